Context: an optimization exercise on an open-source flow, tuned for a short achievable clock period and few clock cycles. The choices shown serve that exercise and are no tape-out recipe. In this exercise RTL edits were held to simulation tests only and were not proved equivalent to the original. The runs stand in the order in which they began. Some may have run side by side, so a run need not build on the results above it, and the first need not be the original design. Some runs may be left out. An edit can pass the tests and still lose a function that they never use. Power and IR drop assume default switching activity.

--- flow/run.sh ---
#!/bin/bash
# synth_recipe.tcl (not shown) runs the flow's synth.tcl, then flattens the netlist and writes it again
# the make line also repeats each setting of config.mk as NAME=value (left out here)
make -C /OpenROAD-flow-scripts/flow DESIGN_CONFIG=/design/flow/config.mk WORK_HOME=/design/flow/orfs CLKGATE_MAP_FILE= SYNTH_SCRIPT=/design/flow/synth_recipe.tcl finish
--- flow/config.mk ---
export PLATFORM = sky130hd
export DESIGN_NAME = mipsCpu
export DESIGN_NICKNAME = mipsCpu
export VERILOG_FILES = /design/flow/design.v
export SDC_FILE = /design/flow/constraint.sdc
export NUM_CORES = 4
export LEC_CHECK = 0
export CAP_MARGIN = 20
export CORE_MARGIN = 2
export CORE_UTILIZATION = 40
export PLACE_DENSITY = 0.45
export SLEW_MARGIN = 20
--- flow/constraint.sdc ---
create_clock -name core_clock -period 11.0 [get_ports {clk}]
set_input_delay 2.2000 -clock core_clock [delete_from_list [all_inputs] [get_ports {clk}]]
set_output_delay 2.2000 -clock core_clock [all_outputs]
set_load 0.01 [all_outputs]
--- flow/design.v ---
`default_nettype none
package cpuPkg;
	localparam int DATA_WIDTH = 32;
	localparam int REG_ADDR_WIDTH = 5;
	localparam int OPCODE_WIDTH = 6;
	localparam int FUNCT_WIDTH = 6;
	localparam int ALU_OP_WIDTH = 3;
	localparam int STATE_WIDTH = 9;
	localparam logic [ALU_OP_WIDTH-1:0] ALU_AND = 3'b000;
	localparam logic [ALU_OP_WIDTH-1:0] ALU_OR = 3'b001;
	localparam logic [ALU_OP_WIDTH-1:0] ALU_ADD = 3'b010;
	localparam logic [ALU_OP_WIDTH-1:0] ALU_SLTU = 3'b011;
	localparam logic [ALU_OP_WIDTH-1:0] ALU_XOR = 3'b100;
	localparam logic [ALU_OP_WIDTH-1:0] ALU_SUB = 3'b110;
	localparam logic [ALU_OP_WIDTH-1:0] ALU_SLT = 3'b111;
	localparam logic [OPCODE_WIDTH-1:0] OP_SPECIAL = 6'b000000;
	localparam logic [OPCODE_WIDTH-1:0] OP_J = 6'b000010;
	localparam logic [OPCODE_WIDTH-1:0] OP_JAL = 6'b000011;
	localparam logic [OPCODE_WIDTH-1:0] OP_BEQ = 6'b000100;
	localparam logic [OPCODE_WIDTH-1:0] OP_BNE = 6'b000101;
	localparam logic [OPCODE_WIDTH-1:0] OP_ADDIU = 6'b001001;
	localparam logic [OPCODE_WIDTH-1:0] OP_SLTI = 6'b001010;
	localparam logic [OPCODE_WIDTH-1:0] OP_SLTIU = 6'b001011;
	localparam logic [OPCODE_WIDTH-1:0] OP_ANDI = 6'b001100;
	localparam logic [OPCODE_WIDTH-1:0] OP_ORI = 6'b001101;
	localparam logic [OPCODE_WIDTH-1:0] OP_XORI = 6'b001110;
	localparam logic [OPCODE_WIDTH-1:0] OP_LUI = 6'b001111;
	localparam logic [OPCODE_WIDTH-1:0] OP_LW = 6'b100011;
	localparam logic [OPCODE_WIDTH-1:0] OP_SW = 6'b101011;
	localparam logic [FUNCT_WIDTH-1:0] FN_SLL = 6'b000000;
	localparam logic [FUNCT_WIDTH-1:0] FN_SRL = 6'b000010;
	localparam logic [FUNCT_WIDTH-1:0] FN_SRA = 6'b000011;
	localparam logic [FUNCT_WIDTH-1:0] FN_SLLV = 6'b000100;
	localparam logic [FUNCT_WIDTH-1:0] FN_SRLV = 6'b000110;
	localparam logic [FUNCT_WIDTH-1:0] FN_SRAV = 6'b000111;
	localparam logic [FUNCT_WIDTH-1:0] FN_JR = 6'b001000;
	localparam logic [FUNCT_WIDTH-1:0] FN_ADD = 6'b100000;
	localparam logic [FUNCT_WIDTH-1:0] FN_SUB = 6'b100010;
	localparam logic [FUNCT_WIDTH-1:0] FN_AND = 6'b100100;
	localparam logic [FUNCT_WIDTH-1:0] FN_OR = 6'b100101;
	localparam logic [FUNCT_WIDTH-1:0] FN_XOR = 6'b100110;
	localparam logic [FUNCT_WIDTH-1:0] FN_SLT = 6'b101010;
	localparam logic [FUNCT_WIDTH-1:0] FN_SLTU = 6'b101011;
	localparam logic [STATE_WIDTH-1:0] ST_INIT = 9'b000000001;
	localparam logic [STATE_WIDTH-1:0] ST_IF = 9'b000000010;
	localparam logic [STATE_WIDTH-1:0] ST_IW = 9'b000000100;
	localparam logic [STATE_WIDTH-1:0] ST_ID = 9'b000001000;
	localparam logic [STATE_WIDTH-1:0] ST_EX = 9'b000010000;
	localparam logic [STATE_WIDTH-1:0] ST_LD = 9'b000100000;
	localparam logic [STATE_WIDTH-1:0] ST_ST = 9'b001000000;
	localparam logic [STATE_WIDTH-1:0] ST_RDW = 9'b010000000;
	localparam logic [STATE_WIDTH-1:0] ST_WB = 9'b100000000;
	localparam logic [REG_ADDR_WIDTH-1:0] REG_RA = 5'd31;  
	typedef struct packed {
		logic [OPCODE_WIDTH-1:0] opcode;
		logic [REG_ADDR_WIDTH-1:0] rs;
		logic [REG_ADDR_WIDTH-1:0] rt;
		logic [REG_ADDR_WIDTH-1:0] rd;
		logic [4:0] shamt;
		logic [FUNCT_WIDTH-1:0] funct;
	} instRType_t;
	typedef struct packed {
		logic [OPCODE_WIDTH-1:0] opcode;
		logic [REG_ADDR_WIDTH-1:0] rs;
		logic [REG_ADDR_WIDTH-1:0] rt;
		logic [15:0] imm16;
	} instIType_t;
	typedef union packed {
		instRType_t r;
		instIType_t i;
	} instWord_u;
endpackage
`default_nettype wire
`timescale 1ns/1ps
`default_nettype none
import cpuPkg::*;
module alu (
	input logic [DATA_WIDTH-1:0] a,
	input logic [DATA_WIDTH-1:0] b,
	input logic [ALU_OP_WIDTH-1:0] aluOp,
	input logic isShift,
	input logic shiftByReg,
	input logic [4:0] shamt,
	output logic [DATA_WIDTH-1:0] result,
	output logic zero
);
	logic [4:0] shiftAmt;
	assign shiftAmt = shiftByReg ? a[4:0] : shamt;  
	always_comb begin
		if (isShift) begin
			case (aluOp[1:0])
				2'b10: result = b >> shiftAmt;
				2'b11: result = $signed(b) >>> shiftAmt;
				default: result = b << shiftAmt;
			endcase
		end else begin
			case (aluOp)
				ALU_AND: result = a & b;
				ALU_OR: result = a | b;
				ALU_XOR: result = a ^ b;
				ALU_ADD: result = a + b;
				ALU_SUB: result = a - b;
				ALU_SLT: result = {{(DATA_WIDTH-1){1'b0}}, $signed(a) < $signed(b)};
				ALU_SLTU: result = {{(DATA_WIDTH-1){1'b0}}, a < b};
				default: result = a + b;
			endcase
		end
	end
	assign zero = (result == '0);  
endmodule
`default_nettype wire
`timescale 1ns/1ps
`default_nettype none
import cpuPkg::*;
module regFile (
	input logic clk,
	input logic [REG_ADDR_WIDTH-1:0] raddr1,
	input logic [REG_ADDR_WIDTH-1:0] raddr2,
	input logic wen,
	input logic [REG_ADDR_WIDTH-1:0] waddr,
	input logic [DATA_WIDTH-1:0] wdata,
	output logic [DATA_WIDTH-1:0] rdata1,
	output logic [DATA_WIDTH-1:0] rdata2
);
	logic [DATA_WIDTH-1:0] regs [2**REG_ADDR_WIDTH];
	always_ff @(posedge clk) begin
		if (wen)
			regs[waddr] <= wdata;
	end
	assign rdata1 = (raddr1 == '0) ? '0 : regs[raddr1];
	assign rdata2 = (raddr2 == '0) ? '0 : regs[raddr2];
endmodule
`default_nettype wire
`timescale 1ns/1ps
`default_nettype none
import cpuPkg::*;
module instDecode (
	input cpuPkg::instWord_u inst,
	output logic [ALU_OP_WIDTH-1:0] aluOp,
	output logic isShift,
	output logic shiftByReg,
	output logic immZeroExt,
	output logic isBranch,
	output logic branchOnEqual,
	output logic isJump,
	output logic jumpReg,
	output logic isLink,
	output logic isLoad,
	output logic isStore,
	output logic isLui,
	output logic destIsRd,
	output logic writesReg,
	output logic isNop,
	output logic [REG_ADDR_WIDTH-1:0] rs,
	output logic [REG_ADDR_WIDTH-1:0] rt,
	output logic [REG_ADDR_WIDTH-1:0] rd,
	output logic [4:0] shamt,
	output logic [15:0] imm16,
	output logic [25:0] jumpIndex
);
	logic [OPCODE_WIDTH-1:0] opcode;
	logic [FUNCT_WIDTH-1:0] funct;
	assign opcode = inst.i.opcode;
	assign funct = inst.r.funct;
	assign rs = inst.r.rs;
	assign rt = inst.i.rt;
	assign rd = isLink ? REG_RA : inst.r.rd;
	assign shamt = inst.r.shamt;
	assign imm16 = inst.i.imm16;
	assign jumpIndex = {inst.i.rs, inst.i.rt, inst.i.imm16};
	assign isNop = (inst == '0);
	always_comb begin
		aluOp = ALU_ADD;
		isShift = 1'b0;
		shiftByReg = 1'b0;
		immZeroExt = 1'b0;
		isBranch = 1'b0;
		branchOnEqual = 1'b0;
		isJump = 1'b0;
		jumpReg = 1'b0;
		isLink = 1'b0;
		isLoad = 1'b0;
		isStore = 1'b0;
		isLui = 1'b0;
		destIsRd = 1'b0;
		writesReg = 1'b0;
		case (opcode)
			OP_SPECIAL: begin
				destIsRd = 1'b1;
				writesReg = 1'b1;
				case (funct)
					FN_SLL, FN_SRL, FN_SRA, FN_SLLV, FN_SRLV, FN_SRAV: begin
						isShift = 1'b1;
						shiftByReg = funct[2];
						aluOp = {1'b0, funct[1:0]};  
					end
					FN_JR: begin
						isJump = 1'b1;
						jumpReg = 1'b1;
						writesReg = 1'b0;
					end
					FN_ADD: aluOp = ALU_ADD;
					FN_SUB: aluOp = ALU_SUB;
					FN_AND: aluOp = ALU_AND;
					FN_OR: aluOp = ALU_OR;
					FN_XOR: aluOp = ALU_XOR;
					FN_SLT: aluOp = ALU_SLT;
					FN_SLTU: aluOp = ALU_SLTU;
					default: writesReg = 1'b0;
				endcase
			end
			OP_J: isJump = 1'b1;
			OP_JAL: begin
				isJump = 1'b1;
				isLink = 1'b1;
				destIsRd = 1'b1;  
				writesReg = 1'b1;
			end
			OP_BEQ, OP_BNE: begin
				isBranch = 1'b1;
				branchOnEqual = (opcode == OP_BEQ);
				aluOp = ALU_SUB;
			end
			OP_ADDIU: writesReg = 1'b1;
			OP_SLTI: begin
				aluOp = ALU_SLT;
				writesReg = 1'b1;
			end
			OP_SLTIU: begin
				aluOp = ALU_SLTU;
				writesReg = 1'b1;
			end
			OP_ANDI, OP_ORI, OP_XORI: begin
				aluOp = (opcode == OP_ANDI) ? ALU_AND : (opcode == OP_ORI) ? ALU_OR : ALU_XOR;
				immZeroExt = 1'b1;
				writesReg = 1'b1;
			end
			OP_LUI: begin
				isLui = 1'b1;
				writesReg = 1'b1;
			end
			OP_LW: begin
				isLoad = 1'b1;
				writesReg = 1'b1;
			end
			OP_SW: isStore = 1'b1;
			default: writesReg = 1'b0;
		endcase
	end
endmodule
`default_nettype wire
`timescale 1ns/1ps
`default_nettype none
import cpuPkg::*;
module cpuCtrl (
	input logic clk,
	input logic rst,
	input logic instReqReady,
	input logic instValid,
	input logic memReqReady,
	input logic readDataValid,
	input logic isNop,
	input logic isBranch,
	input logic isJump,
	input logic isLink,
	input logic isLoad,
	input logic isStore,
	output logic instReqValid,
	output logic instReady,
	output logic memRead,
	output logic memWrite,
	output logic readDataReady,
	output logic irWrite,
	output logic pcWrite,
	output logic pcWriteCond,
	output logic aluSrcA,
	output logic [1:0] aluSrcB,
	output logic useAddAlu,
	output logic holdExec,
	output logic mdrWrite,
	output logic regWrite
);
	logic [STATE_WIDTH-1:0] state;
	logic [STATE_WIDTH-1:0] stateNext;
	logic inInit, inIf, inIw, inId, inEx, inLd, inSt, inRdw, inWb;
	assign inInit = |(state & ST_INIT);
	assign inIf = |(state & ST_IF);
	assign inIw = |(state & ST_IW);
	assign inId = |(state & ST_ID);
	assign inEx = |(state & ST_EX);
	assign inLd = |(state & ST_LD);
	assign inSt = |(state & ST_ST);
	assign inRdw = |(state & ST_RDW);
	assign inWb = |(state & ST_WB);
	always_ff @(posedge clk) begin
		if (rst)
			state <= ST_INIT;
		else
			state <= stateNext;
	end
	always_comb begin
		stateNext = ST_IF;
		case (1'b1)
			inInit: stateNext = ST_IF;
			inIf: stateNext = instReqReady ? ST_IW : ST_IF;
			inIw: stateNext = instValid ? ST_ID : ST_IW;
			inId: stateNext = isNop ? ST_IF : ST_EX;
			inEx: begin
				if (isBranch || (isJump && !isLink))
					stateNext = ST_IF;  
				else if (isStore)
					stateNext = ST_ST;
				else if (isLoad)
					stateNext = ST_LD;
				else
					stateNext = ST_WB;
			end
			inLd: stateNext = memReqReady ? ST_RDW : ST_LD;
			inSt: stateNext = memReqReady ? ST_IF : ST_ST;
			inRdw: stateNext = readDataValid ? ST_WB : ST_RDW;
			inWb: stateNext = ST_IF;
			default: stateNext = ST_IF;
		endcase
	end
	assign instReqValid = inIf;
	assign instReady = inInit || inIw;
	assign memRead = inLd;
	assign memWrite = inSt;
	assign readDataReady = inInit || inRdw;
	assign irWrite = inIw && instValid;
	assign pcWrite = (inIw && instValid) || (inEx && isJump);
	assign pcWriteCond = inEx && isBranch;
	assign useAddAlu = inIw || inId || (inEx && isLink);
	assign aluSrcA = inEx && !isLink;
	assign aluSrcB = (inIw || (inEx && isLink)) ? 2'b01 :
		inId ? 2'b11 :
		(inEx && !isBranch) ? 2'b10 : 2'b00;
	assign holdExec = inLd || inSt || inRdw;  
	assign mdrWrite = inRdw && readDataValid;
	assign regWrite = inWb;
endmodule
`default_nettype wire
`timescale 1ns/1ps
`default_nettype none
import cpuPkg::*;
module cpuDatapath (
	input logic clk,
	input logic rst,
	input logic [DATA_WIDTH-1:0] instruction,
	input logic [DATA_WIDTH-1:0] readData,
	input logic irWrite,
	input logic pcWrite,
	input logic pcWriteCond,
	input logic aluSrcA,
	input logic [1:0] aluSrcB,
	input logic useAddAlu,
	input logic holdExec,
	input logic mdrWrite,
	input logic regWrite,
	input logic [ALU_OP_WIDTH-1:0] aluOp,
	input logic isShift,
	input logic immZeroExt,
	input logic branchOnEqual,
	input logic isJump,
	input logic jumpReg,
	input logic isLoad,
	input logic isLui,
	input logic destIsRd,
	input logic writesReg,
	input logic [REG_ADDR_WIDTH-1:0] rt,
	input logic [REG_ADDR_WIDTH-1:0] rd,
	input logic [15:0] imm16,
	input logic [25:0] jumpIndex,
	input logic [DATA_WIDTH-1:0] aluResult,
	input logic aluZero,
	input logic [DATA_WIDTH-1:0] rfRdata1,
	input logic [DATA_WIDTH-1:0] rfRdata2,
	output cpuPkg::instWord_u inst,
	output logic [DATA_WIDTH-1:0] aluA,
	output logic [DATA_WIDTH-1:0] aluB,
	output logic [ALU_OP_WIDTH-1:0] aluOpSel,
	output logic aluShift,
	output logic [DATA_WIDTH-1:0] pc,
	output logic [DATA_WIDTH-1:0] address,
	output logic [DATA_WIDTH-1:0] writeData,
	output logic rfWen,
	output logic [REG_ADDR_WIDTH-1:0] rfWaddr,
	output logic [DATA_WIDTH-1:0] rfWdata
);
	logic [DATA_WIDTH-1:0] aluOut;  
	logic [DATA_WIDTH-1:0] mdr;
	logic [DATA_WIDTH-1:0] immExt;
	logic [DATA_WIDTH-1:0] branchOff;
	logic [DATA_WIDTH-1:0] pcNext;
	logic branchTaken;
	assign immExt = immZeroExt ? {16'h0, imm16} : {{16{imm16[15]}}, imm16};
	assign branchOff = {{14{imm16[15]}}, imm16, 2'b00};
	assign aluA = aluSrcA ? rfRdata1 : pc;
	always_comb begin
		case (aluSrcB)
			2'b00: aluB = rfRdata2;
			2'b01: aluB = 32'd4;
			2'b10: aluB = destIsRd ? rfRdata2 : immExt;  
			default: aluB = branchOff;
		endcase
	end
	assign aluOpSel = useAddAlu ? ALU_ADD : aluOp;
	assign aluShift = isShift && !useAddAlu;
	assign branchTaken = pcWriteCond && (aluZero == branchOnEqual);
	assign pcNext = irWrite ? aluResult :
		!isJump ? aluOut :
		jumpReg ? rfRdata1 : {pc[31:28], jumpIndex, 2'b00};
	always_ff @(posedge clk) begin
		if (rst)
			pc <= '0;
		else if (pcWrite || branchTaken)
			pc <= pcNext;
	end
	always_ff @(posedge clk) begin
		if (irWrite)
			inst <= instruction;
		if (!holdExec)
			aluOut <= aluResult;
		if (mdrWrite)
			mdr <= readData;
	end
	assign address = {aluOut[DATA_WIDTH-1:2], 2'b00};  
	assign writeData = rfRdata2;
	assign rfWen = regWrite && writesReg;
	assign rfWaddr = destIsRd ? rd : rt;
	assign rfWdata = isLoad ? mdr : isLui ? {imm16, 16'h0} : aluOut;
endmodule
`default_nettype wire
`timescale 1ns/1ps
`default_nettype none
import cpuPkg::*;
module mipsCpu (
	input logic clk,
	input logic rst,
	output logic [DATA_WIDTH-1:0] pc,
	output logic instReqValid,
	input logic instReqReady,
	input logic [DATA_WIDTH-1:0] instruction,
	input logic instValid,
	output logic instReady,
	output logic [DATA_WIDTH-1:0] address,
	output logic memWrite,
	output logic memRead,
	output logic [DATA_WIDTH-1:0] writeData,
	input logic memReqReady,
	input logic [DATA_WIDTH-1:0] readData,
	input logic readDataValid,
	output logic readDataReady,
	output logic rfWen,
	output logic [REG_ADDR_WIDTH-1:0] rfWaddr,
	output logic [DATA_WIDTH-1:0] rfWdata,
	output logic [DATA_WIDTH-1:0] retirePc
);
	logic irWrite, pcWrite, pcWriteCond, aluSrcA, useAddAlu, holdExec, mdrWrite, regWrite;
	logic [1:0] aluSrcB;
	cpuPkg::instWord_u inst;
	logic [ALU_OP_WIDTH-1:0] aluOp;
	logic isShift, shiftByReg, immZeroExt, isBranch, branchOnEqual, isJump, jumpReg;
	logic isLink, isLoad, isStore, isLui, destIsRd, writesReg, isNop;
	logic [REG_ADDR_WIDTH-1:0] rs, rt, rd;
	logic [4:0] shamt;
	logic [15:0] imm16;
	logic [25:0] jumpIndex;
	logic [DATA_WIDTH-1:0] aluA, aluB, aluResult, rfRdata1, rfRdata2;
	logic [ALU_OP_WIDTH-1:0] aluOpSel;
	logic aluShift, aluZero;
	cpuCtrl cpuCtrl_i (.*);
	instDecode instDecode_i (.*);
	cpuDatapath cpuDatapath_i (.*);
	alu alu_i (
		.a(aluA),
		.b(aluB),
		.aluOp(aluOpSel),
		.isShift(aluShift),
		.shiftByReg(shiftByReg),
		.shamt(shamt),
		.result(aluResult),
		.zero(aluZero)
	);
	regFile regFile_i (
		.clk(clk),
		.raddr1(rs),
		.raddr2(rt),
		.wen(rfWen),
		.waddr(rfWaddr),
		.wdata(rfWdata),
		.rdata1(rfRdata1),
		.rdata2(rfRdata2)
	);
	assign retirePc = pc;  
endmodule
`default_nettype wire
==> flow_metrics.env, run 1 <==
export IMPL_grt_pass1_vias=48623
export IMPL_clkLatencyLatePin_ns=0.81
export IMPL_swShare_pct=25.5
export IMPL_ctsLongestPathBuffers=3
export IMPL_seq_area_frac_synth_pct=53.0
export IMPL_synthFlopType="edfxtp_1"
export IMPL_fin_util_pct=46.3
export IMPL_grt_antenna_before_repair=15
export IMPL_design_area_um2=75200
export IMPL_period_share_pct=93.0
export IMPL_critPathMaxFanout=39
export IMPL_die_area_um2=167000
export IMPL_synth_top_area_share_pct=51.4
export IMPL_ios=241
export IMPL_post_cts_buffers=0
export IMPL_root_buffer="clkbuf_16"
export IMPL_ys_ff_latch=1171
export IMPL_seq_area_um2=34700
export IMPL_worstRegToRegCells=26
export IMPL_num_rows=148
export IMPL_final_nets=5215
export IMPL_critPathRequiredTime_ns=11.69
export IMPL_switchingPower_mw=2.68
export IMPL_area_growth_pct=15.0
export IMPL_synth_edf_count=1120
export IMPL_core_um2=163000
export IMPL_ys_warn_count=5
export IMPL_critical_path_startpoint_type="flop"
export IMPL_hpwlAfterDp_um=213000
export IMPL_die_h_um=408
export IMPL_internal_power_mw=7.82
export IMPL_yosys_area_share_simple_pct=8.42
export IMPL_cts_tree="done"
export IMPL_routabilityCongestion=1.03
export IMPL_async_reset_ff_share_pct=0
export IMPL_tns_ns=0
export IMPL_start_util_pct=40.2
export IMPL_p_comb_share_pct=8.8
export IMPL_maxSlewHeadroom_pct=20.1
export IMPL_hold_viol=0
export IMPL_cellPowerDensity_nw_per_um2=140
export IMPL_avgViaCountPerCell=6.85
export IMPL_drc_errors=0
export IMPL_netlist_area_um2=65400
export IMPL_rsz0062_at_grt="false"
export IMPL_power_leakage_nw=25.0
export IMPL_syn_inst=4868
export IMPL_portBuffers=238
export IMPL_n_fill_cell=14732
export IMPL_synth_comb_area_leader="multiplexers"
export IMPL_share_clk_of_total_power_pct=43.5
export IMPL_grt_overflow_total=0
export IMPL_r2r_slack_ns=0.77
export IMPL_synth_compound_area_share_pct=12.1
export IMPL_hold_depth=1
export IMPL_htreeDepth=4
export IMPL_ant_nets=0
export IMPL_min_to="cpuCtrl_i.state[2]$_SDFF_PP0_"
export IMPL_grt_pass1_wl_um=421000
export IMPL_min_from="cpuCtrl_i.state[0]$_SDFF_PP1_"
export IMPL_cts_hold_fix_buffers=0
export IMPL_fmax_ghz=0.0978
export IMPL_worst_slew_pin_slew_ns=1.20
export IMPL_synth_largest_area_cell="edfxtp_1"
export IMPL_drtIter0Drc=7332
export IMPL_cts_buffers=140
export IMPL_total_power_mw=10.5
export IMPL_cts_reportedPaths_clkPinSlew_ns=0.06
export IMPL_place_area_um2=70700
export IMPL_synth_area_per_cell_um2=13.4
export IMPL_wl_um=311000
export IMPL_r2r_end="cpuDatapath_i.pc[20]$_SDFFE_PP0P_"
export IMPL_synth_area_top_cells="edfxtp_1, mux4_2, mux2i_1"
export IMPL_synthAdderAreaFrac_pct=1.90
export IMPL_seqPwrFrac_pct=47.7
export IMPL_synthDistinctLibCells=110
export IMPL_hp_class="reg2reg"
export IMPL_synth_mux_area_share_pct=20.4
export IMPL_outcome="no timing/DRC/antenna violations"
export IMPL_max_cap_violations=0
export IMPL_dieWidth_um=408
export IMPL_grt_max_degree=86
export IMPL_multiInputGateArea_um2=28700
export IMPL_grt_use_total_pct=36.6
export IMPL_num_vias=50312
export IMPL_worstPathArrival_ns=10.92
export IMPL_finClkSkew_ns=0.0537
export IMPL_clock_sinks=1171
export IMPL_drive_above_1_share_pct=21.0
export IMPL_vdd_drop_max_mv=0.211
export IMPL_wl_per_cell_um=42.4
export IMPL_critPathKind="reg2reg"
export IMPL_worst_setup_path_end_kind="flop"
export IMPL_synth_xor_xnor_area_share_pct=0.201
export IMPL_cts_resized=0
export IMPL_drt_pass1_iterations=6
export IMPL_min_period_ns=10.23
export IMPL_slew_viol_final=0
export IMPL_report_final_setup_viol=0
-- state kept, by name, summed over array words and instances, names as in the netlist, named ones only --
| name | cells |
|---|---|
| cpuCtrl_i.state | 9 |
| cpuDatapath_i.aluOut | 32 |
| cpuDatapath_i.inst | 32 |
| cpuDatapath_i.mdr | 32 |
| cpuDatapath_i.pc | 32 |
| regFile_i.regs | 1024 |
-- cells in the mapped netlist (all sizes together), types with 36 or more instances --
cell,count
a211oi,83
a21oi,277
a22oi,132
a311oi,36
a31oi,36
buf,238
clkbuf,194
dfxtp,51
edfxtp,1120
ha,96
inv,109
mux2i,249
mux4,476
nand2,410
nand3,94
nor2,272
nor2b,45
nor3,96
o211ai,68
o21ai,167
o22ai,51
or3,37
-- power groups by stage --
stage / Combinational (mW) / Clock, mW / Sequential (mW)
floorplan: 0.473 / 0 / 5.07
global placement: 0.902 / 0 / 5.10
detailed placement: 0.900 / 0 / 5.10
CTS: 0.903 / 4.62 / 5.00
global route: 0.959 / 4.79 / 5.00
finish: 0.924 / 4.57 / 5.00
-- worst max path at each step --
stage / end / start / depth (start not counted) / slack (ns)
after floorplan: cpuDatapath_i.pc[25]$_SDFFE_PP0P_ / flop / 33 / 3.07
after global placement: cpuDatapath_i.pc[26]$_SDFFE_PP0P_ / flop / 28 / 0.55
after detailed placement: cpuDatapath_i.pc[19]$_SDFFE_PP0P_ / flop / 26 / 0.98
after CTS: cpuDatapath_i.pc[20]$_SDFFE_PP0P_ / flop / 26 / 0.92
after global routing: cpuDatapath_i.pc[19]$_SDFFE_PP0P_ / flop / 26 / 0.46
final: cpuDatapath_i.pc[20]$_SDFFE_PP0P_ / flop / 26 / 0.77
-- metal layers --
layer | share of wire (%) | track usage (%) | up-vias
li1 | - | - | 20005
met1 | 40 | 49.6 | 26552
met2 | 45 | 55.9 | 3141
met3 | 9.9 | 9.04 | 606
met4 | 5.3 | 16.2 | 8
met5 | 0.018 | 0 | -
-- critical path, cell delays in order, from the launching register on --
cell and delay, ns:
dfxtp_4 0.81, buf_12 0.38, and2_2 0.80, a22oi_1 0.15
nand3_1 0.17, nand4_1 0.42, a222oi_1 1.01, inv_1 0.20
ha_1 0.45, nand2_1 0.15, nor4_1 0.44, o211ai_1 0.17
o31ai_1 0.80, o41ai_1 0.20, o31ai_1 0.43, and2_1 0.23
o211ai_1 0.16, a221oi_1 0.28, o21ai_0 0.20, o21ai_0 0.44
nor3b_1 0.28, nand4b_1 0.33, nor2_1 0.37, a211oi_4 0.12
buf_4 0.28, or3_1 0.41, a311oi_2 0.26
-- final cells by class --
type / instances / area share (%)
sequential: 1171 / 46.1
clock inverter: 73 / 0.920
multi-input combinational: 3155 / 38.1
timing repair buffer: 468 / 5.67
tap: 2175 / 3.62
inverter: 111 / 0.554
clock buffer: 180 / 4.98
antenna: 10 / 0.0333
-- through the flow --
| step | hold WS [ns] | cells | setup WS, ns |
|---|---|---|---|
| finish | 0.538 | 7343 | 0.770 |
| global route | 0.553 | 7335 | 0.459 |
| CTS | 0.530 | 7333 | 0.925 |
| detailed placement | 0.505 | 7080 | 0.980 |
| global placement | 0.509 | 7077 | 0.546 |
| floorplan | 0.445 | 4869 | 3.07 |
-- placed cells by master, fill, tap and decap left out, types with 36 or more instances in the layout --
cell	count
mux4_2	470
mux2i_1	249
buf_4	218
ha_1	96
o22ai_1	51
clkbuf_16	143
o211ai_1	67
nand3_1	94
o21ai_0	141
nor2_4	38
dfxtp_1	41
edfxtp_1	1120
or3_1	37
inv_1	107
nand2_1	397
nor2_1	230
a211oi_1	79
clkdlybuf4s50_1	237
a31oi_1	36
a21oi_1	267
nor2b_1	41
nor3_1	91
a22oi_1	131
-- cells by family (layout without fill, tap and decap cells) --
family	Yosys count	after routing
buf+inv	543	832
fa+ha+maj	98	98
other cells	1	12
xor+xnor	15	15
flops	1171	1171
mux	732	732
compound gates	1149	1149
simple gates	1159	1159
Testbench counts, summed over its fixed seeds: cycles 47,345.
==> run 2, diff against run 1 <==
==> flow/design.v (replaced) <==
`default_nettype none
package cpuPkg;
	localparam int DATA_WIDTH = 32;
	localparam int REG_ADDR_WIDTH = 5;
endpackage
`default_nettype wire
`timescale 1ns/1ps
`default_nettype none
module alu (
	input logic [31:0] a,
	input logic [31:0] b,
	input logic [4:0] sh,
	input logic sub,
	input logic selAdd,
	input logic selAnd,
	input logic selOr,
	input logic selXor,
	input logic selSlt,
	input logic selSltu,
	input logic selSll,
	input logic selSrl,
	input logic selSra,
	output logic [31:0] result
);
	logic [32:0] sum;
	logic slt, sltu;
	logic signed [32:0] rIn;
	logic [32:0] rOut;
	logic [31:0] lOut;
	assign sum = {1'b0, a} + {1'b0, b ^ {32{sub}}} + {32'd0, sub};
	assign sltu = ~sum[32];
	assign slt = (a[31] ^ b[31]) ? a[31] : sum[31];
	assign rIn = {selSra & b[31], b};
	assign rOut = rIn >>> sh;
	assign lOut = b << sh;
	assign result = ({32{selAdd}} & sum[31:0]) |
		({32{selAnd}} & (a & b)) |
		({32{selOr}} & (a | b)) |
		({32{selXor}} & (a ^ b)) |
		{31'd0, (selSlt & slt) | (selSltu & sltu)} |
		({32{selSll}} & lOut) |
		({32{selSrl | selSra}} & rOut[31:0]);
endmodule
`default_nettype wire
`timescale 1ns/1ps
`default_nettype none
module regFile (
	input logic clk,
	input logic [4:0] raddr1,
	input logic [4:0] raddr2,
	input logic wen,
	input logic [4:0] waddr,
	input logic [31:0] wdata,
	output logic [31:0] rdata1,
	output logic [31:0] rdata2
);
	logic [31:0] regs [1:31];
	always_ff @(posedge clk) begin
		if (wen && waddr != 5'd0)
			regs[waddr] <= wdata;
	end
	assign rdata1 = (raddr1 == 5'd0) ? 32'd0 : regs[raddr1];
	assign rdata2 = (raddr2 == 5'd0) ? 32'd0 : regs[raddr2];
endmodule
`default_nettype wire
`timescale 1ns/1ps
`default_nettype none
module instDecode (
	input logic [31:0] ins,
	output logic usesA,
	output logic usesB,
	output logic wr,
	output logic [4:0] dst,
	output logic isLw,
	output logic isSw,
	output logic isBr,
	output logic isBne,
	output logic isJr,
	output logic isJal,
	output logic sub,
	output logic selAdd,
	output logic selAnd,
	output logic selOr,
	output logic selXor,
	output logic selSlt,
	output logic selSltu,
	output logic selSll,
	output logic selSrl,
	output logic selSra,
	output logic shv,
	output logic aPc,
	output logic aZero,
	output logic bImm,
	output logic bZext,
	output logic bLui,
	output logic bEight
);
	logic [5:0] op, fn;
	logic nz;
	assign op = ins[31:26];
	assign fn = ins[5:0];
	assign nz = (ins != 32'd0);
	always_comb begin
		usesA = 1'b0;
		usesB = 1'b0;
		wr = 1'b0;
		dst = ins[20:16];
		isLw = 1'b0;
		isSw = 1'b0;
		isBr = 1'b0;
		isBne = 1'b0;
		isJr = 1'b0;
		isJal = 1'b0;
		sub = 1'b0;
		selAdd = 1'b0;
		selAnd = 1'b0;
		selOr = 1'b0;
		selXor = 1'b0;
		selSlt = 1'b0;
		selSltu = 1'b0;
		selSll = 1'b0;
		selSrl = 1'b0;
		selSra = 1'b0;
		shv = 1'b0;
		aPc = 1'b0;
		aZero = 1'b0;
		bImm = 1'b0;
		bZext = 1'b0;
		bLui = 1'b0;
		bEight = 1'b0;
		case (op)
			6'h00: begin
				dst = ins[15:11];
				case (fn)
					6'h00: begin wr = nz; usesB = 1'b1; selSll = 1'b1; end
					6'h02: begin wr = 1'b1; usesB = 1'b1; selSrl = 1'b1; end
					6'h03: begin wr = 1'b1; usesB = 1'b1; selSra = 1'b1; end
					6'h04: begin wr = 1'b1; usesA = 1'b1; usesB = 1'b1; shv = 1'b1; selSll = 1'b1; end
					6'h06: begin wr = 1'b1; usesA = 1'b1; usesB = 1'b1; shv = 1'b1; selSrl = 1'b1; end
					6'h07: begin wr = 1'b1; usesA = 1'b1; usesB = 1'b1; shv = 1'b1; selSra = 1'b1; end
					6'h08: begin usesA = 1'b1; isJr = 1'b1; end
					6'h20: begin wr = 1'b1; usesA = 1'b1; usesB = 1'b1; selAdd = 1'b1; end
					6'h22: begin wr = 1'b1; usesA = 1'b1; usesB = 1'b1; selAdd = 1'b1; sub = 1'b1; end
					6'h24: begin wr = 1'b1; usesA = 1'b1; usesB = 1'b1; selAnd = 1'b1; end
					6'h25: begin wr = 1'b1; usesA = 1'b1; usesB = 1'b1; selOr = 1'b1; end
					6'h26: begin wr = 1'b1; usesA = 1'b1; usesB = 1'b1; selXor = 1'b1; end
					6'h2a: begin wr = 1'b1; usesA = 1'b1; usesB = 1'b1; selSlt = 1'b1; sub = 1'b1; end
					6'h2b: begin wr = 1'b1; usesA = 1'b1; usesB = 1'b1; selSltu = 1'b1; sub = 1'b1; end
					default: ;
				endcase
			end
			6'h03: begin
				wr = 1'b1;
				dst = 5'd31;
				isJal = 1'b1;
				aPc = 1'b1;
				bEight = 1'b1;
				selAdd = 1'b1;
			end
			6'h04: begin isBr = 1'b1; usesA = 1'b1; usesB = 1'b1; end
			6'h05: begin isBr = 1'b1; isBne = 1'b1; usesA = 1'b1; usesB = 1'b1; end
			6'h09: begin wr = 1'b1; usesA = 1'b1; bImm = 1'b1; selAdd = 1'b1; end
			6'h0a: begin wr = 1'b1; usesA = 1'b1; bImm = 1'b1; selSlt = 1'b1; sub = 1'b1; end
			6'h0b: begin wr = 1'b1; usesA = 1'b1; bImm = 1'b1; selSltu = 1'b1; sub = 1'b1; end
			6'h0c: begin wr = 1'b1; usesA = 1'b1; bImm = 1'b1; bZext = 1'b1; selAnd = 1'b1; end
			6'h0d: begin wr = 1'b1; usesA = 1'b1; bImm = 1'b1; bZext = 1'b1; selOr = 1'b1; end
			6'h0e: begin wr = 1'b1; usesA = 1'b1; bImm = 1'b1; bZext = 1'b1; selXor = 1'b1; end
			6'h0f: begin wr = 1'b1; aZero = 1'b1; bLui = 1'b1; selAdd = 1'b1; end
			6'h23: begin wr = 1'b1; usesA = 1'b1; isLw = 1'b1; end
			6'h2b: begin usesA = 1'b1; usesB = 1'b1; isSw = 1'b1; end
			default: ;
		endcase
	end
endmodule
`default_nettype wire
`timescale 1ns/1ps
`default_nettype none
import cpuPkg::*;
module mipsCpu (
	input logic clk,
	input logic rst,
	output logic [DATA_WIDTH-1:0] pc,
	output logic instReqValid,
	input logic instReqReady,
	input logic [DATA_WIDTH-1:0] instruction,
	input logic instValid,
	output logic instReady,
	output logic [DATA_WIDTH-1:0] address,
	output logic memWrite,
	output logic memRead,
	output logic [DATA_WIDTH-1:0] writeData,
	input logic memReqReady,
	input logic [DATA_WIDTH-1:0] readData,
	input logic readDataValid,
	output logic readDataReady,
	output logic rfWen,
	output logic [REG_ADDR_WIDTH-1:0] rfWaddr,
	output logic [DATA_WIDTH-1:0] rfWdata,
	output logic [DATA_WIDTH-1:0] retirePc
);
	logic [31:0] fpc, rpc, lastLink;
	logic reqV;
	logic [2:0] outst, drop;
	logic q0V, q1V, q2V;
	logic [31:0] q0Ins, q1Ins, q2Ins, q0Pc, q1Pc, q2Pc, q0Pt, q1Pt, q2Pt;
	logic eV, eUsesA, eUsesB, eWr, eIsLw, eIsSw, eIsBr, eIsBne, eIsJr, ePredT, eOffNz;
	logic eSub, eSelAdd, eSelAnd, eSelOr, eSelXor, eSelSlt, eSelSltu, eSelSll, eSelSrl, eSelSra, eShv;
	logic [4:0] eRs, eRt, eRd, eShamt;
	logic [31:0] eOpA, eOpB, eImm, eBtgt, ePc4, ePt, eNpc;
	logic fAM, fAW, fAR, fBM, fBW, fBR;
	logic mV, mIsLw, wV, wIsLw, rV, rIsLw, rOk;
	logic [4:0] mRd, wRd, rRd;
	logic [31:0] mRes, wRes, rRes, mNpc, wNpc, rNpc;
	logic mq0Rd, mq0Wr, mq1Rd, mq1Wr;
	logic [31:0] mq0Addr, mq0Data, mq1Addr, mq1Data;
	logic [31:0] ldq [4];
	logic [1:0] ldqHead, ldqTail;
	logic [2:0] ldqCnt;
	assign pc = fpc;
	assign instReqValid = reqV;
	assign instReady = 1'b1;
	assign readDataReady = 1'b1;
	assign memRead = mq0Rd;
	assign memWrite = mq0Wr;
	assign address = mq0Addr;
	assign writeData = mq0Data;
	assign rfWen = rOk;
	assign rfWaddr = rRd;
	assign rfWdata = rRes;
	assign retirePc = rNpc;
	logic stallR, stallE, advE;
	assign stallR = rV & ~rOk;
	assign stallE = eV & (((fAM | fBM) & mIsLw) | ((fAW | fBW) & wIsLw) |
		((eIsLw | eIsSw) & (mq1Rd | mq1Wr)));
	assign advE = ~stallR & ~stallE;
	logic dUsesA, dUsesB, dWr, dIsLw, dIsSw, dIsBr, dIsBne, dIsJr, dIsJal;
	logic dSub, dSelAdd, dSelAnd, dSelOr, dSelXor, dSelSlt, dSelSltu, dSelSll, dSelSrl, dSelSra, dShv;
	logic dAPc, dAZero, dBImm, dBZext, dBLui, dBEight;
	logic [4:0] dDst, dRs, dRt;
	logic [31:0] rfA, rfB, dRsVal, dRtVal, dOpA, dOpB, dSext, dPc4, dBtgt, dJtgt;
	logic dPredT;
	instDecode instDecode_i (
		.ins(q0Ins), .usesA(dUsesA), .usesB(dUsesB), .wr(dWr), .dst(dDst), .isLw(dIsLw),
		.isSw(dIsSw), .isBr(dIsBr), .isBne(dIsBne), .isJr(dIsJr), .isJal(dIsJal), .sub(dSub),
		.selAdd(dSelAdd), .selAnd(dSelAnd), .selOr(dSelOr), .selXor(dSelXor), .selSlt(dSelSlt),
		.selSltu(dSelSltu), .selSll(dSelSll), .selSrl(dSelSrl), .selSra(dSelSra), .shv(dShv),
		.aPc(dAPc), .aZero(dAZero), .bImm(dBImm), .bZext(dBZext), .bLui(dBLui), .bEight(dBEight)
	);
	assign dRs = q0Ins[25:21];
	assign dRt = q0Ins[20:16];
	regFile regFile_i (
		.clk(clk), .raddr1(dRs), .raddr2(dRt), .wen(rV & ~stallR), .waddr(rRd), .wdata(rRes),
		.rdata1(rfA), .rdata2(rfB)
	);
	assign dRsVal = (rV && rRd == dRs && dRs != 5'd0) ? rRes : rfA;
	assign dRtVal = (rV && rRd == dRt && dRt != 5'd0) ? rRes : rfB;
	assign dSext = {{16{q0Ins[15]}}, q0Ins[15:0]};
	assign dOpA = dAPc ? q0Pc : dAZero ? 32'd0 : dRsVal;
	assign dOpB = dBEight ? 32'd8 : dBLui ? {q0Ins[15:0], 16'd0} :
		dBImm ? (dBZext ? {16'd0, q0Ins[15:0]} : dSext) : dRtVal;
	assign dPc4 = q0Pc + 32'd4;
	assign dBtgt = dPc4 + {dSext[29:0], 2'b00};
	assign dJtgt = {dPc4[31:28], q0Ins[25:0], 2'b00};
	assign dPredT = dIsBr & q0Ins[15];  
	logic [31:0] aFwd, bFwd, aluRes, agu;
	logic [4:0] shAmt;
	logic taken, mispredict, redirE;
	logic [31:0] tgtE;
	assign aFwd = ({32{fAM}} & mRes) | ({32{fAW}} & wRes) | ({32{fAR}} & rRes) |
		({32{~(fAM | fAW | fAR)}} & eOpA);
	assign bFwd = ({32{fBM}} & mRes) | ({32{fBW}} & wRes) | ({32{fBR}} & rRes) |
		({32{~(fBM | fBW | fBR)}} & eOpB);
	assign shAmt = eShv ? aFwd[4:0] : eShamt;
	alu alu_i (
		.a(aFwd), .b(bFwd), .sh(shAmt), .sub(eSub), .selAdd(eSelAdd), .selAnd(eSelAnd),
		.selOr(eSelOr), .selXor(eSelXor), .selSlt(eSelSlt), .selSltu(eSelSltu),
		.selSll(eSelSll), .selSrl(eSelSrl), .selSra(eSelSra), .result(aluRes)
	);
	assign agu = aFwd + eImm;
	assign taken = (aFwd == bFwd) ^ eIsBne;
	assign mispredict = (eIsBr & ((taken & ~ePredT & eOffNz) | (~taken & ePredT))) |
		(eIsJr & (aFwd != ePt));
	assign redirE = eV & advE & mispredict;
	assign tgtE = eIsJr ? aFwd : taken ? eBtgt : ePc4;
	logic pushM;
	assign pushM = eV & advE & (eIsLw | eIsSw);
	logic reqAcc, inLive, inIsJ, inIsJr, inIsJal, redirD, redirI, redir, inQ, deq;
	logic [31:0] rpc4, tgtI, tgt;
	logic [2:0] outstN, dropN, liveN;
	assign reqAcc = reqV & instReqReady;
	assign inLive = instValid & (drop == 3'd0);
	assign inIsJ = (instruction[31:27] == 5'b00001);  
	assign inIsJal = (instruction[31:26] == 6'h03);
	assign inIsJr = (instruction[31:26] == 6'h00) & (instruction[5:0] == 6'h08);
	assign rpc4 = rpc + 32'd4;
	assign tgtI = inIsJr ? lastLink : {rpc4[31:28], instruction[25:0], 2'b00};
	assign redirD = q0V & dPredT & advE & ~redirE;
	assign inQ = inLive & ~redirE & ~redirD;
	assign redirI = inQ & (inIsJ | inIsJr);
	assign redir = redirE | redirD | redirI;
	assign tgt = redirE ? tgtE : redirD ? dBtgt : tgtI;
	assign deq = q0V & advE;
	assign outstN = outst + {2'b0, reqAcc} - {2'b0, instValid};
	assign dropN = redir ? outstN : (drop - {2'b0, instValid & (drop != 3'd0)});
	assign liveN = outstN - dropN;
	logic a0V, a1V, a2V;
	logic [31:0] a0Ins, a1Ins, a2Ins, a0Pc, a1Pc, a2Pc, a0Pt, a1Pt, a2Pt;
	logic n0V, n1V, n2V;
	logic [1:0] cntN;
	always_comb begin
		if (deq) begin
			{a0V, a0Ins, a0Pc, a0Pt} = {q1V, q1Ins, q1Pc, q1Pt};
			{a1V, a1Ins, a1Pc, a1Pt} = {q2V, q2Ins, q2Pc, q2Pt};
			{a2V, a2Ins, a2Pc, a2Pt} = {1'b0, q2Ins, q2Pc, q2Pt};
		end else begin
			{a0V, a0Ins, a0Pc, a0Pt} = {q0V, q0Ins, q0Pc, q0Pt};
			{a1V, a1Ins, a1Pc, a1Pt} = {q1V, q1Ins, q1Pc, q1Pt};
			{a2V, a2Ins, a2Pc, a2Pt} = {q2V, q2Ins, q2Pc, q2Pt};
		end
		n0V = ~(redirE | redirD) & (a0V | inQ);
		n1V = ~(redirE | redirD) & (a1V | (a0V & inQ));
		n2V = ~(redirE | redirD) & (a2V | (a1V & inQ));
	end
	assign cntN = {1'b0, n0V} + {1'b0, n1V} + {1'b0, n2V};
	always_ff @(posedge clk) begin
		if (rst) begin
			fpc <= 32'd0;
			rpc <= 32'd0;
			lastLink <= 32'd0;
			reqV <= 1'b1;
			outst <= 3'd0;
			drop <= 3'd0;
			q0V <= 1'b0;
			q1V <= 1'b0;
			q2V <= 1'b0;
		end else begin
			fpc <= redir ? tgt : reqAcc ? fpc + 32'd4 : fpc;
			rpc <= redir ? tgt : inQ ? rpc4 : rpc;
			if (inQ & inIsJal)
				lastLink <= rpc + 32'd8;
			outst <= outstN;
			drop <= dropN;
			reqV <= (redirE | redirD) ? 1'b1 : ({1'b0, cntN} + liveN <= 3'd2);
			q0V <= n0V;
			q1V <= n1V;
			q2V <= n2V;
		end
		{q0Ins, q0Pc, q0Pt} <= a0V ? {a0Ins, a0Pc, a0Pt} : {instruction, rpc, lastLink};
		{q1Ins, q1Pc, q1Pt} <= a1V ? {a1Ins, a1Pc, a1Pt} : {instruction, rpc, lastLink};
		{q2Ins, q2Pc, q2Pt} <= a2V ? {a2Ins, a2Pc, a2Pt} : {instruction, rpc, lastLink};
	end
	logic nEUsesA, nEUsesB, nMV, nWV, nRV;
	logic [4:0] nERs, nERt, nMRd, nWRd, nRRd;
	always_comb begin
		if (advE) begin
			nEUsesA = q0V & ~redirE & dUsesA;
			nEUsesB = q0V & ~redirE & dUsesB;
			nERs = dRs;
			nERt = dRt;
		end else begin
			nEUsesA = eUsesA;
			nEUsesB = eUsesB;
			nERs = eRs;
			nERt = eRt;
		end
		if (stallR) begin
			{nMV, nMRd} = {mV, mRd};
			{nWV, nWRd} = {wV, wRd};
			{nRV, nRRd} = {rV, rRd};
		end else begin
			{nMV, nMRd} = {eV & advE & eWr, eRd};
			{nWV, nWRd} = {mV, mRd};
			{nRV, nRRd} = {wV, wRd};
		end
	end
	logic nfAM, nfAW, nfAR, nfBM, nfBW, nfBR;
	assign nfAM = nEUsesA & (nERs != 5'd0) & nMV & (nMRd == nERs);
	assign nfAW = nEUsesA & (nERs != 5'd0) & ~nfAM & nWV & (nWRd == nERs);
	assign nfAR = nEUsesA & (nERs != 5'd0) & ~nfAM & ~nfAW & nRV & (nRRd == nERs);
	assign nfBM = nEUsesB & (nERt != 5'd0) & nMV & (nMRd == nERt);
	assign nfBW = nEUsesB & (nERt != 5'd0) & ~nfBM & nWV & (nWRd == nERt);
	assign nfBR = nEUsesB & (nERt != 5'd0) & ~nfBM & ~nfBW & nRV & (nRRd == nERt);
	always_ff @(posedge clk) begin
		if (rst) begin
			eV <= 1'b0;
			fAM <= 1'b0;
			fAW <= 1'b0;
			fAR <= 1'b0;
			fBM <= 1'b0;
			fBW <= 1'b0;
			fBR <= 1'b0;
		end else begin
			fAM <= nfAM;
			fAW <= nfAW;
			fAR <= nfAR;
			fBM <= nfBM;
			fBW <= nfBW;
			fBR <= nfBR;
			if (advE)
				eV <= q0V & ~redirE;
		end
		if (advE) begin
			eUsesA <= dUsesA;
			eUsesB <= dUsesB;
			eWr <= dWr;
			eIsLw <= dIsLw;
			eIsSw <= dIsSw;
			eIsBr <= dIsBr;
			eIsBne <= dIsBne;
			eIsJr <= dIsJr;
			ePredT <= dPredT;
			eOffNz <= (q0Ins[15:0] != 16'd0);
			eSub <= dSub;
			eSelAdd <= dSelAdd;
			eSelAnd <= dSelAnd;
			eSelOr <= dSelOr;
			eSelXor <= dSelXor;
			eSelSlt <= dSelSlt;
			eSelSltu <= dSelSltu;
			eSelSll <= dSelSll;
			eSelSrl <= dSelSrl;
			eSelSra <= dSelSra;
			eShv <= dShv;
			eRs <= dRs;
			eRt <= dRt;
			eRd <= dDst;
			eShamt <= q0Ins[10:6];
			eOpA <= dOpA;
			eOpB <= dOpB;
			eImm <= dSext;
			eBtgt <= dBtgt;
			ePc4 <= dPc4;
			ePt <= q0Pt;
			eNpc <= dIsJal ? dJtgt : dPc4;
		end else begin
			eOpA <= aFwd;
			eOpB <= bFwd;
		end
	end
	logic popM;
	assign popM = (mq0Rd | mq0Wr) & memReqReady;
	always_ff @(posedge clk) begin
		if (rst) begin
			mq0Rd <= 1'b0;
			mq0Wr <= 1'b0;
			mq1Rd <= 1'b0;
			mq1Wr <= 1'b0;
		end else begin
			if (popM) begin
				if (mq1Rd | mq1Wr) begin
					{mq0Rd, mq0Wr, mq0Addr, mq0Data} <= {mq1Rd, mq1Wr, mq1Addr, mq1Data};
				end else begin
					{mq0Rd, mq0Wr} <= {pushM & eIsLw, pushM & eIsSw};
					{mq0Addr, mq0Data} <= {agu[31:2], 2'b00, bFwd};
				end
				mq1Rd <= 1'b0;
				mq1Wr <= 1'b0;
			end else if (mq0Rd | mq0Wr) begin
				if (~(mq1Rd | mq1Wr)) begin
					{mq1Rd, mq1Wr} <= {pushM & eIsLw, pushM & eIsSw};
					{mq1Addr, mq1Data} <= {agu[31:2], 2'b00, bFwd};
				end
			end else begin
				{mq0Rd, mq0Wr} <= {pushM & eIsLw, pushM & eIsSw};
				{mq0Addr, mq0Data} <= {agu[31:2], 2'b00, bFwd};
			end
		end
	end
	logic wLoad, ldqEmpty, ldqPop, ldqPush;
	assign wLoad = wV & wIsLw;
	assign ldqEmpty = (ldqCnt == 3'd0);
	assign ldqPop = ~stallR & wLoad & ~ldqEmpty;
	assign ldqPush = readDataValid & ~stallR & ~(wLoad & ldqEmpty);
	always_ff @(posedge clk) begin
		if (rst) begin
			mV <= 1'b0;
			wV <= 1'b0;
			rV <= 1'b0;
			rOk <= 1'b0;
			ldqHead <= 2'd0;
			ldqTail <= 2'd0;
			ldqCnt <= 3'd0;
		end else begin
			if (!stallR) begin
				mV <= eV & advE & eWr;
				wV <= mV;
				rV <= wV;
				rOk <= wV & (~wIsLw | ~ldqEmpty | readDataValid);
			end else if (readDataValid)
				rOk <= 1'b1;
			if (ldqPush)
				ldqTail <= ldqTail + 2'd1;
			if (ldqPop)
				ldqHead <= ldqHead + 2'd1;
			ldqCnt <= ldqCnt + {2'b0, ldqPush} - {2'b0, ldqPop};
		end
		if (ldqPush)
			ldq[ldqTail] <= readData;
		if (!stallR) begin
			mRd <= eRd;
			mIsLw <= eIsLw;
			mRes <= aluRes;
			mNpc <= eNpc;
			wRd <= mRd;
			wIsLw <= mIsLw;
			wRes <= mRes;
			wNpc <= mNpc;
			rRd <= wRd;
			rIsLw <= wIsLw;
			rNpc <= wNpc;
			rRes <= ~wIsLw ? wRes : ~ldqEmpty ? ldq[ldqHead] : readData;
		end else if (readDataValid)
			rRes <= readData;
	end
endmodule
`default_nettype wire
==> flow_metrics.env, run 2 <==
export IMPL_cts_buffers=236
export IMPL_slew_viol_final=0
export IMPL_synth_mux_area_share_pct=16.2
export IMPL_worst_setup_path_end_kind="flop"
export IMPL_grt_use_total_pct=31.8
export IMPL_cts_hold_fix_buffers=0
export IMPL_drc_errors=0
export IMPL_ys_ff_latch=2123
export IMPL_cts_reportedPaths_clkPinSlew_ns=0.06
export IMPL_fin_util_pct=45.9
export IMPL_routabilityCongestion=0.977
export IMPL_critPathKind="reg2reg"
export IMPL_outcome="no timing/DRC/antenna violations"
export IMPL_grt_overflow_total=0
export IMPL_num_rows=187
export IMPL_post_place_ws_ns=3.20
export IMPL_n_fill_cell=22807
export IMPL_grt_pass1_wl_um=580000
export IMPL_regMostFlops="regFile_i.regs"
export IMPL_fmax_ghz=0.125
export IMPL_report_final_setup_viol=0
export IMPL_seq_area_um2=61600
export IMPL_ys_warn_count=3
export IMPL_hold_viol=0
export IMPL_period_share_pct=72.8
export IMPL_ctsLongestPathBuffers=3
export IMPL_dieWidth_um=513
export IMPL_yosys_area_share_simple_pct=6.63
export IMPL_max_cap_violations=0
export IMPL_wl_per_cell_um=38.2
export IMPL_num_vias=71224
export IMPL_synth_top_area_share_pct=55.2
export IMPL_synthAdderAreaFrac_pct=2.19
export IMPL_seq_area_frac_synth_pct=59.3
export IMPL_synth_edf_count=1909
export IMPL_multiInputGateArea_um2=40100
export IMPL_area_growth_pct=14.5
export IMPL_synth_area_top_cells="edfxtp_1, mux4_2, dfxtp_1"
export IMPL_avgViaCountPerCell=6.39
export IMPL_synth_area_per_cell_um2=14.1
export IMPL_worst_slew_pin_slew_ns=1.19
export IMPL_yosysMostFrequentCell="edfxtp_1"
export IMPL_root_buffer="clkbuf_16"
export IMPL_cts_tree="done"
export IMPL_wl_um=426000
export IMPL_synth_xor_xnor_area_share_pct=2.10
export IMPL_maxSlewHeadroom_pct=19.6
export IMPL_reg_top3="regFile_i.regs x992, ldq x128"
export IMPL_grt_pass1_vias=67965
export IMPL_ant_nets=0
export IMPL_layout_commonest_cell="edfxtp_1"
export IMPL_clock_sinks=2123
export IMPL_finClkSkew_ns=0.0937
export IMPL_die_area_um2=264000
export IMPL_htreeDepth=4
export IMPL_layout_common_cells="edfxtp_1, mux4_2, a21oi_1"
export IMPL_die_h_um=513
export IMPL_synthFlopType="edfxtp_1"
export IMPL_drive_above_1_share_pct=17.6
export IMPL_drt_pass1_iterations=12
export IMPL_async_reset_ff_share_pct=0
export IMPL_power_leakage_nw=41.7
export IMPL_worstPathArrival_ns=8.76
export IMPL_grt_max_degree=121
export IMPL_synth_comb_area_leader="multiplexers"
export IMPL_rsz0062_at_grt="false"
export IMPL_netlist_area_um2=104000
export IMPL_final_nets=7767
export IMPL_start_util_pct=40.1
export IMPL_post_cts_buffers=0
export IMPL_hpwlAfterDp_um=283000
export IMPL_syn_inst=7348
export IMPL_min_period_ns=8.01
export IMPL_ios=241
export IMPL_setup_slack_ns=2.99
export IMPL_portBuffers=238
export IMPL_tns_ns=0
export IMPL_vdd_drop_max_mv=0.180
export IMPL_critical_path_startpoint_type="flop"
export IMPL_cellPowerDensity_nw_per_um2=179
export IMPL_drtIter0Drc=10390
export IMPL_grt_antenna_before_repair=43
export IMPL_clkLatencyLatePin_ns=0.94
export IMPL_critPathRequiredTime_ns=11.76
export IMPL_synth_compound_area_share_pct=11.0
export IMPL_core_um2=259000
export IMPL_synth_largest_area_cell="edfxtp_1"
export IMPL_synth_commonest_cells="edfxtp_1, mux4_2, nor2_1, a21oi_1, nand2_1"
export IMPL_hp_class="reg2reg"
export IMPL_synthDistinctLibCells=95
export IMPL_cts_resized=0
export IMPL_critPathMaxFanout=54
export IMPL_largest_reg_flops=992
==> run 2: layout make-up <==
class	instances	area share, %
multi-input cells	4548	33.7
flip-flops and latches	2123	51.9
diodes	9	0.0190
clock buffers	291	5.24
clock inverters	156	1.55
inverters	138	0.449
repair buffers	472	3.57
well taps	3402	3.58
==> run 2: worst paths after layout <==
check | startpoint | endpoint | slack [ns] | cells after the start
worst max-delay path | fAR$_SDFF_PP0_ | reqV$_SDFF_PP1_ | 2.99 | 24
worst min-delay path | mNpc[22]$_DFFE_PN_ | wNpc[22]$_DFFE_PN_ | 0.40 | 0
worst max register to register | fAR$_SDFF_PP0_ | reqV$_SDFF_PP1_ | 2.99 | 24
worst min register to register | mNpc[22]$_DFFE_PN_ | wNpc[22]$_DFFE_PN_ | 0.40 | 0
==> run 2: metrics by stage <==
step	cells	hold slack, ns	cell area (µm²)	power, mW
6_report	11139	0.397	119000	21.3
5_1_grt	11131	0.408	119000	21.9
4_1_cts	11128	0.397	119000	21.4
3_5_place_dp	10681	0.405	111000	13.1
3_3_place_gp	10678	0.401	111000	13.1
2_1_floorplan	7349	0.400	104000	11.5
==> run 2: kinds of logic (layout without fill, tap and decap cells) <==
group | after synthesis | in the layout
other cells | 1 | 11
compound gates | 1706 | 1706
simple gates | 1484 | 1484
buf+inv | 678 | 1057
flops | 2123 | 2123
xor+xnor | 249 | 249
mux | 929 | 929
fa+ha+maj | 178 | 178
==> run 2: power breakdown <==
part           total (mW)  internal (mW)  switching, mW
Clock                8.24           4.74           3.50
Sequential           9.48           9.27          0.211
Combinational        3.56           1.20           2.36
Total                21.3           15.2           6.07
==> run 2: metal layers <==
layer  up-vias  GRT usage, %  wire length [µm]
met4        18          9.44             13900
met2      3469          47.3            187000
met1     37435          46.8            188000
met5         -             0               124
li1      29722             -                 -
met3       580          6.43             36800
==> run 2: worst max-delay path, cell delays in order (launching register included) <==
cell       delay (ns)
dfxtp_2          0.49
buf_4            0.38
a222oi_1         0.70
nand2_1          0.70
ha_1             0.53
nor4_1           0.36
nand4_1          0.41
o21a_1           0.36
or3b_2           0.50
a2111oi_2        0.38
buf_4            0.26
a211oi_4         0.06
buf_4            0.34
nor2_1           0.17
a21oi_1          0.07
ha_1             0.34
fa_1             0.44
inv_1            0.07
ha_1             0.14
inv_1            0.06
fa_1             0.43
xnor2_1          0.18
xnor2_1          0.16
xnor2_1          0.15
o211ai_1         0.09
Testbench counts for the RTL of run 2, summed over its fixed seeds: cycles 12,201.
==> run 3, diff against run 2 <==
--- a/flow/design.v
+++ b/flow/design.v
@@ -199,15 +199,25 @@
 	output logic [DATA_WIDTH-1:0] retirePc
 );
 	logic [31:0] fpc, rpc, lastLink;
+	logic [3:0] btbV;
+	logic [29:0] btbTag [4];
+	logic [29:0] btbTgt [4];
+	logic [1:0] btbRr;
+	logic [29:0] rqPc [4];
+	logic [3:0] rqBtb;
+	logic [1:0] rqHead, rqTail;
+	logic q0Btb, q1Btb, q2Btb;
 	logic reqV;
 	logic [2:0] outst, drop;
 	logic q0V, q1V, q2V;
-	logic [31:0] q0Ins, q1Ins, q2Ins, q0Pc, q1Pc, q2Pc, q0Pt, q1Pt, q2Pt;
-	logic eV, eUsesA, eUsesB, eWr, eIsLw, eIsSw, eIsBr, eIsBne, eIsJr, ePredT, eOffNz;
+	logic [31:0] q0Ins, q1Ins, q2Ins, q0Pc4, q1Pc4, q2Pc4, q0Pt, q1Pt, q2Pt;
+	logic eV, eUsesA, eUsesB, eWr, eIsLw, eIsSw, eIsJr;
 	logic eSub, eSelAdd, eSelAnd, eSelOr, eSelXor, eSelSlt, eSelSltu, eSelSll, eSelSrl, eSelSra, eShv;
 	logic [4:0] eRs, eRt, eRd, eShamt;
-	logic [31:0] eOpA, eOpB, eImm, eBtgt, ePc4, ePt, eNpc;
-	logic fAM, fAW, fAR, fBM, fBW, fBR;
+	logic [31:0] eOpA, eOpB, eImm, eAltTgt, eNpc;
+	logic eMisEq, eMisNe;
+	logic byA, waitA, byB, waitB;
+	logic [1:0] posA, posB;
 	logic mV, mIsLw, wV, wIsLw, rV, rIsLw, rOk;
 	logic [4:0] mRd, wRd, rRd;
 	logic [31:0] mRes, wRes, rRes, mNpc, wNpc, rNpc;
@@ -216,6 +226,10 @@
 	logic [31:0] ldq [4];
 	logic [1:0] ldqHead, ldqTail;
 	logic [2:0] ldqCnt;
+	logic ldqEmpty;
+	assign ldqEmpty = (ldqCnt == 3'd0);
+	logic [31:0] ldqData;
+	assign ldqData = ldq[ldqHead];
 	assign pc = fpc;
 	assign instReqValid = reqV;
 	assign instReady = 1'b1;
@@ -230,15 +244,15 @@
 	assign retirePc = rNpc;
 	logic stallR, stallE, advE;
 	assign stallR = rV & ~rOk;
-	assign stallE = eV & (((fAM | fBM) & mIsLw) | ((fAW | fBW) & wIsLw) |
-		((eIsLw | eIsSw) & (mq1Rd | mq1Wr)));
+	assign stallE = eV & (waitA | waitB | ((eIsLw | eIsSw) & (mq1Rd | mq1Wr)));
 	assign advE = ~stallR & ~stallE;
 	logic dUsesA, dUsesB, dWr, dIsLw, dIsSw, dIsBr, dIsBne, dIsJr, dIsJal;
 	logic dSub, dSelAdd, dSelAnd, dSelOr, dSelXor, dSelSlt, dSelSltu, dSelSll, dSelSrl, dSelSra, dShv;
 	logic dAPc, dAZero, dBImm, dBZext, dBLui, dBEight;
 	logic [4:0] dDst, dRs, dRt;
 	logic [31:0] rfA, rfB, dRsVal, dRtVal, dOpA, dOpB, dSext, dPc4, dBtgt, dJtgt;
-	logic dPredT;
+	logic dPredT, dOffNz;
+	assign dOffNz = (q0Ins[15:0] != 16'd0);
 	instDecode instDecode_i (
 		.ins(q0Ins), .usesA(dUsesA), .usesB(dUsesB), .wr(dWr), .dst(dDst), .isLw(dIsLw),
 		.isSw(dIsSw), .isBr(dIsBr), .isBne(dIsBne), .isJr(dIsJr), .isJal(dIsJal), .sub(dSub),
@@ -252,24 +266,48 @@
 		.clk(clk), .raddr1(dRs), .raddr2(dRt), .wen(rV & ~stallR), .waddr(rRd), .wdata(rRes),
 		.rdata1(rfA), .rdata2(rfB)
 	);
-	assign dRsVal = (rV && rRd == dRs && dRs != 5'd0) ? rRes : rfA;
-	assign dRtVal = (rV && rRd == dRt && dRt != 5'd0) ? rRes : rfB;
+	logic dANz, dAHitE, dAHitM, dAHitW, dAHitR, dALate, dABy, dAWait;
+	logic [1:0] dAPos;
+	logic [31:0] dACap;
+	assign dANz = dUsesA & (dRs != 5'd0);
+	assign dAHitE = dANz & eV & eWr & (eRd == dRs);
+	assign dAHitM = dANz & mV & (mRd == dRs);
+	assign dAHitW = dANz & wV & (wRd == dRs);
+	assign dAHitR = dANz & rV & (rRd == dRs);
+	assign dACap = dAHitM ? mRes : dAHitW ? (wIsLw ? ldqData : wRes) : dAHitR ? rRes : rfA;
+	assign dALate = ~dAHitM & dAHitW & wIsLw & ldqEmpty;
+	assign dABy = dAHitE & ~eIsLw;
+	assign dAWait = (dAHitE & eIsLw) | (~dAHitE & dAHitM & mIsLw) |
+		(~dAHitE & dALate & ~readDataValid);
+	assign dAPos = dAHitE ? 2'd0 : dAHitM ? 2'd1 : 2'd2;
+	logic dBNz, dBHitE, dBHitM, dBHitW, dBHitR, dBLate, dBBy, dBWait;
+	logic [1:0] dBPos;
+	logic [31:0] dBCap;
+	assign dBNz = dUsesB & (dRt != 5'd0);
+	assign dBHitE = dBNz & eV & eWr & (eRd == dRt);
+	assign dBHitM = dBNz & mV & (mRd == dRt);
+	assign dBHitW = dBNz & wV & (wRd == dRt);
+	assign dBHitR = dBNz & rV & (rRd == dRt);
+	assign dBCap = dBHitM ? mRes : dBHitW ? (wIsLw ? ldqData : wRes) : dBHitR ? rRes : rfB;
+	assign dBLate = ~dBHitM & dBHitW & wIsLw & ldqEmpty;
+	assign dBBy = dBHitE & ~eIsLw;
+	assign dBWait = (dBHitE & eIsLw) | (~dBHitE & dBHitM & mIsLw) |
+		(~dBHitE & dBLate & ~readDataValid);
+	assign dBPos = dBHitE ? 2'd0 : dBHitM ? 2'd1 : 2'd2;
 	assign dSext = {{16{q0Ins[15]}}, q0Ins[15:0]};
-	assign dOpA = dAPc ? q0Pc : dAZero ? 32'd0 : dRsVal;
-	assign dOpB = dBEight ? 32'd8 : dBLui ? {q0Ins[15:0], 16'd0} :
-		dBImm ? (dBZext ? {16'd0, q0Ins[15:0]} : dSext) : dRtVal;
-	assign dPc4 = q0Pc + 32'd4;
+	assign dOpA = dALate ? readData : dAPc ? q0Pc4 : dAZero ? 32'd0 : dACap;
+	assign dOpB = dBLate ? readData : dBEight ? 32'd4 : dIsJr ? q0Pt : dBLui ? {q0Ins[15:0], 16'd0} :
+		dBImm ? (dBZext ? {16'd0, q0Ins[15:0]} : dSext) : dBCap;
+	assign dPc4 = q0Pc4;
 	assign dBtgt = dPc4 + {dSext[29:0], 2'b00};
 	assign dJtgt = {dPc4[31:28], q0Ins[25:0], 2'b00};
-	assign dPredT = dIsBr & q0Ins[15];  
+	assign dPredT = dIsBr & dOffNz & (q0Ins[15] | (dIsBne ^ (dRs == dRt)));
 	logic [31:0] aFwd, bFwd, aluRes, agu;
 	logic [4:0] shAmt;
 	logic taken, mispredict, redirE;
 	logic [31:0] tgtE;
-	assign aFwd = ({32{fAM}} & mRes) | ({32{fAW}} & wRes) | ({32{fAR}} & rRes) |
-		({32{~(fAM | fAW | fAR)}} & eOpA);
-	assign bFwd = ({32{fBM}} & mRes) | ({32{fBW}} & wRes) | ({32{fBR}} & rRes) |
-		({32{~(fBM | fBW | fBR)}} & eOpB);
+	assign aFwd = byA ? mRes : eOpA;
+	assign bFwd = byB ? mRes : eOpB;
 	assign shAmt = eShv ? aFwd[4:0] : eShamt;
 	alu alu_i (
 		.a(aFwd), .b(bFwd), .sh(shAmt), .sub(eSub), .selAdd(eSelAdd), .selAnd(eSelAnd),
@@ -277,55 +315,106 @@
 		.selSll(eSelSll), .selSrl(eSelSrl), .selSra(eSelSra), .result(aluRes)
 	);
 	assign agu = aFwd + eImm;
-	assign taken = (aFwd == bFwd) ^ eIsBne;
-	assign mispredict = (eIsBr & ((taken & ~ePredT & eOffNz) | (~taken & ePredT))) |
-		(eIsJr & (aFwd != ePt));
-	assign redirE = eV & advE & mispredict;
-	assign tgtE = eIsJr ? aFwd : taken ? eBtgt : ePc4;
+	assign taken = (aFwd == bFwd);
+	assign mispredict = eV & (taken ? eMisEq : eMisNe);
+	assign redirE = advE & mispredict;
+	assign tgtE = eIsJr ? aFwd : eAltTgt;
 	logic pushM;
 	assign pushM = eV & advE & (eIsLw | eIsSw);
-	logic reqAcc, inLive, inIsJ, inIsJr, inIsJal, redirD, redirI, redir, inQ, deq;
-	logic [31:0] rpc4, tgtI, tgt;
-	logic [2:0] outstN, dropN, liveN;
+	logic reqAcc, inLive, inIsJ, inIsJr, inIsJal, redirD, inQ, deq;
+	logic [31:0] rpc4, tgtI;
+	logic [2:0] outstN;
 	assign reqAcc = reqV & instReqReady;
 	assign inLive = instValid & (drop == 3'd0);
 	assign inIsJ = (instruction[31:27] == 5'b00001);  
 	assign inIsJal = (instruction[31:26] == 6'h03);
 	assign inIsJr = (instruction[31:26] == 6'h00) & (instruction[5:0] == 6'h08);
+	logic inBtb;
+	assign rpc = {rqPc[rqHead], 2'b00};
+	assign inBtb = rqBtb[rqHead];
 	assign rpc4 = rpc + 32'd4;
+	logic [3:0] btbHitV;
+	logic btbHit;
+	logic [29:0] btbT;
+	always_comb begin
+		btbT = 30'd0;
+		for (int i = 0; i < 4; i++) begin
+			btbHitV[i] = btbV[i] & (btbTag[i] == fpc[31:2]);
+			btbT = btbT | ({30{btbHitV[i]}} & btbTgt[i]);
+		end
+	end
+	assign btbHit = |btbHitV;
 	assign tgtI = inIsJr ? lastLink : {rpc4[31:28], instruction[25:0], 2'b00};
-	assign redirD = q0V & dPredT & advE & ~redirE;
-	assign inQ = inLive & ~redirE & ~redirD;
-	assign redirI = inQ & (inIsJ | inIsJr);
-	assign redir = redirE | redirD | redirI;
-	assign tgt = redirE ? tgtE : redirD ? dBtgt : tgtI;
+	logic redirI0, redirED;
+	logic [2:0] dropI;
+	logic dBtbBad;
+	assign dBtbBad = q0Btb & ~dPredT & (q0Ins[31:27] != 5'b00001) & ~dIsJr;
+	assign redirD = q0V & dBtbBad & advE;
+	assign redirED = redirE | redirD;
+	logic btbFill;
+	assign btbFill = q0V & dPredT & ~q0Btb & advE;
+	logic [31:0] seqN, baseN, lowN, edN, fpcN, jTgtI;
+	logic inJ, inJr;
+	assign seqN = btbHit ? {btbT, 2'b00} : fpc + 32'd4;
+	assign baseN = reqAcc ? seqN : fpc;
+	assign jTgtI = {rpc4[31:28], instruction[25:0], 2'b00};
+	assign inJ = inLive & inIsJ;
+	assign inJr = inLive & inIsJr;
+	assign lowN = inJ ? jTgtI : inJr ? lastLink : inBr ? inBtgt : baseN;
+	assign edN = redirE ? tgtE : (dBtbBad ? dPc4 : dBtgt);
+	assign fpcN = redirED ? edN : lowN;
+	assign inQ = inLive;
+	logic inIsBr, inPredT, inBr;
+	logic [31:0] inBtgt;
+	assign inIsBr = (instruction[31:27] == 5'b00010);
+	assign inPredT = inIsBr & (instruction[15:0] != 16'd0) &
+		(instruction[15] | (instruction[26] ^ (instruction[25:21] == instruction[20:16])));
+	assign inBtgt = rpc4 + {{14{instruction[15]}}, instruction[15:0], 2'b00};
+	assign inBr = inLive & inPredT & ~inBtb;
+	assign redirI0 = inLive & (inIsJ | inIsJr) | inBr;
 	assign deq = q0V & advE;
 	assign outstN = outst + {2'b0, reqAcc} - {2'b0, instValid};
-	assign dropN = redir ? outstN : (drop - {2'b0, instValid & (drop != 3'd0)});
-	assign liveN = outstN - dropN;
+	assign dropI = redirI0 ? outstN : (drop - {2'b0, instValid & (drop != 3'd0)});
 	logic a0V, a1V, a2V;
 	logic [31:0] a0Ins, a1Ins, a2Ins, a0Pc, a1Pc, a2Pc, a0Pt, a1Pt, a2Pt;
+	logic a0Btb, a1Btb, a2Btb;
+	logic [31:0] dPcm;
+	assign dPcm = q0Pc4 - 32'd4;
 	logic n0V, n1V, n2V;
-	logic [1:0] cntN;
 	always_comb begin
 		if (deq) begin
-			{a0V, a0Ins, a0Pc, a0Pt} = {q1V, q1Ins, q1Pc, q1Pt};
-			{a1V, a1Ins, a1Pc, a1Pt} = {q2V, q2Ins, q2Pc, q2Pt};
-			{a2V, a2Ins, a2Pc, a2Pt} = {1'b0, q2Ins, q2Pc, q2Pt};
+			{a0V, a0Ins, a0Pc, a0Pt, a0Btb} = {q1V, q1Ins, q1Pc4, q1Pt, q1Btb};
+			{a1V, a1Ins, a1Pc, a1Pt, a1Btb} = {q2V, q2Ins, q2Pc4, q2Pt, q2Btb};
+			{a2V, a2Ins, a2Pc, a2Pt, a2Btb} = {1'b0, q2Ins, q2Pc4, q2Pt, q2Btb};
 		end else begin
-			{a0V, a0Ins, a0Pc, a0Pt} = {q0V, q0Ins, q0Pc, q0Pt};
-			{a1V, a1Ins, a1Pc, a1Pt} = {q1V, q1Ins, q1Pc, q1Pt};
-			{a2V, a2Ins, a2Pc, a2Pt} = {q2V, q2Ins, q2Pc, q2Pt};
+			{a0V, a0Ins, a0Pc, a0Pt, a0Btb} = {q0V, q0Ins, q0Pc4, q0Pt, q0Btb};
+			{a1V, a1Ins, a1Pc, a1Pt, a1Btb} = {q1V, q1Ins, q1Pc4, q1Pt, q1Btb};
+			{a2V, a2Ins, a2Pc, a2Pt, a2Btb} = {q2V, q2Ins, q2Pc4, q2Pt, q2Btb};
 		end
-		n0V = ~(redirE | redirD) & (a0V | inQ);
-		n1V = ~(redirE | redirD) & (a1V | (a0V & inQ));
-		n2V = ~(redirE | redirD) & (a2V | (a1V & inQ));
+		n0V = a0V | inQ;
+		n1V = a1V | (a0V & inQ);
+		n2V = a2V | (a1V & inQ);
+	end
+	logic [2:0] qCnt, live, total;
+	logic reqOkI, reqOkN;
+	assign qCnt = {2'b0, q0V} + {2'b0, q1V} + {2'b0, q2V};
+	assign live = outst - drop;
+	assign total = qCnt + live;
+	assign reqOkI = deq ? (qCnt <= 3'd2) : (qCnt <= 3'd1);
+	always_comb begin
+		case ({reqAcc, deq})
+			2'b10: reqOkN = (total <= 3'd1);
+			2'b01: reqOkN = (total <= 3'd3);
+			default: reqOkN = (total <= 3'd2);
+		endcase
 	end
-	assign cntN = {1'b0, n0V} + {1'b0, n1V} + {1'b0, n2V};
 	always_ff @(posedge clk) begin
 		if (rst) begin
 			fpc <= 32'd0;
-			rpc <= 32'd0;
+			rqHead <= 2'd0;
+			rqTail <= 2'd0;
+			btbV <= 4'd0;
+			btbRr <= 2'd0;
 			lastLink <= 32'd0;
 			reqV <= 1'b1;
 			outst <= 3'd0;
@@ -334,70 +423,110 @@
 			q1V <= 1'b0;
 			q2V <= 1'b0;
 		end else begin
-			fpc <= redir ? tgt : reqAcc ? fpc + 32'd4 : fpc;
-			rpc <= redir ? tgt : inQ ? rpc4 : rpc;
-			if (inQ & inIsJal)
-				lastLink <= rpc + 32'd8;
+			fpc <= fpcN;
+			if (reqAcc) begin
+				rqBtb[rqTail] <= btbHit;
+				rqTail <= rqTail + 2'd1;
+			end
+			if (instValid)
+				rqHead <= rqHead + 2'd1;
+			if (btbFill) begin
+				btbV[btbRr] <= 1'b1;
+				btbRr <= btbRr + 2'd1;
+			end
+			if (inLive & inIsJal)  
+				lastLink <= rpc4 + 32'd4;
 			outst <= outstN;
-			drop <= dropN;
-			reqV <= (redirE | redirD) ? 1'b1 : ({1'b0, cntN} + liveN <= 3'd2);
-			q0V <= n0V;
-			q1V <= n1V;
-			q2V <= n2V;
-		end
-		{q0Ins, q0Pc, q0Pt} <= a0V ? {a0Ins, a0Pc, a0Pt} : {instruction, rpc, lastLink};
-		{q1Ins, q1Pc, q1Pt} <= a1V ? {a1Ins, a1Pc, a1Pt} : {instruction, rpc, lastLink};
-		{q2Ins, q2Pc, q2Pt} <= a2V ? {a2Ins, a2Pc, a2Pt} : {instruction, rpc, lastLink};
-	end
-	logic nEUsesA, nEUsesB, nMV, nWV, nRV;
-	logic [4:0] nERs, nERt, nMRd, nWRd, nRRd;
-	always_comb begin
-		if (advE) begin
-			nEUsesA = q0V & ~redirE & dUsesA;
-			nEUsesB = q0V & ~redirE & dUsesB;
-			nERs = dRs;
-			nERt = dRt;
-		end else begin
-			nEUsesA = eUsesA;
-			nEUsesB = eUsesB;
-			nERs = eRs;
-			nERt = eRt;
+			drop <= redirED ? outstN : dropI;
+			reqV <= redirED | (redirI0 ? reqOkI : reqOkN);
+			q0V <= n0V & ~redirED;
+			q1V <= n1V & ~redirED;
+			q2V <= n2V & ~redirED;
 		end
-		if (stallR) begin
-			{nMV, nMRd} = {mV, mRd};
-			{nWV, nWRd} = {wV, wRd};
-			{nRV, nRRd} = {rV, rRd};
-		end else begin
-			{nMV, nMRd} = {eV & advE & eWr, eRd};
-			{nWV, nWRd} = {mV, mRd};
-			{nRV, nRRd} = {wV, wRd};
+		{q0Ins, q0Pc4, q0Pt, q0Btb} <= a0V ? {a0Ins, a0Pc, a0Pt, a0Btb} : {instruction, rpc4, lastLink, inBtb};
+		{q1Ins, q1Pc4, q1Pt, q1Btb} <= a1V ? {a1Ins, a1Pc, a1Pt, a1Btb} : {instruction, rpc4, lastLink, inBtb};
+		{q2Ins, q2Pc4, q2Pt, q2Btb} <= a2V ? {a2Ins, a2Pc, a2Pt, a2Btb} : {instruction, rpc4, lastLink, inBtb};
+		if (reqAcc)
+			rqPc[rqTail] <= fpc[31:2];
+		if (btbFill) begin
+			btbTag[btbRr] <= dPcm[31:2];
+			btbTgt[btbRr] <= dBtgt[31:2];
 		end
 	end
-	logic nfAM, nfAW, nfAR, nfBM, nfBW, nfBR;
-	assign nfAM = nEUsesA & (nERs != 5'd0) & nMV & (nMRd == nERs);
-	assign nfAW = nEUsesA & (nERs != 5'd0) & ~nfAM & nWV & (nWRd == nERs);
-	assign nfAR = nEUsesA & (nERs != 5'd0) & ~nfAM & ~nfAW & nRV & (nRRd == nERs);
-	assign nfBM = nEUsesB & (nERt != 5'd0) & nMV & (nMRd == nERt);
-	assign nfBW = nEUsesB & (nERt != 5'd0) & ~nfBM & nWV & (nWRd == nERt);
-	assign nfBR = nEUsesB & (nERt != 5'd0) & ~nfBM & ~nfBW & nRV & (nRRd == nERt);
 	always_ff @(posedge clk) begin
 		if (rst) begin
 			eV <= 1'b0;
-			fAM <= 1'b0;
-			fAW <= 1'b0;
-			fAR <= 1'b0;
-			fBM <= 1'b0;
-			fBW <= 1'b0;
-			fBR <= 1'b0;
+			eMisEq <= 1'b0;
+			eMisNe <= 1'b0;
+			waitA <= 1'b0;
+			waitB <= 1'b0;
 		end else begin
-			fAM <= nfAM;
-			fAW <= nfAW;
-			fAR <= nfAR;
-			fBM <= nfBM;
-			fBW <= nfBW;
-			fBR <= nfBR;
-			if (advE)
+			if (advE) begin
 				eV <= q0V & ~redirE;
+				eMisEq <= dIsBr & (dIsBne ? dPredT : (~dPredT & dOffNz));
+				eMisNe <= dIsJr | (dIsBr & (dIsBne ? (~dPredT & dOffNz) : dPredT));
+				byA <= dABy;
+				waitA <= dAWait;
+				posA <= dAPos;
+				byB <= dBBy;
+				waitB <= dBWait;
+				posB <= dBPos;
+			end else begin
+				if (stallR) begin
+					if (waitA & posA == 2'd2 & readDataValid) begin
+						eOpA <= readData;
+						waitA <= 1'b0;
+					end
+				end else if (byA) begin
+					eOpA <= mRes;
+					byA <= 1'b0;
+				end else if (waitA) begin
+					case (posA)
+						2'd0: posA <= 2'd1;
+						2'd1: begin
+							if (!ldqEmpty) begin
+								eOpA <= ldqData;
+								waitA <= 1'b0;
+							end else if (readDataValid) begin
+								eOpA <= readData;
+								waitA <= 1'b0;
+							end else
+								posA <= 2'd2;
+						end
+						default: begin
+							eOpA <= rRes;
+							waitA <= 1'b0;
+						end
+					endcase
+				end
+				if (stallR) begin
+					if (waitB & posB == 2'd2 & readDataValid) begin
+						eOpB <= readData;
+						waitB <= 1'b0;
+					end
+				end else if (byB) begin
+					eOpB <= mRes;
+					byB <= 1'b0;
+				end else if (waitB) begin
+					case (posB)
+						2'd0: posB <= 2'd1;
+						2'd1: begin
+							if (!ldqEmpty) begin
+								eOpB <= ldqData;
+								waitB <= 1'b0;
+							end else if (readDataValid) begin
+								eOpB <= readData;
+								waitB <= 1'b0;
+							end else
+								posB <= 2'd2;
+						end
+						default: begin
+							eOpB <= rRes;
+							waitB <= 1'b0;
+						end
+					endcase
+				end
+			end
 		end
 		if (advE) begin
 			eUsesA <= dUsesA;
@@ -405,11 +534,8 @@
 			eWr <= dWr;
 			eIsLw <= dIsLw;
 			eIsSw <= dIsSw;
-			eIsBr <= dIsBr;
-			eIsBne <= dIsBne;
 			eIsJr <= dIsJr;
-			ePredT <= dPredT;
-			eOffNz <= (q0Ins[15:0] != 16'd0);
+			eAltTgt <= dPredT ? dPc4 : dBtgt;
 			eSub <= dSub;
 			eSelAdd <= dSelAdd;
 			eSelAnd <= dSelAnd;
@@ -428,13 +554,7 @@
 			eOpA <= dOpA;
 			eOpB <= dOpB;
 			eImm <= dSext;
-			eBtgt <= dBtgt;
-			ePc4 <= dPc4;
-			ePt <= q0Pt;
 			eNpc <= dIsJal ? dJtgt : dPc4;
-		end else begin
-			eOpA <= aFwd;
-			eOpB <= bFwd;
 		end
 	end
 	logic popM;
@@ -466,9 +586,8 @@
 			end
 		end
 	end
-	logic wLoad, ldqEmpty, ldqPop, ldqPush;
+	logic wLoad, ldqPop, ldqPush;
 	assign wLoad = wV & wIsLw;
-	assign ldqEmpty = (ldqCnt == 3'd0);
 	assign ldqPop = ~stallR & wLoad & ~ldqEmpty;
 	assign ldqPush = readDataValid & ~stallR & ~(wLoad & ldqEmpty);
 	always_ff @(posedge clk) begin
@@ -508,7 +627,7 @@
 			rRd <= wRd;
 			rIsLw <= wIsLw;
 			rNpc <= wNpc;
-			rRes <= ~wIsLw ? wRes : ~ldqEmpty ? ldq[ldqHead] : readData;
+			rRes <= ~wIsLw ? wRes : ~ldqEmpty ? ldqData : readData;
 		end else if (readDataValid)
 			rRes <= readData;
 	end
==> flow/flow/run.sh (new file) <==
#!/bin/bash
set -euo pipefail
bash standard.sh SETUP_SLACK_MARGIN=8 finish > make_finish.log 2>&1
==> flow/standard.sh (new file) <==
#!/bin/bash
# synth_recipe.tcl (not shown) runs the flow's synth.tcl, then flattens the netlist and writes it again
# the make line also repeats each setting of config.mk as NAME=value (left out here)
make -C /OpenROAD-flow-scripts/flow DESIGN_CONFIG=/design/flow/config.mk WORK_HOME=/design/flow/orfs CLKGATE_MAP_FILE= SYNTH_SCRIPT=/design/flow/synth_recipe.tcl "${@:-finish}"
removed: flow/run.sh
==> flow_metrics.env, run 3 <==
export IMPL_outcome="no timing/DRC/antenna violations"
export IMPL_report_final_setup_viol=0
export IMPL_max_cap_violations=0
export IMPL_finClkSkew_ns=0.0586
export IMPL_netlist_area_um2=119000
export IMPL_wl_um=573000
export IMPL_core_um2=296000
export IMPL_synth_xor_xnor_area_share_pct=3.10
export IMPL_tns_ns=0
export IMPL_layout_commonest_cell="edfxtp_1"
export IMPL_worstPathArrival_ns=5.28
export IMPL_avgViaCountPerCell=6.45
export IMPL_drt_pass1_iterations=7
export IMPL_ys_warn_count=3
export IMPL_yosysMostFrequentCell="edfxtp_1"
export IMPL_cellPowerDensity_nw_per_um2=184
export IMPL_num_rows=200
export IMPL_yosys_area_share_simple_pct=6.82
export IMPL_area_growth_pct=33.5
export IMPL_synth_largest_area_cell="edfxtp_1"
export IMPL_cts_tree="done"
export IMPL_clkLatencyLatePin_ns=0.93
export IMPL_ios=241
export IMPL_async_reset_ff_share_pct=0
export IMPL_synthDistinctLibCells=105
export IMPL_cts_reportedPaths_clkPinSlew_ns=0.06
export IMPL_regMostFlops="regFile_i.regs"
export IMPL_slew_viol_final=0
export IMPL_grt_pass1_vias=86541
export IMPL_synth_comb_area_leader="multiplexers"
export IMPL_grt_use_total_pct=36.8
export IMPL_dieWidth_um=549
export IMPL_seq_area_um2=70300
export IMPL_final_nets=10215
export IMPL_power_leakage_nw=56.9
export IMPL_n_fill_cell=24696
export IMPL_drive_above_1_share_pct=38.4
export IMPL_period_share_pct=40.7
export IMPL_multiInputGateArea_um2=53600
export IMPL_grt_overflow_total=0
export IMPL_fmax_ghz=0.223
export IMPL_grt_max_degree=81
export IMPL_cts_hold_fix_buffers=0
export IMPL_hpwlAfterDp_um=328000
export IMPL_worst_setup_path_end_kind="flop"
export IMPL_drc_errors=0
export IMPL_layout_common_cells="edfxtp_1, buf_4, nand2_1"
export IMPL_seq_area_frac_synth_pct=59.1
export IMPL_synthFlopType="edfxtp_1"
export IMPL_hold_viol=0
export IMPL_synth_area_per_cell_um2=14.0
export IMPL_synth_area_top_cells="edfxtp_1, mux4_2, ha_1"
export IMPL_drtIter0Drc=12209
export IMPL_clock_sinks=2376
export IMPL_wl_per_cell_um=40.6
export IMPL_die_area_um2=301000
export IMPL_largest_reg_flops=992
export IMPL_root_buffer="clkbuf_16"
export IMPL_die_h_um=549
export IMPL_critPathKind="in2reg"
export IMPL_critPathMaxFanout=4
export IMPL_rsz0062_at_grt="true"
export IMPL_grt_antenna_before_repair=77
export IMPL_ys_ff_latch=2376
export IMPL_routabilityCongestion=0.955
export IMPL_hp_class="reg2reg"
export IMPL_cts_buffers=283
export IMPL_reg_top3="regFile_i.regs x992, ldq x128"
export IMPL_syn_inst=8505
export IMPL_critical_path_startpoint_type="input port"
export IMPL_synth_commonest_cells="edfxtp_1, nand2_1, mux4_2, o21ai_0, nor2_1"
export IMPL_ctsLongestPathBuffers=4
export IMPL_critPathRequiredTime_ns=11.80
export IMPL_min_period_ns=4.48
export IMPL_portBuffers=236
export IMPL_synth_compound_area_share_pct=10.6
export IMPL_synthAdderAreaFrac_pct=2.45
export IMPL_total_power_mw=29.1
export IMPL_synth_top_area_share_pct=57.2
export IMPL_maxSlewHeadroom_pct=17.7
export IMPL_num_vias=91061
export IMPL_synth_mux_area_share_pct=15.4
export IMPL_start_util_pct=40.1
export IMPL_synth_edf_count=2260
export IMPL_worst_slew_pin_slew_ns=1.23
export IMPL_ant_nets=0
export IMPL_grt_pass1_wl_um=755000
export IMPL_vdd_drop_max_mv=0.127
export IMPL_htreeDepth=5
-- run 3: cell count changes in the layout (fill, tap and decap cells not counted), sizes merged, moves of 69 or more --
cell,before,now
mux2,46,117
o22ai,97,20
nand2,457,723
clkbuf,293,392
clkdlybuf4s50,237,36
xnor2,178,300
a211oi,132,63
o21ai,297,494
buf,233,1576
dfxtp,214,116
edfxtp,1909,2260
-- run 3: layer usage --
layer / GRT usage [%] / part of all wire [%] / up-vias / wire, µm
met5: 0.855 / 0.13 / - / 763
met4: 19.0 / 6.3 / 44 / 36300
met3: 9.17 / 10 / 1378 / 57200
met2: 55.2 / 44 / 5439 / 252000
met1: 49.4 / 40 / 47572 / 227000
li1: - / - / 36628 / -
-- run 3: logic make-up (layout without fill, tap and decap cells) --
kind of cell               Yosys count  after routing
DFF                               2376           2376
AOI/OAI and AO/OA                 1916           1917
and+or+nand+nor                   1779           1794
muxes                             1012           1012
buffers and inverters              776           2391
xor gates and xnor gates           416            416
adders and majority gates          228            228
other                                2             46
-- run 3: final cells by class --
class	count	share of cell area [%]
sequential	2376	44.4
timing repair inverter	2	0.0205
tap	3939	3.11
inverter	178	0.533
timing repair buffer	1705	12.4
clock inverter	138	0.873
clock buffer	368	4.76
multi-input combinational	5371	33.9
antenna	42	0.0663
-- run 3: worst paths after layout --
path / startpoint / slack (ns) / cells past startpoint / endpoint
setup / recovery: instValid / 6.52 / 14 / fpc[11]$_SDFFE_PP0P_
hold / removal: mNpc[15]$_DFFE_PN_ / 0.41 / 0 / wNpc[15]$_DFFE_PN_
setup reg to reg: flop / 6.55 / 20 / fpc[31]$_SDFFE_PP0P_
hold reg to reg: mNpc[15]$_DFFE_PN_ / 0.41 / 0 / wNpc[15]$_DFFE_PN_
-- run 3: worst max-delay path, stage by stage --
cell       delay, ns
buf_8           0.08
or4b_4          0.55
or4_4           0.55
buf_4           0.19
buf_6           0.12
buf_6           0.12
nor2_4          0.13
nand4_1         0.21
buf_6           0.23
o22ai_1         0.22
nor2_1          0.09
a211oi_2        0.25
a2111oi_4       0.08
a32o_1          0.24
-- run 3: report_power, final --
part	total, mW	switching [mW]	internal (mW)
clock	9.28	4.02	5.26
combinational	8.55	5.08	3.47
sequential	11.3	0.342	10.9
-- run 3: through the flow --
stage          instance area (µm²)  hold slack (ns)  utilization, %  std cells  setup WS [ns]
6_report                    158000            0.412            53.5      14119           6.52
2_1_floorplan               119000            0.400               -       8507           6.04
5_1_grt                     158000            0.418            53.5      14097           6.47
3_5_place_dp                127000            0.405            42.9      12405           3.77
3_3_place_gp                127000            0.402            42.9      12403           3.89
4_1_cts                     154000            0.409            51.9      13829           6.59
-- run 3: repair_timing --
item,4_1_cts,5_1_grt
resized for setup,2597,522
pin swaps,348,368
cloned,106,32
endpoints found under the setup margin,2405,1126
setup buffers,812,216
Testbench counts for the RTL of run 3, summed over its fixed seeds: cycles 11,369.
==> run 4, diff against run 3 <==
--- a/flow/design.v
+++ b/flow/design.v
@@ -349,7 +349,7 @@
 	logic [2:0] dropI;
 	logic dBtbBad;
 	assign dBtbBad = q0Btb & ~dPredT & (q0Ins[31:27] != 5'b00001) & ~dIsJr;
-	assign redirD = q0V & dBtbBad & advE;
+	assign redirD = q0V & ((dPredT & ~q0Btb) | dBtbBad) & advE;
 	assign redirED = redirE | redirD;
 	logic btbFill;
 	assign btbFill = q0V & dPredT & ~q0Btb & advE;
@@ -360,18 +360,11 @@
 	assign jTgtI = {rpc4[31:28], instruction[25:0], 2'b00};
 	assign inJ = inLive & inIsJ;
 	assign inJr = inLive & inIsJr;
-	assign lowN = inJ ? jTgtI : inJr ? lastLink : inBr ? inBtgt : baseN;
+	assign lowN = inJ ? jTgtI : inJr ? lastLink : baseN;
 	assign edN = redirE ? tgtE : (dBtbBad ? dPc4 : dBtgt);
 	assign fpcN = redirED ? edN : lowN;
 	assign inQ = inLive;
-	logic inIsBr, inPredT, inBr;
-	logic [31:0] inBtgt;
-	assign inIsBr = (instruction[31:27] == 5'b00010);
-	assign inPredT = inIsBr & (instruction[15:0] != 16'd0) &
-		(instruction[15] | (instruction[26] ^ (instruction[25:21] == instruction[20:16])));
-	assign inBtgt = rpc4 + {{14{instruction[15]}}, instruction[15:0], 2'b00};
-	assign inBr = inLive & inPredT & ~inBtb;
-	assign redirI0 = inLive & (inIsJ | inIsJr) | inBr;
+	assign redirI0 = inLive & (inIsJ | inIsJr);
 	assign deq = q0V & advE;
 	assign outstN = outst + {2'b0, reqAcc} - {2'b0, instValid};
 	assign dropI = redirI0 ? outstN : (drop - {2'b0, instValid & (drop != 3'd0)});
==> flow_metrics.env, run 4 <==
export IMPL_outcome="no timing/DRC/antenna violations"
export IMPL_yosys_area_share_simple_pct=6.58
export IMPL_grt_pass1_vias=85431
export IMPL_report_final_setup_viol=0
export IMPL_drc_errors=0
export IMPL_layout_commonest_cell="edfxtp_1"
export IMPL_netlist_area_um2=117000
export IMPL_path_cells="buf_6 > buf_12 > mux2i_4 > or3_4 > and2_4 > fa_2 > a21o_1 > a21o_1 > a211oi_4 > o31ai_4 > a32oi_4 > buf_12 > or4_4 > a21oi_4 > a221oi_4 > nor4b_1 > or3_1"
export IMPL_avgViaCountPerCell=6.52
export IMPL_synth_edf_count=2260
export IMPL_crit_buf_inv=3
export IMPL_wl_um=568000
export IMPL_synthAdderAreaFrac_pct=2.10
export IMPL_maxSlewHeadroom_pct=9.93
export IMPL_htreeDepth=5
export IMPL_worst_slew_pin_slew_ns=1.35
export IMPL_syn_inst=8284
export IMPL_ctsLongestPathBuffers=4
export IMPL_dieWidth_um=546
export IMPL_clock_sinks=2376
export IMPL_multiInputGateArea_um2=53600
export IMPL_final_nets=9975
export IMPL_wl_per_cell_um=41.0
export IMPL_seq_area_um2=70300
export IMPL_grt_antenna_before_repair=82
export IMPL_critPathKind="reg2reg"
export IMPL_core_um2=291000
export IMPL_num_vias=90462
export IMPL_yosysMostFrequentCell="edfxtp_1"
export IMPL_largest_reg_flops=992
export IMPL_seq_area_frac_synth_pct=59.8
export IMPL_slew_viol_final=0
export IMPL_period_share_pct=39.0
export IMPL_cts_buffers=281
export IMPL_ys_warn_count=3
export IMPL_cts_tree="done"
export IMPL_die_h_um=546
export IMPL_portBuffers=236
export IMPL_worstPathArrival_ns=4.95
export IMPL_path_delay_family="compound AO/OA/AOI/OAI gates"
export IMPL_synth_commonest_cells="edfxtp_1, nand2_1, mux4_2, nor2_1, clkbuf_1"
export IMPL_area_growth_pct=34.8
export IMPL_layout_common_cells="edfxtp_1, buf_4, mux4_2"
export IMPL_synth_comb_area_leader="multiplexers"
export IMPL_reg_top3="regFile_i.regs x992, ldq x128"
export IMPL_hold_viol=0
export IMPL_rsz0062_at_grt="true"
export IMPL_post_place_ws_ns=4.97
export IMPL_num_rows=198
export IMPL_async_reset_ff_share_pct=0
export IMPL_synth_area_per_cell_um2=14.2
export IMPL_ant_nets=0
export IMPL_cts_reportedPaths_clkPinSlew_ns=0.06
export IMPL_worst_setup_path_end_kind="flop"
export IMPL_vdd_drop_max_mv=0.143
export IMPL_critPathMaxFanout=5
export IMPL_drt_pass1_iterations=9
export IMPL_hpwlAfterDp_um=319000
export IMPL_n_fill_cell=23976
export IMPL_critPathRequiredTime_ns=11.65
export IMPL_total_power_mw=29.3
export IMPL_clkLatencyLatePin_ns=0.95
export IMPL_root_buffer="clkbuf_16"
export IMPL_finClkSkew_ns=0.0558
export IMPL_r2r_slack_ns=6.71
export IMPL_cellPowerDensity_nw_per_um2=185
export IMPL_synth_area_top_cells="edfxtp_1, mux4_2, mux2i_1"
export IMPL_fmax_ghz=0.233
export IMPL_fin_util_pct=54.3
export IMPL_grt_overflow_total=0
export IMPL_synth_mux_area_share_pct=16.1
export IMPL_ys_ff_latch=2376
export IMPL_ios=241
export IMPL_synth_compound_area_share_pct=10.1
export IMPL_max_cap_violations=0
export IMPL_setup_slack_ns=6.71
export IMPL_regMostFlops="regFile_i.regs"
export IMPL_synth_largest_area_cell="edfxtp_1"
export IMPL_drtIter0Drc=13089
export IMPL_start_util_pct=40.3
export IMPL_min_period_ns=4.29
export IMPL_synth_xor_xnor_area_share_pct=2.87
export IMPL_routabilityCongestion=0.962
export IMPL_die_area_um2=298000
export IMPL_power_leakage_nw=56.4
export IMPL_cp_slowest_cell="edfxtp_1"
export IMPL_cts_hold_fix_buffers=0
export IMPL_tns_ns=0
export IMPL_grt_pass1_wl_um=752000
export IMPL_whs_ns=0.406
export IMPL_synthFlopType="edfxtp_1"
export IMPL_synth_top_area_share_pct=57.8
export IMPL_max_stage_delay_ns=0.43
export IMPL_drive_above_1_share_pct=40.8
export IMPL_hp_class="reg2reg"
export IMPL_synthDistinctLibCells=97
export IMPL_critical_path_startpoint_type="flop"
export IMPL_grt_use_total_pct=36.9
export IMPL_grt_max_degree=119
==> run 4: changes by cell type after synthesis, moves of 16 or more <==
| cell | change |
|---|---|
| xnor2_1 | -74 |
| o211ai_1 | -51 |
| nand2_1 | -49 |
| o21ai_0 | -47 |
| xor2_1 | +45 |
| a22oi_1 | +40 |
| mux2_2 | +40 |
| a21oi_1 | -35 |
| ha_1 | -34 |
| a221oi_1 | -32 |
| o22ai_1 | +21 |
| a221o_1 | +17 |
| a21o_1 | -16 |
| o31ai_1 | +16 |
==> run 4: kinds of logic (layout without fill, tap and decap cells) <==
group,count (synthesis),after routing
and+or+nand+nor,1708,1747
other,2,40
AOI/OAI and AO/OA,1789,1790
DFF,2376,2376
xor gates and xnor gates,384,384
buffers and inverters,768,2372
adders and majority gates,193,193
muxes,1064,1064
==> run 4: layout make-up <==
cell class	instances	share of cell area, %
diodes	36	0.0569
clock buffers	370	4.76
clock inverters	131	0.744
inverters	174	0.498
multi-input cells	5182	33.8
flip-flops and latches	2376	44.4
well taps	3900	3.08
repair buffers	1694	12.6
repair inverters	3	0.0190
==> run 4: repair_timing <==
item,in CTS,in global routing
resized for setup,2339,567
pin swaps,292,330
setup buffers,796,258
endpoints found under the setup margin,2667,1034
cloned,141,16
==> run 4: final timing paths <==
check / from / endpoint / cells after the start
worst max-delay path: byB$_SDFFCE_PN0P_ / mRes[30]$_DFFE_PN_ / 17
worst min-delay path: mNpc[30]$_DFFE_PN_ / wNpc[30]$_DFFE_PN_ / 0
worst max register to register: byB$_SDFFCE_PN0P_ / mRes[30]$_DFFE_PN_ / 17
worst min register to register: mNpc[30]$_DFFE_PN_ / wNpc[30]$_DFFE_PN_ / 0
==> run 4: report_power, final <==
group | internal [mW] | switching [mW] | total [mW]
clock network | 5.16 | 4.00 | 9.16
logic | 3.54 | 5.28 | 8.82
registers | 11.0 | 0.373 | 11.3
==> run 4: stage by stage <==
stage	area (µm²)	instances
final	158000	13866
after CTS	153000	13556
after detailed placement	127000	12118
after global placement	127000	12114
after floorplan	120000	8286
after global routing	158000	13844
==> run 4: layer usage <==
metal	up-vias	GRT usage (%)	wire [µm]
met3	1407	10.6	63300
met1	47502	49.7	223000
li1	35917	-	-
met5	-	0	664
met4	50	16.1	32400
met2	5586	55.5	249000
Testbench counts for the RTL of run 4, summed over its fixed seeds: cycles 11,614.
==> run 5, diff against run 4 <==
--- a/flow/design.v
+++ b/flow/design.v
@@ -198,12 +198,12 @@
 	output logic [DATA_WIDTH-1:0] rfWdata,
 	output logic [DATA_WIDTH-1:0] retirePc
 );
-	logic [31:0] fpc, rpc, lastLink;
+	logic [31:0] fpc, lastLink;
 	logic [3:0] btbV;
 	logic [29:0] btbTag [4];
 	logic [29:0] btbTgt [4];
 	logic [1:0] btbRr;
-	logic [29:0] rqPc [4];
+	logic [29:0] rqPc4 [4];  
 	logic [3:0] rqBtb;
 	logic [1:0] rqHead, rqTail;
 	logic q0Btb, q1Btb, q2Btb;
@@ -330,9 +330,8 @@
 	assign inIsJal = (instruction[31:26] == 6'h03);
 	assign inIsJr = (instruction[31:26] == 6'h00) & (instruction[5:0] == 6'h08);
 	logic inBtb;
-	assign rpc = {rqPc[rqHead], 2'b00};
 	assign inBtb = rqBtb[rqHead];
-	assign rpc4 = rpc + 32'd4;
+	assign rpc4 = {rqPc4[rqHead], 2'b00};
 	logic [3:0] btbHitV;
 	logic btbHit;
 	logic [29:0] btbT;
@@ -349,22 +348,34 @@
 	logic [2:0] dropI;
 	logic dBtbBad;
 	assign dBtbBad = q0Btb & ~dPredT & (q0Ins[31:27] != 5'b00001) & ~dIsJr;
-	assign redirD = q0V & ((dPredT & ~q0Btb) | dBtbBad) & advE;
+	assign redirD = q0V & dBtbBad & advE;
 	assign redirED = redirE | redirD;
 	logic btbFill;
 	assign btbFill = q0V & dPredT & ~q0Btb & advE;
-	logic [31:0] seqN, baseN, lowN, edN, fpcN, jTgtI;
+	logic [31:0] fpc4, seqN, baseN, lowN, edN, fpcN, jTgtI;
 	logic inJ, inJr;
-	assign seqN = btbHit ? {btbT, 2'b00} : fpc + 32'd4;
+	assign fpc4 = fpc + 32'd4;
+	assign seqN = btbHit ? {btbT, 2'b00} : fpc4;
 	assign baseN = reqAcc ? seqN : fpc;
 	assign jTgtI = {rpc4[31:28], instruction[25:0], 2'b00};
 	assign inJ = inLive & inIsJ;
 	assign inJr = inLive & inIsJr;
-	assign lowN = inJ ? jTgtI : inJr ? lastLink : baseN;
+	logic [31:0] tgtIw;
+	logic inTake;
+	assign tgtIw = inIsJ ? jTgtI : inIsJr ? lastLink : inBtgt;
+	assign inTake = (inIsJ | inIsJr | (inPredT & ~inBtb)) & inLive;
+	assign lowN = inTake ? tgtIw : baseN;
 	assign edN = redirE ? tgtE : (dBtbBad ? dPc4 : dBtgt);
 	assign fpcN = redirED ? edN : lowN;
 	assign inQ = inLive;
-	assign redirI0 = inLive & (inIsJ | inIsJr);
+	logic inIsBr, inPredT, inBr;
+	logic [31:0] inBtgt;
+	assign inIsBr = (instruction[31:27] == 5'b00010);
+	assign inPredT = inIsBr & (instruction[15:0] != 16'd0) &
+		(instruction[15] | (instruction[26] ^ (instruction[25:21] == instruction[20:16])));
+	assign inBtgt = rpc4 + {{14{instruction[15]}}, instruction[15:0], 2'b00};
+	assign inBr = inLive & inPredT & ~inBtb;
+	assign redirI0 = inLive & (inIsJ | inIsJr) | inBr;
 	assign deq = q0V & advE;
 	assign outstN = outst + {2'b0, reqAcc} - {2'b0, instValid};
 	assign dropI = redirI0 ? outstN : (drop - {2'b0, instValid & (drop != 3'd0)});
@@ -440,7 +451,7 @@
 		{q1Ins, q1Pc4, q1Pt, q1Btb} <= a1V ? {a1Ins, a1Pc, a1Pt, a1Btb} : {instruction, rpc4, lastLink, inBtb};
 		{q2Ins, q2Pc4, q2Pt, q2Btb} <= a2V ? {a2Ins, a2Pc, a2Pt, a2Btb} : {instruction, rpc4, lastLink, inBtb};
 		if (reqAcc)
-			rqPc[rqTail] <= fpc[31:2];
+			rqPc4[rqTail] <= fpc4[31:2];
 		if (btbFill) begin
 			btbTag[btbRr] <= dPcm[31:2];
 			btbTgt[btbRr] <= dBtgt[31:2];
==> flow_metrics.env, run 5 <==
export IMPL_outcome="no timing/DRC/antenna violations"
export IMPL_synth_largest_area_cell="edfxtp_1"
export IMPL_wl_per_cell_um=40.4
export IMPL_synth_edf_count=2260
export IMPL_die_area_um2=300000
export IMPL_largest_reg_flops=992
export IMPL_grt_overflow_total=0
export IMPL_routabilityCongestion=0.990
export IMPL_grt_max_degree=94
export IMPL_period_share_pct=38.4
export IMPL_grt_pass1_vias=84596
export IMPL_critPathKind="reg2reg"
export IMPL_critical_path_startpoint_type="flop"
export IMPL_yosysMostFrequentCell="edfxtp_1"
export IMPL_ctsLongestPathBuffers=4
export IMPL_ios=241
export IMPL_drtIter0Drc=13735
export IMPL_n_fill_cell=24338
export IMPL_vdd_drop_max_mv=0.169
export IMPL_syn_inst=8415
export IMPL_die_h_um=548
export IMPL_synth_top_area_share_pct=57.3
export IMPL_clkLatencyLatePin_ns=0.93
export IMPL_worst_slew_pin_slew_ns=1.17
export IMPL_start_util_pct=40.3
export IMPL_clock_sinks=2376
export IMPL_setup_slack_ns=6.78
export IMPL_cellPowerDensity_nw_per_um2=180
export IMPL_worstPathArrival_ns=5.06
export IMPL_finClkSkew_ns=0.0524
export IMPL_power_leakage_nw=56.7
export IMPL_seq_area_frac_synth_pct=59.3
export IMPL_max_cap_violations=0
export IMPL_ys_warn_count=3
export IMPL_slew_viol_final=0
export IMPL_critPathRequiredTime_ns=11.84
export IMPL_final_nets=10083
export IMPL_avgViaCountPerCell=6.48
export IMPL_grt_antenna_before_repair=60
export IMPL_cts_tree="done"
export IMPL_root_buffer="clkbuf_16"
export IMPL_wl_um=564000
export IMPL_drc_errors=0
export IMPL_min_period_ns=4.22
export IMPL_synthDistinctLibCells=102
export IMPL_hpwlAfterDp_um=328000
export IMPL_synth_area_top_cells="edfxtp_1, mux4_2, mux2i_1"
export IMPL_synth_area_per_cell_um2=14.1
export IMPL_area_growth_pct=34.0
export IMPL_ant_nets=0
export IMPL_placedCellCount=12235
export IMPL_synth_commonest_cells="edfxtp_1, nand2_1, mux4_2, nor2_1, a21oi_1"
export IMPL_async_reset_ff_share_pct=0
export IMPL_reg_top3="regFile_i.regs x992, ldq x128"
export IMPL_layout_commonest_cell="edfxtp_1"
export IMPL_grt_use_total_pct=36.3
export IMPL_cts_buffers=282
export IMPL_tns_ns=0
export IMPL_fmax_ghz=0.237
export IMPL_maxSlewHeadroom_pct=21.5
export IMPL_htreeDepth=5
export IMPL_seq_area_um2=70300
export IMPL_worst_setup_path_end_kind="flop"
export IMPL_synthFlopType="edfxtp_1"
export IMPL_multiInputGateArea_um2=53400
export IMPL_drt_pass1_iterations=9
export IMPL_ys_ff_latch=2376
export IMPL_post_place_ws_ns=4.70
export IMPL_rsz0062_at_grt="true"
export IMPL_netlist_area_um2=118000
export IMPL_layout_cells_non_filler=13958
export IMPL_critPathMaxFanout=7
export IMPL_portBuffers=236
export IMPL_dieWidth_um=548
export IMPL_num_vias=90511
export IMPL_core_um2=294000
export IMPL_hold_viol=0
export IMPL_grt_pass1_wl_um=744000
export IMPL_num_rows=199
export IMPL_cts_reportedPaths_clkPinSlew_ns=0.06
export IMPL_report_final_setup_viol=0
export IMPL_regMostFlops="regFile_i.regs"
export IMPL_drive_above_1_share_pct=38.8
export IMPL_hp_class="reg2reg"
export IMPL_layout_common_cells="edfxtp_1, buf_4, nand2_1"
run 5: cell count changes after synthesis, moves of 54 or more:
cell	change
a22o_1	+54
clkbuf_1	-122
a211oi_1	+92
o21ai_0	-77
nor2_1	+72
buf_2	+147
mux2_2	-139
mux2i_1	+118
run 5: area by class of cell:
type / instances / area share [%]
Sequential cell: 2376 / 44.3
Multi-Input combinational cell: 5307 / 33.7
Timing Repair Buffer: 1669 / 12.8
Clock buffer: 344 / 4.68
Tap cell: 3919 / 3.09
Clock inverter: 160 / 0.948
Inverter: 152 / 0.419
Antenna cell: 27 / 0.0426
Timing Repair inverter: 4 / 0.0205
run 5: path summary, 6_finish.rpt:
path	from	to	slack [ns]	depth (start not counted)
worst max-delay path	byB$_SDFFCE_PN0P_	fpc[22]$_SDFFE_PP0P_	6.78	18
worst min-delay path	mNpc[8]$_DFFE_PN_	wNpc[8]$_DFFE_PN_	0.42	0
worst max register to register	byB$_SDFFCE_PN0P_	fpc[22]$_SDFFE_PP0P_	6.78	18
worst min register to register	mNpc[8]$_DFFE_PN_	wNpc[8]$_DFFE_PN_	0.42	0
run 5: what timing repair did:
action | CTS | global route
hold buffers | 0 | 0
setup buffers | 732 | 282
cloned | 153 | 25
hold endpoints to repair | 0 | 0
pin swaps | 345 | 288
setup endpoints to repair | 2629 | 1219
resized for setup | 2386 | 537
run 5: cells by family after synthesis:
group | after synthesis | synth area share [%]
adder cells (fa/ha/maj) | 221 | 2.39
buffers and inverters | 759 | 2.68
multiplexers | 1047 | 15.7
AND/OR/NAND/NOR | 1797 | 6.78
other | 2 | 0.00634
XOR/XNOR | 399 | 2.95
flip-flops | 2376 | 59.3
AO/OA/AOI/OAI | 1814 | 10.2
run 5: power by group:
part	total, mW	switching (mW)	internal (mW)
clock	9.32	4.04	5.27
combinational	7.88	4.71	3.17
sequential	11.3	0.401	10.9
run 5: routing by layer:
metal  global-route usage (%)  wire, µm  vias to the layer above
met4                     13.9     26000                       20
met1                     53.1    236000                    47667
met3                     8.46     62300                     1054
li1                         -         -                    36234
met5                        0       122                        -
met2                     52.4    239000                     5536
run 5: worst max-delay path, stage by stage (launching register included):
cell       delay (ns)
edfxtp_1         0.38
buf_6            0.15
buf_12           0.12
buf_16           0.17
buf_12           0.15
mux2i_4          0.28
ha_4             0.25
nor4_4           0.39
nand4_1          0.27
nor2_2           0.28
mux2_4           0.20
buf_4            0.11
buf_12           0.10
nand2_8          0.07
bufbuf_16        0.32
nand2_1          0.13
o22ai_1          0.09
nor3_1           0.47
a22o_1           0.21
run 5: through the flow:
step                      area (µm²)  hold WS (ns)  total power [mW]  util [%]
after CTS                     153000         0.417              27.9      52.0
after floorplan               121000         0.400              14.4         -
after global placement        127000         0.401              17.0      43.3
after detailed placement      127000         0.405              17.0      43.3
after global routing          159000         0.423              29.2      53.9
final                         159000         0.416              28.5      53.9
Testbench counts for the RTL of run 5, summed over its fixed seeds: cycles 11,369.
==> run 6, diff against run 5 <==
--- a/flow/design.v
+++ b/flow/design.v
@@ -202,6 +202,8 @@
 	logic [3:0] btbV;
 	logic [29:0] btbTag [4];
 	logic [29:0] btbTgt [4];
+	logic [3:0] btbRet;  
+	logic [29:0] rqNext [4];  
 	logic [1:0] btbRr;
 	logic [29:0] rqPc4 [4];  
 	logic [3:0] rqBtb;
@@ -343,6 +345,8 @@
 		end
 	end
 	assign btbHit = |btbHitV;
+	logic retHit;
+	assign retHit = |(btbHitV & btbRet);
 	assign tgtI = inIsJr ? lastLink : {rpc4[31:28], instruction[25:0], 2'b00};
 	logic redirI0, redirED;
 	logic [2:0] dropI;
@@ -351,11 +355,11 @@
 	assign redirD = q0V & dBtbBad & advE;
 	assign redirED = redirE | redirD;
 	logic btbFill;
-	assign btbFill = q0V & dPredT & ~q0Btb & advE;
+	assign btbFill = q0V & (dPredT | dIsJr) & ~q0Btb & advE;
 	logic [31:0] fpc4, seqN, baseN, lowN, edN, fpcN, jTgtI;
 	logic inJ, inJr;
 	assign fpc4 = fpc + 32'd4;
-	assign seqN = btbHit ? {btbT, 2'b00} : fpc4;
+	assign seqN = btbHit ? (retHit ? lastLink : {btbT, 2'b00}) : fpc4;
 	assign baseN = reqAcc ? seqN : fpc;
 	assign jTgtI = {rpc4[31:28], instruction[25:0], 2'b00};
 	assign inJ = inLive & inIsJ;
@@ -363,7 +367,7 @@
 	logic [31:0] tgtIw;
 	logic inTake;
 	assign tgtIw = inIsJ ? jTgtI : inIsJr ? lastLink : inBtgt;
-	assign inTake = (inIsJ | inIsJr | (inPredT & ~inBtb)) & inLive;
+	assign inTake = (inIsJ | ((inIsJr | inPredT) & ~inBtb)) & inLive;
 	assign lowN = inTake ? tgtIw : baseN;
 	assign edN = redirE ? tgtE : (dBtbBad ? dPc4 : dBtgt);
 	assign fpcN = redirED ? edN : lowN;
@@ -375,7 +379,9 @@
 		(instruction[15] | (instruction[26] ^ (instruction[25:21] == instruction[20:16])));
 	assign inBtgt = rpc4 + {{14{instruction[15]}}, instruction[15:0], 2'b00};
 	assign inBr = inLive & inPredT & ~inBtb;
-	assign redirI0 = inLive & (inIsJ | inIsJr) | inBr;
+	assign redirI0 = inLive & (inIsJ | (inIsJr & ~inBtb)) | inBr;
+	logic [31:0] inPt;
+	assign inPt = inBtb ? {rqNext[rqHead], 2'b00} : lastLink;
 	assign deq = q0V & advE;
 	assign outstN = outst + {2'b0, reqAcc} - {2'b0, instValid};
 	assign dropI = redirI0 ? outstN : (drop - {2'b0, instValid & (drop != 3'd0)});
@@ -447,14 +453,16 @@
 			q1V <= n1V & ~redirED;
 			q2V <= n2V & ~redirED;
 		end
-		{q0Ins, q0Pc4, q0Pt, q0Btb} <= a0V ? {a0Ins, a0Pc, a0Pt, a0Btb} : {instruction, rpc4, lastLink, inBtb};
-		{q1Ins, q1Pc4, q1Pt, q1Btb} <= a1V ? {a1Ins, a1Pc, a1Pt, a1Btb} : {instruction, rpc4, lastLink, inBtb};
-		{q2Ins, q2Pc4, q2Pt, q2Btb} <= a2V ? {a2Ins, a2Pc, a2Pt, a2Btb} : {instruction, rpc4, lastLink, inBtb};
+		{q0Ins, q0Pc4, q0Pt, q0Btb} <= a0V ? {a0Ins, a0Pc, a0Pt, a0Btb} : {instruction, rpc4, inPt, inBtb};
+		{q1Ins, q1Pc4, q1Pt, q1Btb} <= a1V ? {a1Ins, a1Pc, a1Pt, a1Btb} : {instruction, rpc4, inPt, inBtb};
+		{q2Ins, q2Pc4, q2Pt, q2Btb} <= a2V ? {a2Ins, a2Pc, a2Pt, a2Btb} : {instruction, rpc4, inPt, inBtb};
 		if (reqAcc)
 			rqPc4[rqTail] <= fpc4[31:2];
+			rqNext[rqTail] <= seqN[31:2];
 		if (btbFill) begin
 			btbTag[btbRr] <= dPcm[31:2];
 			btbTgt[btbRr] <= dBtgt[31:2];
+			btbRet[btbRr] <= dIsJr;
 		end
 	end
 	always_ff @(posedge clk) begin
==> flow_metrics.env, run 6 <==
export IMPL_netlist_area_um2=124000
export IMPL_whs_ns=0.415
export IMPL_placedCellCount=12723
export IMPL_slew_viol_final=0
export IMPL_synth_area_per_cell_um2=14.3
export IMPL_worstRegToRegCells=16
export IMPL_yosys_area_share_simple_pct=6.13
export IMPL_min_period_ns=4.59
export IMPL_r2r_slack_ns=6.41
export IMPL_cts_tree="done"
export IMPL_critPathRequiredTime_ns=11.63
export IMPL_finClkSkew_ns=0.0677
export IMPL_power_leakage_nw=58.2
export IMPL_clkLatencyLatePin_ns=0.93
export IMPL_async_reset_ff_share_pct=0
export IMPL_hpwlAfterDp_um=349000
export IMPL_yosysMostFrequentCell="edfxtp_1"
export IMPL_cellPowerDensity_nw_per_um2=185
export IMPL_critPathKind="reg2reg"
export IMPL_core_um2=308000
export IMPL_synth_largest_area_cell="edfxtp_1"
export IMPL_design_area_um2=164000
export IMPL_grt_use_total_pct=36.6
export IMPL_syn_inst=8674
export IMPL_post_place_ws_ns=4.13
export IMPL_synth_compound_area_share_pct=9.92
export IMPL_tns_ns=0
export IMPL_fmax_ghz=0.218
export IMPL_ios=241
export IMPL_synth_comb_area_leader="multiplexers"
export IMPL_cts_reportedPaths_clkPinSlew_ns=0.06
export IMPL_r2r_end="mRes[30]$_DFFE_PN_"
export IMPL_place_area_um2=134000
export IMPL_num_rows=204
export IMPL_avgViaCountPerCell=6.52
export IMPL_die_area_um2=314000
export IMPL_clock_sinks=2500
export IMPL_wl_um=594000
export IMPL_grt_max_degree=72
export IMPL_fin_util_pct=53.2
export IMPL_maxSlewHeadroom_pct=13.5
export IMPL_rsz0062_at_grt="true"
export IMPL_setup_slack_ns=6.41
export IMPL_synthDistinctLibCells=96
export IMPL_ant_nets=0
export IMPL_cp_startpoint="byB$_SDFFCE_PN0P_"
export IMPL_grt_pass1_wl_um=783000
export IMPL_rr_startpoint="byB$_SDFFCE_PN0P_"
export IMPL_layout_common_cells="edfxtp_1, buf_4, mux4_2"
export IMPL_drtIter0Drc=14058
export IMPL_endpoint="mRes[30]$_DFFE_PN_"
export IMPL_seq_area_um2=74000
export IMPL_n_fill_cell=25665
export IMPL_ys_ff_latch=2500
export IMPL_worst_slew_pin_slew_ns=1.30
export IMPL_ctsLongestPathBuffers=4
export IMPL_total_power_mw=30.3
export IMPL_die_h_um=560
export IMPL_synth_mux_area_share_pct=16.7
export IMPL_drc_errors=0
export IMPL_critical_path_startpoint_type="flop"
export IMPL_largest_reg_flops=992
export IMPL_portBuffers=236
export IMPL_seq_area_frac_synth_pct=59.7
export IMPL_report_final_setup_viol=0
export IMPL_root_buffer="clkbuf_16"
export IMPL_ys_warn_count=3
export IMPL_final_nets=10248
export IMPL_synth_edf_count=2384
export IMPL_multiInputGateArea_um2=55700
export IMPL_area_growth_pct=32.5
export IMPL_critPathMaxFanout=4
export IMPL_vdd_drop_max_mv=0.138
export IMPL_dieWidth_um=560
export IMPL_period_share_pct=41.8
export IMPL_layout_commonest_cell="edfxtp_1"
export IMPL_synth_commonest_cells="edfxtp_1, mux4_2, nor2_1, nand2_1, a21oi_1"
export IMPL_layout_cells_non_filler=14336
export IMPL_worstPathArrival_ns=5.23
export IMPL_synthFlopType="edfxtp_1"
export IMPL_drive_above_1_share_pct=38.5
export IMPL_grt_antenna_before_repair=54
export IMPL_synth_area_top_cells="edfxtp_1, mux4_2, mux2i_1"
export IMPL_synth_top_area_share_pct=57.8
export IMPL_worst_setup_path_end_kind="flop"
export IMPL_regMostFlops="regFile_i.regs"
export IMPL_outcome="no timing/DRC/antenna violations"
export IMPL_htreeDepth=5
export IMPL_grt_overflow_total=0
export IMPL_num_vias=93453
export IMPL_synthAdderAreaFrac_pct=2.24
export IMPL_grt_pass1_vias=87601
export IMPL_drt_pass1_iterations=8
export IMPL_start_util_pct=40.1
export IMPL_hold_viol=0
export IMPL_reg_top3="regFile_i.regs x992, ldq x128"
export IMPL_wl_per_cell_um=41.5
export IMPL_routabilityCongestion=0.948
export IMPL_max_cap_violations=0
export IMPL_cts_buffers=295
export IMPL_hp_class="reg2reg"
export IMPL_synth_xor_xnor_area_share_pct=2.70
## run 6: logic make-up after synthesis
group	after synthesis
fa+ha+maj	217
other cells	2
mux	1217
flops	2500
xor+xnor	381
compound gates	1845
simple gates	1700
buf+inv	812
## run 6: worst min path at each step
stage / start / end / depth (start not counted)
2_1_floorplan: eNpc[10]$_DFFE_PP_ / mNpc[10]$_DFFE_PN_ / 0
3_3_place_gp: wNpc[31]$_DFFE_PN_ / rNpc[31]$_DFFE_PN_ / 0
3_5_place_dp: eNpc[13]$_DFFE_PP_ / mNpc[13]$_DFFE_PN_ / 0
4_1_cts: wNpc[6]$_DFFE_PN_ / rNpc[6]$_DFFE_PN_ / 0
5_1_grt: mNpc[9]$_DFFE_PN_ / wNpc[9]$_DFFE_PN_ / 0
6_report: eNpc[13]$_DFFE_PP_ / mNpc[13]$_DFFE_PN_ / 0
## run 6: final cells by class
type	instances	share of cell area (%)
flip-flops and latches	2500	45.1
multi-input cells	5404	34.0
repair buffers	1570	11.6
clock buffers	383	4.83
well taps	4120	3.14
clock inverters	143	0.845
inverters	189	0.481
diodes	26	0.0397
repair inverters	1	0.00534
## run 6: layer usage
metal | global-route usage [%] | vias up | routed length (µm)
li1 | - | 37146 | -
met1 | 51.7 | 49369 | 242000
met2 | 53.9 | 5765 | 258000
met3 | 8.76 | 1143 | 63700
met4 | 15.4 | 30 | 30400
met5 | 0 | - | 205
## run 6: critical path, cell delays in order, from the launching register on
cell	delay (ns)
edfxtp_1	0.45
buf_4	0.18
buf_12	0.14
buf_16	0.15
mux2i_4	0.20
xnor2_2	0.19
fa_2	0.41
a21o_1	0.20
a21oi_4	0.21
o21ai_2	0.09
a211o_4	0.36
o311a_4	0.34
o21ai_4	0.17
a21oi_4	0.12
a221o_1	0.41
nor4b_2	0.18
or4b_4	0.50
## run 6: what timing repair did
item | 4_1_cts | 5_1_grt
hold buffers | 0 | 0
setup endpoints to repair | 2468 | 1192
gates resized for setup | 2426 | 490
setup buffers | 640 | 255
cloned | 145 | 20
pin swaps | 328 | 291
## run 6: where the power goes
| group | total [mW] | switching, mW | leakage (nW) | internal, mW |
|---|---|---|---|---|
| Clock | 9.72 | 4.20 | 4.52 | 5.52 |
| Sequential | 12.2 | 0.496 | 24.2 | 11.7 |
| Combinational | 8.43 | 5.11 | 29.4 | 3.32 |
Testbench counts for the RTL of run 6, summed over its fixed seeds: cycles 11,330.
==> run 7, diff against run 6 <==
--- a/flow/design.v
+++ b/flow/design.v
@@ -202,8 +202,6 @@
 	logic [3:0] btbV;
 	logic [29:0] btbTag [4];
 	logic [29:0] btbTgt [4];
-	logic [3:0] btbRet;  
-	logic [29:0] rqNext [4];  
 	logic [1:0] btbRr;
 	logic [29:0] rqPc4 [4];  
 	logic [3:0] rqBtb;
@@ -317,7 +315,11 @@
 		.selSll(eSelSll), .selSrl(eSelSrl), .selSra(eSelSra), .result(aluRes)
 	);
 	assign agu = aFwd + eImm;
-	assign taken = (aFwd == bFwd);
+	logic eqOO, eqMO, eqOM;
+	assign eqOO = (eOpA == eOpB);
+	assign eqMO = (mRes == eOpB);
+	assign eqOM = (eOpA == mRes);
+	assign taken = byA ? (byB | eqMO) : (byB ? eqOM : eqOO);
 	assign mispredict = eV & (taken ? eMisEq : eMisNe);
 	assign redirE = advE & mispredict;
 	assign tgtE = eIsJr ? aFwd : eAltTgt;
@@ -345,8 +347,6 @@
 		end
 	end
 	assign btbHit = |btbHitV;
-	logic retHit;
-	assign retHit = |(btbHitV & btbRet);
 	assign tgtI = inIsJr ? lastLink : {rpc4[31:28], instruction[25:0], 2'b00};
 	logic redirI0, redirED;
 	logic [2:0] dropI;
@@ -355,11 +355,11 @@
 	assign redirD = q0V & dBtbBad & advE;
 	assign redirED = redirE | redirD;
 	logic btbFill;
-	assign btbFill = q0V & (dPredT | dIsJr) & ~q0Btb & advE;
+	assign btbFill = q0V & dPredT & ~q0Btb & advE;
 	logic [31:0] fpc4, seqN, baseN, lowN, edN, fpcN, jTgtI;
 	logic inJ, inJr;
 	assign fpc4 = fpc + 32'd4;
-	assign seqN = btbHit ? (retHit ? lastLink : {btbT, 2'b00}) : fpc4;
+	assign seqN = btbHit ? {btbT, 2'b00} : fpc4;
 	assign baseN = reqAcc ? seqN : fpc;
 	assign jTgtI = {rpc4[31:28], instruction[25:0], 2'b00};
 	assign inJ = inLive & inIsJ;
@@ -367,7 +367,7 @@
 	logic [31:0] tgtIw;
 	logic inTake;
 	assign tgtIw = inIsJ ? jTgtI : inIsJr ? lastLink : inBtgt;
-	assign inTake = (inIsJ | ((inIsJr | inPredT) & ~inBtb)) & inLive;
+	assign inTake = (inIsJ | inIsJr | (inPredT & ~inBtb)) & inLive;
 	assign lowN = inTake ? tgtIw : baseN;
 	assign edN = redirE ? tgtE : (dBtbBad ? dPc4 : dBtgt);
 	assign fpcN = redirED ? edN : lowN;
@@ -379,9 +379,7 @@
 		(instruction[15] | (instruction[26] ^ (instruction[25:21] == instruction[20:16])));
 	assign inBtgt = rpc4 + {{14{instruction[15]}}, instruction[15:0], 2'b00};
 	assign inBr = inLive & inPredT & ~inBtb;
-	assign redirI0 = inLive & (inIsJ | (inIsJr & ~inBtb)) | inBr;
-	logic [31:0] inPt;
-	assign inPt = inBtb ? {rqNext[rqHead], 2'b00} : lastLink;
+	assign redirI0 = inLive & (inIsJ | inIsJr) | inBr;
 	assign deq = q0V & advE;
 	assign outstN = outst + {2'b0, reqAcc} - {2'b0, instValid};
 	assign dropI = redirI0 ? outstN : (drop - {2'b0, instValid & (drop != 3'd0)});
@@ -453,16 +451,14 @@
 			q1V <= n1V & ~redirED;
 			q2V <= n2V & ~redirED;
 		end
-		{q0Ins, q0Pc4, q0Pt, q0Btb} <= a0V ? {a0Ins, a0Pc, a0Pt, a0Btb} : {instruction, rpc4, inPt, inBtb};
-		{q1Ins, q1Pc4, q1Pt, q1Btb} <= a1V ? {a1Ins, a1Pc, a1Pt, a1Btb} : {instruction, rpc4, inPt, inBtb};
-		{q2Ins, q2Pc4, q2Pt, q2Btb} <= a2V ? {a2Ins, a2Pc, a2Pt, a2Btb} : {instruction, rpc4, inPt, inBtb};
+		{q0Ins, q0Pc4, q0Pt, q0Btb} <= a0V ? {a0Ins, a0Pc, a0Pt, a0Btb} : {instruction, rpc4, lastLink, inBtb};
+		{q1Ins, q1Pc4, q1Pt, q1Btb} <= a1V ? {a1Ins, a1Pc, a1Pt, a1Btb} : {instruction, rpc4, lastLink, inBtb};
+		{q2Ins, q2Pc4, q2Pt, q2Btb} <= a2V ? {a2Ins, a2Pc, a2Pt, a2Btb} : {instruction, rpc4, lastLink, inBtb};
 		if (reqAcc)
 			rqPc4[rqTail] <= fpc4[31:2];
-			rqNext[rqTail] <= seqN[31:2];
 		if (btbFill) begin
 			btbTag[btbRr] <= dPcm[31:2];
 			btbTgt[btbRr] <= dBtgt[31:2];
-			btbRet[btbRr] <= dIsJr;
 		end
 	end
 	always_ff @(posedge clk) begin
==> flow_metrics.env, run 7 <==
export IMPL_whs_ns=0.416
export IMPL_synth_largest_area_cell="edfxtp_1"
export IMPL_ios=241
export IMPL_regMostFlops="regFile_i.regs"
export IMPL_synth_area_top_cells="edfxtp_1, mux4_2, mux2i_1"
export IMPL_portBuffers=236
export IMPL_avgViaCountPerCell=6.50
export IMPL_share_clk_of_total_power_pct=32.6
export IMPL_htreeDepth=5
export IMPL_max_cap_violations=0
export IMPL_clock_sinks=2376
export IMPL_slew_viol_final=0
export IMPL_grt_max_degree=94
export IMPL_wl_um=560000
export IMPL_netlist_area_um2=120000
export IMPL_rsz0062_at_grt="true"
export IMPL_ys_warn_count=3
export IMPL_synth_top_area_share_pct=56.6
export IMPL_critPathRequiredTime_ns=11.61
export IMPL_hpwlAfterDp_um=324000
export IMPL_root_buffer="clkbuf_16"
export IMPL_synth_area_per_cell_um2=14.1
export IMPL_power_leakage_nw=56.0
export IMPL_die_h_um=551
export IMPL_cts_tree="done"
export IMPL_grt_overflow_total=0
export IMPL_cellPowerDensity_nw_per_um2=182
export IMPL_worst_setup_path_end_kind="flop"
export IMPL_async_reset_ff_share_pct=0
export IMPL_p_comb_share_pct=28.0
export IMPL_ys_ff_latch=2376
export IMPL_switchingPower_mw=9.14
export IMPL_synth_comb_area_leader="multiplexers"
export IMPL_met3_usage_pct=8.60
export IMPL_ctsLongestPathBuffers=4
export IMPL_fmax_ghz=0.244
export IMPL_drt_pass1_iterations=10
export IMPL_syn_inst=8515
export IMPL_core_um2=298000
export IMPL_yosys_area_share_simple_pct=6.64
export IMPL_internal_power_mw=19.5
export IMPL_drive_above_1_share_pct=37.1
export IMPL_cts_reportedPaths_clkPinSlew_ns=0.06
export IMPL_routabilityCongestion=0.945
export IMPL_critPathKind="reg2reg"
export IMPL_wl_per_cell_um=40.2
export IMPL_synth_mux_area_share_pct=15.7
export IMPL_layout_commonest_cell="edfxtp_1"
export IMPL_seq_area_frac_synth_pct=58.6
export IMPL_grt_pass1_vias=84973
export IMPL_drtIter0Drc=12701
export IMPL_area_growth_pct=31.5
export IMPL_synth_edf_count=2260
export IMPL_report_final_setup_viol=0
export IMPL_num_rows=200
export IMPL_tns_ns=0
export IMPL_seqPwrFrac_pct=39.4
export IMPL_r2r_slack_ns=6.90
export IMPL_min_from="eNpc[25]$_DFFE_PP_"
export IMPL_hp_class="reg2reg"
export IMPL_worstPathArrival_ns=4.71
export IMPL_ant_nets=0
export IMPL_grt_antenna_before_repair=60
export IMPL_min_to="mNpc[25]$_DFFE_PN_"
export IMPL_drc_errors=0
export IMPL_finClkSkew_ns=0.0844
export IMPL_r2r_end="mRes[29]$_DFFE_PN_"
export IMPL_clkLatencyLatePin_ns=0.95
export IMPL_dieWidth_um=551
export IMPL_reg_top3="regFile_i.regs x992, ldq x128"
export IMPL_synth_commonest_cells="edfxtp_1, nand2_1, mux4_2, nor2_1, a21oi_1"
export IMPL_maxSlewHeadroom_pct=10.6
export IMPL_cts_buffers=281
export IMPL_synth_compound_area_share_pct=10.7
export IMPL_vdd_drop_max_mv=0.172
export IMPL_grtUsageMet2_pct=52.8
export IMPL_layout_common_cells="edfxtp_1, buf_4, mux4_2"
export IMPL_synthDistinctLibCells=115
export IMPL_hold_depth=0
export IMPL_swShare_pct=31.9
export IMPL_synthFlopType="edfxtp_1"
export IMPL_yosysMostFrequentCell="edfxtp_1"
export IMPL_busiest_layer="met2"
export IMPL_die_area_um2=304000
export IMPL_min_period_ns=4.10
export IMPL_final_nets=10031
export IMPL_outcome="no timing/DRC/antenna violations"
export IMPL_rr_startpoint="byA$_SDFFCE_PN0P_"
export IMPL_period_share_pct=37.3
export IMPL_critical_path_startpoint_type="flop"
export IMPL_start_util_pct=40.3
export IMPL_grt_use_total_pct=35.8
export IMPL_grt_pass1_wl_um=741000
export IMPL_worst_slew_pin_slew_ns=1.33
export IMPL_synthAdderAreaFrac_pct=2.36
export IMPL_worstRegToRegCells=17
export IMPL_grtUsageMet1_pct=50.4
export IMPL_synth_xor_xnor_area_share_pct=3.23
export IMPL_hold_viol=0
export IMPL_largest_reg_flops=992
export IMPL_num_vias=90465
export IMPL_critPathMaxFanout=8
[run 7: cell count changes after synthesis, moves of 60 or more]
cell      before   now
nand2_1      549   664
o31ai_1       25    85
xor2_1        97   178
mux2i_1      481   295
edfxtp_1    2384  2260
nor2_1       628   566
[run 7: timing repair]
item                                     CTS  global route
setup buffers                            687           196
hold buffers                               0             0
pin swaps                                343           332
endpoints found under the setup margin  2609           966
cloned                                   151            12
resized for setup                       2327           534
[run 7: per-layer routing]
metal	vias to the layer above	share of wire (%)
met4	44	5.2
met2	5400	43
met5	-	0.10
li1	36343	-
met3	1140	10
met1	47538	41
[run 7: cell type report]
type	count	area, µm²
Timing Repair Buffer	1538	18700
Clock inverter	142	1530
Timing Repair inverter	2	32.5
Tap cell	3939	4930
Clock buffer	360	7460
Multi-Input combinational cell	5401	53900
Antenna cell	24	60.1
Inverter	140	636
Sequential cell	2376	70300
Fill cell	24710	140000
[run 7: power groups by stage]
| stage | logic (mW) | clock network, mW | registers, mW |
|---|---|---|---|
| 2_1_floorplan | 3.16 | 0 | 11.4 |
| 3_3_place_gp | 5.62 | 0 | 11.5 |
| 3_5_place_dp | 5.63 | 0 | 11.6 |
| 4_1_cts | 7.38 | 9.46 | 11.3 |
| 5_1_grt | 8.27 | 9.79 | 11.3 |
| 6_report | 8.03 | 9.35 | 11.3 |
[run 7: logic make-up after synthesis]
| group | Yosys count |
|---|---|
| AOI/OAI and AO/OA | 1923 |
| adders and majority gates | 221 |
| and+or+nand+nor | 1752 |
| muxes | 1036 |
| other | 2 |
| xor gates and xnor gates | 442 |
| buffers and inverters | 763 |
| DFF | 2376 |
[run 7: critical path, cell delays in order, from the launching register on]
cell and delay (ns):
edfxtp_1 0.44, buf_12 0.19, buf_8 0.13, nand2_1 0.10, a21boi_2 0.18, buf_6 0.18, clkinvlp_4 0.15, ha_4 0.26
a21o_1 0.16, a21o_1 0.22, a221oi_4 0.40, nand2_2 0.11, o211ai_2 0.23, o21ai_2 0.08, o31a_1 0.34, a21oi_2 0.19
mux2i_1 0.10, a211o_1 0.34
[run 7: how the worst max path moves through the flow]
stage               slack, ns                   end         startpoint  cells past startpoint
detailed placement       5.11  fpc[22]$_SDFFE_PP0P_    instruction[23]                     11
CTS                      6.91   fpc[5]$_SDFFE_PP0P_    instruction[26]                     10
finish                   6.90    mRes[29]$_DFFE_PN_  byA$_SDFFCE_PN0P_                     17
global placement         5.09   fpc[4]$_SDFFE_PP0P_     instruction[1]                     12
global route             6.75    mRes[30]$_DFFE_PN_  byB$_SDFFCE_PN0P_                     17
floorplan                6.50  mq1Addr[0]$_DFFE_PP_                rst                      3
[run 7: stage by stage]
step                instance area (µm²)  util (%)  cells  total power, mW  setup WS [ns]
floorplan                        122000         -   8517             14.6           6.50
global placement                 129000      43.2  12345             17.2           5.09
detailed placement               129000      43.2  12347             17.2           5.11
CTS                              153000      51.5  13687             28.1           6.91
global route                     158000      53.0  13904             29.4           6.75
finish                           158000      53.0  13922             28.7           6.90
Testbench counts for the RTL of run 7, summed over its fixed seeds: cycles 11,369.
==> run 8, diff against run 7 <==
--- a/flow/design.v
+++ b/flow/design.v
@@ -468,6 +468,8 @@
 			eMisNe <= 1'b0;
 			waitA <= 1'b0;
 			waitB <= 1'b0;
+			byA <= 1'b0;
+			byB <= 1'b0;
 		end else begin
 			if (advE) begin
 				eV <= q0V & ~redirE;
@@ -480,14 +482,14 @@
 				waitB <= dBWait;
 				posB <= dBPos;
 			end else begin
-				if (stallR) begin
+				byA <= 1'b0;
+				if (byA)
+					eOpA <= mRes;
+				else if (stallR) begin
 					if (waitA & posA == 2'd2 & readDataValid) begin
 						eOpA <= readData;
 						waitA <= 1'b0;
 					end
-				end else if (byA) begin
-					eOpA <= mRes;
-					byA <= 1'b0;
 				end else if (waitA) begin
 					case (posA)
 						2'd0: posA <= 2'd1;
@@ -507,14 +509,14 @@
 						end
 					endcase
 				end
-				if (stallR) begin
+				byB <= 1'b0;
+				if (byB)
+					eOpB <= mRes;
+				else if (stallR) begin
 					if (waitB & posB == 2'd2 & readDataValid) begin
 						eOpB <= readData;
 						waitB <= 1'b0;
 					end
-				end else if (byB) begin
-					eOpB <= mRes;
-					byB <= 1'b0;
 				end else if (waitB) begin
 					case (posB)
 						2'd0: posB <= 2'd1;
==> flow_metrics.env, run 8 <==
export IMPL_synth_area_per_cell_um2=13.8
export IMPL_ant_nets=0
export IMPL_seq_area_frac_synth_pct=58.5
export IMPL_synth_mux_area_share_pct=15.7
export IMPL_tns_ns=0
export IMPL_synthFlopType="edfxtp_1"
export IMPL_netlist_area_um2=120000
export IMPL_yosys_area_share_simple_pct=6.59
export IMPL_whs_ns=0.413
export IMPL_reg_top3="regFile_i.regs x992, ldq x128"
export IMPL_synth_commonest_cells="edfxtp_1, nand2_1, mux4_2, a21oi_1, nor2_1"
export IMPL_ys_ff_latch=2376
export IMPL_hp_class="reg2reg"
export IMPL_vdd_drop_max_mv=0.138
export IMPL_slew_viol_final=0
export IMPL_hold_viol=0
export IMPL_async_reset_ff_share_pct=0
export IMPL_r2r_slack_ns=6.88
export IMPL_max_cap_violations=0
export IMPL_synth_xor_xnor_area_share_pct=3.27
export IMPL_largest_reg_flops=992
export IMPL_root_buffer="clkbuf_16"
export IMPL_cts_reportedPaths_clkPinSlew_ns=0.06
export IMPL_syn_inst=8692
export IMPL_maxSlewHeadroom_pct=8.47
export IMPL_setup_slack_ns=6.81
export IMPL_design_area_um2=162000
export IMPL_grt_overflow_total=0
export IMPL_core_um2=299000
export IMPL_die_area_um2=304000
export IMPL_grt_pass1_vias=87244
export IMPL_hpwlAfterDp_um=329000
export IMPL_clock_sinks=2376
export IMPL_avgViaCountPerCell=6.47
export IMPL_report_final_setup_viol=0
export IMPL_dieWidth_um=552
export IMPL_htreeDepth=5
export IMPL_cts_tree="done"
export IMPL_multiInputGateArea_um2=55200
export IMPL_post_place_ws_ns=4.50
export IMPL_critPathRequiredTime_ns=11.82
export IMPL_placedCellCount=12498
export IMPL_synthAdderAreaFrac_pct=2.35
export IMPL_wl_um=567000
export IMPL_start_util_pct=40.1
export IMPL_fmax_ghz=0.238
export IMPL_final_nets=10347
export IMPL_layout_commonest_cell="edfxtp_1"
export IMPL_finClkSkew_ns=0.0396
export IMPL_ctsLongestPathBuffers=4
export IMPL_worstPathArrival_ns=5.01
export IMPL_total_power_mw=29.4
export IMPL_synth_comb_area_leader="multiplexers"
export IMPL_die_h_um=552
export IMPL_outcome="no timing/DRC/antenna violations"
export IMPL_critPathMaxFanout=4
export IMPL_cts_buffers=280
export IMPL_grt_antenna_before_repair=53
export IMPL_drc_errors=0
export IMPL_cts_hold_fix_buffers=0
export IMPL_worst_slew_pin_slew_ns=1.36
export IMPL_drtIter0Drc=12595
export IMPL_power_leakage_nw=57.4
export IMPL_grt_pass1_wl_um=753000
export IMPL_ys_warn_count=3
export IMPL_critPathKind="in2reg"
export IMPL_n_fill_cell=24581
export IMPL_worst_setup_path_end_kind="flop"
export IMPL_place_area_um2=129000
export IMPL_min_period_ns=4.19
export IMPL_regMostFlops="regFile_i.regs"
export IMPL_drive_above_1_share_pct=39.7
export IMPL_grt_max_degree=78
export IMPL_rsz0062_at_grt="true"
export IMPL_wl_per_cell_um=39.8
export IMPL_critical_path_startpoint_type="input port"
export IMPL_seq_area_um2=70300
export IMPL_layout_cells_non_filler=14255
export IMPL_ios=241
export IMPL_num_vias=92254
export IMPL_area_growth_pct=34.7
export IMPL_cellPowerDensity_nw_per_um2=182
export IMPL_synthDistinctLibCells=98
export IMPL_synth_largest_area_cell="edfxtp_1"
export IMPL_fin_util_pct=54.0
export IMPL_clkLatencyLatePin_ns=0.94
export IMPL_num_rows=201
export IMPL_synth_top_area_share_pct=56.5
export IMPL_layout_common_cells="edfxtp_1, buf_4, nand2_1"
export IMPL_routabilityCongestion=0.974
export IMPL_synth_edf_count=2258
export IMPL_synth_area_top_cells="edfxtp_1, mux4_2, mux2i_1"
export IMPL_yosysMostFrequentCell="edfxtp_1"
export IMPL_grt_use_total_pct=36.2
export IMPL_drt_pass1_iterations=7
export IMPL_synth_compound_area_share_pct=10.9
export IMPL_portBuffers=236
export IMPL_period_share_pct=38.1
-- run 8: changes by cell type in the layout (fill, tap and decap cells not counted), moves of 31 or more --
| cell | previous run | this run |
|---|---|---|
| a211oi_1 | 57 | 89 |
| a222oi_1 | 47 | 11 |
| a22oi_2 | 5 | 37 |
| buf_12 | 196 | 234 |
| buf_4 | 702 | 781 |
| buf_6 | 291 | 330 |
| mux2_4 | 18 | 58 |
| mux2i_1 | 225 | 186 |
| nand2_1 | 610 | 656 |
| nor2_1 | 476 | 419 |
| o221ai_2 | 4 | 35 |
| o31ai_1 | 46 | 5 |
| xor2_1 | 151 | 114 |
-- run 8: metal layers --
metal  global-route usage, %  vias up  wire length, µm
li1                        -    37133                -
met1                    51.0    48395           232000
met2                    52.6     5517           243000
met3                    9.50     1191            62000
met4                    16.1       18            30300
met5                       0        -              126
-- run 8: final cells by class --
cell class                 instances  share of cell area, %
clock inverter                   132                  0.817
multi-input combinational       5512                   34.2
timing repair inverter             3                 0.0163
inverter                         145                  0.428
antenna                           24                 0.0372
timing repair buffer            1738                   13.2
sequential                      2376                   43.5
clock buffer                     367                   4.69
tap                             3958                   3.07
-- run 8: timing repair --
action | in CTS | in global routing
endpoints found under the setup margin | 2734 | 1190
pin swaps | 385 | 321
setup buffers | 820 | 246
gates resized for setup | 2583 | 564
gates cloned | 147 | 21
-- run 8: final timing paths --
kind,depth (start not counted),endpoint,start
worst max-delay path,15,fpc[28]$_SDFFE_PP0P_,instruction[0]
worst min register to register,0,rNpc[2]$_DFFE_PN_,wNpc[2]$_DFFE_PN_
worst min-delay path,0,rNpc[2]$_DFFE_PN_,wNpc[2]$_DFFE_PN_
worst max register to register,14,fpc[28]$_SDFFE_PP0P_,flop
-- run 8: cell families after synthesis --
kind of cell / count (synthesis)
AOI/OAI and AO/OA: 1998
xor gates and xnor gates: 448
adders and majority gates: 221
buffers and inverters: 819
DFF: 2376
muxes: 1066
other: 2
and+or+nand+nor: 1762
-- run 8: power breakdown --
part / switching [mW] / internal, mW / total [mW]
combinational: 5.09 / 3.62 / 8.72
sequential: 0.416 / 10.9 / 11.4
clock: 3.99 / 5.33 / 9.32
-- run 8: worst max-delay path: stages --
cell and delay, ns:
buf_12 0.11, ha_4 0.15, inv_2 0.04, fa_2 0.22, nor2b_4 0.05, o31a_1 0.27, o41a_1 0.39, a21oi_4 0.27
o21ai_2 0.12, a31o_2 0.24, a32oi_4 0.22, mux2i_2 0.40, nor4_2 0.07, nor3_1 0.18, nor2_1 0.06
Testbench counts for the RTL of run 8, summed over its fixed seeds: cycles 11,369.
==> run 9, diff against run 8 <==
--- a/flow/design.v
+++ b/flow/design.v
@@ -638,8 +638,8 @@
 			rIsLw <= wIsLw;
 			rNpc <= wNpc;
 			rRes <= ~wIsLw ? wRes : ~ldqEmpty ? ldqData : readData;
-		end else if (readDataValid)
-			rRes <= readData;
+		end else
+			rRes <= readData;  
 	end
 endmodule
 `default_nettype wire
==> flow_metrics.env, run 9 <==
export IMPL_area_growth_pct=33.2
export IMPL_multiInputGateArea_um2=54400
export IMPL_ctsLongestPathBuffers=4
export IMPL_syn_inst=8541
export IMPL_drc_errors=0
export IMPL_synth_edf_count=2226
export IMPL_slew_viol_final=0
export IMPL_outcome="no timing/DRC/antenna violations"
export IMPL_hold_depth=0
export IMPL_clock_sinks=2376
export IMPL_ios=241
export IMPL_ant_nets=0
export IMPL_portBuffers=236
export IMPL_final_nets=10132
export IMPL_htreeDepth=5
export IMPL_clkLatencyLatePin_ns=0.95
export IMPL_reg_top3="regFile_i.regs x992, ldq x128"
export IMPL_hpwlAfterDp_um=326000
export IMPL_wl_per_cell_um=40.1
export IMPL_finClkSkew_ns=0.0553
export IMPL_whs_ns=0.398
export IMPL_grt_antenna_before_repair=59
export IMPL_rsz0062_at_grt="true"
export IMPL_n_fill_cell=24639
export IMPL_placedCellCount=12357
export IMPL_cellPowerDensity_nw_per_um2=181
export IMPL_min_period_ns=4.21
export IMPL_grt_pass1_wl_um=743000
export IMPL_seq_area_frac_synth_pct=58.7
export IMPL_num_rows=200
export IMPL_cts_hold_fix_buffers=0
export IMPL_seq_area_um2=70100
export IMPL_tns_ns=0
export IMPL_wl_um=561000
export IMPL_post_place_ws_ns=4.73
export IMPL_cts_buffers=278
export IMPL_die_area_um2=302000
export IMPL_grt_pass1_vias=85211
export IMPL_ys_warn_count=3
export IMPL_max_cap_violations=0
export IMPL_hold_viol=0
export IMPL_total_power_mw=28.7
export IMPL_vdd_drop_max_mv=0.128
export IMPL_fmax_ghz=0.238
export IMPL_grt_use_total_pct=36.1
export IMPL_die_h_um=549
export IMPL_start_util_pct=40.1
export IMPL_worst_setup_path_end_kind="flop"
export IMPL_max_stage_delay_ns=0.39
export IMPL_hp_class="reg2reg"
export IMPL_routabilityCongestion=0.951
export IMPL_power_leakage_nw=56.5
export IMPL_avgViaCountPerCell=6.50
export IMPL_critical_path_startpoint_type="input port"
export IMPL_ys_ff_latch=2376
export IMPL_worstPathArrival_ns=5.00
export IMPL_dieWidth_um=549
export IMPL_report_final_setup_viol=0
export IMPL_synth_top_area_share_pct=56.2
export IMPL_path_cells="buf_4 > ha_4 > nor2b_2 > o31a_1 > o41a_1 > o31ai_4 > buf_4 > a21bo_4 > o211ai_1 > o211ai_1 > xor2_1 > a211oi_2 > a2111oi_2 > a21oi_1"
export IMPL_grt_overflow_total=0
export IMPL_setup_slack_ns=6.79
export IMPL_drt_pass1_iterations=6
export IMPL_synthDistinctLibCells=94
export IMPL_synth_area_top_cells="edfxtp_1, mux4_2, mux2i_1"
export IMPL_synth_commonest_cells="edfxtp_1, nand2_1, mux4_2, nor2_1, a21oi_1"
export IMPL_period_share_pct=38.3
export IMPL_grt_max_degree=86
export IMPL_cts_reportedPaths_clkPinSlew_ns=0.06
export IMPL_core_um2=296000
export IMPL_drive_above_1_share_pct=39.0
export IMPL_root_buffer="clkbuf_16"
export IMPL_critPathRequiredTime_ns=11.79
export IMPL_largest_reg_flops=992
export IMPL_cts_tree="done"
export IMPL_yosysMostFrequentCell="edfxtp_1"
export IMPL_regMostFlops="regFile_i.regs"
export IMPL_async_reset_ff_share_pct=0
export IMPL_worstRegToRegCells=16
export IMPL_layout_commonest_cell="edfxtp_1"
export IMPL_critPathKind="in2reg"
export IMPL_worst_slew_pin_slew_ns=1.26
export IMPL_netlist_area_um2=119000
export IMPL_num_vias=91046
export IMPL_synth_largest_area_cell="edfxtp_1"
export IMPL_cp_slowest_cell="o41a_1"
export IMPL_maxSlewHeadroom_pct=15.8
export IMPL_drtIter0Drc=13574
export IMPL_synth_area_per_cell_um2=13.9
export IMPL_synthFlopType="edfxtp_1"
export IMPL_layout_cells_non_filler=14013
export IMPL_layout_common_cells="edfxtp_1, buf_4, mux4_2"
export IMPL_critPathMaxFanout=6
[run 9: repair_timing]
item,CTS,global route
cloned,153,22
gates resized for setup,2458,541
endpoints found under the setup margin,2222,1287
pin swaps,399,381
setup buffers,712,256
[run 9: cell families after synthesis]
family / share of synthesized area [%]
DFF: 58.7
other: 0.00632
adders and majority gates: 2.38
and+or+nand+nor: 6.55
muxes: 15.4
AOI/OAI and AO/OA: 10.9
xor gates and xnor gates: 3.37
buffers and inverters: 2.59
[run 9: worst max-delay path, delay by kind of cell]
kind	cells	cell delay, ns
AO/OA/AOI/OAI	9	1.78
buffers and inverters	2	0.33
XOR/XNOR	1	0.27
adder cells (fa/ha/maj)	1	0.26
AND/OR/NAND/NOR	1	0.16
[run 9: power breakdown]
part	switching (mW)	total, mW	leakage [nW]	internal [mW]
Sequential	0.407	11.3	22.9	10.9
Combinational	4.82	8.19	29.3	3.37
Clock	3.98	9.22	4.26	5.24
[run 9: final timing paths]
path | start | endpoint | slack [ns]
max | instruction[2] | fpc[24]$_SDFFE_PP0P_ | 6.79
min | eNpc[13]$_DFFE_PP_ | mNpc[13]$_DFFE_PN_ | 0.40
max reg2reg | byB$_SDFF_PP0_ | mRes[28]$_DFFE_PN_ | 7.01
min reg2reg | eNpc[13]$_DFFE_PP_ | mNpc[13]$_DFFE_PN_ | 0.40
[run 9: per-stage QoR]
step / utilization (%) / area (µm²)
after detailed placement: 43.3 / 128000
after global routing: 53.4 / 158000
final: 53.5 / 158000
after CTS: 51.7 / 153000
after global placement: 43.3 / 128000
after floorplan: - / 122000
[run 9: final cells by class]
| cell class | instances | area share, % |
|---|---|---|
| Antenna cell | 28 | 0.0442 |
| Clock buffer | 350 | 4.64 |
| Clock inverter | 135 | 0.911 |
| Inverter | 139 | 0.392 |
| Multi-Input combinational cell | 5423 | 34.3 |
| Sequential cell | 2376 | 44.2 |
| Tap cell | 3939 | 3.11 |
| Timing Repair Buffer | 1620 | 12.3 |
| Timing Repair inverter | 3 | 0.0213 |
[run 9: layer usage]
metal	vias up	GRT usage, %	part of all wire (%)
li1	36533	-	-
met1	47635	51.2	42
met2	5676	53.0	43
met3	1176	8.32	10
met4	26	15.6	5.1
met5	-	0	0.047
Testbench counts for the RTL of run 9, summed over its fixed seeds: cycles 11,369.
==> run 10, diff against run 9 <==
--- a/flow/design.v
+++ b/flow/design.v
@@ -377,7 +377,13 @@
 	assign inIsBr = (instruction[31:27] == 5'b00010);
 	assign inPredT = inIsBr & (instruction[15:0] != 16'd0) &
 		(instruction[15] | (instruction[26] ^ (instruction[25:21] == instruction[20:16])));
-	assign inBtgt = rpc4 + {{14{instruction[15]}}, instruction[15:0], 2'b00};
+	logic [16:0] inLo;
+	logic [13:0] hiP1, hiM1, inHi;
+	assign inLo = {1'b0, rpc4[17:2]} + {1'b0, instruction[15:0]};
+	assign hiP1 = rpc4[31:18] + 14'd1;
+	assign hiM1 = rpc4[31:18] - 14'd1;
+	assign inHi = instruction[15] ? (inLo[16] ? rpc4[31:18] : hiM1) : (inLo[16] ? hiP1 : rpc4[31:18]);
+	assign inBtgt = {inHi, inLo[15:0], 2'b00};
 	assign inBr = inLive & inPredT & ~inBtb;
 	assign redirI0 = inLive & (inIsJ | inIsJr) | inBr;
 	assign deq = q0V & advE;
==> flow_metrics.env, run 10 <==
export IMPL_max_stage_delay_ns=0.53
export IMPL_die_area_um2=304000
export IMPL_met2_length_um=241000
export IMPL_internal_power_mw=19.7
export IMPL_cts_hold_fix_buffers=0
export IMPL_cp_slowest_cell="or4_1"
export IMPL_synth_compound_area_share_pct=10.5
export IMPL_synth_commonest_cells="edfxtp_1, nand2_1, mux4_2, nor2_1, a21oi_1"
export IMPL_grt_overflow_total=0
export IMPL_area_growth_pct=33.3
export IMPL_largest_reg_flops=992
export IMPL_power_leakage_nw=56.1
export IMPL_cts_reportedPaths_clkPinSlew_ns=0.06
export IMPL_grt_max_degree=89
export IMPL_cts_tree="done"
export IMPL_worst_slew_pin_slew_ns=1.22
export IMPL_num_rows=200
export IMPL_max_cap_violations=0
export IMPL_ys_warn_count=3
export IMPL_netlist_area_um2=120000
export IMPL_dr_max_layer_used="met5"
export IMPL_n_fill_cell=24543
export IMPL_report_final_setup_viol=0
export IMPL_critPathMaxFanout=4
export IMPL_hp_class="reg2reg"
export IMPL_hpwlAfterDp_um=329000
export IMPL_maxSlewHeadroom_pct=18.0
export IMPL_crit_buf_inv=3
export IMPL_ys_ff_latch=2376
export IMPL_layout_commonest_cell="edfxtp_1"
export IMPL_finClkSkew_ns=0.0613
export IMPL_dieWidth_um=551
export IMPL_yosysMostFrequentCell="edfxtp_1"
export IMPL_grt_pass1_wl_um=743000
export IMPL_synth_xor_xnor_area_share_pct=3.29
export IMPL_synth_area_per_cell_um2=14.0
export IMPL_fmax_ghz=0.252
export IMPL_swShare_pct=32.1
export IMPL_layout_common_cells="edfxtp_1, buf_4, mux4_2"
export IMPL_htreeDepth=5
export IMPL_worstPathArrival_ns=4.73
export IMPL_path_delay_family="simple AND/OR/NAND/NOR gates"
export IMPL_worst_setup_path_end_kind="flop"
export IMPL_synthAdderAreaFrac_pct=2.25
export IMPL_synth_area_top_cells="edfxtp_1, mux4_2, mux2i_1"
export IMPL_drive_above_1_share_pct=39.3
export IMPL_syn_inst=8579
export IMPL_grt_antenna_before_repair=62
export IMPL_reg_top3="regFile_i.regs x992, ldq x128"
export IMPL_min_from="wNpc[13]$_DFFE_PN_"
export IMPL_place_area_um2=129000
export IMPL_placedCellCount=12398
export IMPL_layout_cells_non_filler=14069
export IMPL_clock_sinks=2376
export IMPL_path_cells="buf_12 > ha_4 > inv_2 > fa_2 > nor2b_4 > o2111ai_4 > nand3_4 > a2111oi_4 > buf_4 > nor3_4 > nor4_2 > or4_1 > a311oi_2 > o32ai_1"
export IMPL_regMostFlops="regFile_i.regs"
export IMPL_design_area_um2=160000
export IMPL_critPathRequiredTime_ns=11.76
export IMPL_wl_um=562000
export IMPL_synth_edf_count=2226
export IMPL_cp_startpoint="instruction[0]"
export IMPL_slew_viol_final=0
export IMPL_hold_viol=0
export IMPL_clkLatencyLatePin_ns=0.94
export IMPL_post_place_ws_ns=4.48
export IMPL_critPathKind="in2reg"
export IMPL_grt_use_total_pct=35.9
export IMPL_vdd_drop_max_mv=0.139
export IMPL_start_util_pct=40.3
export IMPL_wl_met1_um=231000
export IMPL_whs_ns=0.400
export IMPL_fin_util_pct=53.7
export IMPL_final_nets=10159
export IMPL_drt_pass1_iterations=7
export IMPL_die_h_um=551
export IMPL_tns_ns=0
export IMPL_synthFlopType="edfxtp_1"
export IMPL_wl_per_cell_um=40.0
export IMPL_outcome="no timing/DRC/antenna violations"
export IMPL_min_period_ns=3.97
export IMPL_total_power_mw=29.0
export IMPL_ios=241
export IMPL_portBuffers=236
export IMPL_drc_errors=0
export IMPL_share_clk_of_total_power_pct=32.7
export IMPL_synth_largest_area_cell="edfxtp_1"
export IMPL_seqPwrFrac_pct=39.0
export IMPL_period_share_pct=36.1
export IMPL_synth_top_area_share_pct=55.8
export IMPL_synth_comb_area_leader="multiplexers"
export IMPL_rsz0062_at_grt="true"
export IMPL_synth_mux_area_share_pct=16.3
export IMPL_setup_slack_ns=7.03
export IMPL_grt_pass1_vias=85256
export IMPL_critical_path_startpoint_type="input port"
export IMPL_avgViaCountPerCell=6.46
export IMPL_wl_met3_um=59800
export IMPL_seq_area_frac_synth_pct=58.4
export IMPL_cts_buffers=283
export IMPL_core_um2=297000
export IMPL_yosys_area_share_simple_pct=6.52
export IMPL_cellPowerDensity_nw_per_um2=182
export IMPL_num_vias=90892
export IMPL_synthDistinctLibCells=103
export IMPL_p_comb_share_pct=28.3
export IMPL_routabilityCongestion=0.941
export IMPL_switchingPower_mw=9.32
export IMPL_root_buffer="clkbuf_16"
export IMPL_drtIter0Drc=13234
export IMPL_async_reset_ff_share_pct=0
export IMPL_ant_nets=0
export IMPL_ctsLongestPathBuffers=4
[run 10: changes by cell type after synthesis, sizes merged, moves of 27 or more]
| cell | before | now |
|---|---|---|
| mux2 | 71 | 44 |
| xor2 | 203 | 114 |
| a221oi | 60 | 13 |
| a211oi | 153 | 65 |
| a22o | 192 | 219 |
| a31oi | 42 | 88 |
| xnor2 | 254 | 336 |
| clkbuf | 445 | 409 |
| o31ai | 38 | 106 |
| buf | 189 | 253 |
| a21oi | 554 | 448 |
| mux2i | 314 | 440 |
| o211ai | 73 | 151 |
| o21ai | 394 | 348 |
[run 10: timing repair]
action / CTS / global route
endpoints found under the hold margin: 0 / 0
cloned: 113 / 35
setup endpoints to repair: 2549 / 1075
resized for setup: 2450 / 668
setup buffers: 725 / 262
pin swaps: 342 / 384
[run 10: final timing paths]
kind | endpoint | slack, ns | cells after the start
max | fpc[25]$_SDFFE_PP0P_ | 7.03 | 14
min | rNpc[13]$_DFFE_PN_ | 0.40 | 0
max reg2reg | fpc[30]$_SDFFE_PP0P_ | 7.15 | 15
min reg2reg | rNpc[13]$_DFFE_PN_ | 0.40 | 0
[run 10: worst reg2reg max path: cells and delay by family (launching register included)]
kind | cells | cell delay [ns]
AND/OR/NAND/NOR | 3 | 0.37
flip-flops | 1 | 0.41
buffers and inverters | 3 | 0.44
multiplexers | 3 | 1.13
adder cells (fa/ha/maj) | 2 | 0.44
AO/OA/AOI/OAI | 4 | 0.99
[run 10: kinds of logic after synthesis]
| kind of cell | Yosys count |
|---|---|
| muxes | 1122 |
| buffers and inverters | 819 |
| and+or+nand+nor | 1737 |
| AOI/OAI and AO/OA | 1863 |
| xor gates and xnor gates | 450 |
| adders and majority gates | 210 |
| other | 2 |
| DFF | 2376 |
[run 10: metal layers]
metal,GRT usage [%],up-vias
met3,8.68,1197
met2,52.2,5405
li1,-,36618
met1,51.0,47628
met4,15.8,44
met5,0.469,-
[run 10: power groups by stage]
stage | Sequential, mW | Clock, mW | Combinational (mW)
CTS | 11.3 | 9.58 | 7.41
finish | 11.3 | 9.48 | 8.20
global route | 11.4 | 9.90 | 8.44
floorplan | 11.4 | 0 | 3.11
detailed placement | 11.5 | 0 | 5.70
global placement | 11.5 | 0 | 5.69
[run 10: area by class of cell]
type / count / area (µm²) / share of cell area, %
Antenna cell: 20 / 50.0 / 0.0314
Clock buffer: 360 / 7610 / 4.77
Clock inverter: 156 / 1540 / 0.965
Inverter: 157 / 706 / 0.442
Multi-Input combinational cell: 5403 / 55200 / 34.6
Sequential cell: 2376 / 70100 / 43.9
Tap cell: 3939 / 4930 / 3.09
Timing Repair Buffer: 1656 / 19300 / 12.1
Timing Repair inverter: 2 / 17.5 / 0.0110
Testbench counts for the RTL of run 10, summed over its fixed seeds: cycles 11,369.
==> run 11, diff against run 10 <==
--- a/flow/design.v
+++ b/flow/design.v
@@ -474,8 +474,6 @@
 			eMisNe <= 1'b0;
 			waitA <= 1'b0;
 			waitB <= 1'b0;
-			byA <= 1'b0;
-			byB <= 1'b0;
 		end else begin
 			if (advE) begin
 				eV <= q0V & ~redirE;
@@ -488,14 +486,14 @@
 				waitB <= dBWait;
 				posB <= dBPos;
 			end else begin
-				byA <= 1'b0;
-				if (byA)
-					eOpA <= mRes;
-				else if (stallR) begin
+				if (stallR) begin
 					if (waitA & posA == 2'd2 & readDataValid) begin
 						eOpA <= readData;
 						waitA <= 1'b0;
 					end
+				end else if (byA) begin
+					eOpA <= mRes;
+					byA <= 1'b0;
 				end else if (waitA) begin
 					case (posA)
 						2'd0: posA <= 2'd1;
@@ -515,14 +513,14 @@
 						end
 					endcase
 				end
-				byB <= 1'b0;
-				if (byB)
-					eOpB <= mRes;
-				else if (stallR) begin
+				if (stallR) begin
 					if (waitB & posB == 2'd2 & readDataValid) begin
 						eOpB <= readData;
 						waitB <= 1'b0;
 					end
+				end else if (byB) begin
+					eOpB <= mRes;
+					byB <= 1'b0;
 				end else if (waitB) begin
 					case (posB)
 						2'd0: posB <= 2'd1;
@@ -644,8 +642,8 @@
 			rIsLw <= wIsLw;
 			rNpc <= wNpc;
 			rRes <= ~wIsLw ? wRes : ~ldqEmpty ? ldqData : readData;
-		end else
-			rRes <= readData;  
+		end else if (readDataValid)
+			rRes <= readData;
 	end
 endmodule
 `default_nettype wire
==> flow_metrics.env, run 11 <==
export IMPL_synth_comb_area_leader="multiplexers"
export IMPL_drt_pass1_iterations=9
export IMPL_critPathMaxFanout=10
export IMPL_cellPowerDensity_nw_per_um2=182
export IMPL_fin_util_pct=52.9
export IMPL_htreeDepth=5
export IMPL_synth_xor_xnor_area_share_pct=3.29
export IMPL_yosysMostFrequentCell="edfxtp_1"
export IMPL_grt_antenna_before_repair=73
export IMPL_cp_startpoint="byB$_SDFFCE_PN0P_"
export IMPL_design_area_um2=157000
export IMPL_worst_setup_path_end_kind="flop"
export IMPL_worst_slew_pin_slew_ns=1.25
export IMPL_critical_path_startpoint_type="flop"
export IMPL_yosys_area_share_simple_pct=7.10
export IMPL_clock_sinks=2376
export IMPL_synthDistinctLibCells=101
export IMPL_layout_common_cells="edfxtp_1, buf_4, nand2_1"
export IMPL_clkLatencyLatePin_ns=0.94
export IMPL_netlist_area_um2=119000
export IMPL_min_period_ns=4.24
export IMPL_share_clk_of_total_power_pct=33.0
export IMPL_rr_startpoint="byB$_SDFFCE_PN0P_"
export IMPL_internal_power_mw=19.5
export IMPL_seq_area_frac_synth_pct=58.8
export IMPL_drive_above_1_share_pct=36.9
export IMPL_post_place_ws_ns=4.64
export IMPL_synth_area_per_cell_um2=13.9
export IMPL_max_stage_delay_ns=0.49
export IMPL_grt_pass1_wl_um=742000
export IMPL_cts_tree="done"
export IMPL_dieWidth_um=550
export IMPL_synth_mux_area_share_pct=16.0
export IMPL_ys_warn_count=3
export IMPL_total_power_mw=28.6
export IMPL_core_um2=297000
export IMPL_grt_use_total_pct=35.9
export IMPL_grt_max_degree=94
export IMPL_synthFlopType="edfxtp_1"
export IMPL_period_share_pct=38.6
export IMPL_area_growth_pct=31.6
export IMPL_final_nets=10060
export IMPL_max_cap_violations=0
export IMPL_ys_ff_latch=2376
export IMPL_path_cells="buf_6 > buf_16 > buf_4 > mux2i_4 > buf_4 > xnor2_4 > ha_4 > o21a_1 > o21a_1 > a2111oi_4 > nor3_4 > or2_4 > a21o_4 > a31oi_4 > mux2i_2 > o221ai_2"
export IMPL_synth_commonest_cells="edfxtp_1, nand2_1, mux4_2, nor2_1, clkbuf_1"
export IMPL_outcome="no timing/DRC/antenna violations"
export IMPL_vdd_drop_max_mv=0.163
export IMPL_rsz0062_at_grt="true"
export IMPL_maxSlewHeadroom_pct=16.5
export IMPL_r2r_slack_ns=6.76
export IMPL_wl_per_cell_um=40.2
export IMPL_avgViaCountPerCell=6.47
export IMPL_syn_inst=8600
export IMPL_async_reset_ff_share_pct=0
export IMPL_swShare_pct=31.8
export IMPL_root_buffer="clkbuf_16"
export IMPL_hpwlAfterDp_um=329000
export IMPL_report_final_setup_viol=0
export IMPL_wl_um=562000
export IMPL_routabilityCongestion=0.949
export IMPL_n_fill_cell=24789
export IMPL_critPathRequiredTime_ns=11.58
export IMPL_seqPwrFrac_pct=39.5
export IMPL_drc_errors=0
export IMPL_synth_area_top_cells="edfxtp_1, mux4_2, mux2i_1"
export IMPL_tns_ns=0
export IMPL_worstPathArrival_ns=4.82
export IMPL_placedCellCount=12430
export IMPL_synthAdderAreaFrac_pct=2.25
export IMPL_layout_cells_non_filler=13967
export IMPL_synth_edf_count=2260
export IMPL_cts_reportedPaths_clkPinSlew_ns=0.06
export IMPL_switchingPower_mw=9.10
export IMPL_cts_buffers=280
export IMPL_ios=241
export IMPL_layout_commonest_cell="edfxtp_1"
export IMPL_num_vias=90331
export IMPL_setup_slack_ns=6.76
export IMPL_start_util_pct=40.2
export IMPL_critPathKind="reg2reg"
export IMPL_drtIter0Drc=13478
export IMPL_finClkSkew_ns=0.0589
export IMPL_synth_top_area_share_pct=56.9
export IMPL_grt_pass1_vias=85032
export IMPL_fmax_ghz=0.236
export IMPL_p_comb_share_pct=27.5
export IMPL_slew_viol_final=0
export IMPL_min_from="mNpc[6]$_DFFE_PN_"
export IMPL_grt_overflow_total=0
export IMPL_ant_nets=0
export IMPL_cp_slowest_cell="a2111oi_4"
export IMPL_power_leakage_nw=56.0
export IMPL_die_h_um=550
export IMPL_portBuffers=236
export IMPL_reg_top3="regFile_i.regs x992, ldq x128"
export IMPL_ctsLongestPathBuffers=4
export IMPL_hp_class="reg2reg"
export IMPL_place_area_um2=129000
export IMPL_synth_compound_area_share_pct=9.91
export IMPL_synth_largest_area_cell="edfxtp_1"
export IMPL_hold_viol=0
export IMPL_largest_reg_flops=992
export IMPL_die_area_um2=303000
export IMPL_num_rows=200
export IMPL_whs_ns=0.412
export IMPL_regMostFlops="regFile_i.regs"
[run 11: changes by cell type in the layout (fill, tap and decap cells not counted), sizes merged, moves of 34 or more]
cell	before	now
a31oi	88	52
buf	1536	1393
o21ai	348	432
mux2i	440	397
o211ai	151	90
edfxtp	2226	2260
a222oi	6	60
nor2	558	619
dfxtp	150	116
and2	33	67
nand2	659	707
o31ai	106	22
[run 11: path summary, 6_finish.rpt]
path,end,cells past startpoint
setup / recovery,mRes[30]$_DFFE_PN_,16
hold / removal,wNpc[6]$_DFFE_PN_,0
setup reg to reg,mRes[30]$_DFFE_PN_,16
hold reg to reg,wNpc[6]$_DFFE_PN_,0
[run 11: power by group through the flow]
stage | Sequential, mW | Clock (mW) | Combinational [mW]
floorplan | 11.4 | 0 | 3.05
global placement | 11.6 | 0 | 5.56
detailed placement | 11.6 | 0 | 5.58
CTS | 11.3 | 9.55 | 7.23
global route | 11.3 | 9.87 | 8.09
finish | 11.3 | 9.44 | 7.87
[run 11: logic make-up (layout without fill, tap and decap cells)]
group | after synthesis | after routing
AO/OA/AOI/OAI | 1776 | 1778
XOR/XNOR | 448 | 448
adder cells (fa/ha/maj) | 210 | 210
buffers and inverters | 797 | 2166
flip-flops | 2376 | 2376
multiplexers | 1095 | 1095
other | 2 | 35
AND/OR/NAND/NOR | 1896 | 1920
[run 11: area by class of cell]
type,count,area (µm²),area share (%)
clock buffer,344,7340,4.67
tap,3939,4930,3.14
sequential,2376,70300,44.8
timing repair inverter,4,35.0,0.0223
antenna,31,77.6,0.0494
timing repair buffer,1511,18000,11.5
multi-input combinational,5455,54000,34.4
clock inverter,155,1710,1.09
inverter,152,664,0.423
[run 11: critical path: cells and delay by family, from the launching register on]
kind / cells / cell delay, ns
compound gates: 6 / 1.51
xor+xnor: 1 / 0.17
fa+ha+maj: 1 / 0.29
buf+inv: 4 / 0.71
flops: 1 / 0.40
mux: 2 / 0.49
simple gates: 2 / 0.35
[run 11: timing repair]
action,4_1_cts,5_1_grt
endpoints found under the setup margin,2435,1042
hold buffers,0,0
hold endpoints to repair,0,0
setup buffers,680,168
gates resized for setup,2386,453
gates cloned,123,36
pin swaps,376,302
[run 11: routing by layer]
layer	GRT usage (%)	routed length, µm
met1	51.6	233000
met3	8.73	60000
met2	52.7	242000
met4	13.5	25900
met5	0	308
Testbench counts for the RTL of run 11, summed over its fixed seeds: cycles 11,369.

==> separate check: timing with driven ports <==
No port has a modelled driver above. Below, the same layouts with a new extraction and two added sets of constraints.
Step 1 (the two cells are an assumption about what drives the block):
set clk [get_ports {clk}]
set_driving_cell -lib_cell sky130_fd_sc_hd__clkbuf_16 $clk
set_driving_cell -lib_cell sky130_fd_sc_hd__buf_2 [delete_from_list [all_inputs] $clk]
Step 2 adds t to the input delays and takes it off the output delays; t is the mean of the earliest and latest rising clock arrival at the registers after step 1. Input paths then give back, and output paths get back, about the clock's delay inside the block.
Three values: ideal ports, drivers, drivers and shift; two values: the first two.
run | t, ns | setup WS [ns] | latest minus earliest clock arrival (ns) | worst data-port slew with drivers (ns)
run 1 | 0.870 | 0.770 / 0.770 / 0.770 | 0.054 / 0.054 | 0.10
run 2 | 0.992 | 2.993 / 2.993 / 2.993 | 0.094 / 0.094 | 0.15
run 3 | 1.004 | 6.523 / 6.551 / 5.576 | 0.059 / 0.058 | 0.20
run 4 | 1.023 | 6.707 / 6.707 / 6.268 | 0.060 / 0.060 | 0.20
run 5 | 1.005 | 6.780 / 6.780 / 6.043 | 0.060 / 0.060 | 0.23
run 6 | 1.003 | 6.406 / 6.406 / 5.759 | 0.071 / 0.071 | 0.23
run 7 | 1.016 | 6.899 / 6.899 / 6.005 | 0.085 / 0.085 | 0.25
run 8 | 1.008 | 6.806 / 6.853 / 5.845 | 0.040 / 0.040 | 0.22
run 9 | 1.029 | 6.792 / 6.855 / 5.826 | 0.055 / 0.056 | 0.24
run 10 | 1.009 | 7.026 / 7.061 / 6.053 | 0.062 / 0.062 | 0.23
run 11 | 1.003 | 6.759 / 6.759 / 5.925 | 0.067 / 0.067 | 0.30
After both steps setup and hold are still met in every run listed. For run 10, which loses most, drivers alone change the setup slack by +0.035 ns; drivers and shift together by -0.973 ns.
